From an optimization exercise on the open Yosys and OpenROAD flow, aimed at small area, a short achievable clock period and few clock cycles per item; shortcuts taken in it are not production practice.
Function was checked by simulation only, so behaviour that the tests miss may differ from the original.
Runs are listed by start time; runs that overlapped did not see each other's results, and the first one shown may already differ from the original design.
The series may have gaps, and a smaller design here may also do less where the tests do not look.

File: design/flow/run.sh
#!/bin/bash
# synth_recipe.tcl (not shown) runs the flow's synth.tcl, then flattens the netlist and writes it again
# the make line also repeats each setting of config.mk as NAME=value (left out here)
make -C /OpenROAD-flow-scripts/flow DESIGN_CONFIG=/design/flow/config.mk WORK_HOME=/design/flow/orfs CLKGATE_MAP_FILE= SYNTH_SCRIPT=/design/flow/synth_recipe.tcl finish
File: design/flow/config.mk
export PLATFORM = sky130hd
export DESIGN_NAME = pid_controller_anti_windup_unit
export DESIGN_NICKNAME = pid_controller_anti_windup_unit
export VERILOG_FILES = /design/flow/design.v
export SDC_FILE = /design/flow/constraint.sdc
export NUM_CORES = 4
export LEC_CHECK = 0
export CAP_MARGIN = 20
export CORE_MARGIN = 2
export CORE_UTILIZATION = 40
export SLEW_MARGIN = 20
File: design/flow/constraint.sdc
create_clock -name core_clock -period 12.0 [get_ports {i_clk}]
set_input_delay 2.4000 -clock core_clock [delete_from_list [all_inputs] [get_ports {i_clk}]]
set_output_delay 2.4000 -clock core_clock [all_outputs]
set_load 0.01 [all_outputs]
File: design/flow/design.v
package pca_pkg;
    localparam int CmdW   = 5;
    localparam int DivW   = 44;
    localparam int DvsW   = 32;
    localparam int ProdW  = 56;
    localparam int IdxW   = 8;
    typedef logic [CmdW-1:0] t_cmd;
    localparam t_cmd C_NOP    = 5'd0;
    localparam t_cmd C_LOAD   = 5'd1;
    localparam t_cmd C_CLEAR  = 5'd2;
    localparam t_cmd C_ZERO   = 5'd3;
    localparam t_cmd C_MUL_P  = 5'd4;
    localparam t_cmd C_MUL_ED = 5'd5;
    localparam t_cmd C_INTEG  = 5'd6;
    localparam t_cmd C_MUL_B  = 5'd7;
    localparam t_cmd C_DIV_B  = 5'd8;
    localparam t_cmd C_CLAMP  = 5'd9;
    localparam t_cmd C_MUL_I  = 5'd10;
    localparam t_cmd C_DIV_I  = 5'd11;
    localparam t_cmd C_GET_I  = 5'd12;
    localparam t_cmd C_MUL_D1 = 5'd13;
    localparam t_cmd C_MUL_D2 = 5'd14;
    localparam t_cmd C_DIV_D  = 5'd15;
    localparam t_cmd C_SUM    = 5'd16;
    localparam t_cmd C_PUSH   = 5'd17;
    typedef struct packed {
        logic op_clear;
        logic dt_zero;
        logic gain_i_zero;
        logic div_done;
        logic out_free;
    } t_stat;
    localparam logic [IdxW-1:0] REG_GAIN_P = 8'd0;
    localparam logic [IdxW-1:0] REG_GAIN_I = 8'd1;
    localparam logic [IdxW-1:0] REG_GAIN_D = 8'd2;
    localparam logic [IdxW-1:0] REG_LIMIT  = 8'd3;
    localparam logic [14:0] LIMIT_RESET = 15'd10240;
    localparam logic [20:0] MS_SCALE    = 21'd256000;
    localparam logic [20:0] MS_PER_S    = 21'd1000;
    localparam logic [30:0] RECIP_125   = 31'd1099511628;
    localparam logic signed [49:0] INTEG_MAX = 50'sd549755813887;
    localparam logic signed [49:0] INTEG_MIN = -50'sd549755813888;
endpackage
module pca_div (
    input  logic                        i_clk,
    input  logic                        i_rst_n,
    input  logic                        i_start,
    input  logic [pca_pkg::DivW-1:0]    i_dividend,
    input  logic [pca_pkg::DvsW-1:0]    i_divisor,
    output logic                        o_done,
    output logic [pca_pkg::DivW-1:0]    o_quotient
);
    logic [pca_pkg::DivW-1:0] r_quo;
    logic [pca_pkg::DvsW-1:0] r_rem;
    logic [pca_pkg::DvsW-1:0] r_dvs;
    logic [5:0]               r_cnt;
    logic                     r_busy;
    logic                     r_done;
    logic [pca_pkg::DvsW:0]   w_sh;
    logic [pca_pkg::DvsW+1:0] w_diff;
    assign w_sh   = {r_rem, r_quo[pca_pkg::DivW-1]};
    assign w_diff = {1'b0, w_sh} - {2'b00, r_dvs};
    always_ff @(posedge i_clk) begin
        if (!i_rst_n) begin
            r_busy <= 1'b0;
            r_done <= 1'b0;
            r_cnt  <= '0;
        end else begin
            r_done <= 1'b0;
            if (i_start) begin
                r_busy <= 1'b1;
                r_cnt  <= 6'(pca_pkg::DivW);
                r_rem  <= '0;
                r_quo  <= i_dividend;
                r_dvs  <= i_divisor;
            end else if (r_busy) begin
                if (!w_diff[pca_pkg::DvsW+1]) begin
                    r_rem <= w_diff[pca_pkg::DvsW-1:0];
                end else begin
                    r_rem <= w_sh[pca_pkg::DvsW-1:0];
                end
                r_quo <= {r_quo[pca_pkg::DivW-2:0], ~w_diff[pca_pkg::DvsW+1]};
                r_cnt <= r_cnt - 6'd1;
                if (r_cnt == 6'd1) begin
                    r_busy <= 1'b0;
                    r_done <= 1'b1;
                end
            end
        end
    end
    assign o_done     = r_done;
    assign o_quotient = r_quo;
endmodule
module pca_ctrl (
    input  logic               i_clk,
    input  logic               i_rst_n,
    input  logic               i_in_valid,
    input  pca_pkg::t_stat     i_stat,
    output logic               o_in_ready,
    output pca_pkg::t_cmd      o_cmd
);
    localparam logic [3:0] S_IDLE   = 4'd0;
    localparam logic [3:0] S_DECIDE = 4'd1;
    localparam logic [3:0] S_MED    = 4'd2;
    localparam logic [3:0] S_INTEG  = 4'd3;
    localparam logic [3:0] S_MB     = 4'd4;
    localparam logic [3:0] S_DB     = 4'd5;
    localparam logic [3:0] S_DBW    = 4'd6;
    localparam logic [3:0] S_MI     = 4'd7;
    localparam logic [3:0] S_DI     = 4'd8;
    localparam logic [3:0] S_DIW    = 4'd9;
    localparam logic [3:0] S_MD1    = 4'd10;
    localparam logic [3:0] S_MD2    = 4'd11;
    localparam logic [3:0] S_DD     = 4'd12;
    localparam logic [3:0] S_DDW    = 4'd13;
    localparam logic [3:0] S_OUT    = 4'd14;
    logic [3:0] r_state;
    logic [3:0] n_state;
    always_comb begin
        n_state = r_state;
        o_cmd   = pca_pkg::C_NOP;
        case (r_state)
            S_IDLE: begin
                if (i_in_valid) begin
                    o_cmd   = pca_pkg::C_LOAD;
                    n_state = S_DECIDE;
                end
            end
            S_DECIDE: begin
                if (i_stat.op_clear) begin
                    o_cmd   = pca_pkg::C_CLEAR;
                    n_state = S_OUT;
                end else if (i_stat.dt_zero) begin
                    o_cmd   = pca_pkg::C_ZERO;
                    n_state = S_OUT;
                end else begin
                    o_cmd   = pca_pkg::C_MUL_P;
                    n_state = S_MED;
                end
            end
            S_MED: begin
                o_cmd   = pca_pkg::C_MUL_ED;
                n_state = S_INTEG;
            end
            S_INTEG: begin
                o_cmd   = pca_pkg::C_INTEG;
                n_state = i_stat.gain_i_zero ? S_MD1 : S_MB;
            end
            S_MB: begin
                o_cmd   = pca_pkg::C_MUL_B;
                n_state = S_DB;
            end
            S_DB: begin
                o_cmd   = pca_pkg::C_DIV_B;
                n_state = S_DBW;
            end
            S_DBW: begin
                if (i_stat.div_done) begin
                    o_cmd   = pca_pkg::C_CLAMP;
                    n_state = S_MI;
                end
            end
            S_MI: begin
                o_cmd   = pca_pkg::C_MUL_I;
                n_state = S_DI;
            end
            S_DI: begin
                o_cmd   = pca_pkg::C_DIV_I;
                n_state = S_DIW;
            end
            S_DIW: begin
                o_cmd   = pca_pkg::C_GET_I;
                n_state = S_MD1;
            end
            S_MD1: begin
                o_cmd   = pca_pkg::C_MUL_D1;
                n_state = S_MD2;
            end
            S_MD2: begin
                o_cmd   = pca_pkg::C_MUL_D2;
                n_state = S_DD;
            end
            S_DD: begin
                o_cmd   = pca_pkg::C_DIV_D;
                n_state = S_DDW;
            end
            S_DDW: begin
                if (i_stat.div_done) begin
                    o_cmd   = pca_pkg::C_SUM;
                    n_state = S_OUT;
                end
            end
            S_OUT: begin
                if (i_stat.out_free) begin
                    o_cmd   = pca_pkg::C_PUSH;
                    n_state = S_IDLE;
                end
            end
            default: n_state = S_IDLE;
        endcase
    end
    always_ff @(posedge i_clk) begin
        if (!i_rst_n) begin
            r_state <= S_IDLE;
        end else begin
            r_state <= n_state;
        end
    end
    assign o_in_ready = (r_state == S_IDLE);
endmodule
module pca_dp (
    input  logic                       i_clk,
    input  logic                       i_rst_n,
    input  pca_pkg::t_cmd              i_cmd,
    output pca_pkg::t_stat             o_stat,
    input  logic                       i_cfg_valid,
    input  logic [pca_pkg::IdxW-1:0]   i_cfg_index,
    input  logic [15:0]                i_cfg_data,
    input  logic                       i_op,
    input  logic signed [15:0]         i_target,
    input  logic signed [15:0]         i_measured,
    input  logic [31:0]                i_time_ms,
    output logic                       o_out_valid,
    input  logic                       i_out_ready,
    output logic signed [15:0]         o_drive
);
    logic [15:0] r_gain_p, r_gain_i, r_gain_d;
    logic [14:0] r_limit;
    logic signed [16:0] r_last_err;
    logic signed [39:0] r_ei;
    logic [31:0]        r_last_time;
    logic               r_op;
    logic signed [16:0] r_err;
    logic [31:0]        r_now;
    logic [31:0]        r_dt;
    logic signed [33:0] r_p;
    logic signed [24:0] r_iterm;
    logic [23:0]        r_iq;
    logic               r_i_neg;
    logic               r_d_neg;
    logic signed [pca_pkg::ProdW-1:0] r_prod;
    logic signed [15:0] r_res;
    logic signed [15:0] r_out_drive;
    logic               r_out_valid;
    logic signed [34:0] w_ma;
    logic signed [20:0] w_mb;
    logic signed [pca_pkg::ProdW-1:0] w_prod;
    logic [39:0]        w_abs_ei;
    logic signed [17:0] w_diff;
    logic [pca_pkg::ProdW-1:0] w_abs_prod;
    logic [60:0]        w_recip;
    logic               w_div_start;
    logic [pca_pkg::DivW-1:0]  w_dividend;
    logic [pca_pkg::DvsW-1:0]  w_divisor;
    logic               w_div_done;
    logic [pca_pkg::DivW-1:0]  w_quo;
    logic signed [34:0] w_lim;
    logic               w_integ;
    logic signed [49:0] w_acc;
    logic signed [40:0] w_bound;
    logic signed [45:0] w_dterm;
    logic signed [45:0] w_sum;
    logic signed [23:0] w_clip;
    logic signed [23:0] w_adj;
    assign w_abs_ei   = r_ei[39] ? 40'(-r_ei) : r_ei;
    assign w_diff     = 18'(r_err) - 18'(r_last_err);
    assign w_abs_prod = r_prod[pca_pkg::ProdW-1] ? pca_pkg::ProdW'(-r_prod) : r_prod;
    always_comb begin
        w_ma = '0;
        w_mb = '0;
        case (i_cmd)
            pca_pkg::C_MUL_P: begin
                w_ma = {19'd0, r_gain_p};
                w_mb = 21'(r_err);
            end
            pca_pkg::C_MUL_ED: begin
                w_ma = {3'd0, r_dt};
                w_mb = 21'(r_err);
            end
            pca_pkg::C_MUL_B: begin
                w_ma = {20'd0, r_limit};
                w_mb = pca_pkg::MS_SCALE;
            end
            pca_pkg::C_MUL_I: begin
                w_ma = {2'd0, w_abs_ei[32:0]};
                w_mb = {5'd0, r_gain_i};
            end
            pca_pkg::C_MUL_D1: begin
                w_ma = 35'(w_diff);
                w_mb = {5'd0, r_gain_d};
            end
            pca_pkg::C_MUL_D2: begin
                w_ma = r_prod[34:0];
                w_mb = pca_pkg::MS_PER_S;
            end
            default: begin
                w_ma = '0;
                w_mb = '0;
            end
        endcase
    end
    assign w_prod = w_ma * w_mb;
    assign w_recip = {31'd0, r_prod[32:3]} * {30'd0, pca_pkg::RECIP_125};
    always_comb begin
        w_div_start = 1'b0;
        w_dividend  = r_prod[pca_pkg::DivW-1:0];
        w_divisor   = {16'd0, r_gain_i};
        case (i_cmd)
            pca_pkg::C_DIV_B: begin
                w_div_start = 1'b1;
            end
            pca_pkg::C_DIV_D: begin
                w_div_start = 1'b1;
                w_dividend  = w_abs_prod[pca_pkg::DivW-1:0];
                w_divisor   = r_dt;
            end
            default: w_div_start = 1'b0;
        endcase
    end
    pca_div u_div (
        .i_clk      (i_clk),
        .i_rst_n    (i_rst_n),
        .i_start    (w_div_start),
        .i_dividend (w_dividend),
        .i_divisor  (w_divisor),
        .o_done     (w_div_done),
        .o_quotient (w_quo)
    );
    assign w_lim   = {12'd0, r_limit, 8'd0};
    assign w_integ = (35'(r_p) < w_lim) && (35'(r_p) > -w_lim);
    assign w_acc   = 50'(r_ei) + r_prod[49:0];
    assign w_bound = {7'd0, w_quo[33:0]};
    assign w_dterm = r_d_neg ? -{2'b00, w_quo} : {2'b00, w_quo};
    assign w_sum   = 46'(r_p) + 46'(r_iterm) + w_dterm;
    always_comb begin
        if (w_sum > 46'(w_lim)) begin
            w_clip = w_lim[23:0];
        end else if (w_sum < -(46'(w_lim))) begin
            w_clip = 24'(-w_lim);
        end else begin
            w_clip = w_sum[23:0];
        end
    end
    assign w_adj = w_clip[23] ? w_clip + 24'sd255 : w_clip;
    always_ff @(posedge i_clk) begin
        if (!i_rst_n) begin
            r_gain_p    <= '0;
            r_gain_i    <= '0;
            r_gain_d    <= '0;
            r_limit     <= pca_pkg::LIMIT_RESET;
            r_last_err  <= '0;
            r_ei        <= '0;
            r_last_time <= '0;
            r_out_valid <= 1'b0;
        end else begin
            if (i_cfg_valid) begin
                case (i_cfg_index)
                    pca_pkg::REG_GAIN_P: r_gain_p <= i_cfg_data;
                    pca_pkg::REG_GAIN_I: r_gain_i <= i_cfg_data;
                    pca_pkg::REG_GAIN_D: r_gain_d <= i_cfg_data;
                    pca_pkg::REG_LIMIT:  r_limit  <= i_cfg_data[14:0];
                    default: ;
                endcase
            end
            if (i_cmd == pca_pkg::C_PUSH) begin
                r_out_valid <= 1'b1;
            end else if (r_out_valid && i_out_ready) begin
                r_out_valid <= 1'b0;
            end
            case (i_cmd)
                pca_pkg::C_LOAD: begin
                    r_op  <= i_op;
                    r_err <= 17'(i_target) - 17'(i_measured);
                    r_now <= i_time_ms;
                    r_dt  <= i_time_ms - r_last_time;
                end
                pca_pkg::C_CLEAR: begin
                    r_last_err  <= '0;
                    r_ei        <= '0;
                    r_last_time <= r_now;
                    r_res       <= '0;
                end
                pca_pkg::C_ZERO: r_res <= '0;
                pca_pkg::C_MUL_P, pca_pkg::C_MUL_B, pca_pkg::C_MUL_D1,
                pca_pkg::C_MUL_D2: r_prod <= w_prod;
                pca_pkg::C_MUL_ED: begin
                    r_p    <= r_prod[33:0];
                    r_prod <= w_prod;
                end
                pca_pkg::C_INTEG: begin
                    r_iterm <= '0;
                    if (w_integ) begin
                        if (w_acc > pca_pkg::INTEG_MAX) begin
                            r_ei <= pca_pkg::INTEG_MAX[39:0];
                        end else if (w_acc < pca_pkg::INTEG_MIN) begin
                            r_ei <= pca_pkg::INTEG_MIN[39:0];
                        end else begin
                            r_ei <= w_acc[39:0];
                        end
                    end
                end
                pca_pkg::C_CLAMP: begin
                    if (41'(r_ei) > w_bound) begin
                        r_ei <= w_bound[39:0];
                    end else if (41'(r_ei) < -w_bound) begin
                        r_ei <= 40'(-w_bound);
                    end
                end
                pca_pkg::C_MUL_I: begin
                    r_i_neg <= r_ei[39];
                    r_prod  <= w_prod;
                end
                pca_pkg::C_DIV_I: r_iq <= w_recip[60:37];
                pca_pkg::C_GET_I: begin
                    r_iterm <= r_i_neg ? -{1'b0, r_iq} : {1'b0, r_iq};
                end
                pca_pkg::C_DIV_D: r_d_neg <= r_prod[pca_pkg::ProdW-1];
                pca_pkg::C_SUM: begin
                    r_res       <= w_adj[23:8];
                    r_last_err  <= r_err;
                    r_last_time <= r_now;
                end
                pca_pkg::C_PUSH: begin
                    r_out_drive <= r_res;
                end
                default: ;
            endcase
        end
    end
    assign o_stat.op_clear    = r_op;
    assign o_stat.dt_zero     = (r_dt == 32'd0);
    assign o_stat.gain_i_zero = (r_gain_i == 16'd0);
    assign o_stat.div_done    = w_div_done;
    assign o_stat.out_free    = !r_out_valid || i_out_ready;
    assign o_out_valid = r_out_valid;
    assign o_drive     = r_out_drive;
endmodule
module pid_controller_anti_windup_unit (
    input  logic                      i_clk,
    input  logic                      i_rst_n,
    input  logic                      i_in_valid,
    output logic                      o_in_ready,
    input  logic                      i_op,
    input  logic signed [15:0]        i_target,
    input  logic signed [15:0]        i_measured,
    input  logic [31:0]               i_time_ms,
    output logic                      o_out_valid,
    input  logic                      i_out_ready,
    output logic signed [15:0]        o_drive,
    input  logic                      i_cfg_valid,
    output logic                      o_cfg_ready,
    input  logic [pca_pkg::IdxW-1:0]  i_cfg_index,
    input  logic [15:0]               i_cfg_data
);
    pca_pkg::t_cmd  w_cmd;
    pca_pkg::t_stat w_stat;
    assign o_cfg_ready = 1'b1;
    pca_ctrl u_ctrl (
        .i_clk      (i_clk),
        .i_rst_n    (i_rst_n),
        .i_in_valid (i_in_valid),
        .i_stat     (w_stat),
        .o_in_ready (o_in_ready),
        .o_cmd      (w_cmd)
    );
    pca_dp u_dp (
        .i_clk       (i_clk),
        .i_rst_n     (i_rst_n),
        .i_cmd       (w_cmd),
        .o_stat      (w_stat),
        .i_cfg_valid (i_cfg_valid),
        .i_cfg_index (i_cfg_index),
        .i_cfg_data  (i_cfg_data),
        .i_op        (i_op),
        .i_target    (i_target),
        .i_measured  (i_measured),
        .i_time_ms   (i_time_ms),
        .o_out_valid (o_out_valid),
        .i_out_ready (i_out_ready),
        .o_drive     (o_drive)
    );
endmodule
==> results of run 1 <==
## worst max path at each step
stage	start	to	slack [ps]	depth (start not counted)
floorplan	i_in_valid	u_dp.r_prod[48]$_DFFE_PP_	590	34
global placement	i_in_valid	u_dp.r_prod[48]$_DFFE_PP_	-190	38
detailed placement	i_in_valid	u_dp.r_prod[48]$_DFFE_PP_	-230	39
CTS	i_in_valid	u_dp.r_prod[48]$_DFFE_PP_	450	39
global route	i_in_valid	u_dp.r_prod[48]$_DFFE_PP_	20	39
finish	i_in_valid	u_dp.r_prod[49]$_DFFE_PP_	480	37
## flip-flops by register name, summed over array words and instances (netlist names), 24 cells and up
| name | flops |
|---|---|
| u_dp.r_dt | 32 |
| u_dp.r_ei | 40 |
| u_dp.r_iq | 24 |
| u_dp.r_iterm | 25 |
| u_dp.r_last_time | 32 |
| u_dp.r_now | 32 |
| u_dp.r_p | 34 |
| u_dp.r_prod | 51 |
| u_dp.u_div.r_dvs | 32 |
| u_dp.u_div.r_quo | 44 |
| u_dp.u_div.r_rem | 32 |
## cell families (layout without fill, tap and decap cells)
| kind of cell | after synthesis | count (layout) | share of synthesized area, % |
|---|---|---|---|
| and+or+nand+nor | 2299 | 2299 | 13.4 |
| buffers and inverters | 2044 | 2333 | 9.74 |
| adders and majority gates | 1945 | 1945 | 40.2 |
| AOI/OAI and AO/OA | 1541 | 1541 | 12.8 |
| DFF | 523 | 523 | 17.7 |
| xor gates and xnor gates | 449 | 449 | 4.96 |
| muxes | 84 | 84 | 1.09 |
| other | 2 | 19 | 0.00948 |
## metal layers
metal / global-route usage [%] / wire length [um] / vias to the layer above
li1: - / - / 29600
met1: 36.3 / 118000 / 32000
met2: 43.2 / 124000 / 2023
met3: 3.46 / 17100 / 413
met4: 8.50 / 9930 / 16
met5: 0 / 105 / -
## synthesized netlist by cell type, types with 71 or more instances
cell type	count
inv_1	1720
nand2_1	1008
fa_1	1004
ha_1	941
nor2_1	465
a21oi_1	399
edfxtp_1	358
xnor2_1	338
o21ai_0	307
clkbuf_1	292
dfxtp_1	165
a21o_1	151
a21boi_0	133
nand3_1	128
xor2_1	111
nor3_1	107
and2_1	105
nand2b_1	73
o21a_1	71
## cell type report
type	instances	area, um2	share of cell area (%)
Antenna cell	7	17.5	0.0199
Clock buffer	67	1560	1.77
Clock inverter	48	752	0.853
Inverter	1724	6470	7.34
Multi-Input combinational cell	6330	57700	65.5
Sequential cell	523	14100	15.9
Tap cell	2640	3300	3.75
Timing Repair Buffer	494	4280	4.86
## worst max-delay path: cells and delay by family
| family | cells | cell delay (ps) |
|---|---|---|
| adders and majority gates | 8 | 4050 |
| AOI/OAI and AO/OA | 13 | 2750 |
| buffers and inverters | 9 | 1400 |
| and+or+nand+nor | 6 | 1160 |
| xor gates and xnor gates | 1 | 150 |
## through the flow
| stage | std cells | TNS [ps] |
|---|---|---|
| final | 11800 | 0 |
| after global routing | 11800 | 0 |
| after CTS | 11800 | 0 |
| after detailed placement | 11700 | -786 |
| after global placement | 11700 | -377 |
| after floorplan | 8897 | 0 |
==> flow_metrics.tcl, run 1 <==
set metrics [dict create \
    status "timing/DRC/antenna clean" \
    finalCritPeriodShare_pct 96.0 \
    grt_first_pass_wirelength_um 408000 \
    reg2reg_from "u_dp.r_err[0]$_DFFE_PP_" \
    io_buffers 111 \
    ios 113 \
    floorplan.die_area_um2 202000 \
    synth_area_per_cell_um2 8.92 \
    die_h_um 449 \
    postSynth.asyncResetShare_pct 0 \
    ys_top_cells_by_area "fa_1, ha_1, edfxtp_1" \
    cts_root_buffer "clkbuf_16" \
    drt_iter0_drc 5131 \
    postCtsSetupRepairBufs 0 \
    rsz0062_at_grt "false" \
    grt_overflow_total 0 \
    ys.flop_type "edfxtp_1" \
    grt_max_degree 92 \
    crit_fanout 14 \
    cts.sink_count 523 \
    place_ws_ps -230 \
    slew_viol_final 0 \
    ant_nets 0 \
    clk_path_buf_depth 3 \
    skew_ps 57.5 \
    n_fill_cell 19300 \
    cts.htree.levels 2 \
    ys_warn_count 3 \
    initial_core_util_pct 40.2 \
    tightest_slew_ps 1270 \
    start_kind "input port" \
    synth_largest_area_cell "fa_1" \
    synth.ff_latch_count 523 \
    via_per_inst 5.42 \
    critPathMaxStageDelay_ps 570 \
    critical_path_class "in2reg" \
    netlist.area_leader.share_pct 25.4 \
    final_area_um2 88100 \
    die_w_um 449 \
    worst_path_max_delay_cell "fa_1" \
    drt_wl_total_um 270000 \
    cts_buffers 61 \
    hold_depth 0 \
    setup_viol 0 \
    dp_hpwl_um 226000 \
    nets 11200 \
    r2r_slack_ps 870 \
    drive_gt1_share_pct 6.56 \
    hold_slack_ps 418 \
    hp-class "reg2reg" \
    holdBufCountCts 0 \
    min-delay-start "u_dp.r_res[9]$_SDFFCE_PP0P_" \
    layout_commonest_cell "inv_1" \
    final_cell_mix "inv_1, nand2_1, fa_1" \
    dr.pass1.iters 8 \
    ys_seq_area_share_pct 17.7 \
    ys_types 111 \
    cts_tree "done" \
    antenna_found_initial 22 \
    timing.final.crit_period_ps 11520 \
    fp.coreArea_um2 197000 \
    crit_top_cell "fa_1" \
    reg2reg_depth 40 \
    clk_latency_ps 710 \
    r2r_end "u_dp.r_prod[49]$_DFFE_PP_" \
    cts_resized 0 \
    postPlaceCellArea_um2 85800 \
    vias 64100 \
    syn-cell-area_um2 79300 \
    drc 0 \
    grt_usage_pct 26.5 \
    worstSetupEndpointType "flop" \
    hold_violations 0 \
    avgRoutedWirePerCell_um 22.8 \
    worst_ep_required_time_ps 12410 \
    hold_end "u_dp.r_out_drive[9]$_DFFE_PP_" \
    clk_pin_slew_ps 60 \
    synth_edf_count 358 \
    synthToLayoutAreaGrowth_pct 11.2 \
    fin_ws_ps 485 \
    cap_violations 0 \
    finalCoreUtilization_pct 44.7 \
    clock.fmax_mhz 86.8 \
    critPathArrivalTime_ps 11920 \
    synthCells 8887 \
    rows 163 \
    gp_congestion 0.972 \
    slew_headroom_pct 14.5 \
    first_global_vias 65100 \
]
Testbench counts, summed over its fixed seeds: cycles 133,512, items 1,464.
Power of run 1 is not shown: the default activity estimate is doubtful for this run.
==> run 2, diff against run 1 <==
==> design/flow/design.v (replaced) <==
package pca_pkg;
    localparam int IdxW = 8;
endpackage
module pid_controller_anti_windup_unit (
    input  logic                      i_clk,
    input  logic                      i_rst_n,
    input  logic                      i_in_valid,
    output logic                      o_in_ready,
    input  logic                      i_op,
    input  logic signed [15:0]        i_target,
    input  logic signed [15:0]        i_measured,
    input  logic [31:0]               i_time_ms,
    output logic                      o_out_valid,
    input  logic                      i_out_ready,
    output logic signed [15:0]        o_drive,
    input  logic                      i_cfg_valid,
    output logic                      o_cfg_ready,
    input  logic [pca_pkg::IdxW-1:0]  i_cfg_index,
    input  logic [15:0]               i_cfg_data
);
    localparam logic [3:0] S_IDLE = 4'd0;
    localparam logic [3:0] S_C1   = 4'd1;
    localparam logic [3:0] S_C2   = 4'd2;
    localparam logic [3:0] S_C3   = 4'd3;
    localparam logic [3:0] S_C4   = 4'd4;
    localparam logic [3:0] S_C5   = 4'd5;
    localparam logic [3:0] S_C6   = 4'd6;
    localparam logic [3:0] S_C7   = 4'd7;
    localparam logic [3:0] S_C8   = 4'd8;
    localparam logic [3:0] S_HOLD = 4'd9;
    localparam logic [3:0] S_PK   = 4'd10;
    localparam logic [3:0] S_PB   = 4'd11;
    localparam logic [3:0] S_PBW  = 4'd12;
    localparam logic [3:0] S_PB2  = 4'd13;
    logic [15:0] r_gp, r_gi;
    logic [25:0] r_kd;           
    logic [14:0] r_lm;
    logic        r_kd_ok, r_b_ok;
    logic [32:0] r_bnd;          
    logic signed [16:0] r_perr;
    logic signed [39:0] r_es;
    logic [31:0]        r_pms;
    logic [3:0]         r_fe;
    logic               r_rdy;
    logic               r_op;
    logic signed [16:0] r_a;     
    logic signed [17:0] r_b;     
    logic [31:0]        r_t;     
    logic               r_dneg;
    logic               r_zero;
    logic               r_integ;
    logic signed [49:0] r_p;
    logic signed [32:0] r_prop;
    logic [42:0]        r_n;
    logic signed [33:0] r_y;
    logic               dv_v, dv_bm, dv_sat, dv_z, dv_nneg;
    logic [4:0]         dv_cnt;
    logic [31:0]        dv_rem, dv_dvs;
    logic [33:0]        dv_quo;
    logic signed [32:0] dv_prop;
    logic [32:0]        iu_sh;
    logic [9:0]         iu_rem;
    logic               iu_neg;
    logic               s_v, s_sat, s_neg;
    logic signed [35:0] s_val;
    logic               r_ov;
    logic signed [15:0] r_drv;
    assign o_cfg_ready = 1'b1;
    assign o_in_ready  = r_rdy;
    assign o_out_valid = r_ov;
    assign o_drive     = r_drv;
    logic signed [17:0] m_a, m_b;
    logic signed [49:0] m_c, m_out;
    logic [8:0] r_ms;
    always_comb begin
        m_a = ({18{r_ms[0]}} & {2'b00, r_gp})                   
            | ({18{r_ms[1] | r_ms[2]}} & 18'(r_a))             
            | ({18{r_ms[3]}} & {9'd0, r_kd[25:17]})             
            | ({18{r_ms[4]}} & {1'b0, r_kd[16:0]})
            | ({18{r_ms[5] | r_ms[6]}} & {2'b00, r_gi})         
            | ({18{r_ms[7]}} & {2'b00, r_kd[15:0]})             
            | ({18{r_ms[8]}} & {3'b000, r_lm});                 
        m_b = ({18{r_ms[0]}} & 18'(r_a))
            | ({18{r_ms[1]}} & {3'b000, r_t[31:17]})
            | ({18{r_ms[2]}} & {1'b0, r_t[16:0]})
            | ({18{r_ms[3] | r_ms[4]}} & r_b)
            | ({18{r_ms[5]}} & {r_es[33], r_es[33:17]})
            | ({18{r_ms[6]}} & {1'b0, r_es[16:0]})
            | ({18{r_ms[7]}} & 18'd1000)
            | ({18{r_ms[8]}} & 18'd125);
        m_c = ({50{r_ms[1]}} & 50'(r_es >>> 17))               
            | ({50{r_ms[2]}} & {r_p[32:0], r_es[16:0]})         
            | ({50{r_ms[4] | r_ms[6]}} & {r_p[32:0], 17'd0});
    end
    assign m_out = m_a * m_b + m_c;
    logic signed [16:0] w_err;
    logic signed [17:0] w_de;
    logic [16:0]        w_dmag;
    logic [31:0]        w_dt;
    logic               w_tz;
    logic signed [33:0] w_lim34;
    logic               w_integ;
    logic signed [49:0] w_x, w_hi, w_lo;
    logic signed [39:0] w_es;
    logic               w_cfg_b, w_cfg_k;
    assign w_err   = r_a - r_b[16:0];
    assign w_de    = 18'(w_err) - 18'(r_perr);
    assign w_dmag  = w_de[17] ? 17'(-w_de) : w_de[16:0];
    assign w_dt    = r_t - r_pms;
    assign w_tz    = (r_t == r_pms);
    assign w_lim34 = {11'd0, r_lm, 8'd0};
    assign w_integ = (34'(r_prop) < w_lim34) && (34'(r_prop) > -w_lim34);
    assign w_x  = r_integ ? r_p : 50'(r_es);
    assign w_hi = (r_gi != 16'd0) ? 50'(r_bnd) : 50'sd549755813887;
    assign w_lo = (r_gi != 16'd0) ? -(50'(r_bnd)) : -50'sd549755813888;
    always_comb begin
        if (w_x > w_hi)      w_es = w_hi[39:0];
        else if (w_x < w_lo) w_es = w_lo[39:0];
        else                 w_es = w_x[39:0];
    end
    assign w_cfg_b = i_cfg_valid && (i_cfg_index == 8'd1 || i_cfg_index == 8'd3);
    assign w_cfg_k = i_cfg_valid && (i_cfg_index == 8'd2);
    logic        dv_fin, s_move, dv_move, dv_load;
    logic [32:0] d_sh1, d_sh2;
    logic [33:0] d_df1, d_df2;
    logic [31:0] d_rm1, d_rm2;
    logic        d_q1, d_q2;
    logic [10:0] i_s1, i_s2, i_s3;
    logic [9:0]  i_r1, i_r2, i_r3;
    logic        i_q1, i_q2, i_q3;
    logic        ld_sat;
    assign dv_fin  = dv_v && (dv_cnt == 5'd0);
    assign s_move  = s_v && !r_ov;
    assign dv_move = dv_fin && !dv_bm && (!s_v || s_move);
    assign dv_load = (r_fe == S_HOLD) && (!dv_v || dv_move);
    assign d_sh1 = {dv_rem, dv_quo[33]};
    assign d_df1 = {1'b0, d_sh1} - {2'b00, dv_dvs};
    assign d_q1  = ~d_df1[33];
    assign d_rm1 = d_q1 ? d_df1[31:0] : d_sh1[31:0];
    assign d_sh2 = {d_rm1, dv_quo[32]};
    assign d_df2 = {1'b0, d_sh2} - {2'b00, dv_dvs};
    assign d_q2  = ~d_df2[33];
    assign d_rm2 = d_q2 ? d_df2[31:0] : d_sh2[31:0];
    assign i_s1 = {iu_rem, iu_sh[32]};
    assign i_q1 = (i_s1 >= 11'd1000);
    assign i_r1 = i_q1 ? 10'(i_s1 - 11'd1000) : i_s1[9:0];
    assign i_s2 = {i_r1, iu_sh[31]};
    assign i_q2 = (i_s2 >= 11'd1000);
    assign i_r2 = i_q2 ? 10'(i_s2 - 11'd1000) : i_s2[9:0];
    assign i_s3 = {i_r2, iu_sh[30]};
    assign i_q3 = (i_s3 >= 11'd1000);
    assign i_r3 = i_q3 ? 10'(i_s3 - 11'd1000) : i_s3[9:0];
    assign ld_sat = (r_t[31:9] == 23'd0) && (r_n[42:34] >= r_t[8:0]);
    logic signed [35:0] w_pt, w_it, w_dtm, w_sum;
    logic               w_ic;
    assign w_ic  = iu_neg && (iu_rem != 10'd999);
    assign w_pt  = 36'(dv_prop);
    assign w_it  = iu_neg ? ~{3'd0, iu_sh} : {3'd0, iu_sh};
    assign w_dtm = dv_nneg ? ~{2'd0, dv_quo} : {2'd0, dv_quo};
    assign w_sum = w_pt + w_it + w_dtm + 36'(w_ic) + 36'(dv_nneg);
    logic signed [35:0] w_slim;
    logic signed [23:0] w_sadj;
    logic signed [15:0] w_drv;
    assign w_slim = {13'd0, r_lm, 8'd0};
    assign w_sadj = s_val[35] ? (s_val[23:0] + 24'sd255) : s_val[23:0];
    always_comb begin
        if (s_sat)                w_drv = s_neg ? -(16'(r_lm)) : 16'(r_lm);
        else if (s_val >= w_slim) w_drv = 16'(r_lm);
        else if (s_val <= -w_slim) w_drv = -(16'(r_lm));
        else                      w_drv = w_sadj[23:8];
    end
    logic [3:0] fe_n;
    logic       kd_ok_n, b_ok_n;
    always_comb begin
        fe_n    = r_fe;
        kd_ok_n = r_kd_ok;
        b_ok_n  = r_b_ok;
        case (r_fe)
            S_IDLE: begin
                if (!r_kd_ok)                fe_n = S_PK;
                else if (!r_b_ok)            fe_n = S_PB;
                else if (i_in_valid && r_rdy) fe_n = S_C1;
            end
            S_C1: fe_n = (r_op || w_tz) ? S_HOLD : S_C2;
            S_C2: fe_n = S_C3;
            S_C3: fe_n = S_C4;
            S_C4: fe_n = S_C5;
            S_C5: fe_n = S_C6;
            S_C6: fe_n = S_C7;
            S_C7: fe_n = S_C8;
            S_C8: fe_n = S_HOLD;
            S_HOLD: if (dv_load) fe_n = S_IDLE;
            S_PK: begin
                kd_ok_n = 1'b1;
                fe_n    = S_IDLE;
            end
            S_PB: begin
                if (r_gi == 16'd0) begin
                    b_ok_n = 1'b1;
                    fe_n   = S_IDLE;
                end else begin
                    fe_n = S_PB2;
                end
            end
            S_PB2: if (!dv_v) fe_n = S_PBW;
            S_PBW: begin
                if (dv_fin && dv_bm) begin
                    b_ok_n = 1'b1;
                    fe_n   = S_IDLE;
                end
            end
            default: fe_n = S_IDLE;
        endcase
        if (w_cfg_k) kd_ok_n = 1'b0;
        if (w_cfg_b) b_ok_n  = 1'b0;
        if (w_cfg_k && r_fe == S_PK) fe_n = S_IDLE;
        if (w_cfg_b && (r_fe == S_PB || r_fe == S_PB2 || r_fe == S_PBW)) fe_n = S_IDLE;
    end
    always_ff @(posedge i_clk) begin
        if (!i_rst_n) begin
            r_gp    <= '0;
            r_gi    <= '0;
            r_kd    <= '0;
            r_lm    <= 15'd10240;
            r_kd_ok <= 1'b1;
            r_b_ok  <= 1'b1;
            r_perr  <= '0;
            r_es    <= '0;
            r_pms   <= '0;
            r_fe    <= S_IDLE;
            r_rdy   <= 1'b0;
            r_ms    <= '0;
        end else begin
            r_fe    <= fe_n;
            r_kd_ok <= kd_ok_n;
            r_b_ok  <= b_ok_n;
            r_rdy   <= (fe_n == S_IDLE) && kd_ok_n && b_ok_n;
            r_ms    <= {fe_n == S_PB, fe_n == S_PK, fe_n == S_C8, fe_n == S_C7,
                        fe_n == S_C6, fe_n == S_C5, fe_n == S_C4, fe_n == S_C3,
                        fe_n == S_C2};
            if (i_cfg_valid) begin
                case (i_cfg_index)
                    8'd0: r_gp <= i_cfg_data;
                    8'd1: r_gi <= i_cfg_data;
                    8'd3: r_lm <= i_cfg_data[14:0];
                    default: ;
                endcase
            end
            if (w_cfg_k)
                r_kd <= {10'd0, i_cfg_data};
            else if (r_fe == S_PK)
                r_kd <= m_out[25:0];
            if (dv_fin && dv_bm && r_fe == S_PBW && !w_cfg_b)
                r_bnd <= dv_quo[32:0];
            case (r_fe)
                S_IDLE: begin
                    if (i_in_valid && r_rdy) begin
                        r_op <= i_op;
                        r_a  <= 17'(i_target);
                        r_b  <= 18'(i_measured);
                        r_t  <= i_time_ms;
                    end
                end
                S_C1: begin
                    r_pms <= r_t;
                    if (r_op) begin
                        r_perr <= '0;
                        r_es   <= '0;
                        r_zero <= 1'b1;
                    end else if (w_tz) begin
                        r_zero <= 1'b1;
                    end else begin
                        r_zero <= 1'b0;
                        r_perr <= w_err;
                        r_a    <= w_err;
                        r_b    <= {1'b0, w_dmag};
                        r_dneg <= w_de[17];
                        r_t    <= w_dt;
                    end
                end
                S_C2: r_prop <= m_out[32:0];
                S_C3: begin
                    r_integ <= w_integ;
                    r_p     <= m_out;
                end
                S_C4: r_p <= m_out;
                S_C5: begin
                    r_es <= w_es;
                    r_p  <= m_out;
                end
                S_C6: r_n <= m_out[42:0];
                S_C7: r_p <= m_out;
                S_C8: r_y <= m_out[33:0];
                S_PB: r_n <= {10'd0, m_out[21:0], 11'd0};
                default: ;
            endcase
        end
    end
    always_ff @(posedge i_clk) begin
        if (!i_rst_n) begin
            dv_v  <= 1'b0;
            dv_bm <= 1'b0;
            s_v   <= 1'b0;
            r_ov  <= 1'b0;
        end else begin
            if (dv_load) begin
                dv_v    <= 1'b1;
                dv_bm   <= 1'b0;
                dv_z    <= r_zero;
                dv_sat  <= ld_sat;
                dv_nneg <= r_dneg;
                dv_prop <= r_prop;
                dv_cnt  <= r_zero ? 5'd0 : 5'd17;
                dv_rem  <= {23'd0, r_n[42:34]};
                dv_quo  <= r_n[33:0];
                dv_dvs  <= r_t;
                iu_sh   <= r_y[32:0] ^ {33{r_y[33]}};
                iu_neg  <= r_y[33];
                iu_rem  <= '0;
            end else if (r_fe == S_PB2 && !dv_v && !w_cfg_b) begin
                dv_v   <= 1'b1;
                dv_bm  <= 1'b1;
                dv_cnt <= 5'd17;
                dv_rem <= '0;
                dv_quo <= r_n[33:0];
                dv_dvs <= {16'd0, r_gi};
            end else begin
                if (dv_v && dv_cnt != 5'd0) begin
                    dv_cnt <= dv_cnt - 5'd1;
                    dv_rem <= d_rm2;
                    dv_quo <= {dv_quo[31:0], d_q1, d_q2};
                    if (dv_cnt >= 5'd7) begin
                        iu_rem <= i_r3;
                        iu_sh  <= {iu_sh[29:0], i_q1, i_q2, i_q3};
                    end
                end
                if (dv_move || (dv_fin && dv_bm)) dv_v <= 1'b0;
                if (w_cfg_b && dv_bm) dv_v <= 1'b0;
            end
            if (dv_move) begin
                s_v   <= 1'b1;
                s_sat <= dv_sat && !dv_z;
                s_neg <= dv_nneg;
                s_val <= dv_z ? 36'sd0 : w_sum;
            end else if (s_move) begin
                s_v <= 1'b0;
            end
            if (s_move) begin
                r_ov  <= 1'b1;
                r_drv <= w_drv;
            end else if (r_ov && i_out_ready) begin
                r_ov <= 1'b0;
            end
        end
    end
endmodule
--- a/design/flow/config.mk
+++ b/design/flow/config.mk
@@ -8,4 +8,5 @@
 export CAP_MARGIN = 20
 export CORE_MARGIN = 2
 export CORE_UTILIZATION = 40
+export SETUP_SLACK_MARGIN = 5
 export SLEW_MARGIN = 20
==> run 2 against run 1 <==
Worst hold slack better by 38 ps. Non-clock buffer count down 54. Die area is 24% lower. Count of clock-buffer cells in the layout is 30 higher. Core utilization grew 2.8 points. Wire length decreased by 15%. First-iteration DRC count is 5.3% higher. Sequential share of layout area grew 11 points. Final area is 20% lower.
==> flow_metrics.tcl, run 2 <==
set metrics [dict create \
    regMostFlops "r_p" \
    worst_ep_required_time_ps 12420 \
    synthCells 6431 \
    slew_viol_final 0 \
    wl_met3_um 21400 \
    timing.final.crit_period_ps 8300 \
    crit_fanout 7 \
    drive_gt1_share_pct 12.8 \
    vias 50400 \
    die_w_um 391 \
    reg_top3 "r_p: 50 flops, r_n: 43 flops, r_es: 40 flops" \
    tightest_slew_ps 1280 \
    cts_tree "done" \
    cts_buffers 79 \
    setup_viol 0 \
    drt_iter0_drc 5405 \
    ys.flop_type "edfxtp_1" \
    wl_met1_um 97300 \
    syn-cell-area_um2 59800 \
    synth_edf_count 501 \
    ant_nets 0 \
    die_h_um 391 \
    critPathMaxStageDelay_ps 830 \
    clk_latency_ps 720 \
    grt_max_degree 93 \
    clock.fmax_mhz 121 \
    muxShareOfSynthArea_pct 1.79 \
    via_per_inst 5.80 \
    ys_top_cells_by_area "edfxtp_1, fa_1, ha_1" \
    wl_met2_um 99600 \
    cts_root_buffer "clkbuf_16" \
    dr.pass1.iters 7 \
    top_layer "met5" \
    synthToLayoutAreaGrowth_pct 17.5 \
    finalCoreUtilization_pct 47.5 \
    status "timing/DRC/antenna clean" \
    stdcell_count 8694 \
    hp-class "reg2reg" \
    start_kind "flop" \
    dp.cells 8329 \
    rows 141 \
    synth.most_common_cell "nand2_1" \
    synth_largest_area_cell "edfxtp_1" \
    clk_pin_slew_ps 60 \
    first_global_vias 48700 \
    ys_warn_count 1 \
    synth-xor-area-share_pct 5.08 \
    clk_path_buf_depth 3 \
    grt_first_pass_wirelength_um 333000 \
    floorplan.die_area_um2 153000 \
    largest_reg_flops 50 \
    ys_seq_area_share_pct 31.3 \
    critical_path_class "reg2reg" \
    synth_comb_area_leader "adder cells" \
    dp_hpwl_um 180000 \
    nets 7741 \
    grt_usage_pct 29.8 \
    holdBufCountCts 0 \
    ys_top_cells_by_count "nand2_1, inv_1, nor2_1" \
    ios 113 \
    synth.ff_latch_count 683 \
    initial_core_util_pct 40.4 \
    worst_path_max_delay_cell "fa_4" \
    final_cell_mix "nand2_1, inv_1, edfxtp_1" \
    cap_violations 0 \
    postSynth.asyncResetShare_pct 0 \
    finalSetupTns_ps 0 \
    gp_congestion 1.03 \
    cts.htree.levels 3 \
    finalCritPeriodShare_pct 69.1 \
    hold_slack_ps 456 \
    rsz0062_at_grt "true" \
    layout_commonest_cell "nand2_1" \
    synth-adder-area-share_pct 25.9 \
    critPathArrivalTime_ps 8720 \
    worstSetupEndpointType "flop" \
    skew_ps 51.6 \
    cts.sink_count 683 \
    fp.coreArea_um2 148000 \
    grt_overflow_total 0 \
    antenna_found_initial 24 \
    yosys.area_share.simple_pct 15.3 \
    drt_wl_total_um 230000 \
    netlist.area_leader.share_pct 25.2 \
    synth_area_per_cell_um2 9.30 \
    slew_headroom_pct 14.8 \
    synth_compound_area_share_pct 14.2 \
    hold_violations 0 \
    drc 0 \
    io_buffers 111 \
    ys_types 92 \
    n_fill_cell 13900 \
    avgRoutedWirePerCell_um 26.4 \
]
## run 2: area by class of cell
cell class,instances,area [um2],share of cell area [%]
well taps,1930,2410,3.44
repair buffers,440,4110,5.85
inverters,763,2890,4.11
diodes,10,25.0,0.0356
clock buffers,97,2250,3.21
clock inverters,50,606,0.862
multi-input cells,4721,39200,55.9
flip-flops and latches,683,18700,26.6
## run 2: worst max-delay path, delay by kind of cell (launching register included)
family | cells | cell delay, ps
buffers and inverters | 8 | 900
adders and majority gates | 8 | 3820
and+or+nand+nor | 4 | 510
xor gates and xnor gates | 1 | 80
DFF | 1 | 370
AOI/OAI and AO/OA | 8 | 2300
## run 2: final timing paths
kind	start	slack, ps	cells past startpoint	end
max reg2reg	r_ms[3]$_SDFF_PN0_	3700	29	r_p[49]$_DFFE_PP_
min	r_perr[2]$_SDFFE_PN0P_	460	2	r_perr[2]$_SDFFE_PN0P_
min reg2reg	r_perr[2]$_SDFFE_PN0P_	460	2	r_perr[2]$_SDFFE_PN0P_
max	r_ms[3]$_SDFF_PN0_	3700	29	r_p[49]$_DFFE_PP_
## run 2: kinds of logic (layout without fill, tap and decap cells)
group | Yosys count | after routing
and+or+nand+nor | 2011 | 2011
muxes | 100 | 100
buffers and inverters | 1027 | 1350
other | 1 | 11
adders and majority gates | 959 | 959
AOI/OAI and AO/OA | 1303 | 1303
DFF | 683 | 683
xor gates and xnor gates | 347 | 347
## run 2: per-stage QoR
stage                     area [um2]  setup WS, ps
after global placement         63600          2220
after CTS                      69200          3830
after detailed placement       63600          2260
after global routing           70200          3540
after floorplan                60100          3730
final                          70200          3700
## run 2: timing repair
action,in CTS,in global routing
gates cloned,1,0
setup endpoints to repair,195,208
setup buffers,163,44
pin swaps,153,83
resized for setup,304,132
## run 2: routing by layer
metal	GRT usage [%]	up-vias
met1	41.0	25100
li1	-	22600
met5	0	-
met2	44.9	2253
met3	6.91	478
met4	12.6	18
Testbench counts for the RTL of run 2, summed over its fixed seeds: cycles 26,833, items 1,464.
Power of run 2 is not shown: the default activity estimate is doubtful for this run.
==> run 3, diff against run 2 <==
==> design/flow/design.v (replaced) <==
package pca_pkg;
    localparam int IdxW = 8;
endpackage
module pca_div (
    input  logic               i_clk,
    input  logic               i_rst_n,
    input  logic               i_load,       
    input  logic               i_bload,      
    input  logic               i_take,       
    input  logic               i_abort,      
    input  logic               i_zero,
    input  logic               i_nneg,
    input  logic signed [32:0] i_prop,
    input  logic [42:0]        i_n,
    input  logic [31:0]        i_dt,
    input  logic signed [33:0] i_y,
    input  logic [33:0]        i_bdvd,
    input  logic [15:0]        i_bdvs,
    output logic               o_busy,
    output logic               o_fin,        
    output logic               o_bfin,       
    output logic               o_zero,
    output logic               o_sat,
    output logic               o_nneg,
    output logic signed [32:0] o_prop,
    output logic [33:0]        o_quo,
    output logic [32:0]        o_iq,
    output logic               o_ineg,
    output logic               o_ic
);
    logic               dv_v, dv_bm, dv_sat, dv_z, dv_nneg;
    logic [4:0]         dv_cnt;
    logic [31:0]        dv_rem, dv_dvs;
    logic [33:0]        dv_quo;
    logic signed [32:0] dv_prop;
    logic [32:0]        iu_sh;
    logic [9:0]         iu_rem;
    logic               iu_neg;
    logic [32:0] d_sh1, d_sh2;
    logic [33:0] d_df1, d_df2;
    logic [31:0] d_rm1, d_rm2;
    logic        d_q1, d_q2;
    logic [10:0] i_s1, i_s2, i_s3;
    logic [9:0]  i_r1, i_r2, i_r3;
    logic        i_q1, i_q2, i_q3;
    logic        w_fin;
    assign d_sh1 = {dv_rem, dv_quo[33]};
    assign d_df1 = {1'b0, d_sh1} - {2'b00, dv_dvs};
    assign d_q1  = ~d_df1[33];
    assign d_rm1 = d_q1 ? d_df1[31:0] : d_sh1[31:0];
    assign d_sh2 = {d_rm1, dv_quo[32]};
    assign d_df2 = {1'b0, d_sh2} - {2'b00, dv_dvs};
    assign d_q2  = ~d_df2[33];
    assign d_rm2 = d_q2 ? d_df2[31:0] : d_sh2[31:0];
    assign i_s1 = {iu_rem, iu_sh[32]};
    assign i_q1 = (i_s1 >= 11'd1000);
    assign i_r1 = i_q1 ? 10'(i_s1 - 11'd1000) : i_s1[9:0];
    assign i_s2 = {i_r1, iu_sh[31]};
    assign i_q2 = (i_s2 >= 11'd1000);
    assign i_r2 = i_q2 ? 10'(i_s2 - 11'd1000) : i_s2[9:0];
    assign i_s3 = {i_r2, iu_sh[30]};
    assign i_q3 = (i_s3 >= 11'd1000);
    assign i_r3 = i_q3 ? 10'(i_s3 - 11'd1000) : i_s3[9:0];
    assign w_fin  = dv_v && (dv_cnt == 5'd0);
    assign o_busy = dv_v;
    assign o_fin  = w_fin && !dv_bm;
    assign o_bfin = w_fin && dv_bm;
    assign o_zero = dv_z;
    assign o_sat  = dv_sat;
    assign o_nneg = dv_nneg;
    assign o_prop = dv_prop;
    assign o_quo  = dv_quo;
    assign o_iq   = iu_sh;
    assign o_ineg = iu_neg;
    assign o_ic   = iu_neg && (iu_rem != 10'd999);
    always_ff @(posedge i_clk) begin
        if (!i_rst_n) begin
            dv_v  <= 1'b0;
            dv_bm <= 1'b0;
        end else if (i_load) begin
            dv_v    <= 1'b1;
            dv_bm   <= 1'b0;
            dv_z    <= i_zero;
            dv_sat  <= !i_zero && (i_dt[31:9] == 23'd0) && (i_n[42:34] >= i_dt[8:0]);
            dv_nneg <= i_nneg;
            dv_prop <= i_prop;
            dv_cnt  <= i_zero ? 5'd0 : 5'd17;
            dv_rem  <= {23'd0, i_n[42:34]};
            dv_quo  <= i_n[33:0];
            dv_dvs  <= i_dt;
            iu_sh   <= i_y[32:0] ^ {33{i_y[33]}};
            iu_neg  <= i_y[33];
            iu_rem  <= '0;
        end else if (i_bload) begin
            dv_v   <= 1'b1;
            dv_bm  <= 1'b1;
            dv_cnt <= 5'd17;
            dv_rem <= '0;
            dv_quo <= i_bdvd;
            dv_dvs <= {16'd0, i_bdvs};
        end else begin
            if (dv_v && dv_cnt != 5'd0) begin
                dv_cnt <= dv_cnt - 5'd1;
                dv_rem <= d_rm2;
                dv_quo <= {dv_quo[31:0], d_q1, d_q2};
                if (dv_cnt >= 5'd7) begin
                    iu_rem <= i_r3;
                    iu_sh  <= {iu_sh[29:0], i_q1, i_q2, i_q3};
                end
            end
            if (i_take || (w_fin && dv_bm) || (i_abort && dv_bm)) dv_v <= 1'b0;
        end
    end
endmodule
module pid_controller_anti_windup_unit (
    input  logic                      i_clk,
    input  logic                      i_rst_n,
    input  logic                      i_in_valid,
    output logic                      o_in_ready,
    input  logic                      i_op,
    input  logic signed [15:0]        i_target,
    input  logic signed [15:0]        i_measured,
    input  logic [31:0]               i_time_ms,
    output logic                      o_out_valid,
    input  logic                      i_out_ready,
    output logic signed [15:0]        o_drive,
    input  logic                      i_cfg_valid,
    output logic                      o_cfg_ready,
    input  logic [pca_pkg::IdxW-1:0]  i_cfg_index,
    input  logic [15:0]               i_cfg_data
);
    localparam logic [3:0] S_IDLE = 4'd0;
    localparam logic [3:0] S_C2   = 4'd2;
    localparam logic [3:0] S_C3   = 4'd3;
    localparam logic [3:0] S_C4   = 4'd4;
    localparam logic [3:0] S_C5   = 4'd5;
    localparam logic [3:0] S_C6   = 4'd6;
    localparam logic [3:0] S_C7   = 4'd7;
    localparam logic [3:0] S_C8   = 4'd8;
    localparam logic [3:0] S_HOLD = 4'd9;
    localparam logic [3:0] S_PK   = 4'd10;
    localparam logic [3:0] S_PB   = 4'd11;
    localparam logic [3:0] S_PBW  = 4'd12;
    localparam logic [3:0] S_PB2  = 4'd13;
    logic [15:0] r_gp, r_gi;
    logic [25:0] r_kd;           
    logic [14:0] r_lm;
    logic        r_kd_ok, r_b_ok;
    logic [32:0] r_bnd;          
    logic signed [16:0] r_perr;
    logic signed [39:0] r_es;
    logic [31:0]        r_pms;
    logic [3:0]         r_fe;
    logic               r_rdy;
    logic signed [16:0] r_a;     
    logic signed [17:0] r_b;     
    logic [31:0]        r_t;     
    logic               r_dneg;
    logic               r_zero;
    logic               r_integ;
    logic signed [49:0] r_p;
    logic signed [32:0] r_prop;
    logic [42:0]        r_n;
    logic signed [33:0] r_y;
    logic [8:0]         r_ms;    
    logic               r_wp, r_rp;
    logic               s_v, s_sat, s_neg;
    logic signed [35:0] s_val;
    logic               r_ov;
    logic signed [15:0] r_drv;
    assign o_cfg_ready = 1'b1;
    assign o_in_ready  = r_rdy;
    assign o_out_valid = r_ov;
    assign o_drive     = r_drv;
    logic signed [17:0] m_a, m_b;
    logic signed [49:0] m_c, m_out;
    always_comb begin
        m_a = ({18{r_ms[0]}} & {2'b00, r_gp})                   
            | ({18{r_ms[1] | r_ms[2]}} & 18'(r_a))             
            | ({18{r_ms[3]}} & {9'd0, r_kd[25:17]})             
            | ({18{r_ms[4]}} & {1'b0, r_kd[16:0]})
            | ({18{r_ms[5] | r_ms[6]}} & {2'b00, r_gi})         
            | ({18{r_ms[7]}} & {2'b00, r_kd[15:0]})             
            | ({18{r_ms[8]}} & {3'b000, r_lm});                 
        m_b = ({18{r_ms[0]}} & 18'(r_a))
            | ({18{r_ms[1]}} & {3'b000, r_t[31:17]})
            | ({18{r_ms[2]}} & {1'b0, r_t[16:0]})
            | ({18{r_ms[3] | r_ms[4]}} & r_b)
            | ({18{r_ms[5]}} & {r_es[33], r_es[33:17]})
            | ({18{r_ms[6]}} & {1'b0, r_es[16:0]})
            | ({18{r_ms[7]}} & 18'd1000)
            | ({18{r_ms[8]}} & 18'd125);
        m_c = ({50{r_ms[1]}} & 50'(r_es >>> 17))               
            | ({50{r_ms[2]}} & {r_p[32:0], r_es[16:0]})         
            | ({50{r_ms[4] | r_ms[6]}} & {r_p[32:0], 17'd0});
    end
    logic [18:0] m_bx;
    logic [8:0][49:0] m_pp;
    logic [49:0] m_ng;
    assign m_bx = {m_b, 1'b0};
    always_comb begin
        m_ng = '0;
        for (int k = 0; k < 9; k++) begin
            case (m_bx[2*k+2 -: 3])
                3'b001, 3'b010: m_pp[k] = 50'(m_a) << (2*k);
                3'b011:         m_pp[k] = 50'(m_a) << (2*k+1);
                3'b100:         m_pp[k] = (~(50'(m_a))) << (2*k+1);
                3'b101, 3'b110: m_pp[k] = (~(50'(m_a))) << (2*k);
                default:        m_pp[k] = '0;
            endcase
            if (m_bx[2*k+2 -: 3] == 3'b100)
                m_ng[2*k+1] = 1'b1;
            else if (m_bx[2*k+2 -: 3] == 3'b101 || m_bx[2*k+2 -: 3] == 3'b110)
                m_ng[2*k] = 1'b1;
        end
    end
    assign m_out = m_pp[0] + m_pp[1] + m_pp[2] + m_pp[3] + m_pp[4] + m_pp[5]
                 + m_pp[6] + m_pp[7] + m_pp[8] + m_ng + m_c;
    logic               w_acc;
    logic signed [16:0] w_err;
    logic signed [17:0] w_de;
    logic [31:0]        w_dt;
    logic               w_tz;
    assign w_acc = i_in_valid && r_rdy;
    assign w_err = 17'(i_target) - 17'(i_measured);
    assign w_de  = 18'(i_target) - 18'(i_measured) - 18'(r_perr);
    assign w_dt  = i_time_ms - r_pms;
    assign w_tz  = (i_time_ms == r_pms);
    logic signed [33:0] w_lim34;
    logic               w_integ;
    logic signed [49:0] w_x, w_hi, w_lo;
    logic signed [39:0] w_es;
    logic               w_cfg_b, w_cfg_k;
    assign w_lim34 = {11'd0, r_lm, 8'd0};
    assign w_integ = (34'(r_prop) < w_lim34) && (34'(r_prop) > -w_lim34);
    assign w_x  = r_integ ? r_p : 50'(r_es);
    assign w_hi = (r_gi != 16'd0) ? 50'(r_bnd) : 50'sd549755813887;
    assign w_lo = (r_gi != 16'd0) ? -(50'(r_bnd)) : -50'sd549755813888;
    always_comb begin
        if (w_x > w_hi)      w_es = w_hi[39:0];
        else if (w_x < w_lo) w_es = w_lo[39:0];
        else                 w_es = w_x[39:0];
    end
    assign w_cfg_b = i_cfg_valid && (i_cfg_index == 8'd1 || i_cfg_index == 8'd3);
    assign w_cfg_k = i_cfg_valid && (i_cfg_index == 8'd2);
    logic        u0_busy, u0_fin, u0_bfin, u0_zero, u0_sat, u0_nneg, u0_ineg, u0_ic;
    logic        u1_busy, u1_fin, u1_bfin, u1_zero, u1_sat, u1_nneg, u1_ineg, u1_ic;
    logic signed [32:0] u0_prop, u1_prop;
    logic [33:0] u0_quo, u1_quo;
    logic [32:0] u0_iq, u1_iq;
    logic        u0_load, u1_load, u0_take, u1_take;
    logic        w_bload, w_s_move, w_s_free, w_load;
    assign w_s_move = s_v && !r_ov;
    assign w_s_free = !s_v || w_s_move;
    assign u0_take  = !r_rp && u0_fin && w_s_free;
    assign u1_take  =  r_rp && u1_fin && w_s_free;
    assign w_load   = (r_fe == S_HOLD) && (r_wp ? (!u1_busy || u1_take)
                                                : (!u0_busy || u0_take));
    assign u0_load  = w_load && !r_wp;
    assign u1_load  = w_load &&  r_wp;
    assign w_bload  = (r_fe == S_PB2) && !u0_busy && !w_cfg_b;
    pca_div u_div0 (
        .i_clk   (i_clk),
        .i_rst_n (i_rst_n),
        .i_load  (u0_load),
        .i_bload (w_bload),
        .i_take  (u0_take),
        .i_abort (w_cfg_b),
        .i_zero  (r_zero),
        .i_nneg  (r_dneg),
        .i_prop  (r_prop),
        .i_n     (r_n),
        .i_dt    (r_t),
        .i_y     (r_y),
        .i_bdvd  (r_n[33:0]),
        .i_bdvs  (r_gi),
        .o_busy  (u0_busy),
        .o_fin   (u0_fin),
        .o_bfin  (u0_bfin),
        .o_zero  (u0_zero),
        .o_sat   (u0_sat),
        .o_nneg  (u0_nneg),
        .o_prop  (u0_prop),
        .o_quo   (u0_quo),
        .o_iq    (u0_iq),
        .o_ineg  (u0_ineg),
        .o_ic    (u0_ic)
    );
    pca_div u_div1 (
        .i_clk   (i_clk),
        .i_rst_n (i_rst_n),
        .i_load  (u1_load),
        .i_bload (1'b0),
        .i_take  (u1_take),
        .i_abort (1'b0),
        .i_zero  (r_zero),
        .i_nneg  (r_dneg),
        .i_prop  (r_prop),
        .i_n     (r_n),
        .i_dt    (r_t),
        .i_y     (r_y),
        .i_bdvd  (r_n[33:0]),
        .i_bdvs  (r_gi),
        .o_busy  (u1_busy),
        .o_fin   (u1_fin),
        .o_bfin  (u1_bfin),
        .o_zero  (u1_zero),
        .o_sat   (u1_sat),
        .o_nneg  (u1_nneg),
        .o_prop  (u1_prop),
        .o_quo   (u1_quo),
        .o_iq    (u1_iq),
        .o_ineg  (u1_ineg),
        .o_ic    (u1_ic)
    );
    logic               x_nneg, x_ineg, x_ic, x_sat, x_zero;
    logic signed [32:0] x_prop;
    logic [33:0]        x_quo;
    logic [32:0]        x_iq;
    logic signed [35:0] w_pt, w_it, w_dtm, w_sum;
    assign x_nneg = r_rp ? u1_nneg : u0_nneg;
    assign x_ineg = r_rp ? u1_ineg : u0_ineg;
    assign x_ic   = r_rp ? u1_ic : u0_ic;
    assign x_sat  = r_rp ? u1_sat : u0_sat;
    assign x_zero = r_rp ? u1_zero : u0_zero;
    assign x_prop = r_rp ? u1_prop : u0_prop;
    assign x_quo  = r_rp ? u1_quo : u0_quo;
    assign x_iq   = r_rp ? u1_iq : u0_iq;
    assign w_pt  = 36'(x_prop);
    assign w_it  = x_ineg ? ~{3'd0, x_iq} : {3'd0, x_iq};
    assign w_dtm = x_nneg ? ~{2'd0, x_quo} : {2'd0, x_quo};
    assign w_sum = w_pt + w_it + w_dtm + 36'(x_ic) + 36'(x_nneg);
    logic signed [35:0] w_slim;
    logic signed [23:0] w_sadj;
    logic signed [15:0] w_drv;
    assign w_slim = {13'd0, r_lm, 8'd0};
    assign w_sadj = s_val[35] ? (s_val[23:0] + 24'sd255) : s_val[23:0];
    always_comb begin
        if (s_sat)                 w_drv = s_neg ? -(16'(r_lm)) : 16'(r_lm);
        else if (s_val >= w_slim)  w_drv = 16'(r_lm);
        else if (s_val <= -w_slim) w_drv = -(16'(r_lm));
        else                       w_drv = w_sadj[23:8];
    end
    logic [3:0] fe_n;
    logic       kd_ok_n, b_ok_n;
    always_comb begin
        fe_n    = r_fe;
        kd_ok_n = r_kd_ok;
        b_ok_n  = r_b_ok;
        case (r_fe)
            S_IDLE: begin
                if (!r_kd_ok)    fe_n = S_PK;
                else if (!r_b_ok) fe_n = S_PB;
                else if (w_acc)  fe_n = (i_op || w_tz) ? S_HOLD : S_C2;
            end
            S_C2: fe_n = S_C3;
            S_C3: fe_n = S_C4;
            S_C4: fe_n = S_C5;
            S_C5: fe_n = S_C6;
            S_C6: fe_n = S_C7;
            S_C7: fe_n = S_C8;
            S_C8: fe_n = S_HOLD;
            S_HOLD: if (w_load) fe_n = S_IDLE;
            S_PK: begin
                kd_ok_n = 1'b1;
                fe_n    = S_IDLE;
            end
            S_PB: begin
                if (r_gi == 16'd0) begin
                    b_ok_n = 1'b1;
                    fe_n   = S_IDLE;
                end else begin
                    fe_n = S_PB2;
                end
            end
            S_PB2: if (w_bload) fe_n = S_PBW;
            S_PBW: begin
                if (u0_bfin) begin
                    b_ok_n = 1'b1;
                    fe_n   = S_IDLE;
                end
            end
            default: fe_n = S_IDLE;
        endcase
        if (w_cfg_k) kd_ok_n = 1'b0;
        if (w_cfg_b) b_ok_n  = 1'b0;
        if (w_cfg_k && r_fe == S_PK) fe_n = S_IDLE;
        if (w_cfg_b && (r_fe == S_PB || r_fe == S_PB2 || r_fe == S_PBW)) fe_n = S_IDLE;
    end
    always_ff @(posedge i_clk) begin
        if (!i_rst_n) begin
            r_gp    <= '0;
            r_gi    <= '0;
            r_kd    <= '0;
            r_lm    <= 15'd10240;
            r_kd_ok <= 1'b1;
            r_b_ok  <= 1'b1;
            r_perr  <= '0;
            r_es    <= '0;
            r_pms   <= '0;
            r_fe    <= S_IDLE;
            r_rdy   <= 1'b0;
            r_ms    <= '0;
        end else begin
            r_fe    <= fe_n;
            r_kd_ok <= kd_ok_n;
            r_b_ok  <= b_ok_n;
            r_rdy   <= (fe_n == S_IDLE) && kd_ok_n && b_ok_n;
            r_ms    <= {fe_n == S_PB, fe_n == S_PK, fe_n == S_C8, fe_n == S_C7,
                        fe_n == S_C6, fe_n == S_C5, fe_n == S_C4, fe_n == S_C3,
                        fe_n == S_C2};
            if (i_cfg_valid) begin
                case (i_cfg_index)
                    8'd0: r_gp <= i_cfg_data;
                    8'd1: r_gi <= i_cfg_data;
                    8'd3: r_lm <= i_cfg_data[14:0];
                    default: ;
                endcase
            end
            if (w_cfg_k)
                r_kd <= {10'd0, i_cfg_data};
            else if (r_fe == S_PK)
                r_kd <= m_out[25:0];
            if (u0_bfin && r_fe == S_PBW && !w_cfg_b)
                r_bnd <= u0_quo[32:0];
            if (r_fe == S_IDLE && w_acc) begin
                r_pms <= i_time_ms;
                if (i_op) begin
                    r_perr <= '0;
                    r_es   <= '0;
                    r_zero <= 1'b1;
                end else if (w_tz) begin
                    r_zero <= 1'b1;
                end else begin
                    r_zero <= 1'b0;
                    r_perr <= w_err;
                    r_a    <= w_err;
                    r_b    <= w_de;
                    r_t    <= w_dt;
                end
            end
            case (r_fe)
                S_C2: begin
                    r_prop <= m_out[32:0];
                    r_dneg <= r_b[17];
                    r_b    <= r_b[17] ? -r_b : r_b;
                end
                S_C3: begin
                    r_integ <= w_integ;
                    r_p     <= m_out;
                end
                S_C4: r_p <= m_out;
                S_C5: begin
                    r_es <= w_es;
                    r_p  <= m_out;
                end
                S_C6: r_n <= m_out[42:0];
                S_C7: r_p <= m_out;
                S_C8: r_y <= m_out[33:0];
                S_PB: r_n <= {10'd0, m_out[21:0], 11'd0};
                default: ;
            endcase
        end
    end
    always_ff @(posedge i_clk) begin
        if (!i_rst_n) begin
            r_wp <= 1'b0;
            r_rp <= 1'b0;
            s_v  <= 1'b0;
            r_ov <= 1'b0;
        end else begin
            if (w_load) r_wp <= !r_wp;
            if (u0_take || u1_take) begin
                r_rp  <= !r_rp;
                s_v   <= 1'b1;
                s_sat <= x_sat;
                s_neg <= x_nneg;
                s_val <= x_zero ? 36'sd0 : w_sum;
            end else if (w_s_move) begin
                s_v <= 1'b0;
            end
            if (w_s_move) begin
                r_ov  <= 1'b1;
                r_drv <= w_drv;
            end else if (r_ov && i_out_ready) begin
                r_ov <= 1'b0;
            end
        end
    end
endmodule
==> run 3 against run 2 <==
Still clean on timing, DRC and antenna. Clock skew is 20 ps higher. Area after synthesis up 18%. Sequential share of layout area rose by 2.6 points.
==> flow_metrics.tcl, run 3 <==
set metrics [dict create \
    grt_max_degree 126 \
    via_per_inst 5.98 \
    cts.sink_count 868 \
    critPathArrivalTime_ps 8050 \
    fp.coreArea_um2 176000 \
    slew_viol_final 0 \
    slew_headroom_pct 18.6 \
    clk_pin_slew_ps 60 \
    start_kind "flop" \
    worstSetupEndpointType "flop" \
    critical_path_class "reg2reg" \
    status "timing/DRC/antenna clean" \
    synth_largest_area_cell "edfxtp_1" \
    clock.fmax_mhz 133 \
    cts_root_buffer "clkbuf_16" \
    ys_types 97 \
    synth.ff_latch_count 868 \
    regMostFlops "r_p" \
    critPathMaxStageDelay_ps 670 \
    floorplan.die_area_um2 180000 \
    synth_edf_count 683 \
    rows 154 \
    reg2reg_from "r_t[13]$_DFFE_PP_" \
    n_fill_cell 16400 \
    avgRoutedWirePerCell_um 27.1 \
    largest_reg_flops 50 \
    initial_core_util_pct 40.2 \
    worst_path_max_delay_cell "a222oi_1" \
    io_buffers 111 \
    ys_top_cells_by_area "edfxtp_1, fa_1, ha_1" \
    critPathBufInv 7 \
    ys_warn_count 2 \
    setup_viol 0 \
    ant_nets 0 \
    dr.pass1.iters 10 \
    postPlaceCellArea_um2 75000 \
    postSynth.asyncResetShare_pct 0 \
    finalCritPeriodShare_pct 62.8 \
    cap_violations 0 \
    die_w_um 424 \
    gp_congestion 1.03 \
    regArea_um2 24200 \
    synthToLayoutAreaGrowth_pct 17.7 \
    vias 60200 \
    synth.most_common_cell "nand2_1" \
    drc 0 \
    grt_overflow_total 0 \
    timing.final.crit_period_ps 7540 \
    layout_commonest_cell "nand2_1" \
    final_area_um2 83000 \
    holdBufCountCts 0 \
    skew_ps 71.2 \
    finalSetupTns_ps 0 \
    netlist.area_leader.share_pct 29.1 \
    critPathTopFamily "adder cells" \
    drt_iter0_drc 7212 \
    clk_path_buf_depth 3 \
    rsz0062_at_grt "true" \
    clk_latency_ps 760 \
    crit_top_cell "fa_1" \
    antenna_found_initial 22 \
    grt_first_pass_wirelength_um 392000 \
    startpoint "r_t[13]$_DFFE_PP_" \
    tightest_slew_ps 1220 \
    dp_hpwl_um 201000 \
    die_h_um 424 \
    final_cell_mix "nand2_1, edfxtp_1, inv_1" \
    reg_top3 "r_p: 50 flops, r_n: 43 flops, r_es: 40 flops" \
    ys_top_cells_by_count "nand2_1, edfxtp_1, inv_1" \
    hp-class "reg2reg" \
    nets 8568 \
    hold_violations 0 \
    drt_wl_total_um 273000 \
    min-delay-start "r_dneg$_DFFE_PP_" \
    finalCoreUtilization_pct 47.3 \
    crit_fanout 15 \
    cts.htree.levels 3 \
    worst_ep_required_time_ps 12510 \
    ys_seq_area_share_pct 34.4 \
    ys.flop_type "edfxtp_1" \
    cts_tree "done" \
    synth_area_per_cell_um2 9.52 \
    syn-cell-area_um2 70500 \
    drive_gt1_share_pct 13.5 \
    multi_input_area_um2 45500 \
    grt_usage_pct 29.5 \
    first_global_vias 56600 \
    ios 113 \
    synthCells 7406 \
    cts_buffers 100 \
]
==> run 3: changes by cell type after synthesis, moves of 53 or more <==
cell and delta:
edfxtp_1 +182, inv_1 -138, fa_1 -123, xnor2_1 +123
mux2i_1 +106, a21oi_1 +88, xor2_1 +87, clkbuf_1 +75
nand2_1 -70, a221oi_1 +66, o221ai_1 +53
==> run 3: path summary, 6_finish.rpt <==
path                              end  slack (ps)  cells past startpoint
max reg2reg         r_p[44]$_DFFE_PP_        4460                     27
min reg2reg  u_div1.dv_nneg$_DFFE_PP_         450                      0
min          u_div1.dv_nneg$_DFFE_PP_         450                      0
max                 r_p[44]$_DFFE_PP_        4460                     27
==> run 3: logic make-up (layout without fill, tap and decap cells) <==
logic type,after synthesis,after routing,synth area share [%]
AOI/OAI and AO/OA,1788,1789,17.1
muxes,260,260,3.89
buffers and inverters,983,1266,5.25
adders and majority gates,861,861,18.9
and+or+nand+nor,2088,2098,13.5
other,1,17,0.00532
DFF,868,868,34.4
xor gates and xnor gates,557,557,6.92
==> run 3: area by class of cell <==
type | count | share of cell area, %
timing repair buffer | 449 | 5.38
sequential | 868 | 29.2
clock buffer | 122 | 3.25
tap | 2340 | 3.53
inverter | 626 | 2.85
antenna | 16 | 0.0483
clock inverter | 67 | 0.932
timing repair inverter | 2 | 0.0181
multi-input combinational | 5566 | 54.8
==> run 3: metrics by stage <==
step	setup slack (ps)	hold WS (ps)	std cells
floorplan	4130	421	7406
global placement	2450	424	9626
finish	4460	447	10100
CTS	4650	446	9961
global route	4340	462	10000
detailed placement	2430	431	9627
==> run 3: routing by layer <==
layer	track usage [%]	routed length (um)	up-vias
met5	0	166	-
met4	12.8	13000	20
met3	7.57	29100	517
met2	43.8	117000	2968
met1	40.5	113000	29600
li1	-	-	27000
==> run 3: what timing repair did <==
item,4_1_cts,5_1_grt
gates cloned,21,1
setup buffers,124,78
resized for setup,309,181
endpoints found under the setup margin,225,200
pin swaps,135,94
Testbench counts for the RTL of run 3, summed over its fixed seeds: cycles 14,041, items 1,464.
Power of run 3 is left out: the tool's default activity adds up to more than one toggle a clock period on the data nets, which glitch-free logic cannot reach.
==> run 4, diff against run 3 <==
==> design/flow/design.v (replaced) <==
package pca_pkg;
    localparam int IdxW = 8;
endpackage
module pca_div (
    input  logic               i_clk,
    input  logic               i_rst_n,
    input  logic               i_load,       
    input  logic               i_bload,      
    input  logic               i_take,       
    input  logic               i_abort,      
    input  logic               i_zero,
    input  logic               i_nneg,
    input  logic signed [32:0] i_prop,
    input  logic [42:0]        i_n,
    input  logic [31:0]        i_dt,
    input  logic [33:0]        i_y,
    output logic               o_busy,
    output logic               o_fin,        
    output logic               o_bfin,       
    output logic               o_zero,
    output logic               o_sat,
    output logic               o_nneg,
    output logic signed [32:0] o_prop,
    output logic [35:0]        o_quo,
    output logic [23:0]        o_iq,
    output logic               o_ineg,
    output logic               o_ic
);
    logic               dv_v, dv_bm, dv_sat, dv_z, dv_nneg;
    logic [3:0]         dv_cnt;
    logic [31:0]        dv_rem, dv_dvs;
    logic [33:0]        dv_d3;
    logic [35:0]        dv_quo;
    logic signed [32:0] dv_prop;
    logic [23:0]        iu_sh;
    logic [9:0]         iu_rem;
    logic               iu_neg;
    logic w_long;
    assign w_long = (i_prop[32:31] != 2'b00) && (i_prop[32:31] != 2'b11);
    logic [33:0] d_x1, d_x2;
    logic [34:0] d_a1, d_a2, d_a3, d_b1, d_b2, d_b3;
    logic [31:0] d_r1, d_r2;
    logic [1:0]  d_q1, d_q2;
    assign d_x1 = {dv_rem, dv_quo[35:34]};
    assign d_a1 = {1'b0, d_x1} - {3'b000, dv_dvs};
    assign d_a2 = {1'b0, d_x1} - {2'b00, dv_dvs, 1'b0};
    assign d_a3 = {1'b0, d_x1} - {1'b0, dv_d3};
    always_comb begin
        if (!d_a3[34])      begin d_q1 = 2'd3; d_r1 = d_a3[31:0]; end
        else if (!d_a2[34]) begin d_q1 = 2'd2; d_r1 = d_a2[31:0]; end
        else if (!d_a1[34]) begin d_q1 = 2'd1; d_r1 = d_a1[31:0]; end
        else                begin d_q1 = 2'd0; d_r1 = d_x1[31:0]; end
    end
    assign d_x2 = {d_r1, dv_quo[33:32]};
    assign d_b1 = {1'b0, d_x2} - {3'b000, dv_dvs};
    assign d_b2 = {1'b0, d_x2} - {2'b00, dv_dvs, 1'b0};
    assign d_b3 = {1'b0, d_x2} - {1'b0, dv_d3};
    always_comb begin
        if (!d_b3[34])      begin d_q2 = 2'd3; d_r2 = d_b3[31:0]; end
        else if (!d_b2[34]) begin d_q2 = 2'd2; d_r2 = d_b2[31:0]; end
        else if (!d_b1[34]) begin d_q2 = 2'd1; d_r2 = d_b1[31:0]; end
        else                begin d_q2 = 2'd0; d_r2 = d_x2[31:0]; end
    end
    logic [3:0][10:0] i_s;
    logic [4:0][9:0]  i_r;
    logic [3:0]       i_q;
    always_comb begin
        i_r[0] = iu_rem;
        for (int k = 0; k < 4; k++) begin
            i_s[k]   = {i_r[k], iu_sh[23-k] ^ iu_neg};
            i_q[3-k] = (i_s[k] >= 11'd1000);
            i_r[k+1] = i_q[3-k] ? 10'(i_s[k] - 11'd1000) : i_s[k][9:0];
        end
    end
    logic w_fin;
    assign w_fin  = dv_v && (dv_cnt == 4'd0);
    assign o_busy = dv_v;
    assign o_fin  = w_fin && !dv_bm;
    assign o_bfin = w_fin && dv_bm;
    assign o_zero = dv_z;
    assign o_sat  = dv_sat;
    assign o_nneg = dv_nneg;
    assign o_prop = dv_prop;
    assign o_quo  = dv_quo;
    assign o_iq   = iu_sh;
    assign o_ineg = iu_neg;
    assign o_ic   = iu_neg && (iu_rem != 10'd999);
    always_ff @(posedge i_clk) begin
        if (!i_rst_n) begin
            dv_v  <= 1'b0;
            dv_bm <= 1'b0;
        end else if (i_load) begin
            dv_v    <= 1'b1;
            dv_bm   <= 1'b0;
            dv_z    <= i_zero;
            dv_nneg <= i_nneg;
            dv_prop <= i_prop;
            dv_dvs  <= i_dt;
            dv_d3   <= 34'(i_dt) + {1'b0, i_dt, 1'b0};
            if (w_long) begin
                dv_sat <= !i_zero && (i_dt[31:7] == 25'd0) && (i_n[42:36] >= i_dt[6:0]);
                dv_cnt <= i_zero ? 4'd0 : 4'd9;
                dv_rem <= {25'd0, i_n[42:36]};
                dv_quo <= i_n[35:0];
            end else begin
                dv_sat <= !i_zero && (i_dt[31:11] == 21'd0) && (i_n[42:32] >= i_dt[10:0]);
                dv_cnt <= i_zero ? 4'd0 : 4'd8;
                dv_rem <= {21'd0, i_n[42:32]};
                dv_quo <= {i_n[31:0], 4'd0};
            end
            iu_neg  <= i_y[33];
            iu_rem  <= {1'b0, i_y[32:24] ^ {9{i_y[33]}}};
            iu_sh   <= i_y[23:0];
        end else if (i_bload) begin
            dv_v   <= 1'b1;
            dv_bm  <= 1'b1;
            dv_cnt <= 4'd9;
            dv_rem <= '0;
            dv_quo <= i_n[35:0];
            dv_dvs <= i_dt;
            dv_d3  <= 34'(i_dt) + {1'b0, i_dt, 1'b0};
        end else begin
            if (dv_v && dv_cnt != 4'd0) begin
                dv_cnt <= dv_cnt - 4'd1;
                dv_rem <= d_r2;
                dv_quo <= {dv_quo[31:0], d_q1, d_q2};
                if (dv_cnt <= 4'd6) begin
                    iu_rem <= i_r[4];
                    iu_sh  <= {iu_sh[19:0], i_q};
                end
            end
            if (i_take || (w_fin && dv_bm) || (i_abort && dv_bm)) dv_v <= 1'b0;
        end
    end
endmodule
module pca_dp (
    input  logic [17:0] i_a,
    input  logic [17:0] i_b,
    output logic [49:0] o_s,
    output logic [49:0] o_c,
    output logic        o_n8
);
    logic [18:0]      w_bx;
    logic [8:0]       w_one, w_two, w_neg;
    logic [8:0][18:0] w_row;
    logic [8:0][49:0] w_pp;
    assign w_bx = {i_b, 1'b0};
    for (genvar k = 0; k < 9; k++) begin : g_row
        assign w_one[k] = w_bx[2*k+1] ^ w_bx[2*k];
        assign w_two[k] = (w_bx[2*k+2] & ~w_bx[2*k+1] & ~w_bx[2*k])
                        | (~w_bx[2*k+2] & w_bx[2*k+1] & w_bx[2*k]);
        assign w_neg[k] = w_bx[2*k+2] & ~(w_bx[2*k+1] & w_bx[2*k]);
        assign w_row[k] = (({19{w_one[k]}} & {i_a[17], i_a})
                         | ({19{w_two[k]}} & {i_a, 1'b0})) ^ {19{w_neg[k]}};
        if (k == 0) begin : g_first
            assign w_pp[k] = {31'd0, ~w_row[k][18], w_row[k][17:0]};
        end else if (k == 1) begin : g_second
            assign w_pp[k] = {29'd0, ~w_row[k][18], w_row[k][17:0], 1'b0, w_neg[0]};
        end else begin : g_next
            assign w_pp[k] = {(50 - 2*k - 19)'(0), ~w_row[k][18], w_row[k][17:0],
                              1'b0, w_neg[k-1], (2*k-2)'(0)};
        end
    end
    function automatic logic [99:0] csa(input logic [49:0] x, input logic [49:0] y,
                                        input logic [49:0] z);
        logic [49:0] s, c;
        s = x ^ y ^ z;
        c = (x & y) | (x & z) | (y & z);
        csa = {s, c[48:0], 1'b0};
    endfunction
    logic [99:0] l1a, l1b, l1c, l2a, l2b, l3, l4;
    assign l1a = csa(w_pp[0], w_pp[1], w_pp[2]);
    assign l1b = csa(w_pp[3], w_pp[4], w_pp[5]);
    assign l1c = csa(w_pp[6], w_pp[7], w_pp[8]);
    assign l2a = csa(l1a[99:50], l1a[49:0], l1b[99:50]);
    assign l2b = csa(l1b[49:0], l1c[99:50], l1c[49:0]);
    assign l3  = csa(l2a[99:50], l2a[49:0], l2b[99:50]);
    assign l4  = csa(l3[99:50], l3[49:0], l2b[49:0]);
    assign o_s  = l4[99:50];
    assign o_c  = l4[49:0];
    assign o_n8 = w_neg[8];
endmodule
module pid_controller_anti_windup_unit (
    input  logic                      i_clk,
    input  logic                      i_rst_n,
    input  logic                      i_in_valid,
    output logic                      o_in_ready,
    input  logic                      i_op,
    input  logic signed [15:0]        i_target,
    input  logic signed [15:0]        i_measured,
    input  logic [31:0]               i_time_ms,
    output logic                      o_out_valid,
    input  logic                      i_out_ready,
    output logic signed [15:0]        o_drive,
    input  logic                      i_cfg_valid,
    output logic                      o_cfg_ready,
    input  logic [pca_pkg::IdxW-1:0]  i_cfg_index,
    input  logic [15:0]               i_cfg_data
);
    localparam logic [3:0] S_IDLE = 4'd0;
    localparam logic [3:0] S_T1   = 4'd1;
    localparam logic [3:0] S_T2   = 4'd2;
    localparam logic [3:0] S_T3   = 4'd3;
    localparam logic [3:0] S_T4   = 4'd4;
    localparam logic [3:0] S_T5   = 4'd5;
    localparam logic [3:0] S_T6   = 4'd6;
    localparam logic [3:0] S_T7   = 4'd7;
    localparam logic [3:0] S_T8   = 4'd8;
    localparam logic [3:0] S_HOLD = 4'd9;
    localparam logic [3:0] S_PK   = 4'd10;
    localparam logic [3:0] S_PK2  = 4'd11;
    localparam logic [3:0] S_PB   = 4'd12;
    localparam logic [3:0] S_PB2  = 4'd13;
    localparam logic [3:0] S_PB3  = 4'd14;
    localparam logic [3:0] S_PBW  = 4'd15;
    localparam logic [49:0] BOOTH_K = 50'h3fffaaaac0000;
    logic [15:0] r_gp, r_gi;
    logic [25:0] r_kd;           
    logic [14:0] r_lm;
    logic        r_kd_ok, r_b_ok;
    logic [32:0] r_bnd;          
    logic signed [16:0] r_perr;
    logic signed [39:0] r_es;
    logic [31:0]        r_pms;
    logic [3:0]         r_fe;
    logic               r_rdy;
    logic signed [16:0] r_a;     
    logic signed [17:0] r_b;     
    logic [31:0]        r_t;     
    logic               r_dneg;
    logic               r_zero;
    logic               r_integ;
    logic signed [49:0] r_p;
    logic signed [32:0] r_prop;
    logic [42:0]        r_n;
    logic [33:0]        r_y;
    logic [8:0]         r_ms;    
    logic [2:0]         r_mc;    
    logic               s_v, s_sat, s_neg;
    logic signed [37:0] s_val;
    logic               r_ov;
    logic signed [15:0] r_drv;
    assign o_cfg_ready = 1'b1;
    assign o_out_valid = r_ov;
    assign o_drive     = r_drv;
    logic [17:0] m_a, m_b;
    logic [49:0] m_s, m_c;
    logic        m_n8;
    logic [49:0] r_ms_s, r_ms_c;
    logic        r_ms_n8;
    always_comb begin
        m_a = ({18{r_ms[0]}} & {2'b00, r_gp})                   
            | ({18{r_ms[1] | r_ms[2]}} & 18'(r_a))             
            | ({18{r_ms[3]}} & {9'd0, r_kd[25:17]})             
            | ({18{r_ms[4]}} & {1'b0, r_kd[16:0]})
            | ({18{r_ms[5] | r_ms[6]}} & {2'b00, r_gi})         
            | ({18{r_ms[7]}} & {2'b00, r_kd[15:0]})             
            | ({18{r_ms[8]}} & {3'b000, r_lm});                 
        m_b = ({18{r_ms[0]}} & 18'(r_a))
            | ({18{r_ms[1]}} & {3'b000, r_t[31:17]})
            | ({18{r_ms[2]}} & {1'b0, r_t[16:0]})
            | ({18{r_ms[3] | r_ms[4]}} & r_b)
            | ({18{r_ms[5]}} & {r_es[33], r_es[33:17]})
            | ({18{r_ms[6]}} & {1'b0, r_es[16:0]})
            | ({18{r_ms[7]}} & 18'd1000)
            | ({18{r_ms[8]}} & 18'd125);
    end
    pca_dp u_mul (
        .i_a  (m_a),
        .i_b  (m_b),
        .o_s  (m_s),
        .o_c  (m_c),
        .o_n8 (m_n8)
    );
    always_ff @(posedge i_clk) begin
        r_ms_s  <= m_s;
        r_ms_c  <= m_c;
        r_ms_n8 <= m_n8;
    end
    logic [49:0] m_add, m_out;
    assign m_add = ({50{r_mc[0]}} & 50'(r_es >>> 17))           
                 | ({50{r_mc[1]}} & {r_p[32:0], r_es[16:0]})     
                 | ({50{r_mc[2]}} & {r_p[32:0], 17'd0});
    assign m_out = r_ms_s + r_ms_c + (BOOTH_K | {33'd0, r_ms_n8, 16'd0}) + m_add;
    logic               w_acc;
    logic signed [16:0] w_err;
    logic               w_tz;
    assign w_err = 17'(i_target) - 17'(i_measured);
    assign w_tz  = (i_time_ms == r_pms);
    logic signed [33:0] w_lim34;
    logic               w_integ;
    logic signed [49:0] w_x, w_hi, w_lo;
    logic signed [39:0] w_es;
    logic               w_cfg_b, w_cfg_k;
    assign w_lim34 = {11'd0, r_lm, 8'd0};
    assign w_integ = (34'(r_prop) < w_lim34) && (34'(r_prop) > -w_lim34);
    assign w_x  = r_integ ? r_p : 50'(r_es);
    assign w_hi = (r_gi != 16'd0) ? 50'(r_bnd) : 50'sd549755813887;
    assign w_lo = (r_gi != 16'd0) ? -(50'(r_bnd)) : -50'sd549755813888;
    always_comb begin
        if (w_x > w_hi)      w_es = w_hi[39:0];
        else if (w_x < w_lo) w_es = w_lo[39:0];
        else                 w_es = w_x[39:0];
    end
    assign w_cfg_b = i_cfg_valid && (i_cfg_index == 8'd1 || i_cfg_index == 8'd3);
    assign w_cfg_k = i_cfg_valid && (i_cfg_index == 8'd2);
    logic        u_busy, u_fin, u_bfin, u_zero, u_sat, u_nneg, u_ineg, u_ic;
    logic signed [32:0] u_prop;
    logic [35:0] u_quo;
    logic [23:0] u_iq;
    logic        u_take;
    logic        w_bload, w_s_move, w_s_free, w_load;
    assign w_s_move = s_v && !r_ov;
    assign w_s_free = !s_v || w_s_move;
    assign u_take   = u_fin && w_s_free;
    assign w_load   = (r_fe == S_HOLD) && (!u_busy || u_take);
    assign w_bload  = (r_fe == S_PB3) && !u_busy && !w_cfg_b;
    assign o_in_ready = r_rdy || w_load;
    assign w_acc      = i_in_valid && o_in_ready;
    pca_div u_div (
        .i_clk   (i_clk),
        .i_rst_n (i_rst_n),
        .i_load  (w_load),
        .i_bload (w_bload),
        .i_take  (u_take),
        .i_abort (w_cfg_b),
        .i_zero  (r_zero),
        .i_nneg  (r_dneg),
        .i_prop  (r_prop),
        .i_n     (r_n),
        .i_dt    (r_t),
        .i_y     (r_y),
        .o_busy  (u_busy),
        .o_fin   (u_fin),
        .o_bfin  (u_bfin),
        .o_zero  (u_zero),
        .o_sat   (u_sat),
        .o_nneg  (u_nneg),
        .o_prop  (u_prop),
        .o_quo   (u_quo),
        .o_iq    (u_iq),
        .o_ineg  (u_ineg),
        .o_ic    (u_ic)
    );
    logic signed [37:0] w_pt, w_it, w_dtm, w_sum;
    assign w_pt  = 38'(u_prop);
    assign w_it  = u_ineg ? ~{14'd0, u_iq} : {14'd0, u_iq};
    assign w_dtm = u_nneg ? ~{2'd0, u_quo} : {2'd0, u_quo};
    assign w_sum = w_pt + w_it + w_dtm + 38'(u_ic) + 38'(u_nneg);
    logic signed [37:0] w_slim;
    logic signed [23:0] w_sadj;
    logic signed [15:0] w_drv;
    assign w_slim = {15'd0, r_lm, 8'd0};
    assign w_sadj = s_val[35] ? (s_val[23:0] + 24'sd255) : s_val[23:0];
    always_comb begin
        if (s_sat)                 w_drv = s_neg ? -(16'(r_lm)) : 16'(r_lm);
        else if (s_val >= w_slim)  w_drv = 16'(r_lm);
        else if (s_val <= -w_slim) w_drv = -(16'(r_lm));
        else                       w_drv = w_sadj[23:8];
    end
    logic [3:0] fe_n;
    logic       kd_ok_n, b_ok_n;
    always_comb begin
        fe_n    = r_fe;
        kd_ok_n = r_kd_ok;
        b_ok_n  = r_b_ok;
        case (r_fe)
            S_IDLE: begin
                if (!r_kd_ok)     fe_n = S_PK;
                else if (!r_b_ok) fe_n = S_PB;
                else if (w_acc)   fe_n = (i_op || w_tz) ? S_HOLD : S_T1;
            end
            S_T1: fe_n = S_T2;
            S_T2: fe_n = S_T3;
            S_T3: fe_n = S_T4;
            S_T4: fe_n = S_T5;
            S_T5: fe_n = S_T6;
            S_T6: fe_n = S_T7;
            S_T7: fe_n = S_T8;
            S_T8: fe_n = S_HOLD;
            S_HOLD: begin
                if (w_load) begin
                    if (w_acc) fe_n = (i_op || w_tz) ? S_HOLD : S_T1;
                    else       fe_n = S_IDLE;
                end
            end
            S_PK: fe_n = S_PK2;
            S_PK2: begin
                kd_ok_n = 1'b1;
                fe_n    = S_IDLE;
            end
            S_PB: fe_n = (r_gi == 16'd0) ? S_IDLE : S_PB2;
            S_PB2: fe_n = S_PB3;
            S_PB3: if (w_bload) fe_n = S_PBW;
            S_PBW: begin
                if (u_bfin) begin
                    b_ok_n = 1'b1;
                    fe_n   = S_IDLE;
                end
            end
            default: fe_n = S_IDLE;
        endcase
        if (r_fe == S_PB && r_gi == 16'd0) b_ok_n = 1'b1;
        if (w_cfg_k) kd_ok_n = 1'b0;
        if (w_cfg_b) b_ok_n  = 1'b0;
        if (w_cfg_k && (r_fe == S_PK || r_fe == S_PK2)) fe_n = S_IDLE;
        if (w_cfg_b && (r_fe == S_PB || r_fe == S_PB2 || r_fe == S_PB3 || r_fe == S_PBW))
            fe_n = S_IDLE;
    end
    always_ff @(posedge i_clk) begin
        if (!i_rst_n) begin
            r_gp    <= '0;
            r_gi    <= '0;
            r_kd    <= '0;
            r_lm    <= 15'd10240;
            r_kd_ok <= 1'b1;
            r_b_ok  <= 1'b1;
            r_perr  <= '0;
            r_es    <= '0;
            r_pms   <= '0;
            r_fe    <= S_IDLE;
            r_rdy   <= 1'b0;
            r_ms    <= '0;
            r_mc    <= '0;
        end else begin
            r_fe    <= fe_n;
            r_kd_ok <= kd_ok_n;
            r_b_ok  <= b_ok_n;
            r_rdy   <= (fe_n == S_IDLE) && kd_ok_n && b_ok_n;
            r_ms    <= {fe_n == S_PB, fe_n == S_PK, fe_n == S_T7, fe_n == S_T6,
                        fe_n == S_T5, fe_n == S_T4, fe_n == S_T3, fe_n == S_T2,
                        fe_n == S_T1};
            r_mc    <= {fe_n == S_T6 || fe_n == S_T8, fe_n == S_T4, fe_n == S_T3};
            if (i_cfg_valid) begin
                case (i_cfg_index)
                    8'd0: r_gp <= i_cfg_data;
                    8'd1: r_gi <= i_cfg_data;
                    8'd3: r_lm <= i_cfg_data[14:0];
                    default: ;
                endcase
            end
            if (w_cfg_k)
                r_kd <= {10'd0, i_cfg_data};
            else if (r_fe == S_PK2)
                r_kd <= m_out[25:0];
            if (u_bfin && r_fe == S_PBW && !w_cfg_b)
                r_bnd <= u_quo[32:0];
            if (w_acc) begin
                if (i_op) begin
                    r_pms  <= i_time_ms;
                    r_perr <= '0;
                    r_es   <= '0;
                    r_zero <= 1'b1;
                end else if (w_tz) begin
                    r_zero <= 1'b1;
                end else begin
                    r_zero <= 1'b0;
                    r_a    <= w_err;
                    r_t    <= i_time_ms;
                end
            end
            case (r_fe)
                S_T1: begin
                    r_b    <= 18'(r_a) - 18'(r_perr);
                    r_perr <= r_a;
                    r_t    <= r_t - r_pms;
                    r_pms  <= r_t;
                end
                S_PB: r_t <= {16'd0, r_gi};
                S_T2: begin
                    r_prop <= m_out[32:0];
                    r_dneg <= r_b[17];
                    r_b    <= r_b[17] ? -r_b : r_b;
                end
                S_T3: begin
                    r_integ <= w_integ;
                    r_p     <= m_out;
                end
                S_T4: r_p <= m_out;
                S_T5: begin
                    r_es <= w_es;
                    r_p  <= m_out;
                end
                S_T6: r_n <= m_out[42:0];
                S_T7: r_p <= m_out;
                S_T8: r_y <= m_out[33:0];
                S_PB2: r_n <= {10'd0, m_out[21:0], 11'd0};
                default: ;
            endcase
        end
    end
    always_ff @(posedge i_clk) begin
        if (!i_rst_n) begin
            s_v  <= 1'b0;
            r_ov <= 1'b0;
        end else begin
            if (u_take) begin
                s_v   <= 1'b1;
                s_sat <= u_sat;
                s_neg <= u_nneg;
                s_val <= u_zero ? 38'sd0 : w_sum;
            end else if (w_s_move) begin
                s_v <= 1'b0;
            end
            if (w_s_move) begin
                r_ov  <= 1'b1;
                r_drv <= w_drv;
            end else if (r_ov && i_out_ready) begin
                r_ov <= 1'b0;
            end
        end
    end
endmodule
==> run 4 against run 3 <==
Still clean on timing, DRC and antenna. Worst hold slack better by 13 ps. Register-to-register slack better by 730 ps. Core utilization is 1.8 points lower. First-iteration DRC count is 16% lower. Non-clock buffer count is 149 lower. Global-route usage is 2.8 points lower. Final area is 9.8% lower. Worst setup slack better by 730 ps. Synthesized cell count is 1.6% lower. Wire length is 14% lower. Critical endpoint is now u_div.dv_rem[23]$_SDFFCE_PN0P_. Highest routed layer unchanged.
==> flow_metrics.tcl, run 4 <==
set metrics [dict create \
    status "timing/DRC/antenna clean" \
    busiest_layer "met2" \
    slew_viol_final 0 \
    tightest_slew_ps 1190 \
    cts.sink_count 777 \
    synth.ff_latch_count 777 \
    hp-class "reg2reg" \
    setup_viol 0 \
    cts_root_buffer "clkbuf_16" \
    grt_usage_pct 26.7 \
    critPathMaxStageDelay_ps 440 \
    synthCells 7286 \
    dp_hpwl_um 178000 \
    ys_top_cells_by_area "edfxtp_1, ha_1, dfxtp_1" \
    dr.pass1.iters 8 \
    cts_tree "done" \
    drt_iter0_drc 6049 \
    largest_reg_flops 50 \
    final_cell_mix "ha_1, nand2_1, inv_1" \
    ys_types 103 \
    hold_violations 0 \
    postSynth.asyncResetShare_pct 0 \
    drc 0 \
    clk_latency_ps 720 \
    finalCritPeriodShare_pct 56.7 \
    drive_gt1_share_pct 8.26 \
    skew_ps 43.8 \
    clk_path_buf_depth 3 \
    die_w_um 411 \
    vias 57100 \
    io_buffers 111 \
    cts.htree.levels 3 \
    holdBufCountCts 0 \
    netlist.area_leader.share_pct 23.9 \
    syn-cell-area_um2 66200 \
    worst_path_max_delay_cell "o41a_1" \
    stdcell_count 9635 \
    place_ws_ps 3030 \
    grt_use_met2_pct 43.1 \
    die_h_um 411 \
    synth_edf_count 527 \
    reg_top3 "r_p: 50 flops, r_n: 43 flops, r_es: 40 flops" \
    synth-xor-area-share_pct 8.04 \
    dp.cells 9382 \
    start_kind "flop" \
    ant_nets 0 \
    via_per_inst 5.93 \
    initial_core_util_pct 40.2 \
    gp_congestion 0.963 \
    timing.final.crit_period_ps 6810 \
    critPathTopFamily "compound AO/OA/AOI/OAI gates" \
    synth.most_common_cell "ha_1" \
    grt_first_pass_wirelength_um 345000 \
    rsz0062_at_grt "true" \
    avgRoutedWirePerCell_um 24.3 \
    synth_largest_area_cell "edfxtp_1" \
    layout_commonest_cell "ha_1" \
    synth_comb_area_leader "compound AO/OA/AOI/OAI gates" \
    critical_path_class "reg2reg" \
    muxShareOfSynthArea_pct 2.05 \
    cts_buffers 88 \
    slew_headroom_pct 20.3 \
    critPathArrivalTime_ps 7350 \
    crit_fanout 12 \
    synth_area_per_cell_um2 9.09 \
    ys_seq_area_share_pct 31.4 \
    worst_ep_required_time_ps 12540 \
    synth-adder-area-share_pct 18.9 \
    ys_warn_count 3 \
    clock.fmax_mhz 147 \
    floorplan.die_area_um2 169000 \
    critPathBufInv 5 \
    multi_input_area_um2 43100 \
    cap_violations 0 \
    ys.flop_type "edfxtp_1" \
    n_fill_cell 15900 \
    drt_wl_total_um 234000 \
    yosys.area_share.simple_pct 14.0 \
    nets 8350 \
    grt_overflow_total 0 \
    regMostFlops "r_p" \
    finalSetupTns_ps 0 \
    grtUsageMet1_pct 35.0 \
    fin_ws_ps 5190 \
    fp.coreArea_um2 165000 \
    synth_compound_area_share_pct 20.3 \
    first_global_vias 55100 \
    clk_pin_slew_ps 60 \
    grt_use_met3_pct 4.31 \
    synthToLayoutAreaGrowth_pct 13.0 \
    grt_max_degree 77 \
    regArea_um2 20800 \
    worstSetupEndpointType "flop" \
    antenna_found_initial 5 \
    ys_top_cells_by_count "ha_1, nand2_1, inv_1" \
    ios 113 \
    rows 149 \
]
run 4: metrics by stage:
step | hold WS, ps | utilization, % | instance area, um2
floorplan | 400 | - | 66300
global placement | 444 | 42.4 | 69900
detailed placement | 439 | 42.4 | 69900
CTS | 458 | 44.8 | 73900
global route | 460 | 45.4 | 74800
finish | 460 | 45.4 | 74900
run 4: final timing paths:
kind / startpoint / cells past startpoint / to / slack, ps
max: u_div.dv_quo[34]$_DFFE_PP_ / 29 / u_div.dv_rem[23]$_SDFFCE_PN0P_ / 5190
min: r_prop[1]$_DFFE_PP_ / 0 / u_div.dv_prop[1]$_DFFE_PP_ / 460
max reg2reg: u_div.dv_quo[34]$_DFFE_PP_ / 29 / u_div.dv_rem[23]$_SDFFCE_PN0P_ / 5190
min reg2reg: r_prop[1]$_DFFE_PP_ / 0 / u_div.dv_prop[1]$_DFFE_PP_ / 460
run 4: timing repair:
| item | CTS | global route |
|---|---|---|
| cloned | 3 | 3 |
| hold endpoints to repair | 0 | 0 |
| setup buffers | 29 | 50 |
| gates resized for setup | 106 | 91 |
| pin swaps | 16 | 41 |
| setup endpoints to repair | 80 | 79 |
run 4: kinds of logic (layout without fill, tap and decap cells):
logic type / count (synthesis) / in the layout
XOR/XNOR: 605 / 605
other: 1 / 4
AO/OA/AOI/OAI: 1995 / 1996
flip-flops: 777 / 777
multiplexers: 128 / 128
AND/OR/NAND/NOR: 1978 / 1979
buffers and inverters: 915 / 1070
adder cells (fa/ha/maj): 887 / 887
run 4: layout make-up:
type	count	share of cell area (%)
diodes	3	0.0100
clock buffers	105	3.25
clock inverters	59	1.03
inverters	606	3.05
multi-input cells	5596	57.6
flip-flops and latches	777	27.8
well taps	2189	3.66
repair buffers	300	3.61
run 4: worst register-to-register path, delay by kind of cell, from the launching register on:
kind                       cells  cell delay (ps)
AOI/OAI and AO/OA             16             3870
adders and majority gates      3              640
buffers and inverters          5              730
DFF                            1              410
muxes                          1              340
and+or+nand+nor                4              690
run 4: metal layers:
metal,share of wire [%],wire length (um)
met5,0.012,27
met4,5.2,12200
met3,7.8,18400
met2,45,106000
met1,42,97200
Testbench counts for the RTL of run 4, summed over its fixed seeds: cycles 13,716, items 1,464.
Power of run 4 is not shown: the default activity estimate is doubtful for this run.
==> run 5, diff against run 4 <==
--- a/design/flow/design.v
+++ b/design/flow/design.v
@@ -35,8 +35,9 @@
     logic [23:0]        iu_sh;
     logic [9:0]         iu_rem;
     logic               iu_neg;
-    logic w_long;
-    assign w_long = (i_prop[32:31] != 2'b00) && (i_prop[32:31] != 2'b11);
+    logic w_short, w_long;
+    assign w_short = (i_prop[32:27] == 6'd0) || (i_prop[32:27] == 6'h3f);
+    assign w_long  = (i_prop[32:31] != 2'b00) && (i_prop[32:31] != 2'b11);
     logic [33:0] d_x1, d_x2;
     logic [34:0] d_a1, d_a2, d_a3, d_b1, d_b2, d_b3;
     logic [31:0] d_r1, d_r2;
@@ -97,7 +98,12 @@
             dv_prop <= i_prop;
             dv_dvs  <= i_dt;
             dv_d3   <= 34'(i_dt) + {1'b0, i_dt, 1'b0};
-            if (w_long) begin
+            if (w_short) begin
+                dv_sat <= !i_zero && (i_dt[31:15] == 17'd0) && (i_n[42:28] >= i_dt[14:0]);
+                dv_cnt <= i_zero ? 4'd0 : 4'd7;
+                dv_rem <= {17'd0, i_n[42:28]};
+                dv_quo <= {i_n[27:0], 8'd0};
+            end else if (w_long) begin
                 dv_sat <= !i_zero && (i_dt[31:7] == 25'd0) && (i_n[42:36] >= i_dt[6:0]);
                 dv_cnt <= i_zero ? 4'd0 : 4'd9;
                 dv_rem <= {25'd0, i_n[42:36]};
@@ -235,7 +241,8 @@
     logic [42:0]        r_n;
     logic [33:0]        r_y;
     logic [8:0]         r_ms;    
-    logic [2:0]         r_mc;    
+    logic [6:0]         r_s2;    
+    logic               r_hi;    
     logic               s_v, s_sat, s_neg;
     logic signed [37:0] s_val;
     logic               r_ov;
@@ -278,14 +285,17 @@
         r_ms_n8 <= m_n8;
     end
     logic [49:0] m_add, m_out;
-    assign m_add = ({50{r_mc[0]}} & 50'(r_es >>> 17))           
-                 | ({50{r_mc[1]}} & {r_p[32:0], r_es[16:0]})     
-                 | ({50{r_mc[2]}} & {r_p[32:0], 17'd0});
+    assign m_add = ({50{r_s2[1]}} & 50'(r_es >>> 17))                   
+                 | ({50{r_s2[2] & r_hi}} & {r_p[32:0], r_es[16:0]})      
+                 | ({50{r_s2[2] & ~r_hi}} & 50'(r_es))                   
+                 | ({50{r_s2[4] | r_s2[6]}} & {r_p[32:0], 17'd0});
     assign m_out = r_ms_s + r_ms_c + (BOOTH_K | {33'd0, r_ms_n8, 16'd0}) + m_add;
     logic               w_acc;
     logic signed [16:0] w_err;
     logic               w_tz;
+    logic [31:0]        w_dt;
     assign w_err = 17'(i_target) - 17'(i_measured);
+    assign w_dt  = r_t - r_pms;
     assign w_tz  = (i_time_ms == r_pms);
     logic signed [33:0] w_lim34;
     logic               w_integ;
@@ -370,7 +380,7 @@
                 else if (!r_b_ok) fe_n = S_PB;
                 else if (w_acc)   fe_n = (i_op || w_tz) ? S_HOLD : S_T1;
             end
-            S_T1: fe_n = S_T2;
+            S_T1: fe_n = (w_dt[31:17] == 15'd0) ? S_T3 : S_T2;
             S_T2: fe_n = S_T3;
             S_T3: fe_n = S_T4;
             S_T4: fe_n = S_T5;
@@ -421,7 +431,7 @@
             r_fe    <= S_IDLE;
             r_rdy   <= 1'b0;
             r_ms    <= '0;
-            r_mc    <= '0;
+            r_s2    <= '0;
         end else begin
             r_fe    <= fe_n;
             r_kd_ok <= kd_ok_n;
@@ -430,7 +440,8 @@
             r_ms    <= {fe_n == S_PB, fe_n == S_PK, fe_n == S_T7, fe_n == S_T6,
                         fe_n == S_T5, fe_n == S_T4, fe_n == S_T3, fe_n == S_T2,
                         fe_n == S_T1};
-            r_mc    <= {fe_n == S_T6 || fe_n == S_T8, fe_n == S_T4, fe_n == S_T3};
+            r_s2    <= {r_fe == S_T7, r_fe == S_T6, r_fe == S_T5, r_fe == S_T4,
+                        r_fe == S_T3, r_fe == S_T2, r_fe == S_T1};
             if (i_cfg_valid) begin
                 case (i_cfg_index)
                     8'd0: r_gp <= i_cfg_data;
@@ -463,27 +474,24 @@
                 S_T1: begin
                     r_b    <= 18'(r_a) - 18'(r_perr);
                     r_perr <= r_a;
-                    r_t    <= r_t - r_pms;
+                    r_t    <= w_dt;
                     r_pms  <= r_t;
+                    r_hi   <= (w_dt[31:17] != 15'd0);
                 end
-                S_PB: r_t <= {16'd0, r_gi};
-                S_T2: begin
-                    r_prop <= m_out[32:0];
+                S_T3: begin
                     r_dneg <= r_b[17];
                     r_b    <= r_b[17] ? -r_b : r_b;
                 end
-                S_T3: begin
-                    r_integ <= w_integ;
-                    r_p     <= m_out;
-                end
-                S_T4: r_p <= m_out;
-                S_T5: begin
-                    r_es <= w_es;
-                    r_p  <= m_out;
-                end
-                S_T6: r_n <= m_out[42:0];
-                S_T7: r_p <= m_out;
-                S_T8: r_y <= m_out[33:0];
+                S_T4: r_integ <= w_integ;
+                S_T5: r_es <= w_es;
+                S_PB: r_t <= {16'd0, r_gi};
+                default: ;
+            endcase
+            if (r_s2[0]) r_prop <= m_out[32:0];
+            if (r_s2[1] || r_s2[2] || r_s2[3] || r_s2[5]) r_p <= m_out;
+            if (r_s2[4]) r_n <= m_out[42:0];
+            if (r_s2[6]) r_y <= m_out[33:0];
+            case (r_fe)
                 S_PB2: r_n <= {10'd0, m_out[21:0], 11'd0};
                 default: ;
             endcase
==> run 5 against run 4 <==
Worst hold slack worse by 7.7 ps. Core utilization down 0.14 points. Fmax up 0.17%. Final area up 2.7%. Register-to-register slack about the same. Still clean. Synthesized cell count up 3.9%. Clock skew up 11 ps. Highest routed layer unchanged.
==> flow_metrics.tcl, run 5 <==
set metrics [dict create \
    status "timing/DRC/antenna clean" \
    crit_fanout 19 \
    worstSetupEndpointType "flop" \
    reg_top3 "r_p: 50 flops, r_n: 43 flops, r_es: 40 flops" \
    r2r_end "u_div.dv_rem[28]$_SDFFCE_PN0P_" \
    synth.most_common_cell "ha_1" \
    syn-cell-area_um2 68600 \
    avgRoutedWirePerCell_um 26.6 \
    synth.ff_latch_count 784 \
    clock.fmax_mhz 147 \
    hold_violations 0 \
    ys_seq_area_share_pct 30.6 \
    postSynth.asyncResetShare_pct 0 \
    synth_area_per_cell_um2 9.06 \
    initial_core_util_pct 40.4 \
    cap_violations 0 \
    tightest_slew_ps 1240 \
    crit_top_cell "o21a_1" \
    dp_hpwl_um 202000 \
    min-delay-start "r_prop[1]$_DFFE_PP_" \
    critPathArrivalTime_ps 7390 \
    start_kind "flop" \
    critPathMaxStageDelay_ps 530 \
    ys_warn_count 3 \
    clk_path_buf_depth 3 \
    hp-class "reg2reg" \
    synthToLayoutAreaGrowth_pct 12.1 \
    reg2reg_from "u_div.dv_rem[1]$_DFFE_PP_" \
    layout_commonest_cell "ha_1" \
    rsz0062_at_grt "false" \
    clk_latency_ps 750 \
    regMostFlops "r_p" \
    reg2reg_depth 24 \
    finalCritPeriodShare_pct 56.6 \
    antenna_found_initial 14 \
    worst_ep_required_time_ps 12600 \
    drc 0 \
    critPathBufInv 1 \
    grt_max_degree 76 \
    setup_viol 0 \
    netlist.area_leader.share_pct 23.1 \
    grt_overflow_total 0 \
    critical_path_depth 24 \
    synth_largest_area_cell "edfxtp_1" \
    rows 151 \
    grt_first_pass_wirelength_um 386000 \
    hold_end "u_div.dv_prop[1]$_DFFE_PP_" \
    finalSetupTns_ps 0 \
    timing.final.crit_period_ps 6800 \
    critPathTopFamily "compound AO/OA/AOI/OAI gates" \
    cts_tree "done" \
    cts_buffers 95 \
    final_cell_mix "ha_1, nand2_1, inv_1" \
    ys.flop_type "edfxtp_1" \
    synthCells 7572 \
    cts.sink_count 784 \
    drt_wl_total_um 264000 \
    dr.pass1.iters 7 \
    cts.htree.levels 3 \
    first_global_vias 58400 \
    clk_pin_slew_ps 60 \
    slew_viol_final 0 \
    die_h_um 418 \
    ios 113 \
    die_w_um 418 \
    place_ws_ps 3110 \
    drt_iter0_drc 7076 \
    worst_path_max_delay_cell "edfxtp_1" \
    slew_headroom_pct 17.5 \
    drive_gt1_share_pct 7.50 \
    holdBufCountCts 0 \
    ys_top_cells_by_count "ha_1, nand2_1, inv_1" \
    fp.coreArea_um2 170000 \
    critical_path_class "reg2reg" \
    skew_ps 55.3 \
    cts_root_buffer "clkbuf_16" \
    vias 61000 \
    r2r_slack_ps 5200 \
    cp_cell_sequence "ha_1, o21a_1, o31a_1, a21oi_1, o2bb2ai_1, o31a_1, o21a_1, o21ai_2, buf_4, nand3_1, a31oi_4, ha_1, o21a_1, o21a_1, a32o_1, a211oi_2, a211o_1, a211oi_2, o2111ai_2, or3b_4, nor2_4, nand3_4, a21oi_1, a221o_1" \
    via_per_inst 6.15 \
    ant_nets 0 \
    ys_types 100 \
    largest_reg_flops 50 \
    synth_edf_count 528 \
    fin_ws_ps 5200 \
    nets 8611 \
    grt_usage_pct 29.3 \
    hold_depth 0 \
    gp_congestion 1.02 \
    io_buffers 111 \
    ys_top_cells_by_area "edfxtp_1, ha_1, dfxtp_1" \
    floorplan.die_area_um2 175000 \
]
## run 5: changes by cell type in the layout (fill, tap and decap cells not counted), moves of 25 or more
cell      before  now
nor2_1       479  513
a222oi_1      69   44
inv_1        596  562
a211oi_1      57   84
mux2i_1       76  106
o21ai_0      357  326
a221o_1       13   51
a21oi_1      412  453
or3_1         29   55
## run 5: logic make-up after synthesis
family                   after synthesis  synth area share [%]
other                                  1               0.00547
XOR/XNOR                             603                  7.73
AO/OA/AOI/OAI                       2128                  21.3
flip-flops                           784                  30.6
adder cells (fa/ha/maj)              903                  18.5
AND/OR/NAND/NOR                     2088                  14.4
multiplexers                         159                  2.43
buffers and inverters                906                  5.00
## run 5: layer usage
layer  global-route usage, %  wire (um)
met3                    5.88      23400
met2                    45.0     114000
met1                    39.5     111000
met5                       0        117
met4                    14.2      14600
## run 5: metrics by stage
step                instance area, um2  instances  util (%)  hold slack (ps)
floorplan                        68600       7572         -              400
CTS                              76400       9891      45.0              455
detailed placement               72500       9696      42.7              442
finish                           76900       9923      45.3              453
global placement                 72500       9695      42.7              429
global route                     76900       9915      45.3              476
## run 5: cell type report
class,instances,area [um2]
fill,16300,92900
sequential,784,21000
antenna,8,20.0
multi-input combinational,5884,45100
clock inverter,55,769
tap,2218,2780
timing repair buffer,280,2430
inverter,569,2140
clock buffer,125,2680
## run 5: worst max path at each step
stage / slack (ps) / endpoint / start
after floorplan: 5380 / u_div.dv_d3[0]$_DFFE_PP_ / i_cfg_valid
after global placement: 3180 / u_div.dv_rem[28]$_SDFFCE_PN0P_ / u_div.dv_rem[0]$_DFFE_PP_
after detailed placement: 3110 / u_div.dv_rem[28]$_SDFFCE_PN0P_ / u_div.dv_rem[0]$_DFFE_PP_
after CTS: 4990 / u_div.dv_rem[29]$_SDFFCE_PN0P_ / u_div.dv_dvs[1]$_DFFE_PP_
after global routing: 4930 / u_div.dv_rem[29]$_SDFFCE_PN0P_ / u_div.dv_dvs[1]$_DFFE_PP_
final: 5200 / u_div.dv_rem[28]$_SDFFCE_PN0P_ / u_div.dv_rem[1]$_DFFE_PP_
## run 5: repair_timing
item | 4_1_cts | 5_1_grt
endpoints found under the setup margin | 59 | 81
pin swaps | 7 | 17
setup buffers | 13 | 23
cloned | 2 | 1
endpoints found under the hold margin | 0 | 0
gates resized for setup | 72 | 66
Testbench counts for the RTL of run 5, summed over its fixed seeds: cycles 12,252, items 1,464.
Power of run 5 is not shown: the default activity estimate is doubtful for this run.
==> run 6, diff against run 5 <==
==> design/flow/design.v (replaced) <==
package pca_pkg;
    localparam int IdxW = 8;
endpackage
module pca_div (
    input  logic               i_clk,
    input  logic               i_rst_n,
    input  logic               i_load,       
    input  logic               i_bload,      
    input  logic               i_take,       
    input  logic               i_abort,      
    input  logic               i_zero,
    input  logic               i_nneg,
    input  logic signed [32:0] i_prop,
    input  logic [42:0]        i_n,
    input  logic [31:0]        i_dt,
    input  logic [33:0]        i_y,
    output logic               o_busy,
    output logic               o_fin,        
    output logic               o_bfin,       
    output logic               o_busy_n,     
    output logic               o_fin_n,      
    output logic               o_zero,
    output logic               o_sat,
    output logic               o_nneg,
    output logic signed [33:0] o_pi,         
    output logic [35:0]        o_quo
);
    logic               dv_v, dv_bm, dv_sat, dv_z, dv_nneg;
    logic [4:0]         dv_cnt;
    logic [31:0]        dv_rem, dv_dvs;
    logic [35:0]        dv_quo;
    logic signed [33:0] dv_pi;
    logic [23:0]        iu_sh;
    logic [9:0]         iu_rem;
    logic               iu_neg;
    logic w_short;
    assign w_short = (i_prop[32:25] == 8'd0) || (i_prop[32:25] == 8'hff);
    logic [33:0] d_x;
    logic [34:0] d_t1, d_t2, d_t3;
    logic [31:0] d_rm;
    logic [1:0]  d_q;
    assign d_x  = {dv_rem, dv_quo[35:34]};
    assign d_t1 = {1'b0, d_x} - {3'b000, dv_dvs};
    assign d_t2 = {1'b0, d_x} - {2'b00, dv_dvs, 1'b0};
    logic [34:0] d_cs, d_cc;
    logic [35:0] d_t3w;
    assign d_cs  = {1'b0, d_x} ^ ~{3'b000, dv_dvs} ^ ~{2'b00, dv_dvs, 1'b0};
    assign d_cc  = ({1'b0, d_x} & ~{3'b000, dv_dvs}) | ({1'b0, d_x} & ~{2'b00, dv_dvs, 1'b0})
                 | (~{3'b000, dv_dvs} & ~{2'b00, dv_dvs, 1'b0});
    assign d_t3w = {d_cs, 1'b1} + {d_cc[33:0], 1'b1, 1'b1};
    assign d_t3  = d_t3w[35:1];
    always_comb begin
        if (!d_t3[34])      begin d_q = 2'd3; d_rm = d_t3[31:0]; end
        else if (!d_t2[34]) begin d_q = 2'd2; d_rm = d_t2[31:0]; end
        else if (!d_t1[34]) begin d_q = 2'd1; d_rm = d_t1[31:0]; end
        else                begin d_q = 2'd0; d_rm = d_x[31:0];  end
    end
    logic [10:0] i_s1, i_s2;
    logic [9:0]  i_r1, i_r2;
    logic        i_q1, i_q2;
    assign i_s1 = {iu_rem, iu_sh[23] ^ iu_neg};
    assign i_q1 = (i_s1 >= 11'd1000);
    assign i_r1 = i_q1 ? 10'(i_s1 - 11'd1000) : i_s1[9:0];
    assign i_s2 = {i_r1, iu_sh[22] ^ iu_neg};
    assign i_q2 = (i_s2 >= 11'd1000);
    assign i_r2 = i_q2 ? 10'(i_s2 - 11'd1000) : i_s2[9:0];
    logic signed [33:0] w_it;
    logic               w_ic;
    assign w_it = iu_neg ? ~{10'd0, iu_sh} : {10'd0, iu_sh};
    assign w_ic = iu_neg && (iu_rem != 10'd999);
    logic w_fin, w_step;
    assign w_fin  = dv_v && (dv_cnt == 5'd0);
    assign w_step = dv_v && (dv_cnt != 5'd0);
    assign o_busy = dv_v;
    assign o_fin  = w_fin && !dv_bm;
    assign o_bfin = w_fin && dv_bm;
    assign o_zero = dv_z;
    assign o_sat  = dv_sat;
    assign o_nneg = dv_nneg;
    assign o_pi   = dv_pi;
    assign o_quo  = dv_quo;
    logic       w_clr;
    logic [4:0] w_cnt_n;
    assign w_clr    = i_take || (w_fin && dv_bm) || (i_abort && dv_bm);
    assign o_busy_n = i_load || i_bload || (dv_v && !w_clr);
    assign w_cnt_n  = i_load ? (i_zero ? 5'd0 : w_short ? 5'd13 : 5'd18)
                    : i_bload ? 5'd18 : w_step ? dv_cnt - 5'd1 : dv_cnt;
    assign o_fin_n  = o_busy_n && (w_cnt_n == 5'd0) && !i_bload && (i_load || !dv_bm);
    always_ff @(posedge i_clk) begin
        if (!i_rst_n) begin
            dv_v  <= 1'b0;
            dv_bm <= 1'b0;
        end else begin
            dv_v <= o_busy_n;
            if (i_load || i_bload || w_step) dv_cnt <= w_cnt_n;
            if (i_load) begin
                dv_bm   <= 1'b0;
                dv_z    <= i_zero;
                dv_nneg <= i_nneg;
                dv_pi   <= 34'(i_prop);
                dv_dvs  <= i_dt;
                if (w_short) begin
                    dv_sat <= !i_zero && (i_dt[31:17] == 15'd0) && (i_n[42:26] >= i_dt[16:0]);
                    dv_rem <= {15'd0, i_n[42:26]};
                    dv_quo <= {i_n[25:0], 10'd0};
                end else begin
                    dv_sat <= !i_zero && (i_dt[31:7] == 25'd0) && (i_n[42:36] >= i_dt[6:0]);
                    dv_rem <= {25'd0, i_n[42:36]};
                    dv_quo <= i_n[35:0];
                end
                iu_neg  <= i_y[33];
                iu_rem  <= {1'b0, i_y[32:24] ^ {9{i_y[33]}}};
                iu_sh   <= i_y[23:0];
            end else if (i_bload) begin
                dv_bm  <= 1'b1;
                dv_rem <= '0;
                dv_quo <= i_n[35:0];
                dv_dvs <= i_dt;
            end else if (w_step) begin
                dv_rem <= d_rm;
                dv_quo <= {dv_quo[33:0], d_q};
                if (dv_cnt >= 5'd2 && dv_cnt <= 5'd13) begin
                    iu_rem <= i_r2;
                    iu_sh  <= {iu_sh[21:0], i_q1, i_q2};
                end
                if (dv_cnt == 5'd1) dv_pi <= dv_pi + w_it + 34'(w_ic);
            end
        end
    end
endmodule
module pca_dp (
    input  logic [17:0] i_a,
    input  logic [8:0]  i_one,
    input  logic [8:0]  i_two,
    input  logic [8:0]  i_neg,
    output logic [49:0] o_s,
    output logic [49:0] o_c
);
    localparam logic [49:0] BOOTH_K = 50'h3fffaaaac0000;
    logic [8:0]       w_one, w_two, w_neg;
    logic [8:0][18:0] w_row;
    logic [8:0][49:0] w_pp;
    assign w_one = i_one;
    assign w_two = i_two;
    assign w_neg = i_neg;
    for (genvar k = 0; k < 9; k++) begin : g_row
        assign w_row[k] = (({19{w_one[k]}} & {i_a[17], i_a})
                         | ({19{w_two[k]}} & {i_a, 1'b0})) ^ {19{w_neg[k]}};
        if (k == 0) begin : g_first
            assign w_pp[k] = {31'd0, ~w_row[k][18], w_row[k][17:0]};
        end else if (k == 1) begin : g_second
            assign w_pp[k] = {29'd0, ~w_row[k][18], w_row[k][17:0], 1'b0, w_neg[0]};
        end else begin : g_next
            assign w_pp[k] = {(50 - 2*k - 19)'(0), ~w_row[k][18], w_row[k][17:0],
                              1'b0, w_neg[k-1], (2*k-2)'(0)};
        end
    end
    function automatic logic [99:0] csa(input logic [49:0] x, input logic [49:0] y,
                                        input logic [49:0] z);
        logic [49:0] s, c;
        s = x ^ y ^ z;
        c = (x & y) | (x & z) | (y & z);
        csa = {s, c[48:0], 1'b0};
    endfunction
    logic [49:0] w_k;
    logic [99:0] l1a, l1b, l1c, l2a, l2b, l3a, l4, l5;
    assign w_k = BOOTH_K | {33'd0, w_neg[8], 16'd0};
    assign l1a = csa(w_pp[0], w_pp[1], w_pp[2]);
    assign l1b = csa(w_pp[3], w_pp[4], w_pp[5]);
    assign l1c = csa(w_pp[6], w_pp[7], w_pp[8]);
    assign l2a = csa(l1a[99:50], l1a[49:0], l1b[99:50]);
    assign l2b = csa(l1b[49:0], l1c[99:50], l1c[49:0]);
    assign l3a = csa(l2a[99:50], l2a[49:0], l2b[99:50]);
    assign l4  = csa(l3a[99:50], l3a[49:0], l2b[49:0]);
    assign l5  = csa(l4[99:50], l4[49:0], w_k);
    assign o_s = l5[99:50];
    assign o_c = l5[49:0];
endmodule
module booth_enc (
    input  logic [17:0] i_b,
    output logic [8:0]  o_one,
    output logic [8:0]  o_two,
    output logic [8:0]  o_neg
);
    logic [18:0] w_bx;
    assign w_bx = {i_b, 1'b0};
    for (genvar k = 0; k < 9; k++) begin : g_dig
        assign o_one[k] = w_bx[2*k+1] ^ w_bx[2*k];
        assign o_two[k] = (w_bx[2*k+2] & ~w_bx[2*k+1] & ~w_bx[2*k])
                        | (~w_bx[2*k+2] & w_bx[2*k+1] & w_bx[2*k]);
        assign o_neg[k] = w_bx[2*k+2] & ~(w_bx[2*k+1] & w_bx[2*k]);
    end
endmodule
module pid_controller_anti_windup_unit (
    input  logic                      i_clk,
    input  logic                      i_rst_n,
    input  logic                      i_in_valid,
    output logic                      o_in_ready,
    input  logic                      i_op,
    input  logic signed [15:0]        i_target,
    input  logic signed [15:0]        i_measured,
    input  logic [31:0]               i_time_ms,
    output logic                      o_out_valid,
    input  logic                      i_out_ready,
    output logic signed [15:0]        o_drive,
    input  logic                      i_cfg_valid,
    output logic                      o_cfg_ready,
    input  logic [pca_pkg::IdxW-1:0]  i_cfg_index,
    input  logic [15:0]               i_cfg_data
);
    localparam logic [3:0] S_IDLE = 4'd0;
    localparam logic [3:0] S_T1   = 4'd1;
    localparam logic [3:0] S_T2   = 4'd2;
    localparam logic [3:0] S_T3   = 4'd3;
    localparam logic [3:0] S_T4   = 4'd4;
    localparam logic [3:0] S_T5   = 4'd5;
    localparam logic [3:0] S_T6   = 4'd6;
    localparam logic [3:0] S_T7   = 4'd7;
    localparam logic [3:0] S_T8   = 4'd8;
    localparam logic [3:0] S_HOLD = 4'd9;
    localparam logic [3:0] S_PK   = 4'd10;
    localparam logic [3:0] S_PK2  = 4'd11;
    localparam logic [3:0] S_PB   = 4'd12;
    localparam logic [3:0] S_PB2  = 4'd13;
    localparam logic [3:0] S_PB3  = 4'd14;
    localparam logic [3:0] S_PBW  = 4'd15;
    logic [15:0] r_gp, r_gi;
    logic [25:0] r_kd;           
    logic [14:0] r_lm;
    logic        r_kd_ok, r_b_ok;
    logic signed [39:0] r_bhi, r_blo;  
    logic signed [16:0] r_perr;
    logic signed [39:0] r_es;
    logic [31:0]        r_pms;
    logic [3:0]         r_fe, fe_n;
    logic               r_rdy;
    logic signed [16:0] r_a;     
    logic signed [17:0] r_b;     
    logic [31:0]        r_t;     
    logic               r_dneg;
    logic               r_zero;
    logic               r_integ;
    logic signed [49:0] r_p;
    logic signed [32:0] r_prop;
    logic [42:0]        r_n;
    logic [33:0]        r_y;
    logic [6:0]         r_ms;    
    logic [8:0]         r_bone, r_btwo, r_bneg;  
    logic [6:0]         r_s2;    
    logic               r_hi;    
    logic               r_wp, r_rp, r_ld;
    logic               s_v, s_sat, s_neg;
    logic signed [37:0] s_val;
    logic               r_ov;
    logic signed [15:0] r_drv;
    assign o_cfg_ready = 1'b1;
    assign o_out_valid = r_ov;
    assign o_drive     = r_drv;
    logic [17:0] m_a, m_bn;
    logic [8:0]  m_bone, m_btwo, m_bneg;
    logic [49:0] m_s, m_c;
    logic [49:0] r_ms_s, r_ms_c;
    assign m_a = ({18{r_ms[0]}} & 18'(r_a))                     
               | ({18{r_ms[1]}} & {9'd0, r_kd[25:17]})           
               | ({18{r_ms[2]}} & {1'b0, r_kd[16:0]})
               | ({18{r_ms[3]}} & {r_es[33], r_es[33:17]})       
               | ({18{r_ms[4]}} & {1'b0, r_es[16:0]})
               | ({18{r_ms[5]}} & {2'b00, r_kd[15:0]})           
               | ({18{r_ms[6]}} & {3'b000, r_lm});               
    booth_enc u_benc (
        .i_b   (m_bn),
        .o_one (m_bone),
        .o_two (m_btwo),
        .o_neg (m_bneg)
    );
    pca_dp u_mul (
        .i_a   (m_a),
        .i_one (r_bone),
        .i_two (r_btwo),
        .i_neg (r_bneg),
        .o_s   (m_s),
        .o_c   (m_c)
    );
    always_ff @(posedge i_clk) begin
        r_ms_s  <= m_s;
        r_ms_c  <= m_c;
    end
    logic [49:0] m_add, m_out;
    assign m_add = ({50{r_s2[1]}} & 50'(r_es >>> 17))                   
                 | ({50{r_s2[2] & r_hi}} & {r_p[32:0], r_es[16:0]})      
                 | ({50{r_s2[2] & ~r_hi}} & 50'(r_es))                   
                 | ({50{r_s2[4] | r_s2[6]}} & {r_p[32:0], 17'd0});
    assign m_out = r_ms_s + r_ms_c + m_add;
    logic               w_acc;
    logic signed [16:0] w_err;
    logic               w_tz;
    logic [31:0]        w_dt;
    assign w_err = 17'(i_target) - 17'(i_measured);
    assign w_dt  = r_t - r_pms;
    assign w_tz  = (i_time_ms == r_pms);
    logic signed [17:0] w_babs;
    assign w_babs = r_b[17] ? -r_b : r_b;
    always_comb begin
        case (fe_n)
            S_T1:    m_bn = {2'b00, r_gp};
            S_T2:    m_bn = {3'b000, w_dt[31:17]};
            S_T3:    m_bn = (r_fe == S_T1) ? {1'b0, w_dt[16:0]} : {1'b0, r_t[16:0]};
            S_T4:    m_bn = w_babs;
            S_T5:    m_bn = r_b;
            S_T6,
            S_T7:    m_bn = {2'b00, r_gi};
            S_PK:    m_bn = 18'd1000;
            S_PB:    m_bn = 18'd125;
            default: m_bn = '0;
        endcase
    end
    logic signed [33:0] w_lim34;
    logic               w_integ;
    logic signed [49:0] w_x, w_hi, w_lo;
    logic signed [39:0] w_es;
    logic               w_cfg_b, w_cfg_k;
    assign w_lim34 = {11'd0, r_lm, 8'd0};
    assign w_integ = (34'(r_prop) < w_lim34) && (34'(r_prop) > -w_lim34);
    assign w_x  = r_integ ? r_p : 50'(r_es);
    assign w_hi = 50'(r_bhi);
    assign w_lo = 50'(r_blo);
    always_comb begin
        if (w_x > w_hi)      w_es = w_hi[39:0];
        else if (w_x < w_lo) w_es = w_lo[39:0];
        else                 w_es = w_x[39:0];
    end
    assign w_cfg_b = i_cfg_valid && (i_cfg_index == 8'd1 || i_cfg_index == 8'd3);
    assign w_cfg_k = i_cfg_valid && (i_cfg_index == 8'd2);
    logic        u0_busy, u0_fin, u0_bfin, u0_busy_n, u0_fin_n, u0_zero, u0_sat, u0_nneg;
    logic        u1_busy, u1_fin, u1_bfin, u1_busy_n, u1_fin_n, u1_zero, u1_sat, u1_nneg;
    logic signed [33:0] u0_pi, u1_pi;
    logic [35:0] u0_quo, u1_quo;
    logic        u0_load, u1_load, u0_take, u1_take, w_take;
    logic        w_bload, w_s_move, w_s_free, w_load;
    assign w_s_move = s_v && !r_ov;
    assign w_s_free = !s_v || w_s_move;
    assign u0_take  = !r_rp && u0_fin && w_s_free;
    assign u1_take  =  r_rp && u1_fin && w_s_free;
    assign w_take   = u0_take || u1_take;
    assign w_load   = r_ld;
    assign u0_load  = r_ld && !r_wp;
    assign u1_load  = r_ld &&  r_wp;
    assign w_bload  = (r_fe == S_PB3) && !u0_busy;
    assign o_in_ready = r_rdy;
    assign w_acc      = i_in_valid && r_rdy;
    pca_div u_div0 (
        .i_clk    (i_clk),
        .i_rst_n  (i_rst_n),
        .i_load   (u0_load),
        .i_bload  (w_bload),
        .i_take   (u0_take),
        .i_abort  (w_cfg_b),
        .i_zero   (r_zero),
        .i_nneg   (r_dneg),
        .i_prop   (r_prop),
        .i_n      (r_n),
        .i_dt     (r_t),
        .i_y      (w_y),
        .o_busy   (u0_busy),
        .o_fin    (u0_fin),
        .o_bfin   (u0_bfin),
        .o_busy_n (u0_busy_n),
        .o_fin_n  (u0_fin_n),
        .o_zero   (u0_zero),
        .o_sat    (u0_sat),
        .o_nneg   (u0_nneg),
        .o_pi     (u0_pi),
        .o_quo    (u0_quo)
    );
    pca_div u_div1 (
        .i_clk    (i_clk),
        .i_rst_n  (i_rst_n),
        .i_load   (u1_load),
        .i_bload  (1'b0),
        .i_take   (u1_take),
        .i_abort  (1'b0),
        .i_zero   (r_zero),
        .i_nneg   (r_dneg),
        .i_prop   (r_prop),
        .i_n      (r_n),
        .i_dt     (r_t),
        .i_y      (w_y),
        .o_busy   (u1_busy),
        .o_fin    (u1_fin),
        .o_bfin   (u1_bfin),
        .o_busy_n (u1_busy_n),
        .o_fin_n  (u1_fin_n),
        .o_zero   (u1_zero),
        .o_sat    (u1_sat),
        .o_nneg   (u1_nneg),
        .o_pi     (u1_pi),
        .o_quo    (u1_quo)
    );
    logic [33:0] w_y;
    assign w_y = (r_fe == S_T8) ? m_out[33:0] : r_y;
    logic s_v_n, ov_n, s_free_n, rp_n, wp_n, free0_n, free1_n, ld_n;
    assign s_v_n    = w_take || (s_v && !w_s_move);
    assign ov_n     = w_s_move || (r_ov && !i_out_ready);
    assign s_free_n = !s_v_n || !ov_n;
    assign rp_n     = r_rp ^ w_take;
    assign wp_n     = r_wp ^ w_load;
    assign free0_n  = !u0_busy_n || (u0_fin_n && !rp_n && s_free_n);
    assign free1_n  = !u1_busy_n || (u1_fin_n &&  rp_n && s_free_n);
    logic               x_nneg, x_sat, x_zero;
    logic signed [33:0] x_pi;
    logic [35:0]        x_quo;
    logic signed [37:0] w_dtm, w_sum;
    assign x_nneg = r_rp ? u1_nneg : u0_nneg;
    assign x_sat  = r_rp ? u1_sat  : u0_sat;
    assign x_zero = r_rp ? u1_zero : u0_zero;
    assign x_pi   = r_rp ? u1_pi   : u0_pi;
    assign x_quo  = r_rp ? u1_quo  : u0_quo;
    assign w_dtm  = x_nneg ? ~{2'd0, x_quo} : {2'd0, x_quo};
    assign w_sum  = 38'(x_pi) + w_dtm + 38'(x_nneg);
    logic signed [37:0] w_slim;
    logic signed [23:0] w_sadj;
    logic signed [15:0] w_drv;
    assign w_slim = {15'd0, r_lm, 8'd0};
    assign w_sadj = s_val[37] ? (s_val[23:0] + 24'sd255) : s_val[23:0];
    always_comb begin
        if (s_sat)                 w_drv = s_neg ? -(16'(r_lm)) : 16'(r_lm);
        else if (s_val >= w_slim)  w_drv = 16'(r_lm);
        else if (s_val <= -w_slim) w_drv = -(16'(r_lm));
        else                       w_drv = w_sadj[23:8];
    end
    logic       kd_ok_n, b_ok_n;
    always_comb begin
        fe_n    = r_fe;
        kd_ok_n = r_kd_ok;
        b_ok_n  = r_b_ok;
        case (r_fe)
            S_IDLE: begin
                if (!r_kd_ok)     fe_n = S_PK;
                else if (!r_b_ok) fe_n = S_PB;
                else if (w_acc)   fe_n = (i_op || w_tz) ? S_HOLD : S_T1;
            end
            S_T1: fe_n = (w_dt[31:17] == 15'd0) ? S_T3 : S_T2;
            S_T2: fe_n = S_T3;
            S_T3: fe_n = S_T4;
            S_T4: fe_n = S_T5;
            S_T5: fe_n = S_T6;
            S_T6: fe_n = S_T7;
            S_T7: fe_n = S_T8;
            S_T8: begin
                if (w_load) begin
                    if (w_acc) fe_n = (i_op || w_tz) ? S_HOLD : S_T1;
                    else       fe_n = S_IDLE;
                end else begin
                    fe_n = S_HOLD;
                end
            end
            S_HOLD: begin
                if (w_load) begin
                    if (w_acc) fe_n = (i_op || w_tz) ? S_HOLD : S_T1;
                    else       fe_n = S_IDLE;
                end
            end
            S_PK: fe_n = S_PK2;
            S_PK2: begin
                kd_ok_n = 1'b1;
                fe_n    = S_IDLE;
            end
            S_PB: fe_n = (r_gi == 16'd0) ? S_IDLE : S_PB2;
            S_PB2: fe_n = S_PB3;
            S_PB3: if (w_bload) fe_n = S_PBW;
            S_PBW: begin
                if (u0_bfin) begin
                    b_ok_n = 1'b1;
                    fe_n   = S_IDLE;
                end
            end
            default: fe_n = S_IDLE;
        endcase
        if (r_fe == S_PB && r_gi == 16'd0) b_ok_n = 1'b1;
        if (w_cfg_k) kd_ok_n = 1'b0;
        if (w_cfg_b) b_ok_n  = 1'b0;
        if (w_cfg_k && (r_fe == S_PK || r_fe == S_PK2)) fe_n = S_IDLE;
        if (w_cfg_b && (r_fe == S_PB || r_fe == S_PB2 || r_fe == S_PB3 || r_fe == S_PBW))
            fe_n = S_IDLE;
    end
    always_ff @(posedge i_clk) begin
        if (!i_rst_n) begin
            r_gp    <= '0;
            r_gi    <= '0;
            r_kd    <= '0;
            r_lm    <= 15'd10240;
            r_kd_ok <= 1'b1;
            r_b_ok  <= 1'b1;
            r_perr  <= '0;
            r_es    <= '0;
            r_pms   <= '0;
            r_fe    <= S_IDLE;
            r_rdy   <= 1'b0;
            r_bhi   <= 40'sh7fffffffff;
            r_blo   <= 40'sh8000000000;
            r_ms    <= '0;
            r_s2    <= '0;
        end else begin
            r_fe    <= fe_n;
            r_kd_ok <= kd_ok_n;
            r_b_ok  <= b_ok_n;
            r_rdy   <= ((fe_n == S_IDLE) && kd_ok_n && b_ok_n) || ld_n;
            r_ms    <= {fe_n == S_PB, fe_n == S_PK, fe_n == S_T7, fe_n == S_T6,
                        fe_n == S_T5, fe_n == S_T4,
                        fe_n == S_T1 || fe_n == S_T2 || fe_n == S_T3};
            r_bone  <= m_bone;
            r_btwo  <= m_btwo;
            r_bneg  <= m_bneg;
            r_s2    <= {r_fe == S_T7, r_fe == S_T6, r_fe == S_T5, r_fe == S_T4,
                        r_fe == S_T3, r_fe == S_T2, r_fe == S_T1};
            if (i_cfg_valid) begin
                case (i_cfg_index)
                    8'd0: r_gp <= i_cfg_data;
                    8'd1: r_gi <= i_cfg_data;
                    8'd3: r_lm <= i_cfg_data[14:0];
                    default: ;
                endcase
            end
            if (w_cfg_k)
                r_kd <= {10'd0, i_cfg_data};
            else if (r_fe == S_PK2)
                r_kd <= m_out[25:0];
            if (u0_bfin && r_fe == S_PBW && !w_cfg_b) begin
                r_bhi <= 40'(u0_quo[32:0]);
                r_blo <= -(40'(u0_quo[32:0]));
            end else if (r_fe == S_PB && r_gi == 16'd0 && !w_cfg_b) begin
                r_bhi <= 40'sh7fffffffff;
                r_blo <= 40'sh8000000000;
            end
            if (w_acc) begin
                if (i_op) begin
                    r_pms  <= i_time_ms;
                    r_perr <= '0;
                    r_es   <= '0;
                    r_zero <= 1'b1;
                end else if (w_tz) begin
                    r_zero <= 1'b1;
                end else begin
                    r_zero <= 1'b0;
                    r_a    <= w_err;
                    r_t    <= i_time_ms;
                end
            end
            case (r_fe)
                S_T1: begin
                    r_b    <= 18'(r_a) - 18'(r_perr);
                    r_perr <= r_a;
                    r_t    <= w_dt;
                    r_pms  <= r_t;
                    r_hi   <= (w_dt[31:17] != 15'd0);
                end
                S_T3: begin
                    r_dneg <= r_b[17];
                    r_b    <= w_babs;
                end
                S_T4: r_integ <= w_integ;
                S_T5: r_es <= w_es;
                S_PB: r_t <= {16'd0, r_gi};
                default: ;
            endcase
            if (r_s2[0]) r_prop <= m_out[32:0];
            if (r_s2[1] || r_s2[2] || r_s2[3] || r_s2[5]) r_p <= m_out;
            if (r_s2[4]) r_n <= m_out[42:0];
            if (r_s2[6]) r_y <= m_out[33:0];
            case (r_fe)
                S_PB2: r_n <= {10'd0, m_out[21:0], 11'd0};
                default: ;
            endcase
        end
    end
    assign ld_n = (fe_n == S_HOLD || fe_n == S_T8) && (wp_n ? free1_n : free0_n);
    always_ff @(posedge i_clk) begin
        if (!i_rst_n) begin
            r_ld <= 1'b0;
            r_wp <= 1'b0;
            r_rp <= 1'b0;
            s_v  <= 1'b0;
            r_ov <= 1'b0;
        end else begin
            r_ld <= ld_n;
            r_wp <= wp_n;
            r_rp <= rp_n;
            s_v  <= s_v_n;
            r_ov <= ov_n;
            if (w_take) begin
                s_sat <= x_sat;
                s_neg <= x_nneg;
                s_val <= x_zero ? 38'sd0 : w_sum;
            end
            if (w_s_move) r_drv <= w_drv;
        end
    end
endmodule
==> design/flow/flow/run.sh (new file) <==
#!/bin/bash
# The standard layout, with repair_timing aiming 7 ns below the clock period
# (the design's clock period and constraints are unchanged).
set -euo pipefail
bash standard.sh SETUP_SLACK_MARGIN=7 finish > standard_flow.log 2>&1
==> design/flow/standard.sh (new file) <==
#!/bin/bash
# synth_recipe.tcl (not shown) runs the flow's synth.tcl, then flattens the netlist and writes it again
# the make line also repeats each setting of config.mk as NAME=value (left out here)
make -C /OpenROAD-flow-scripts/flow DESIGN_CONFIG=/design/flow/config.mk WORK_HOME=/design/flow/orfs CLKGATE_MAP_FILE= SYNTH_SCRIPT=/design/flow/synth_recipe.tcl "${@:-finish}"
--- a/design/flow/config.mk
+++ b/design/flow/config.mk
@@ -8,5 +8,4 @@
 export CAP_MARGIN = 20
 export CORE_MARGIN = 2
 export CORE_UTILIZATION = 40
-export SETUP_SLACK_MARGIN = 5
 export SLEW_MARGIN = 20
removed: design/flow/run.sh
==> run 6 against run 5 <==
Core utilization is 0.36 points higher. Final area is 16% higher. Count of clock-buffer cells in the layout is 15 higher. Via count is 11% higher. Synthesized cell count is 12% higher.
==> flow_metrics.tcl, run 6 <==
set metrics [dict create \
    status "timing/DRC/antenna clean" \
    clk_pin_slew_ps 60 \
    start_kind "flop" \
    holdBufCountCts 0 \
    layout_commonest_cell "nand2_1" \
    slew_headroom_pct 19.6 \
    grt_max_degree 207 \
    ios 113 \
    syn-cell-area_um2 78800 \
    cts.htree.levels 3 \
    die_w_um 448 \
    cts.sink_count 1000 \
    cts_buffers 116 \
    ys.flop_type "edfxtp_1" \
    ant_nets 0 \
    finalCritPeriodShare_pct 41.7 \
    synth_area_per_cell_um2 9.25 \
    gp_congestion 0.978 \
    dp_hpwl_um 218000 \
    floorplan.die_area_um2 200000 \
    ys_warn_count 3 \
    largest_reg_flops 50 \
    avgRoutedWirePerCell_um 25.6 \
    cts_tree "done" \
    ys_types 95 \
    synthToLayoutAreaGrowth_pct 13.1 \
    timing.final.crit_period_ps 5000 \
    worst_ep_required_time_ps 12520 \
    synth_edf_count 668 \
    crit_fanout 9 \
    clk_latency_ps 790 \
    antenna_found_initial 13 \
    rows 162 \
    dr.pass1.iters 10 \
    netlist.area_leader.share_pct 25.5 \
    grt_first_pass_wirelength_um 426000 \
    hp-class "reg2reg" \
    worstSetupEndpointType "flop" \
    ys_top_cells_by_area "edfxtp_1, ha_1, dfxtp_1" \
    postSynth.asyncResetShare_pct 0 \
    drive_gt1_share_pct 9.03 \
    io_buffers 111 \
    via_per_inst 6.01 \
    fp.coreArea_um2 195000 \
    synthCells 8515 \
    cap_violations 0 \
    drc 0 \
    rsz0062_at_grt "true" \
    drt_iter0_drc 7500 \
    critPathMaxStageDelay_ps 510 \
    initial_core_util_pct 40.3 \
    worst_path_max_delay_cell "fa_1" \
    finalSetupTns_ps 0 \
    hold_violations 0 \
    die_h_um 448 \
    regMostFlops "r_p" \
    synth.most_common_cell "nand2_1" \
    synth.ff_latch_count 1000 \
    grt_overflow_total 0 \
    synth_largest_area_cell "edfxtp_1" \
    grt_usage_pct 28.2 \
    nets 9595 \
    slew_viol_final 0 \
    first_global_vias 64700 \
    critical_path_class "reg2reg" \
    reg_top3 "r_p: 50 flops, r_n: 43 flops" \
    final_cell_mix "nand2_1, ha_1, nor2_1" \
    cp_cell_sequence "a211o_1, buf_12, a222oi_1, inv_1, fa_1, ha_4, nand4_1, buf_4, nor3_4, a21oi_4, a41oi_4, a2111oi_4, or3_1, xnor2_1, buf_6, mux2_4, xor2_2, mux2_2" \
    ys_top_cells_by_count "nand2_1, ha_1, nor2_1" \
    clock.fmax_mhz 200 \
    critPathArrivalTime_ps 5520 \
    setup_viol 0 \
    cts_root_buffer "clkbuf_16" \
    tightest_slew_ps 1210 \
    skew_ps 42.0 \
    ys_seq_area_share_pct 33.9 \
    clk_path_buf_depth 3 \
    vias 68000 \
    drt_wl_total_um 289000 \
]
==> run 6: cell count changes in the layout (fill, tap and decap cells not counted), sizes merged, moves of 51 or more <==
cell,delta
dfxtp,+76
mux2,+51
xor2,+60
edfxtp,+140
mux2i,+81
o21ai,+83
a21oi,+78
nor2,+171
buf,+51
nand3,-53
inv,+81
==> run 6: cell families (layout without fill, tap and decap cells) <==
group | count (synthesis) | count (layout) | synth area share (%)
compound gates | 2306 | 2306 | 19.5
xor+xnor | 707 | 707 | 7.86
fa+ha+maj | 934 | 934 | 16.9
buf+inv | 1050 | 1204 | 5.04
flops | 1000 | 1000 | 33.9
mux | 290 | 291 | 3.85
other cells | 1 | 19 | 0.00476
simple gates | 2227 | 2228 | 12.9
==> run 6: through the flow <==
step           hold slack [ps]  std cells  cell area [um2]  utilization (%)  setup WS (ps)
6_report                   457      11300            89100             45.6           7000
5_1_grt                    479      11300            89000             45.6           6880
4_1_cts                    458      11300            88000             45.1           6990
3_5_place_dp               449      11000            83100             42.6           5440
3_3_place_gp               443      11000            83100             42.6           5430
2_1_floorplan              421       8515            78900                -           6400
==> run 6: final cells by class <==
| cell class | count | area [um2] |
|---|---|---|
| Clock inverter | 81 | 955 |
| Clock buffer | 140 | 3090 |
| Timing Repair Buffer | 332 | 2970 |
| Sequential cell | 1000 | 26700 |
| Inverter | 651 | 2450 |
| Tap cell | 2624 | 3280 |
| Multi-Input combinational cell | 6467 | 49600 |
| Fill cell | 18600 | 106000 |
| Antenna cell | 18 | 45.0 |
==> run 6: routing by layer <==
| layer | up-vias | track usage, % | wire (um) |
|---|---|---|---|
| li1 | 31000 | - | - |
| met1 | 33400 | 39.5 | 125000 |
| met2 | 3044 | 42.5 | 125000 |
| met3 | 532 | 4.28 | 24900 |
| met4 | 4 | 13.4 | 14200 |
| met5 | - | 0 | 34 |
==> run 6: final timing paths <==
check | start | to | slack [ps] | cells past startpoint
hold / removal | r_kd[23]$_SDFFE_PP0P_ | r_kd[23]$_SDFFE_PP0P_ | 460 | 2
hold reg to reg | r_kd[23]$_SDFFE_PP0P_ | r_kd[23]$_SDFFE_PP0P_ | 460 | 2
setup / recovery | r_s2[2]$_SDFF_PN0_ | u_div1.iu_rem[4]$_DFFE_PP_ | 7000 | 18
setup reg to reg | r_s2[2]$_SDFF_PN0_ | u_div1.iu_rem[4]$_DFFE_PP_ | 7000 | 18
==> run 6: critical path, delay by kind of cell, from the launching register on <==
kind	cells	cell delay, ps
multiplexers	2	630
adder cells (fa/ha/maj)	2	820
AND/OR/NAND/NOR	3	680
AO/OA/AOI/OAI	5	1250
XOR/XNOR	2	330
flip-flops	1	380
buffers and inverters	4	660
==> run 6: timing repair <==
action                                  in CTS  in global routing
gates cloned                                 2                  1
setup buffers                               40                 42
gates resized for setup                    117                151
endpoints found under the setup margin     189                208
hold endpoints to repair                     0                  0
pin swaps                                   35                 60
Testbench counts for the RTL of run 6, summed over its fixed seeds: cycles 11,127, items 1,464.
Power of run 6 is not shown: the default activity estimate is doubtful for this run.
==> run 7, diff against run 6 <==
--- a/design/flow/design.v
+++ b/design/flow/design.v
@@ -13,6 +13,7 @@
     input  logic signed [32:0] i_prop,
     input  logic [42:0]        i_n,
     input  logic [31:0]        i_dt,
+    input  logic               i_yload,      
     input  logic [33:0]        i_y,
     output logic               o_busy,
     output logic               o_fin,        
@@ -55,15 +56,18 @@
         else if (!d_t1[34]) begin d_q = 2'd1; d_rm = d_t1[31:0]; end
         else                begin d_q = 2'd0; d_rm = d_x[31:0];  end
     end
-    logic [10:0] i_s1, i_s2;
-    logic [9:0]  i_r1, i_r2;
-    logic        i_q1, i_q2;
+    logic [10:0] i_s1, i_s2, i_s3;
+    logic [9:0]  i_r1, i_r2, i_r3;
+    logic        i_q1, i_q2, i_q3;
     assign i_s1 = {iu_rem, iu_sh[23] ^ iu_neg};
     assign i_q1 = (i_s1 >= 11'd1000);
     assign i_r1 = i_q1 ? 10'(i_s1 - 11'd1000) : i_s1[9:0];
     assign i_s2 = {i_r1, iu_sh[22] ^ iu_neg};
     assign i_q2 = (i_s2 >= 11'd1000);
     assign i_r2 = i_q2 ? 10'(i_s2 - 11'd1000) : i_s2[9:0];
+    assign i_s3 = {i_r2, iu_sh[21] ^ iu_neg};
+    assign i_q3 = (i_s3 >= 11'd1000);
+    assign i_r3 = i_q3 ? 10'(i_s3 - 11'd1000) : i_s3[9:0];
     logic signed [33:0] w_it;
     logic               w_ic;
     assign w_it = iu_neg ? ~{10'd0, iu_sh} : {10'd0, iu_sh};
@@ -108,9 +112,6 @@
                     dv_rem <= {25'd0, i_n[42:36]};
                     dv_quo <= i_n[35:0];
                 end
-                iu_neg  <= i_y[33];
-                iu_rem  <= {1'b0, i_y[32:24] ^ {9{i_y[33]}}};
-                iu_sh   <= i_y[23:0];
             end else if (i_bload) begin
                 dv_bm  <= 1'b1;
                 dv_rem <= '0;
@@ -119,11 +120,15 @@
             end else if (w_step) begin
                 dv_rem <= d_rm;
                 dv_quo <= {dv_quo[33:0], d_q};
-                if (dv_cnt >= 5'd2 && dv_cnt <= 5'd13) begin
-                    iu_rem <= i_r2;
-                    iu_sh  <= {iu_sh[21:0], i_q1, i_q2};
-                end
-                if (dv_cnt == 5'd1) dv_pi <= dv_pi + w_it + 34'(w_ic);
+                if (dv_cnt == 5'd2) dv_pi <= dv_pi + w_it + 34'(w_ic);
+            end
+            if (i_yload) begin
+                iu_neg <= i_y[33];
+                iu_rem <= {1'b0, i_y[32:24] ^ {9{i_y[33]}}};
+                iu_sh  <= i_y[23:0];
+            end else if (w_step && dv_cnt >= 5'd5 && dv_cnt <= 5'd12) begin
+                iu_rem <= i_r3;
+                iu_sh  <= {iu_sh[20:0], i_q1, i_q2, i_q3};
             end
         end
     end
@@ -301,16 +306,16 @@
     logic signed [17:0] w_babs;
     assign w_babs = r_b[17] ? -r_b : r_b;
     always_comb begin
-        case (fe_n)
-            S_T1:    m_bn = {2'b00, r_gp};
-            S_T2:    m_bn = {3'b000, w_dt[31:17]};
-            S_T3:    m_bn = (r_fe == S_T1) ? {1'b0, w_dt[16:0]} : {1'b0, r_t[16:0]};
-            S_T4:    m_bn = w_babs;
-            S_T5:    m_bn = r_b;
-            S_T6,
-            S_T7:    m_bn = {2'b00, r_gi};
-            S_PK:    m_bn = 18'd1000;
-            S_PB:    m_bn = 18'd125;
+        case (r_fe)
+            S_IDLE:  m_bn = !r_kd_ok ? 18'd1000 : !r_b_ok ? 18'd125 : {2'b00, r_gp};
+            S_HOLD,
+            S_T8:    m_bn = {2'b00, r_gp};
+            S_T1:    m_bn = (w_dt[31:17] == 15'd0) ? {1'b0, w_dt[16:0]} : {3'b000, w_dt[31:17]};
+            S_T2:    m_bn = {1'b0, r_t[16:0]};
+            S_T3:    m_bn = w_babs;
+            S_T4:    m_bn = r_b;
+            S_T5,
+            S_T6:    m_bn = {2'b00, r_gi};
             default: m_bn = '0;
         endcase
     end
@@ -360,7 +365,8 @@
         .i_prop   (r_prop),
         .i_n      (r_n),
         .i_dt     (r_t),
-        .i_y      (w_y),
+        .i_yload  (r_yld0),
+        .i_y      (r_y),
         .o_busy   (u0_busy),
         .o_fin    (u0_fin),
         .o_bfin   (u0_bfin),
@@ -384,7 +390,8 @@
         .i_prop   (r_prop),
         .i_n      (r_n),
         .i_dt     (r_t),
-        .i_y      (w_y),
+        .i_yload  (r_yld1),
+        .i_y      (r_y),
         .o_busy   (u1_busy),
         .o_fin    (u1_fin),
         .o_bfin   (u1_bfin),
@@ -396,8 +403,7 @@
         .o_pi     (u1_pi),
         .o_quo    (u1_quo)
     );
-    logic [33:0] w_y;
-    assign w_y = (r_fe == S_T8) ? m_out[33:0] : r_y;
+    logic r_yld0, r_yld1;
     logic s_v_n, ov_n, s_free_n, rp_n, wp_n, free0_n, free1_n, ld_n;
     assign s_v_n    = w_take || (s_v && !w_s_move);
     assign ov_n     = w_s_move || (r_ov && !i_out_ready);
@@ -577,12 +583,16 @@
     always_ff @(posedge i_clk) begin
         if (!i_rst_n) begin
             r_ld <= 1'b0;
+            r_yld0 <= 1'b0;
+            r_yld1 <= 1'b0;
             r_wp <= 1'b0;
             r_rp <= 1'b0;
             s_v  <= 1'b0;
             r_ov <= 1'b0;
         end else begin
             r_ld <= ld_n;
+            r_yld0 <= u0_load;
+            r_yld1 <= u1_load;
             r_wp <= wp_n;
             r_rp <= rp_n;
             s_v  <= s_v_n;
==> run 7 against run 6 <==
Final area increased by 0.16%. Area after synthesis rose by 0.53%. Via count down 0.11%. Flip-flop and latch count increased by 2. Critical path depth fell by 4. Largest cell class unchanged. Core utilization fell by 0.35 points. Die area rose by 0.52%. Global-route usage down 1.9 points. Worst hold slack lost 1.3 ps. Synthesized cell count increased by 0.62%. First-iteration DRC count fell by 1.5%.
==> flow_metrics.tcl, run 7 <==
set metrics [dict create \
    status "timing/DRC/antenna clean" \
    ys_seq_area_share_pct 33.8 \
    worst_ep_required_time_ps 12530 \
    ys_top_cells_by_count "nand2_1, ha_1, edfxtp_1" \
    critical_path_class "reg2reg" \
    cts.sink_count 1002 \
    netlist.area_leader.share_pct 25.3 \
    drive_gt1_share_pct 8.96 \
    finalCritPeriodShare_pct 40.9 \
    postPlaceCellArea_um2 83400 \
    postSynth.asyncResetShare_pct 0 \
    cts_buffers 116 \
    cts_root_buffer "clkbuf_16" \
    floorplan.die_area_um2 201000 \
    rsz0062_at_grt "false" \
    cts.htree.levels 3 \
    synth.most_common_cell "nand2_1" \
    io_buffers 111 \
    clk_latency_ps 800 \
    syn-cell-area_um2 79200 \
    synth_area_per_cell_um2 9.24 \
    finalSetupTns_ps 0 \
    cp_cell_sequence "ha_1, a21o_1, or3_1, o21ai_4, a211oi_2, a2111oi_0, nor3_1, or4_1, nor4b_2, and4b_4, buf_4, nand2_1, nand3_1, ha_1" \
    first_global_vias 64500 \
    setup_viol 0 \
    crit_fanout 8 \
    layout_commonest_cell "nand2_1" \
    place_ws_ps 5920 \
    final_cell_mix "nand2_1, ha_1, edfxtp_1" \
    dr.pass1.iters 10 \
    dp_hpwl_um 208000 \
    clk_pin_slew_ps 60 \
    synthCells 8568 \
    hold_depth 2 \
    skew_ps 89.0 \
    holdBufCountCts 0 \
    fin_ws_ps 7090 \
    critPathArrivalTime_ps 5440 \
    grt_first_pass_wirelength_um 409000 \
    slew_headroom_pct 18.5 \
    die_w_um 449 \
    drt_wl_total_um 276000 \
    n_fill_cell 18800 \
    ant_nets 0 \
    r2r_slack_ps 7090 \
    timing.final.crit_period_ps 4910 \
    largest_reg_flops 50 \
    vias 67900 \
    antenna_found_initial 15 \
    nets 9650 \
    tightest_slew_ps 1220 \
    worst_path_max_delay_cell "edfxtp_1" \
    critPathMaxStageDelay_ps 580 \
    synth_edf_count 668 \
    min-delay-start "r_gp[9]$_SDFFE_PN0P_" \
    critPathTopFamily "simple AND/OR/NAND/NOR gates" \
    synthToLayoutAreaGrowth_pct 12.7 \
    regMostFlops "r_p" \
    clk_path_buf_depth 3 \
    hold_violations 0 \
    worstSetupEndpointType "flop" \
    reg2reg_depth 14 \
    grt_usage_pct 26.2 \
    drc 0 \
    start_kind "flop" \
    drt_iter0_drc 7387 \
    slew_viol_final 0 \
    ios 113 \
    via_per_inst 5.97 \
    ys_top_cells_by_area "edfxtp_1, ha_1, dfxtp_1" \
    ys_types 99 \
    gp_congestion 0.960 \
    crit_top_cell "ha_1" \
    reg_top3 "r_p: 50 flops, r_n: 43 flops" \
    die_h_um 449 \
    cap_violations 0 \
    clock.fmax_mhz 204 \
    fp.coreArea_um2 197000 \
    avgRoutedWirePerCell_um 24.2 \
    rows 163 \
    grt_max_degree 72 \
    r2r_end "r_bone[4]$_DFFE_PP_" \
    reg2reg_from "r_t[5]$_DFFE_PP_" \
    synth_largest_area_cell "edfxtp_1" \
    hp-class "reg2reg" \
    synth.ff_latch_count 1002 \
    final_area_um2 89200 \
    initial_core_util_pct 40.2 \
    ys.flop_type "edfxtp_1" \
    cts_tree "done" \
    grt_overflow_total 0 \
    ys_warn_count 3 \
    hold_end "r_gp[9]$_SDFFE_PN0P_" \
    critPathBufInv 1 \
]
## run 7: per-layer routing
layer | routed length, um | global-route usage (%) | up-vias
met3 | 24400 | 4.68 | 582
li1 | - | - | 31200
met2 | 119000 | 39.7 | 3089
met1 | 119000 | 36.7 | 33100
met4 | 13300 | 11.2 | 8
met5 | 51 | 0 | -
## run 7: area by class of cell
| cell class | instances | area [um2] | area share, % |
|---|---|---|---|
| multi-input combinational | 6522 | 49700 | 55.7 |
| sequential | 1002 | 26800 | 30.0 |
| tap | 2640 | 3300 | 3.70 |
| clock buffer | 138 | 3150 | 3.53 |
| timing repair buffer | 315 | 2790 | 3.13 |
| inverter | 660 | 2490 | 2.79 |
| clock inverter | 84 | 1050 | 1.18 |
| antenna | 8 | 20.0 | 0.0224 |
## run 7: tightest hold or removal path, delay by kind of cell, from the launching register on
kind / cells / cell delay [ps]
DFF: 1 / 310
and+or+nand+nor: 1 / 50
AOI/OAI and AO/OA: 1 / 50
## run 7: metrics by stage
step / instances / hold WS [ps] / utilization [%]
final: 11400 / 456 / 45.3
after global routing: 11400 / 476 / 45.3
after CTS: 11300 / 453 / 44.8
after detailed placement: 11100 / 444 / 42.3
after global placement: 11100 / 438 / 42.3
after floorplan: 8568 / 421 / -
## run 7: cells by family after synthesis
kind of cell	Yosys count	share of synthesized area, %
adder cells (fa/ha/maj)	940	16.9
buffers and inverters	1049	5.01
AO/OA/AOI/OAI	2331	19.4
XOR/XNOR	707	7.83
flip-flops	1002	33.8
other	1	0.00474
multiplexers	283	3.80
AND/OR/NAND/NOR	2255	13.2
## run 7: worst max path at each step
stage / cells past startpoint / slack (ps) / end / startpoint
after floorplan: 15 / 7000 / r_a[16]$_DFFE_PP_ / i_target[0]
after global placement: 9 / 5750 / r_blo[16]$_SDFFE_PN0P_ / i_cfg_index[4]
after detailed placement: 11 / 5920 / r_rdy$_SDFF_PN0_ / i_cfg_index[4]
after CTS: 14 / 7000 / r_bone[1]$_DFFE_PP_ / r_t[5]$_DFFE_PP_
after global routing: 18 / 6960 / r_n[35]$_SDFFCE_PP0P_ / r_hi$_DFFE_PP_
final: 14 / 7090 / r_bone[4]$_DFFE_PP_ / r_t[5]$_DFFE_PP_
## run 7: what timing repair did
action | 4_1_cts | 5_1_grt
gates resized for setup | 86 | 106
pin swaps | 7 | 32
gates cloned | 2 | 3
setup endpoints to repair | 179 | 230
setup buffers | 23 | 50
endpoints found under the hold margin | 0 | 0
Testbench counts for the RTL of run 7, summed over its fixed seeds: cycles 11,127, items 1,464.
Power of run 7 is not shown: the default activity estimate is doubtful for this run.
==> run 8, diff against run 7 <==
--- a/design/flow/design.v
+++ b/design/flow/design.v
@@ -531,10 +531,10 @@
                 r_kd <= {10'd0, i_cfg_data};
             else if (r_fe == S_PK2)
                 r_kd <= m_out[25:0];
-            if (u0_bfin && r_fe == S_PBW && !w_cfg_b) begin
+            if (u0_bfin && r_fe == S_PBW) begin
                 r_bhi <= 40'(u0_quo[32:0]);
                 r_blo <= -(40'(u0_quo[32:0]));
-            end else if (r_fe == S_PB && r_gi == 16'd0 && !w_cfg_b) begin
+            end else if (r_fe == S_PB && r_gi == 16'd0) begin
                 r_bhi <= 40'sh7fffffffff;
                 r_blo <= 40'sh8000000000;
             end
==> design/flow/flow/run.sh (replaced) <==
#!/bin/bash
# The standard layout, with repair_timing aiming 8 ns below the clock period
# (the design's clock period and constraints are unchanged).
set -euo pipefail
bash standard.sh SETUP_SLACK_MARGIN=8 finish > standard_flow.log 2>&1
==> run 8 against run 7 <==
Register-to-register slack better by 80 ps. Highest routed layer unchanged. Largest cell class unchanged. Critical endpoint is now r_prop[28]$_DFFE_PP_. Wire length up 11%. Via count up 5.6%. Clock skew is 26 ps lower.
==> flow_metrics.tcl, run 8 <==
set metrics [dict create \
    floorplan.die_area_um2 202000 \
    critical_path_class "reg2reg" \
    clk_latency_ps 800 \
    synth_edf_count 668 \
    timing.final.crit_period_ps 4830 \
    critPathArrivalTime_ps 5250 \
    clk_pin_slew_ps 70 \
    cp_cell_sequence "a211o_4, buf_12, a222oi_1, inv_1, fa_1, ha_4, buf_6, and3_4, o211ai_1, a21oi_2, o22ai_4, nor3_4, nor2_2, xnor2_2" \
    synth.ff_latch_count 1002 \
    finalCritPeriodShare_pct 40.3 \
    min-delay-start "r_kd[24]$_SDFFE_PP0P_" \
    synthToLayoutAreaGrowth_pct 27.3 \
    drive_gt1_share_pct 23.4 \
    ant_nets 0 \
    place_ws_ps 6040 \
    grt_overflow_total 0 \
    ys.flop_type "edfxtp_1" \
    io_buffers 111 \
    synth.most_common_cell "ha_1" \
    tightest_slew_ps 1170 \
    cts_tree "done" \
    drt_iter0_drc 8539 \
    initial_core_util_pct 40.2 \
    slew_headroom_pct 22.3 \
    syn-cell-area_um2 79400 \
    slew_viol_final 0 \
    via_per_inst 6.03 \
    cts_buffers 115 \
    first_global_vias 69000 \
    grt_max_degree 79 \
    ios 113 \
    synthCells 8513 \
    skew_ps 63.2 \
    final_cell_mix "edfxtp_1, ha_1, nand2_1" \
    fin_ws_ps 7170 \
    reg2reg_from "r_hi$_DFFE_PP_" \
    finalSetupTns_ps 0 \
    ys_top_cells_by_count "ha_1, inv_1, edfxtp_1" \
    status "timing/DRC/antenna clean" \
    ys_top_cells_by_area "edfxtp_1, ha_1, dfxtp_1" \
    cts.htree.levels 3 \
    startpoint "r_hi$_DFFE_PP_" \
    worst_ep_required_time_ps 12410 \
    reg_top3 "r_p: 50 flops, r_n: 43 flops" \
    cap_violations 0 \
    vias 71700 \
    cts_root_buffer "clkbuf_16" \
    synth_largest_area_cell "edfxtp_1" \
    critPathMaxStageDelay_ps 880 \
    drt_wl_total_um 306000 \
    start_kind "flop" \
    gp_congestion 0.969 \
    hp-class "reg2reg" \
    nets 10200 \
    critPathTopFamily "compound AO/OA/AOI/OAI gates" \
    largest_reg_flops 50 \
    grt_first_pass_wirelength_um 444000 \
    drc 0 \
    die_h_um 449 \
    antenna_found_initial 19 \
    netlist.area_leader.share_pct 25.3 \
    cts.sink_count 1002 \
    postSynth.asyncResetShare_pct 0 \
    ys_types 99 \
    synth_area_per_cell_um2 9.32 \
    crit_fanout 5 \
    worst_path_max_delay_cell "xnor2_2" \
    holdBufCountCts 0 \
    ys_seq_area_share_pct 33.7 \
    fp.coreArea_um2 197000 \
    avgRoutedWirePerCell_um 25.8 \
    clk_path_buf_depth 3 \
    layout_commonest_cell "edfxtp_1" \
    dr.pass1.iters 9 \
    rsz0062_at_grt "true" \
    ys_warn_count 3 \
    hold_violations 0 \
    rows 163 \
    setup_viol 0 \
    regMostFlops "r_p" \
    grt_usage_pct 28.7 \
    worstSetupEndpointType "flop" \
    dp_hpwl_um 211000 \
    die_w_um 449 \
    clock.fmax_mhz 207 \
    critPathBufInv 3 \
]
==> run 8: cell count changes after synthesis, sizes merged, moves of 28 or more <==
| cell | before | now |
|---|---|---|
| a21oi | 509 | 579 |
| mux2 | 132 | 173 |
| xor2 | 330 | 286 |
| a22oi | 270 | 209 |
| nand2 | 815 | 635 |
| a221o | 50 | 82 |
| o22ai | 88 | 45 |
| nor3 | 131 | 166 |
| a21o | 223 | 251 |
| xnor2 | 377 | 414 |
==> run 8: final timing paths <==
kind	depth (start not counted)	slack (ps)	end
max	14	7170	r_prop[28]$_DFFE_PP_
min reg2reg	2	460	r_kd[24]$_SDFFE_PP0P_
max reg2reg	14	7170	r_prop[28]$_DFFE_PP_
min	2	460	r_kd[24]$_SDFFE_PP0P_
==> run 8: timing repair <==
action | 4_1_cts | 5_1_grt
gates cloned | 41 | 11
endpoints found under the setup margin | 696 | 486
gates resized for setup | 965 | 582
pin swaps | 413 | 428
setup buffers | 394 | 202
==> run 8: per-layer routing <==
| layer | vias up | part of all wire, % | GRT usage [%] |
|---|---|---|---|
| li1 | 32200 | - | - |
| met1 | 35100 | 40 | 38.2 |
| met2 | 3651 | 44 | 44.5 |
| met3 | 779 | 9.9 | 5.67 |
| met4 | 6 | 5.5 | 14.1 |
| met5 | - | 0.015 | 0 |
==> run 8: kinds of logic after synthesis <==
logic type      after synthesis  share of synthesized area [%]
compound gates             2323                           19.5
xor+xnor                    700                           7.74
fa+ha+maj                   940                           16.9
buf+inv                    1052                           4.99
flops                      1002                           33.7
mux                         322                           4.33
other cells                   1                        0.00473
simple gates               2173                           12.9
==> run 8: worst register-to-register path, cell delays in order, from the launching register on <==
cell and delay [ps]:
edfxtp_1 500, a211o_4 390, buf_12 140, a222oi_1 550, inv_1 140, fa_1 500, ha_4 310, buf_6 100
and3_4 160, o211ai_1 130, a21oi_2 230, o22ai_4 120, nor3_4 210, nor2_2 100, xnor2_2 890
==> run 8: per-stage QoR <==
stage               cells  cell area [um2]  util, %  hold WS [ps]
finish              11900           101000     51.2           462
global route        11900           101000     51.2           488
CTS                 11700            96500     48.9           472
detailed placement  11000            84300     42.7           463
global placement    11000            84200     42.7           459
floorplan            8513            80400        -           421
==> run 8: final cells by class <==
cell class	count	area, um2
Inverter	677	2630
Timing Repair inverter	1	16.3
Clock buffer	143	3130
Timing Repair Buffer	873	9250
Clock inverter	70	792
Multi-Input combinational cell	6467	55100
Fill cell	17500	96200
Antenna cell	13	32.5
Tap cell	2640	3300
Sequential cell	1002	26800
Testbench counts for the RTL of run 8, summed over its fixed seeds: cycles 11,127, items 1,464.
Power of run 8 is not shown: the default activity estimate is doubtful for this run.
==> run 9, diff against run 8 <==
==> design/flow/flow/run.sh (replaced) <==
#!/bin/bash
# The standard layout, with repair_timing aiming 8 ns below the clock period
# (the design's clock period and constraints are unchanged), and a denser
# floorplan and placement for shorter wires.
set -euo pipefail
bash standard.sh SETUP_SLACK_MARGIN=8 CORE_UTILIZATION=55 PLACE_DENSITY=0.70 finish > standard_flow.log 2>&1
==> run 9 against run 8 <==
Register-to-register slack better by 250 ps. Flip-flop and latch count is the same. Area after synthesis stayed put. Wire length fell by 3.4%. Global-route usage grew 8.9 points. Largest cell class unchanged. Highest routed layer unchanged.
==> flow_metrics.tcl, run 9 <==
set metrics [dict create \
    status "timing/DRC/antenna clean" \
    slew_viol_final 0 \
    netlist.area_leader.share_pct 25.3 \
    clk_pin_slew_ps 60 \
    synth.most_common_cell "ha_1" \
    worst_path_max_delay_cell "a222oi_1" \
    cap_violations 0 \
    ys_seq_area_share_pct 33.7 \
    setup_viol 0 \
    layout_commonest_cell "edfxtp_1" \
    hp-class "reg2reg" \
    drt_iter0_drc 9363 \
    cts.sink_count 1002 \
    critical_path_class "reg2reg" \
    cts_buffers 111 \
    finalCoreUtilization_pct 69.8 \
    slew_headroom_pct 18.2 \
    ios 113 \
    first_global_vias 68100 \
    initial_core_util_pct 55.3 \
    synth_edf_count 668 \
    grt_max_degree 137 \
    finalSetupTns_ps 0 \
    ant_nets 0 \
    syn-cell-area_um2 79400 \
    synthToLayoutAreaGrowth_pct 26.1 \
    critPathMaxStageDelay_ps 680 \
    cp_cell_sequence "or2_4, a222oi_1, nand2_4, buf_12, buf_12, buf_8, a22oi_2, xor2_1, fa_1, inv_2, fa_1, inv_1, fa_1, fa_2, inv_2, ha_4" \
    skew_ps 45.7 \
    largest_reg_flops 50 \
    crit_top_cell "fa_1" \
    ys_top_cells_by_count "ha_1, inv_1, edfxtp_1" \
    io_buffers 111 \
    ys_top_cells_by_area "edfxtp_1, ha_1, dfxtp_1" \
    final_area_um2 100000 \
    synth_area_per_cell_um2 9.32 \
    finalCritPeriodShare_pct 38.2 \
    regMostFlops "r_p" \
    cts_root_buffer "clkbuf_16" \
    postSynth.asyncResetShare_pct 0 \
    vias 72600 \
    synth.ff_latch_count 1002 \
    drc 0 \
    rsz0062_at_grt "true" \
    ys_types 99 \
    regArea_um2 26800 \
    cts_tree "done" \
    tightest_slew_ps 1220 \
    die_w_um 384 \
    ys.flop_type "edfxtp_1" \
    crit_fanout 8 \
    dr.pass1.iters 10 \
    antenna_found_initial 15 \
    worstSetupEndpointType "flop" \
    postPlaceCellArea_um2 83100 \
    grt_usage_pct 37.6 \
    n_fill_cell 10400 \
    multi_input_area_um2 55600 \
    critPathArrivalTime_ps 5240 \
    dp_hpwl_um 198000 \
    timing.final.crit_period_ps 4590 \
    reg_top3 "r_p: 50 flops, r_n: 43 flops" \
    holdBufCountCts 0 \
    via_per_inst 6.53 \
    synthCells 8513 \
    avgRoutedWirePerCell_um 26.6 \
    drive_gt1_share_pct 23.6 \
    fp.coreArea_um2 143000 \
    floorplan.die_area_um2 147000 \
    grt_first_pass_wirelength_um 423000 \
    nets 10100 \
    start_kind "flop" \
    clock.fmax_mhz 218 \
    synth_largest_area_cell "edfxtp_1" \
    rows 139 \
    clk_path_buf_depth 3 \
    ys_warn_count 3 \
    final_cell_mix "edfxtp_1, nand2_1, ha_1" \
    worst_ep_required_time_ps 12650 \
    drt_wl_total_um 296000 \
    clk_latency_ps 770 \
    grt_overflow_total 0 \
    die_h_um 384 \
    cts.htree.levels 3 \
    hold_violations 0 \
    gp_congestion 0.984 \
]
[run 9: repair_timing]
action	CTS	global route
gates resized for setup	898	755
pin swaps	414	495
setup endpoints to repair	616	578
setup buffers	373	230
cloned	33	13
[run 9: per-layer routing]
layer | up-vias | GRT usage (%) | routed length [um]
met1 | 34900 | 49.6 | 113000
met3 | 1053 | 9.36 | 36700
met4 | 14 | 21.6 | 20000
met5 | - | 0 | 89
met2 | 4497 | 56.0 | 127000
li1 | 32100 | - | -
[run 9: logic make-up after synthesis]
logic type	after synthesis	share of synthesized area, %
buf+inv	1052	4.99
fa+ha+maj	940	16.9
mux	322	4.33
simple gates	2173	12.9
other cells	1	0.00473
flops	1002	33.7
xor+xnor	700	7.74
compound gates	2323	19.5
[run 9: through the flow]
step / setup slack, ps / hold WS, ps / instances
final: 7410 / 482 / 11100
after global routing: 7360 / 507 / 11100
after CTS: 7540 / 468 / 10900
after detailed placement: 6230 / 459 / 10200
after global placement: 6180 / 450 / 10200
after floorplan: 7120 / 421 / 8513
[run 9: worst max-delay path: cells and delay by family, from the launching register on]
kind | cells | cell delay [ps]
adder cells (fa/ha/maj) | 5 | 2240
buffers and inverters | 6 | 570
AND/OR/NAND/NOR | 2 | 410
AO/OA/AOI/OAI | 2 | 820
XOR/XNOR | 1 | 110
flip-flops | 1 | 330
[run 9: layout make-up]
type / count / area share, %
inverters: 677 / 2.64
clock buffers: 147 / 3.16
repair inverters: 2 / 0.0175
multi-input cells: 6467 / 55.5
diodes: 8 / 0.0200
flip-flops and latches: 1002 / 26.8
clock inverters: 64 / 0.766
well taps: 1903 / 2.38
repair buffers: 845 / 8.75
[run 9: final timing paths]
check / startpoint / slack, ps / cells after the start / endpoint
min: r_kd[17]$_SDFFE_PP0P_ / 480 / 2 / r_kd[17]$_SDFFE_PP0P_
max reg2reg: r_ms[5]$_SDFF_PN0_ / 7410 / 16 / r_ms_s[11]$_DFF_P_
min reg2reg: r_kd[17]$_SDFFE_PP0P_ / 480 / 2 / r_kd[17]$_SDFFE_PP0P_
max: r_ms[5]$_SDFF_PN0_ / 7410 / 16 / r_ms_s[11]$_DFF_P_
Power of run 9 is not shown: the default activity estimate is doubtful for this run.
==> run 10, diff against run 9 <==
==> design/flow/flow/run.sh (replaced) <==
#!/bin/bash
# The standard layout, with repair_timing aiming 7 ns below the clock period
# (the design's clock period and constraints are unchanged), and a denser
# floorplan and placement for shorter wires.
set -euo pipefail
bash standard.sh SETUP_SLACK_MARGIN=7 CORE_UTILIZATION=55 PLACE_DENSITY=0.70 finish > standard_flow.log 2>&1
==> run 10 against run 9 <==
Count of clock-buffer cells in the layout decreased by 1. Core utilization decreased by 8.6 points. Critical endpoint is now r_es[15]$_SDFFE_PN0P_. Register-to-register slack got worse by 370 ps. Wire length decreased by 5.2%. Critical path type unchanged. Area after synthesis unchanged. Clock skew increased by 32 ps.
==> flow_metrics.tcl, run 10 <==
set metrics [dict create \
    status "timing/DRC/antenna clean" \
    rsz0062_at_grt "true" \
    final_cell_mix "ha_1, inv_1, edfxtp_1" \
    synth_area_per_cell_um2 9.32 \
    cts_buffers 115 \
    cts.sink_count 1002 \
    regMostFlops "r_p" \
    worst_ep_required_time_ps 12630 \
    tightest_slew_ps 1150 \
    ys_types 99 \
    start_kind "flop" \
    ys_seq_area_share_pct 33.7 \
    hold_depth 2 \
    largest_reg_flops 50 \
    gp_congestion 1.05 \
    reg_top3 "r_p: 50 flops, r_n: 43 flops" \
    synth.most_common_cell "ha_1" \
    grt_overflow_total 0 \
    skew_ps 77.2 \
    dp_hpwl_um 212000 \
    ant_nets 0 \
    hold_end "r_kd[23]$_SDFFE_PP0P_" \
    via_per_inst 6.49 \
    r2r_end "r_es[15]$_SDFFE_PN0P_" \
    grt_max_degree 148 \
    io_buffers 111 \
    synth.ff_latch_count 1002 \
    layout_commonest_cell "ha_1" \
    die_w_um 384 \
    clk_latency_ps 790 \
    cts.htree.levels 3 \
    clock.fmax_mhz 202 \
    synth_largest_area_cell "edfxtp_1" \
    avgRoutedWirePerCell_um 26.6 \
    cp_cell_sequence "buf_6, mux2_2, ha_1, nand4_1, or2_2, nor3_1, o2111ai_1, a2111o_1, a21oi_4, buf_4, mux2_2, a221o_1" \
    postPlaceCellArea_um2 82500 \
    slew_headroom_pct 23.6 \
    final_area_um2 87700 \
    dr.pass1.iters 9 \
    hold_violations 0 \
    crit_fanout 53 \
    critPathArrivalTime_ps 5580 \
    ys_top_cells_by_count "ha_1, inv_1, edfxtp_1" \
    antenna_found_initial 13 \
    r2r_slack_ps 7050 \
    clk_pin_slew_ps 60 \
    cts_tree "done" \
    drive_gt1_share_pct 8.52 \
    drc 0 \
    floorplan.die_area_um2 147000 \
    reg2reg_depth 12 \
    postSynth.asyncResetShare_pct 0 \
    cap_violations 0 \
    hold_slack_ps 479 \
    synthCells 8513 \
    critPathMaxStageDelay_ps 520 \
    worst_path_max_delay_cell "buf_4" \
    rows 139 \
    place_ws_ps 6150 \
    nets 9568 \
    setup_viol 0 \
    finalSetupTns_ps 0 \
    reg2reg_from "r_integ$_DFFE_PP_" \
    min-delay-start "r_kd[23]$_SDFFE_PP0P_" \
    grt_usage_pct 37.1 \
    syn-cell-area_um2 79400 \
    finalCritPeriodShare_pct 41.3 \
    drt_iter0_drc 8939 \
    timing.final.crit_period_ps 4950 \
    synthToLayoutAreaGrowth_pct 10.5 \
    worstSetupEndpointType "flop" \
    initial_core_util_pct 55.3 \
    grt_first_pass_wirelength_um 413000 \
    clk_path_buf_depth 3 \
    ys.flop_type "edfxtp_1" \
    crit_top_cell "mux2_2" \
    drt_wl_total_um 281000 \
    netlist.area_leader.share_pct 25.3 \
    fin_ws_ps 7050 \
    ys_top_cells_by_area "edfxtp_1, ha_1, dfxtp_1" \
    synth_edf_count 668 \
    ys_warn_count 3 \
    vias 68400 \
    fp.coreArea_um2 143000 \
    cts_root_buffer "clkbuf_16" \
    first_global_vias 65000 \
    ios 113 \
    slew_viol_final 0 \
    critical_path_class "reg2reg" \
    hp-class "reg2reg" \
    die_h_um 384 \
]
## run 10: changes by cell type in the layout (fill, tap and decap cells not counted), moves of 55 or more
cell	delta
xnor2_1	+55
buf_6	-153
buf_4	-319
o21ai_0	+87
ha_4	-92
a21oi_2	-64
a22oi_1	+82
inv_2	-90
a22oi_2	-82
clkdlybuf4s50_1	+68
ha_1	+117
a21oi_1	+90
inv_1	+104
## run 10: layout make-up
cell class	instances	area (um2)
antenna	2	5.00
clock inverter	74	790
multi-input combinational	6459	49600
inverter	677	2550
clock buffer	146	3130
timing repair buffer	280	2490
fill	12200	55800
tap	1903	2380
sequential	1002	26800
## run 10: worst max-delay path: cells and delay by family, from the launching register on
kind / cells / cell delay (ps)
AOI/OAI and AO/OA: 4 / 1320
buffers and inverters: 2 / 960
and+or+nand+nor: 3 / 920
muxes: 2 / 870
DFF: 1 / 350
adders and majority gates: 1 / 310
## run 10: metal layers
layer | up-vias | GRT usage, % | wire length [um]
li1 | 30900 | - | -
met1 | 33100 | 50.0 | 112000
met2 | 3644 | 55.6 | 119000
met3 | 790 | 7.95 | 30900
met4 | 4 | 20.4 | 18600
met5 | - | 0 | 30
## run 10: kinds of logic after synthesis
| kind of cell | synth area share [%] |
|---|---|
| buffers and inverters | 4.99 |
| and+or+nand+nor | 12.9 |
| muxes | 4.33 |
| DFF | 33.7 |
| xor gates and xnor gates | 7.74 |
| adders and majority gates | 16.9 |
| other | 0.00473 |
| AOI/OAI and AO/OA | 19.5 |
## run 10: what timing repair did
item / in CTS / in global routing
cloned: 0 / 0
gates resized for setup: 57 / 99
endpoints found under the setup margin: 191 / 211
pin swaps: 8 / 33
hold buffers: 0 / 0
setup buffers: 15 / 56
## run 10: how the worst max path moves through the flow
stage,startpoint,endpoint,slack [ps],depth (start not counted)
2_1_floorplan,i_rst_n,u_div0.dv_pi[0]$_DFFE_PP_,6860,4
3_3_place_gp,i_target[0],r_a[16]$_DFFE_PP_,6160,16
3_5_place_dp,u_div1.iu_neg$_DFFE_PP_,u_div1.iu_rem[8]$_DFFE_PP_,6150,19
4_1_cts,r_a[16]$_DFFE_PP_,r_ms_s[16]$_DFF_P_,7000,14
5_1_grt,r_s2[2]$_SDFF_PN0_,r_n[40]$_SDFFCE_PP0P_,6900,16
6_report,r_integ$_DFFE_PP_,r_es[15]$_SDFFE_PN0P_,7050,12
## run 10: stage by stage
stage,util [%],std cells
after floorplan,-,8513
after global placement,57.5,10200
after detailed placement,57.5,10200
after CTS,60.5,10500
after global routing,61.1,10500
final,61.1,10500
Power of run 10 is not shown: the default activity estimate is doubtful for this run.
==> run 11, diff against run 10 <==
--- a/design/flow/design.v
+++ b/design/flow/design.v
@@ -299,10 +299,13 @@
     logic               w_acc;
     logic signed [16:0] w_err;
     logic               w_tz;
+    logic               r_cv, r_cop;
+    logic signed [15:0] r_ctg, r_cme;
+    logic [31:0]        r_ctm;
     logic [31:0]        w_dt;
-    assign w_err = 17'(i_target) - 17'(i_measured);
+    assign w_err = 17'(r_ctg) - 17'(r_cme);
     assign w_dt  = r_t - r_pms;
-    assign w_tz  = (i_time_ms == r_pms);
+    assign w_tz  = (r_ctm == r_pms);
     logic signed [17:0] w_babs;
     assign w_babs = r_b[17] ? -r_b : r_b;
     always_comb begin
@@ -351,8 +354,8 @@
     assign u0_load  = r_ld && !r_wp;
     assign u1_load  = r_ld &&  r_wp;
     assign w_bload  = (r_fe == S_PB3) && !u0_busy;
-    assign o_in_ready = r_rdy;
-    assign w_acc      = i_in_valid && r_rdy;
+    assign o_in_ready = !r_cv;
+    assign w_acc      = r_cv && r_rdy;
     pca_div u_div0 (
         .i_clk    (i_clk),
         .i_rst_n  (i_rst_n),
@@ -443,7 +446,7 @@
             S_IDLE: begin
                 if (!r_kd_ok)     fe_n = S_PK;
                 else if (!r_b_ok) fe_n = S_PB;
-                else if (w_acc)   fe_n = (i_op || w_tz) ? S_HOLD : S_T1;
+                else if (w_acc)   fe_n = (r_cop || w_tz) ? S_HOLD : S_T1;
             end
             S_T1: fe_n = (w_dt[31:17] == 15'd0) ? S_T3 : S_T2;
             S_T2: fe_n = S_T3;
@@ -454,7 +457,7 @@
             S_T7: fe_n = S_T8;
             S_T8: begin
                 if (w_load) begin
-                    if (w_acc) fe_n = (i_op || w_tz) ? S_HOLD : S_T1;
+                    if (w_acc) fe_n = (r_cop || w_tz) ? S_HOLD : S_T1;
                     else       fe_n = S_IDLE;
                 end else begin
                     fe_n = S_HOLD;
@@ -462,7 +465,7 @@
             end
             S_HOLD: begin
                 if (w_load) begin
-                    if (w_acc) fe_n = (i_op || w_tz) ? S_HOLD : S_T1;
+                    if (w_acc) fe_n = (r_cop || w_tz) ? S_HOLD : S_T1;
                     else       fe_n = S_IDLE;
                 end
             end
@@ -539,8 +542,8 @@
                 r_blo <= 40'sh8000000000;
             end
             if (w_acc) begin
-                if (i_op) begin
-                    r_pms  <= i_time_ms;
+                if (r_cop) begin
+                    r_pms  <= r_ctm;
                     r_perr <= '0;
                     r_es   <= '0;
                     r_zero <= 1'b1;
@@ -549,7 +552,7 @@
                 end else begin
                     r_zero <= 1'b0;
                     r_a    <= w_err;
-                    r_t    <= i_time_ms;
+                    r_t    <= r_ctm;
                 end
             end
             case (r_fe)
@@ -583,6 +586,7 @@
     always_ff @(posedge i_clk) begin
         if (!i_rst_n) begin
             r_ld <= 1'b0;
+            r_cv <= 1'b0;
             r_yld0 <= 1'b0;
             r_yld1 <= 1'b0;
             r_wp <= 1'b0;
@@ -591,6 +595,15 @@
             r_ov <= 1'b0;
         end else begin
             r_ld <= ld_n;
+            if (i_in_valid && !r_cv) begin
+                r_cv  <= 1'b1;
+                r_cop <= i_op;
+                r_ctg <= i_target;
+                r_cme <= i_measured;
+                r_ctm <= i_time_ms;
+            end else if (w_acc) begin
+                r_cv <= 1'b0;
+            end
             r_yld0 <= u0_load;
             r_yld1 <= u1_load;
             r_wp <= wp_n;
==> design/flow/flow/run.sh (replaced) <==
#!/bin/bash
# The standard layout, with repair_timing aiming 7.5 ns below the clock period
# (the design's clock period and constraints are unchanged), and a denser
# floorplan and placement for shorter wires.
set -euo pipefail
bash standard.sh SETUP_SLACK_MARGIN=7.5 CORE_UTILIZATION=55 PLACE_DENSITY=0.70 finish > standard_flow.log 2>&1
==> run 11 against run 10 <==
Flip-flop and latch count is 66 higher. Core utilization is 1.9 points higher. Via count rose by 4.9%. Wire length up 0.27%. Clock skew is 9.9 ps lower. Global-route usage is 1.8 points lower. Highest routed layer unchanged. Fmax rose by 4.6%. Count of clock-buffer cells in the layout rose by 1.
==> flow_metrics.tcl, run 11 <==
set metrics [dict create \
    clk_pin_slew_ps 60 \
    grt_max_degree 80 \
    via_per_inst 6.50 \
    clk_path_buf_depth 3 \
    finalSetupTns_ps 0 \
    hp-class "reg2reg" \
    slew_headroom_pct 19.1 \
    drc 0 \
    layout_commonest_cell "nand2_1" \
    netlist.area_leader.share_pct 26.6 \
    die_w_um 392 \
    timing.final.crit_period_ps 4730 \
    r2r_end "r_ms_s[16]$_DFF_P_" \
    grt_first_pass_wirelength_um 416000 \
    reg2reg_depth 14 \
    grt_usage_pct 35.4 \
    nets 9935 \
    setup_viol 0 \
    start_kind "flop" \
    rsz0062_at_grt "true" \
    tightest_slew_ps 1210 \
    synthCells 8731 \
    min-delay-start "r_kd[17]$_SDFFE_PP0P_" \
    drt_wl_total_um 282000 \
    busiest_layer "met2" \
    ys_types 108 \
    multi_input_area_um2 52300 \
    cts_root_buffer "clkbuf_16" \
    n_fill_cell 12300 \
    ant_nets 0 \
    cts_buffers 119 \
    grtUsageMet1_pct 47.6 \
    synth_largest_area_cell "edfxtp_1" \
    worst_ep_required_time_ps 12630 \
    worstSetupEndpointType "flop" \
    clock.fmax_mhz 211 \
    io_buffers 111 \
    floorplan.die_area_um2 154000 \
    antenna_found_initial 19 \
    synth.most_common_cell "nand2_1" \
    reg2reg_from "r_ms[2]$_SDFF_PN0_" \
    startpoint "r_ms[2]$_SDFF_PN0_" \
    ys_top_cells_by_area "edfxtp_1, ha_1, dfxtp_1" \
    synth_area_per_cell_um2 9.48 \
    initial_core_util_pct 55.3 \
    gp_congestion 1.00 \
    avgRoutedWirePerCell_um 25.5 \
    slew_viol_final 0 \
    r2r_slack_ps 7270 \
    largest_reg_flops 50 \
    cap_violations 0 \
    critical_path_class "reg2reg" \
    grt_use_met3_pct 8.78 \
    cts.sink_count 1068 \
    cts_tree "done" \
    regArea_um2 28800 \
    ys_top_cells_by_count "nand2_1, edfxtp_1, ha_1" \
    regMostFlops "r_p" \
    vias 71800 \
    clk_latency_ps 790 \
    grt_use_met2_pct 53.6 \
    dr.pass1.iters 10 \
    syn-cell-area_um2 82800 \
    critPathArrivalTime_ps 5370 \
    first_global_vias 68000 \
    grt_overflow_total 0 \
    ios 113 \
    hold_end "r_kd[17]$_SDFFE_PP0P_" \
    synth.ff_latch_count 1068 \
    reg_top3 "r_p: 50 flops, r_n: 43 flops" \
    fp.coreArea_um2 150000 \
    crit_fanout 18 \
    finalCritPeriodShare_pct 39.5 \
    drive_gt1_share_pct 12.4 \
    hold_violations 0 \
    drt_iter0_drc 9287 \
    final_cell_mix "nand2_1, edfxtp_1, ha_1" \
    ys_seq_area_share_pct 34.7 \
    skew_ps 67.4 \
    hold_depth 2 \
    ys.flop_type "edfxtp_1" \
    synthToLayoutAreaGrowth_pct 14.0 \
    rows 142 \
    dp_hpwl_um 205000 \
    status "timing/DRC/antenna clean" \
    postSynth.asyncResetShare_pct 0 \
    ys_warn_count 3 \
    cts.htree.levels 3 \
    synth_edf_count 733 \
    die_h_um 392 \
]
==> run 11: changes by cell type after synthesis, moves of 65 or more <==
cell	previous run	this run
edfxtp_1	668	733
nor2b_1	77	148
a21oi_1	576	465
nand2_1	635	796
o21ai_0	454	381
nor2_1	627	510
==> run 11: worst max-delay path by stage <==
stage | end | slack [ps] | depth (start not counted)
after global routing | r_drv[6]$_DFFE_PP_ | 7140 | 21
after CTS | r_drv[5]$_DFFE_PP_ | 7310 | 20
after detailed placement | r_bone[2]$_DFFE_PP_ | 6370 | 14
after global placement | r_p[48]$_DFFE_PP_ | 6510 | 16
after floorplan | r_p[48]$_DFFE_PP_ | 7500 | 19
final | r_ms_s[16]$_DFF_P_ | 7270 | 14
==> run 11: what timing repair did <==
item | 4_1_cts | 5_1_grt
setup endpoints to repair | 340 | 249
gates resized for setup | 223 | 281
pin swaps | 66 | 180
setup buffers | 97 | 117
hold buffers | 0 | 0
cloned | 4 | 5
==> run 11: worst max-delay path, stage by stage, from the launching register on <==
cell,delay (ps)
dfxtp_4,340
or2_4,280
buf_4,140
a222oi_1,350
nand2_1,200
buf_6,220
a22oi_2,210
xnor2_1,170
fa_1,480
fa_1,560
fa_1,470
fa_1,550
inv_2,50
fa_2,510
inv_1,40
==> run 11: area by class of cell <==
class | instances | area share (%)
sequential | 1068 | 30.5
clock inverter | 80 | 1.04
tap | 2016 | 2.67
clock buffer | 147 | 3.48
antenna | 12 | 0.0318
multi-input combinational | 6611 | 55.4
timing repair buffer | 440 | 4.24
inverter | 662 | 2.64
==> run 11: metal layers <==
metal  up-vias  wire length [um]
met1     34700            112000
li1      32200                 -
met3       772             31700
met4         8             15000
met2      4011            123000
met5         -                62
==> run 11: stage by stage <==
| stage | util (%) | cell area, um2 | std cells | setup slack, ps | hold slack [ps] |
|---|---|---|---|---|---|
| 3_3_place_gp | 57.5 | 86100 | 10600 | 6510 | 445 |
| 6_report | 63.1 | 94300 | 11000 | 7270 | 457 |
| 3_5_place_dp | 57.5 | 86100 | 10600 | 6370 | 446 |
| 5_1_grt | 63.0 | 94300 | 11000 | 7140 | 473 |
| 4_1_cts | 61.5 | 92100 | 10900 | 7310 | 454 |
| 2_1_floorplan | - | 83000 | 8731 | 7500 | 421 |
==> run 11: cells by family (layout without fill, tap and decap cells) <==
logic type | Yosys count | in the layout | synth area share (%)
muxes | 321 | 321 | 4.10
xor gates and xnor gates | 702 | 702 | 7.45
other | 1 | 13 | 0.00453
DFF | 1068 | 1068 | 34.7
AOI/OAI and AO/OA | 2363 | 2365 | 19.6
adders and majority gates | 940 | 940 | 16.2
and+or+nand+nor | 2280 | 2282 | 13.1
buffers and inverters | 1056 | 1329 | 4.82
Testbench counts for the RTL of run 11, summed over its fixed seeds: cycles 11,151, items 1,464.
Power of run 11 is not shown: the default activity estimate is doubtful for this run.
==> run 12, diff against run 11 <==
--- a/design/flow/design.v
+++ b/design/flow/design.v
@@ -23,14 +23,17 @@
     output logic               o_zero,
     output logic               o_sat,
     output logic               o_nneg,
-    output logic signed [33:0] o_pi,         
+    output logic signed [32:0] o_prop,       
+    output logic [23:0]        o_iq,         
+    output logic               o_ineg,       
+    output logic               o_ic,         
     output logic [35:0]        o_quo
 );
     logic               dv_v, dv_bm, dv_sat, dv_z, dv_nneg;
     logic [4:0]         dv_cnt;
     logic [31:0]        dv_rem, dv_dvs;
     logic [35:0]        dv_quo;
-    logic signed [33:0] dv_pi;
+    logic signed [32:0] dv_prop;
     logic [23:0]        iu_sh;
     logic [9:0]         iu_rem;
     logic               iu_neg;
@@ -68,10 +71,6 @@
     assign i_s3 = {i_r2, iu_sh[21] ^ iu_neg};
     assign i_q3 = (i_s3 >= 11'd1000);
     assign i_r3 = i_q3 ? 10'(i_s3 - 11'd1000) : i_s3[9:0];
-    logic signed [33:0] w_it;
-    logic               w_ic;
-    assign w_it = iu_neg ? ~{10'd0, iu_sh} : {10'd0, iu_sh};
-    assign w_ic = iu_neg && (iu_rem != 10'd999);
     logic w_fin, w_step;
     assign w_fin  = dv_v && (dv_cnt == 5'd0);
     assign w_step = dv_v && (dv_cnt != 5'd0);
@@ -81,7 +80,10 @@
     assign o_zero = dv_z;
     assign o_sat  = dv_sat;
     assign o_nneg = dv_nneg;
-    assign o_pi   = dv_pi;
+    assign o_prop = dv_prop;
+    assign o_iq   = iu_sh;
+    assign o_ineg = iu_neg;
+    assign o_ic   = iu_neg && (iu_rem != 10'd999);
     assign o_quo  = dv_quo;
     logic       w_clr;
     logic [4:0] w_cnt_n;
@@ -101,7 +103,7 @@
                 dv_bm   <= 1'b0;
                 dv_z    <= i_zero;
                 dv_nneg <= i_nneg;
-                dv_pi   <= 34'(i_prop);
+                dv_prop <= i_prop;
                 dv_dvs  <= i_dt;
                 if (w_short) begin
                     dv_sat <= !i_zero && (i_dt[31:17] == 15'd0) && (i_n[42:26] >= i_dt[16:0]);
@@ -120,7 +122,6 @@
             end else if (w_step) begin
                 dv_rem <= d_rm;
                 dv_quo <= {dv_quo[33:0], d_q};
-                if (dv_cnt == 5'd2) dv_pi <= dv_pi + w_it + 34'(w_ic);
             end
             if (i_yload) begin
                 iu_neg <= i_y[33];
@@ -299,13 +300,10 @@
     logic               w_acc;
     logic signed [16:0] w_err;
     logic               w_tz;
-    logic               r_cv, r_cop;
-    logic signed [15:0] r_ctg, r_cme;
-    logic [31:0]        r_ctm;
     logic [31:0]        w_dt;
-    assign w_err = 17'(r_ctg) - 17'(r_cme);
+    assign w_err = 17'(i_target) - 17'(i_measured);
     assign w_dt  = r_t - r_pms;
-    assign w_tz  = (r_ctm == r_pms);
+    assign w_tz  = (i_time_ms == r_pms);
     logic signed [17:0] w_babs;
     assign w_babs = r_b[17] ? -r_b : r_b;
     always_comb begin
@@ -341,7 +339,9 @@
     assign w_cfg_k = i_cfg_valid && (i_cfg_index == 8'd2);
     logic        u0_busy, u0_fin, u0_bfin, u0_busy_n, u0_fin_n, u0_zero, u0_sat, u0_nneg;
     logic        u1_busy, u1_fin, u1_bfin, u1_busy_n, u1_fin_n, u1_zero, u1_sat, u1_nneg;
-    logic signed [33:0] u0_pi, u1_pi;
+    logic signed [32:0] u0_prop, u1_prop;
+    logic [23:0] u0_iq, u1_iq;
+    logic        u0_ineg, u1_ineg, u0_ic, u1_ic;
     logic [35:0] u0_quo, u1_quo;
     logic        u0_load, u1_load, u0_take, u1_take, w_take;
     logic        w_bload, w_s_move, w_s_free, w_load;
@@ -354,8 +354,8 @@
     assign u0_load  = r_ld && !r_wp;
     assign u1_load  = r_ld &&  r_wp;
     assign w_bload  = (r_fe == S_PB3) && !u0_busy;
-    assign o_in_ready = !r_cv;
-    assign w_acc      = r_cv && r_rdy;
+    assign o_in_ready = r_rdy;
+    assign w_acc      = i_in_valid && r_rdy;
     pca_div u_div0 (
         .i_clk    (i_clk),
         .i_rst_n  (i_rst_n),
@@ -378,7 +378,10 @@
         .o_zero   (u0_zero),
         .o_sat    (u0_sat),
         .o_nneg   (u0_nneg),
-        .o_pi     (u0_pi),
+        .o_prop   (u0_prop),
+        .o_iq     (u0_iq),
+        .o_ineg   (u0_ineg),
+        .o_ic     (u0_ic),
         .o_quo    (u0_quo)
     );
     pca_div u_div1 (
@@ -403,7 +406,10 @@
         .o_zero   (u1_zero),
         .o_sat    (u1_sat),
         .o_nneg   (u1_nneg),
-        .o_pi     (u1_pi),
+        .o_prop   (u1_prop),
+        .o_iq     (u1_iq),
+        .o_ineg   (u1_ineg),
+        .o_ic     (u1_ic),
         .o_quo    (u1_quo)
     );
     logic r_yld0, r_yld1;
@@ -415,17 +421,22 @@
     assign wp_n     = r_wp ^ w_load;
     assign free0_n  = !u0_busy_n || (u0_fin_n && !rp_n && s_free_n);
     assign free1_n  = !u1_busy_n || (u1_fin_n &&  rp_n && s_free_n);
-    logic               x_nneg, x_sat, x_zero;
-    logic signed [33:0] x_pi;
+    logic               x_nneg, x_sat, x_zero, x_ineg, x_ic;
+    logic signed [32:0] x_prop;
+    logic [23:0]        x_iq;
     logic [35:0]        x_quo;
-    logic signed [37:0] w_dtm, w_sum;
+    logic signed [37:0] w_it, w_dtm, w_sum;
     assign x_nneg = r_rp ? u1_nneg : u0_nneg;
     assign x_sat  = r_rp ? u1_sat  : u0_sat;
     assign x_zero = r_rp ? u1_zero : u0_zero;
-    assign x_pi   = r_rp ? u1_pi   : u0_pi;
+    assign x_ineg = r_rp ? u1_ineg : u0_ineg;
+    assign x_ic   = r_rp ? u1_ic   : u0_ic;
+    assign x_prop = r_rp ? u1_prop : u0_prop;
+    assign x_iq   = r_rp ? u1_iq   : u0_iq;
     assign x_quo  = r_rp ? u1_quo  : u0_quo;
+    assign w_it   = x_ineg ? ~{14'd0, x_iq} : {14'd0, x_iq};
     assign w_dtm  = x_nneg ? ~{2'd0, x_quo} : {2'd0, x_quo};
-    assign w_sum  = 38'(x_pi) + w_dtm + 38'(x_nneg);
+    assign w_sum  = 38'(x_prop) + w_it + w_dtm + 38'(x_ic) + 38'(x_nneg);
     logic signed [37:0] w_slim;
     logic signed [23:0] w_sadj;
     logic signed [15:0] w_drv;
@@ -446,7 +457,7 @@
             S_IDLE: begin
                 if (!r_kd_ok)     fe_n = S_PK;
                 else if (!r_b_ok) fe_n = S_PB;
-                else if (w_acc)   fe_n = (r_cop || w_tz) ? S_HOLD : S_T1;
+                else if (w_acc)   fe_n = (i_op || w_tz) ? S_HOLD : S_T1;
             end
             S_T1: fe_n = (w_dt[31:17] == 15'd0) ? S_T3 : S_T2;
             S_T2: fe_n = S_T3;
@@ -457,7 +468,7 @@
             S_T7: fe_n = S_T8;
             S_T8: begin
                 if (w_load) begin
-                    if (w_acc) fe_n = (r_cop || w_tz) ? S_HOLD : S_T1;
+                    if (w_acc) fe_n = (i_op || w_tz) ? S_HOLD : S_T1;
                     else       fe_n = S_IDLE;
                 end else begin
                     fe_n = S_HOLD;
@@ -465,7 +476,7 @@
             end
             S_HOLD: begin
                 if (w_load) begin
-                    if (w_acc) fe_n = (r_cop || w_tz) ? S_HOLD : S_T1;
+                    if (w_acc) fe_n = (i_op || w_tz) ? S_HOLD : S_T1;
                     else       fe_n = S_IDLE;
                 end
             end
@@ -542,8 +553,8 @@
                 r_blo <= 40'sh8000000000;
             end
             if (w_acc) begin
-                if (r_cop) begin
-                    r_pms  <= r_ctm;
+                if (i_op) begin
+                    r_pms  <= i_time_ms;
                     r_perr <= '0;
                     r_es   <= '0;
                     r_zero <= 1'b1;
@@ -552,7 +563,7 @@
                 end else begin
                     r_zero <= 1'b0;
                     r_a    <= w_err;
-                    r_t    <= r_ctm;
+                    r_t    <= i_time_ms;
                 end
             end
             case (r_fe)
@@ -586,7 +597,6 @@
     always_ff @(posedge i_clk) begin
         if (!i_rst_n) begin
             r_ld <= 1'b0;
-            r_cv <= 1'b0;
             r_yld0 <= 1'b0;
             r_yld1 <= 1'b0;
             r_wp <= 1'b0;
@@ -595,15 +605,6 @@
             r_ov <= 1'b0;
         end else begin
             r_ld <= ld_n;
-            if (i_in_valid && !r_cv) begin
-                r_cv  <= 1'b1;
-                r_cop <= i_op;
-                r_ctg <= i_target;
-                r_cme <= i_measured;
-                r_ctm <= i_time_ms;
-            end else if (w_acc) begin
-                r_cv <= 1'b0;
-            end
             r_yld0 <= u0_load;
             r_yld1 <= u1_load;
             r_wp <= wp_n;
==> design/flow/flow/run.sh (replaced) <==
#!/bin/bash
# The standard layout, with repair_timing aiming 7 ns below the clock period
# (the design's clock period and constraints are unchanged).
set -euo pipefail
bash standard.sh SETUP_SLACK_MARGIN=7 finish > standard_flow.log 2>&1
==> run 12 against run 11 <==
Still clean on timing, DRC and antenna. Critical path depth grew 9. Synthesized cell count shrank 8.8%. Worst setup slack lost 580 ps. Non-clock buffer count shrank 48. Count of clock-buffer cells in the layout shrank 5. Clock skew shrank 14 ps. Global-route usage shrank 9.1 points. Wire length shrank 7.1%. Via count shrank 12%. Area after synthesis shrank 8.4%. Die area grew 26%. Critical endpoint is now s_val[36]$_SDFFCE_PP0P_. Largest cell class unchanged.
==> flow_metrics.tcl, run 12 <==
set metrics [dict create \
    rows 159 \
    worstSetupEndpointType "flop" \
    nets 9112 \
    clock.fmax_mhz 188 \
    drive_gt1_share_pct 10.2 \
    grt_first_pass_wirelength_um 388000 \
    dr.pass1.iters 8 \
    ys_warn_count 3 \
    slew_viol_final 0 \
    worst_ep_required_time_ps 12500 \
    clk_pin_slew_ps 60 \
    grt_usage_pct 26.3 \
    critical_path_class "reg2reg" \
    cts.htree.levels 3 \
    tightest_slew_ps 1240 \
    avgRoutedWirePerCell_um 24.4 \
    ys_types 115 \
    cap_violations 0 \
    dp.cells 10300 \
    slew_headroom_pct 16.8 \
    floorplan.die_area_um2 193000 \
    stdcell_count 10700 \
    start_kind "flop" \
    crit_fanout 4 \
    gp_congestion 0.967 \
    io_buffers 111 \
    hold_slack_ps 454 \
    hold_violations 0 \
    final_cell_mix "inv_1, edfxtp_1, ha_1" \
    die_h_um 439 \
    finalSetupTns_ps 0 \
    drt_wl_total_um 262000 \
    status "timing/DRC/antenna clean" \
    clk_path_buf_depth 3 \
    timing.final.crit_period_ps 5320 \
    postSynth.asyncResetShare_pct 0 \
    dp_hpwl_um 196000 \
    cts.sink_count 1000 \
    synth.ff_latch_count 1000 \
    ys_top_cells_by_count "inv_1, edfxtp_1, ha_1" \
    ys_top_cells_by_area "edfxtp_1, ha_1, dfxtp_1" \
    synth_area_per_cell_um2 9.53 \
    finalCritPeriodShare_pct 44.3 \
    initial_core_util_pct 40.3 \
    ant_nets 0 \
    vias 63200 \
    cts_root_buffer "clkbuf_16" \
    setup_viol 0 \
    grt_overflow_total 0 \
    syn-cell-area_um2 75800 \
    ys.flop_type "edfxtp_1" \
    hp-class "reg2reg" \
    synthToLayoutAreaGrowth_pct 14.4 \
    layout_commonest_cell "inv_1" \
    cts_tree "done" \
    ys_seq_area_share_pct 35.2 \
    drc 0 \
    synth_edf_count 666 \
    rsz0062_at_grt "true" \
    netlist.area_leader.share_pct 26.4 \
    via_per_inst 5.89 \
    die_w_um 439 \
    synth.most_common_cell "inv_1" \
    drt_iter0_drc 6803 \
    ios 113 \
    largest_reg_flops 50 \
    reg_top3 "r_p: 50 flops, r_n: 43 flops" \
    first_global_vias 59900 \
    regMostFlops "r_p" \
    grt_max_degree 72 \
    skew_ps 53.0 \
    synthCells 7959 \
    clk_latency_ps 800 \
    cts_buffers 117 \
    antenna_found_initial 22 \
    critPathArrivalTime_ps 5820 \
    fp.coreArea_um2 188000 \
    synth_largest_area_cell "edfxtp_1" \
]
==> run 12: cell count changes after synthesis, moves of 61 or more <==
| cell | change |
|---|---|
| nand2_1 | -178 |
| nor2_1 | +61 |
| ha_1 | -68 |
| xor2_1 | -121 |
| nor2b_1 | -65 |
| edfxtp_1 | -67 |
| xnor2_1 | +68 |
==> run 12: worst max-delay path: stages, from the launching register on <==
cell	delay (ps)
edfxtp_1	380
inv_2	70
ha_2	170
nand2_2	70
nor3_2	40
nand4b_1	170
a32oi_2	170
fa_1	580
inv_2	40
fa_2	350
fa_2	370
a21o_1	180
a21oi_2	180
o21bai_2	100
a2111oi_4	350
o32a_1	330
o221ai_4	150
a221oi_2	340
o21ai_1	120
a21o_1	200
a211o_1	280
a21oi_2	150
xor2_1	160
nor2_1	50
==> run 12: through the flow <==
step,area [um2],worst slack [ps],util (%)
global placement,79900,5390,42.5
floorplan,75900,6720,-
global route,86700,6480,46.1
finish,86800,6680,46.2
CTS,85500,6730,45.5
detailed placement,80000,5340,42.5
==> run 12: area by class of cell <==
| class | count | area, um2 |
|---|---|---|
| clock inverter | 80 | 932 |
| antenna | 11 | 27.5 |
| timing repair buffer | 392 | 3650 |
| tap | 2495 | 3120 |
| clock buffer | 142 | 3080 |
| fill | 17700 | 101000 |
| inverter | 704 | 2650 |
| sequential | 1000 | 26700 |
| multi-input combinational | 5898 | 46600 |
==> run 12: path summary, 6_finish.rpt <==
kind / startpoint / to / slack (ps) / cells after the start
worst min-delay path: r_kd[23]$_SDFFE_PP0P_ / r_kd[23]$_SDFFE_PP0P_ / 450 / 2
worst max-delay path: u_div1.iu_rem[3]$_DFFE_PP_ / s_val[36]$_SDFFCE_PP0P_ / 6680 / 23
worst min register to register: r_kd[23]$_SDFFE_PP0P_ / r_kd[23]$_SDFFE_PP0P_ / 450 / 2
worst max register to register: u_div1.iu_rem[3]$_DFFE_PP_ / s_val[36]$_SDFFCE_PP0P_ / 6680 / 23
==> run 12: metal layers <==
layer	GRT usage, %	routed length, um
met4	10.3	11200
met2	39.5	113000
met5	0	14
met1	37.8	115000
met3	4.03	22000
==> run 12: kinds of logic after synthesis <==
group                    after synthesis  synth area share, %
AO/OA/AOI/OAI                       2079                 18.5
AND/OR/NAND/NOR                     1989                 12.3
buffers and inverters               1063                 5.30
flip-flops                          1000                 35.2
adder cells (fa/ha/maj)              906                 17.4
XOR/XNOR                             650                 7.55
multiplexers                         271                 3.73
other                                  1              0.00495
==> run 12: what timing repair did <==
action,4_1_cts,5_1_grt
cloned,6,1
resized for setup,134,134
pin swaps,68,80
setup buffers,80,75
endpoints found under the setup margin,238,181
hold buffers,0,0
Testbench counts for the RTL of run 12, summed over its fixed seeds: cycles 11,127, items 1,464.
Power of run 12 is not shown: the default activity estimate is doubtful for this run.
==> run 13, diff against run 12 <==
==> design/flow/flow/run.sh (replaced) <==
#!/bin/bash
# The standard layout, with repair_timing aiming 7 ns below the clock period
# (the design's clock period and constraints are unchanged), and a denser
# floorplan and placement for shorter wires.
set -euo pipefail
bash standard.sh SETUP_SLACK_MARGIN=7 CORE_UTILIZATION=55 PLACE_DENSITY=0.70 finish > standard_flow.log 2>&1
==> run 13 against run 12 <==
Critical path depth is the same. Still clean. Global-route usage grew 8.4 points. Cell count shrank 7.3%. Synthesized cell count is the same. Worst setup slack gained 100 ps. Core utilization grew 16 points. Die area shrank 27%.
==> flow_metrics.tcl, run 13 <==
set metrics [dict create \
    ys_top_cells_by_count "inv_1, edfxtp_1, ha_1" \
    gp_congestion 0.969 \
    slew_viol_final 0 \
    wl_met1_um 102000 \
    avgRoutedWirePerCell_um 25.3 \
    clk_latency_ps 780 \
    first_global_vias 60900 \
    final_cell_mix "inv_1, edfxtp_1, ha_1" \
    tightest_slew_ps 1240 \
    drive_gt1_share_pct 8.95 \
    clk_path_buf_depth 3 \
    ys_seq_area_share_pct 35.2 \
    worstSetupEndpointType "flop" \
    synth_largest_area_cell "edfxtp_1" \
    regMostFlops "r_p" \
    setup_viol 0 \
    grt_first_pass_wirelength_um 376000 \
    timing.final.crit_period_ps 5220 \
    ant_nets 0 \
    drc 0 \
    die_h_um 375 \
    vias 63800 \
    ys_top_cells_by_area "edfxtp_1, ha_1, dfxtp_1" \
    die_w_um 375 \
    floorplan.die_area_um2 141000 \
    rows 136 \
    antenna_found_initial 16 \
    largest_reg_flops 50 \
    grt_overflow_total 0 \
    drt_iter0_drc 7785 \
    wl_met2_um 109000 \
    cap_violations 0 \
    grt_max_degree 72 \
    reg_top3 "r_p: 50 flops, r_n: 43 flops" \
    drt_wl_total_um 251000 \
    ys.flop_type "edfxtp_1" \
    rsz0062_at_grt "true" \
    clk_pin_slew_ps 60 \
    synth_area_per_cell_um2 9.53 \
    cp_cell_sequence "inv_1, ha_1, nand4_1, nor2_1, nand2_1, a32oi_2, fa_1, inv_1, fa_2, fa_2, a21o_1, a21oi_2, o21bai_2, a2111oi_4, o32a_1, o221ai_4, a221oi_2, o21ai_1, a21o_1, a211o_1, a21oi_2, xor2_1, nor2_1" \
    slew_headroom_pct 17.2 \
    holdBufCountCts 0 \
    skew_ps 46.8 \
    critPathArrivalTime_ps 5690 \
    cts_tree "done" \
    initial_core_util_pct 55.3 \
    cts_buffers 113 \
    via_per_inst 6.42 \
    postSynth.asyncResetShare_pct 0 \
    hold_slack_ps 454 \
    critPathMaxStageDelay_ps 550 \
    grt_usage_pct 34.8 \
    worst_path_max_delay_cell "fa_1" \
    syn-cell-area_um2 75800 \
    netlist.area_leader.share_pct 26.4 \
    synth.most_common_cell "inv_1" \
    critical_path_class "reg2reg" \
    synth_edf_count 666 \
    synthToLayoutAreaGrowth_pct 11.8 \
    ys_warn_count 3 \
    ys_types 115 \
    status "timing/DRC/antenna clean" \
    crit_fanout 4 \
    clock.fmax_mhz 192 \
    dp_hpwl_um 186000 \
    finalSetupTns_ps 0 \
    synth.ff_latch_count 1000 \
    cts.htree.levels 3 \
    finalCritPeriodShare_pct 43.5 \
    ios 113 \
    nets 9033 \
    hp-class "reg2reg" \
    synthCells 7959 \
    io_buffers 111 \
    worst_ep_required_time_ps 12470 \
    cts.sink_count 1000 \
    start_kind "flop" \
    fp.coreArea_um2 137000 \
    n_fill_cell 11400 \
    hold_violations 0 \
    dr.pass1.iters 7 \
    wl_met3_um 27500 \
    layout_commonest_cell "inv_1" \
    cts_root_buffer "clkbuf_16" \
    top_layer "met5" \
]
run 13: cell types whose count changed in the layout (fill, tap and decap cells not counted), sizes merged:
cell,delta
clkinv,-12
bufbuf,+1
diode,-3
nand2,+1
bufinv,-1
inv,-4
clkbuf,+11
a211o,+1
buf,-80
run 13: what timing repair did:
item | CTS | global route
setup buffers | 50 | 55
cloned | 9 | 1
pin swaps | 37 | 62
endpoints found under the setup margin | 281 | 184
endpoints found under the hold margin | 0 | 0
gates resized for setup | 117 | 104
run 13: layer usage:
layer / up-vias / GRT usage (%)
met2: 3339 / 53.3
met5: - / 0
met1: 30900 / 47.5
met4: 18 / 15.3
met3: 642 / 7.15
li1: 28900 / -
run 13: cell families (layout without fill, tap and decap cells):
kind of cell,after synthesis,after routing,share of synthesized area (%)
compound gates,2079,2080,18.5
simple gates,1989,1992,12.3
buf+inv,1063,1233,5.30
flops,1000,1000,35.2
fa+ha+maj,906,906,17.4
xor+xnor,650,650,7.55
mux,271,271,3.73
other cells,1,9,0.00495
run 13: path summary, 6_finish.rpt:
check | start | depth (start not counted) | slack (ps) | to
setup / recovery | u_div0.iu_rem[3]$_DFFE_PP_ | 23 | 6780 | s_val[36]$_SDFFCE_PP0P_
hold / removal | r_blo[36]$_SDFFE_PN0P_ | 2 | 450 | r_blo[36]$_SDFFE_PN0P_
setup reg to reg | u_div0.iu_rem[3]$_DFFE_PP_ | 23 | 6780 | s_val[36]$_SDFFCE_PP0P_
hold reg to reg | r_blo[36]$_SDFFE_PN0P_ | 2 | 450 | r_blo[36]$_SDFFE_PN0P_
run 13: layout make-up:
class / count / area [um2] / area share, %
Multi-Input combinational cell: 5900 / 46400 / 54.7
Sequential cell: 1000 / 26700 / 31.5
Clock buffer: 151 / 3070 / 3.62
Timing Repair Buffer: 315 / 2980 / 3.51
Inverter: 704 / 2650 / 3.12
Tap cell: 1794 / 2240 / 2.65
Clock inverter: 63 / 761 / 0.897
Antenna cell: 8 / 20.0 / 0.0236
run 13: critical path: cells and delay by family (launching register included):
family	cells	cell delay [ps]
fa+ha+maj	4	1470
compound gates	12	2460
simple gates	4	340
xor+xnor	1	140
buf+inv	2	130
flops	1	390
run 13: through the flow:
step | utilization (%) | setup slack, ps | cells | cell area, um2
4_1_cts | 61.1 | 6820 | 9870 | 83800
3_3_place_gp | 57.5 | 5220 | 9594 | 78800
3_5_place_dp | 57.5 | 5080 | 9597 | 78900
6_report | 61.8 | 6780 | 9935 | 84800
2_1_floorplan | - | 6720 | 7959 | 75900
5_1_grt | 61.8 | 6630 | 9929 | 84800
Power of run 13 is not shown: the default activity estimate is doubtful for this run.

[afterwards: timing with drivers on the ports]
No port has a modelled driver above. Below, the same layouts with a new extraction and two added sets of constraints. Step 1, drivers: a clkbuf_16 drives i_clk and a buf_2 each remaining input, both assumed. Step 2 times the ports against the registers' clock, not the clock port: input delays grow and output delays shrink by t, the midpoint of the rising clock arrivals with the driver on. Three values: no drivers, after step 1, after step 2; two values: the first two.
run | shift t [ns] | setup WS [ns] | worst hold slack (ns) | cell pins on the clock port's net
run 1 | 0.758 | 0.485 / 0.485 / -0.273 | 0.418 / 0.418 / 0.418 | 1
run 2 | 0.770 | 3.703 / 3.703 / 3.703 | 0.456 / 0.456 / 0.456 | 1
run 3 | 0.814 | 4.463 / 4.463 / 4.463 | 0.447 / 0.447 / 0.447 | 1
run 4 | 0.786 | 5.193 / 5.193 / 4.695 | 0.460 / 0.460 / 0.460 | 1
run 5 | 0.808 | 5.205 / 5.205 / 5.205 | 0.453 / 0.453 / 0.453 | 1
run 6 | 0.857 | 6.997 / 6.997 / 6.217 | 0.457 / 0.457 / 0.457 | 1
run 7 | 0.843 | 7.088 / 7.088 / 6.328 | 0.456 / 0.456 / 0.456 | 1
run 8 | 0.875 | 7.166 / 7.166 / 7.011 | 0.462 / 0.462 / 0.462 | 1
run 9 | 0.836 | 7.415 / 7.415 / 6.769 | 0.482 / 0.482 / 0.482 | 1
run 10 | 0.838 | 7.049 / 7.049 / 6.423 | 0.479 / 0.479 / 0.479 | 1
run 11 | 0.846 | 7.266 / 7.266 / 6.766 | 0.457 / 0.457 / 0.457 | 1
run 12 | 0.852 | 6.681 / 6.681 / 6.300 | 0.454 / 0.454 / 0.454 | 1
run 13 | 0.845 | 6.782 / 6.782 / 6.353 | 0.454 / 0.454 / 0.454 | 1
Met with ideal ports but missed after step 2: setup timing in run 1. For run 6, which loses most, drivers alone change the setup slack by 0.000 ns; drivers and shift together by -0.780 ns.
